From an optimization exercise on the open Yosys and OpenROAD flow, aimed at small area and a short achievable clock period; shortcuts taken in it are not production practice. RTL that was checked went through simulation tests only; none was proved equivalent to the original. The runs stand in the order in which they began. Some may have run side by side, so a run need not build on the results above it, and the first need not be the original design. Not every run is shown, and edits may drop behaviour that the tests do not exercise. Function not checked in runs 5 to 12, 16 and 19: the RTL went through the layout flow alone. Power and IR drop assume default switching activity. The clock port is modelled as an ideal driver; clocking choices that lean on that would not hold on a real chip.

`config.mk`:
```
export PLATFORM = sky130hd
export DESIGN_NAME = block_relay
export DESIGN_NICKNAME = block_relay
export VERILOG_FILES = /design/flow/design.v
export SDC_FILE = /design/flow/constraint.sdc
export NUM_CORES = 4
export LEC_CHECK = 0
export CAP_MARGIN = 20
export CORE_MARGIN = 2
export CORE_UTILIZATION = 40
export SLEW_MARGIN = 20
```
`constraint.sdc`:
```
create_clock -name core_clock -period 10.0 [get_ports {clk}]
set_input_delay 2.0000 -clock core_clock [delete_from_list [all_inputs] [get_ports {clk}]]
set_output_delay 2.0000 -clock core_clock [all_outputs]
set_load 0.01 [all_outputs]
```
`design.v`:
```
package block_relay_pkg;
	typedef enum logic [1:0] {
		SEQ_IDLE,
		SEQ_FILL,
		SEQ_DRAIN,
		SEQ_CLOSE
	} seq_state_e;
	typedef enum logic [1:0] {
		TX_IDLE,
		TX_START,
		TX_DATA,
		TX_STOP
	} tx_state_e;
	typedef struct packed {
		logic        cyc;
		logic        stb;
		logic        we;
		logic [1:0]  adr;
		logic [15:0] dat;
	} wb_req_t;
	typedef struct packed {
		logic        ack;
		logic [15:0] dat;
	} wb_rsp_t;
	typedef struct packed {
		logic        vld;
		logic [15:0] data;
	} sample_t;
endpackage
module sample_fifo (
	input  logic        clk_sys,
	input  logic        rst_n,
	input  logic        wr,
	input  logic [15:0] wr_data,
	input  logic        rd,
	output logic [15:0] rd_data
);
	localparam int PTR_W = $clog2(64);
	logic [15:0]      mem [0:64-1];
	logic [PTR_W-1:0] wr_ptr;
	logic [PTR_W-1:0] rd_ptr;
	always_ff @(posedge clk_sys) begin
		if (wr) begin
			mem[wr_ptr] <= wr_data;
		end
	end
	always_ff @(posedge clk_sys or negedge rst_n) begin
		if (!rst_n) begin
			wr_ptr <= '0;
		end else if (wr) begin
			wr_ptr <= wr_ptr + PTR_W'(1);
		end
	end
	always_ff @(posedge clk_sys or negedge rst_n) begin
		if (!rst_n) begin
			rd_ptr <= '0;
		end else if (rd) begin
			rd_ptr <= rd_ptr + PTR_W'(1);
		end
	end
	assign rd_data = mem[rd_ptr];
endmodule
module block_sequencer (
	input  logic                 clk_sys,
	input  logic                 rst_n,
	input  logic                 in_vld,
	output logic                 in_rdy,
	input  logic [7-1:0] blk_len,
	output logic                 fifo_wr,
	output logic                 fifo_rd,
	output logic                 word_vld,
	input  logic                 word_rdy,
	output logic                 blk_done,
	output logic                 busy
);
	block_relay_pkg::seq_state_e           state;
	logic [7-1:0] len_q;
	logic [7-1:0] fill_cnt;
	logic [7-1:0] drain_cnt;
	logic                 accept;
	logic                 handover;
	logic                 fill_last;
	logic                 drain_end;
	assign in_rdy   = (state == block_relay_pkg::SEQ_IDLE) || (state == block_relay_pkg::SEQ_FILL);
	assign accept   = in_vld && in_rdy;
	assign fifo_wr  = accept;
	assign word_vld = (state == block_relay_pkg::SEQ_DRAIN) && (drain_cnt != len_q);
	assign handover = word_vld && word_rdy;
	assign fifo_rd  = handover;
	assign fill_last = (state == block_relay_pkg::SEQ_IDLE) ? (blk_len == 7'(1))
		: (fill_cnt + 7'(1) == len_q);
	assign drain_end = (state == block_relay_pkg::SEQ_DRAIN) && (drain_cnt == len_q) && word_rdy;
	assign blk_done = (state == block_relay_pkg::SEQ_CLOSE);
	assign busy     = (state != block_relay_pkg::SEQ_IDLE);
	always_ff @(posedge clk_sys or negedge rst_n) begin
		if (!rst_n) begin
			state <= block_relay_pkg::SEQ_IDLE;
			len_q <= '0;
		end else begin
			case (state)
				block_relay_pkg::SEQ_IDLE: begin
					if (accept) begin
						len_q <= blk_len;
						state <= fill_last ? block_relay_pkg::SEQ_DRAIN : block_relay_pkg::SEQ_FILL;
					end
				end
				block_relay_pkg::SEQ_FILL: begin
					if (accept && fill_last) begin
						state <= block_relay_pkg::SEQ_DRAIN;
					end
				end
				block_relay_pkg::SEQ_DRAIN: begin
					if (drain_end) begin
						state <= block_relay_pkg::SEQ_CLOSE;
					end
				end
				block_relay_pkg::SEQ_CLOSE: begin
					state <= block_relay_pkg::SEQ_IDLE;
				end
				default: begin
					state <= block_relay_pkg::SEQ_IDLE;
				end
			endcase
		end
	end
	always_ff @(posedge clk_sys or negedge rst_n) begin
		if (!rst_n) begin
			fill_cnt <= '0;
		end else if (accept) begin
			fill_cnt <= (state == block_relay_pkg::SEQ_IDLE) ? 7'(1) : fill_cnt + 7'(1);
		end else if (state == block_relay_pkg::SEQ_CLOSE) begin
			fill_cnt <= '0;
		end
	end
	always_ff @(posedge clk_sys or negedge rst_n) begin
		if (!rst_n) begin
			drain_cnt <= '0;
		end else if (handover) begin
			drain_cnt <= drain_cnt + 7'(1);
		end else if (state == block_relay_pkg::SEQ_CLOSE) begin
			drain_cnt <= '0;
		end
	end
endmodule
module uart_word_tx (
	input  logic        clk_sys,
	input  logic        rst_n,
	input  logic        word_vld,
	input  logic [15:0] word_data,
	output logic        word_rdy,
	output logic        txd
);
	localparam int BAUD_W = ($clog2(4) > 0) ? $clog2(4) : 1;
	block_relay_pkg::tx_state_e         state;
	logic [BAUD_W-1:0] baud_cnt;
	logic [2:0]        bit_cnt;
	logic              byte_idx;
	logic [15:0]       shreg;
	logic              baud_tick;
	logic              handover;
	assign word_rdy  = (state == block_relay_pkg::TX_IDLE);
	assign handover  = word_vld && word_rdy;
	assign baud_tick = (baud_cnt == BAUD_W'(4 - 1));
	always_ff @(posedge clk_sys or negedge rst_n) begin
		if (!rst_n) begin
			baud_cnt <= '0;
		end else if (state == block_relay_pkg::TX_IDLE || baud_tick) begin
			baud_cnt <= '0;
		end else begin
			baud_cnt <= baud_cnt + BAUD_W'(1);
		end
	end
	always_ff @(posedge clk_sys or negedge rst_n) begin
		if (!rst_n) begin
			state    <= block_relay_pkg::TX_IDLE;
			bit_cnt  <= '0;
			byte_idx <= 1'b0;
			txd      <= 1'b1;
		end else begin
			case (state)
				block_relay_pkg::TX_IDLE: begin
					txd <= 1'b1;
					if (handover) begin
						byte_idx <= 1'b0;
						state    <= block_relay_pkg::TX_START;
						txd      <= 1'b0;
					end
				end
				block_relay_pkg::TX_START: begin
					if (baud_tick) begin
						bit_cnt <= '0;
						state   <= block_relay_pkg::TX_DATA;
						txd     <= shreg[0];
					end
				end
				block_relay_pkg::TX_DATA: begin
					if (baud_tick) begin
						if (bit_cnt == 3'd7) begin
							state <= block_relay_pkg::TX_STOP;
							txd   <= 1'b1;
						end else begin
							bit_cnt <= bit_cnt + 3'd1;
							txd     <= shreg[1];
						end
					end
				end
				block_relay_pkg::TX_STOP: begin
					if (baud_tick) begin
						if (!byte_idx) begin
							byte_idx <= 1'b1;
							state    <= block_relay_pkg::TX_START;
							txd      <= 1'b0;
						end else begin
							state <= block_relay_pkg::TX_IDLE;
						end
					end
				end
				default: begin
					state <= block_relay_pkg::TX_IDLE;
					txd   <= 1'b1;
				end
			endcase
		end
	end
	always_ff @(posedge clk_sys) begin
		if (handover) begin
			shreg <= word_data;
		end else if (state == block_relay_pkg::TX_DATA && baud_tick) begin
			shreg <= shreg >> 1;
		end
	end
endmodule
module relay_regs (
	input  logic                 clk_sys,
	input  logic                 rst_n,
	input  block_relay_pkg::wb_req_t              wb_req,
	output block_relay_pkg::wb_rsp_t              wb_rsp,
	output logic [7-1:0] blk_len,
	input  logic                 blk_done,
	input  logic                 busy
);
	logic                 req;
	logic                 take;
	logic                 ack_q;
	logic                 served;
	logic [7-1:0] len_q;
	logic [7-1:0] len_clamped;
	logic [14:0]          blk_cnt;
	assign req  = wb_req.cyc && wb_req.stb;
	assign take = req && !ack_q && !served;
	always_ff @(posedge clk_sys or negedge rst_n) begin
		if (!rst_n) begin
			ack_q  <= 1'b0;
			served <= 1'b0;
		end else begin
			ack_q <= take;
			if (!req) begin
				served <= 1'b0;
			end else if (ack_q) begin
				served <= 1'b1;
			end
		end
	end
	always_comb begin
		if (wb_req.dat == 16'd0) begin
			len_clamped = 7'(1);
		end else if (wb_req.dat > 16'(64)) begin
			len_clamped = 7'(64);
		end else begin
			len_clamped = wb_req.dat[7-1:0];
		end
	end
	always_ff @(posedge clk_sys or negedge rst_n) begin
		if (!rst_n) begin
			len_q <= 7'(10);
		end else if (take && wb_req.we && wb_req.adr == 2'(0)) begin
			len_q <= len_clamped;
		end
	end
	always_ff @(posedge clk_sys or negedge rst_n) begin
		if (!rst_n) begin
			blk_cnt <= '0;
		end else if (blk_done) begin
			blk_cnt <= blk_cnt + 15'd1;
		end
	end
	assign blk_len = len_q;
	always_comb begin
		wb_rsp.ack = ack_q;
		case (wb_req.adr)
			2'(0):    wb_rsp.dat = 16'(len_q);
			2'(1): wb_rsp.dat = {blk_cnt, busy};
			default:            wb_rsp.dat = 16'h0000;
		endcase
	end
endmodule
module block_relay_top (
	input  logic    clk_sys,
	input  logic    rst_n,
	input  block_relay_pkg::wb_req_t wb_req,
	output block_relay_pkg::wb_rsp_t wb_rsp,
	input  block_relay_pkg::sample_t in_smp,
	output logic    in_rdy,
	output logic    uart_txd
);
	logic [7-1:0] blk_len;
	logic                 blk_done;
	logic                 busy;
	logic                 fifo_wr;
	logic                 fifo_rd;
	logic [15:0]          head_data;
	logic                 word_vld;
	logic                 word_rdy;
	relay_regs u_regs (
		.clk_sys  (clk_sys),
		.rst_n    (rst_n),
		.wb_req   (wb_req),
		.wb_rsp   (wb_rsp),
		.blk_len  (blk_len),
		.blk_done (blk_done),
		.busy     (busy)
	);
	block_sequencer u_seq (
		.clk_sys  (clk_sys),
		.rst_n    (rst_n),
		.in_vld   (in_smp.vld),
		.in_rdy   (in_rdy),
		.blk_len  (blk_len),
		.fifo_wr  (fifo_wr),
		.fifo_rd  (fifo_rd),
		.word_vld (word_vld),
		.word_rdy (word_rdy),
		.blk_done (blk_done),
		.busy     (busy)
	);
	sample_fifo u_fifo (
		.clk_sys (clk_sys),
		.rst_n   (rst_n),
		.wr      (fifo_wr),
		.wr_data (in_smp.data),
		.rd      (fifo_rd),
		.rd_data (head_data)
	);
	uart_word_tx u_tx (
		.clk_sys   (clk_sys),
		.rst_n     (rst_n),
		.word_vld  (word_vld),
		.word_data (head_data),
		.word_rdy  (word_rdy),
		.txd       (uart_txd)
	);
endmodule
module block_relay (
	input  logic        clk,
	input  logic        rst_n,
	input  logic        wb_cyc,
	input  logic        wb_stb,
	input  logic        wb_we,
	input  logic [1:0]  wb_adr,
	input  logic [15:0] wb_dat_i,
	output logic        wb_ack,
	output logic [15:0] wb_dat_o,
	input  logic        in_vld,
	input  logic [15:0] in_data,
	output logic        in_rdy,
	output logic        uart_txd
);
	block_relay_pkg::wb_req_t wb_req;
	block_relay_pkg::wb_rsp_t wb_rsp;
	block_relay_pkg::sample_t in_smp;
	assign wb_req   = {wb_cyc, wb_stb, wb_we, wb_adr, wb_dat_i};
	assign in_smp   = {in_vld, in_data};
	assign wb_ack   = wb_rsp.ack;
	assign wb_dat_o = wb_rsp.dat;
	block_relay_top u_top (
		.clk_sys  (clk),
		.rst_n    (rst_n),
		.wb_req   (wb_req),
		.wb_rsp   (wb_rsp),
		.in_smp   (in_smp),
		.in_rdy   (in_rdy),
		.uart_txd (uart_txd)
	);
endmodule
```
`run.sh`:
```
#!/bin/bash
# synth_recipe.tcl (not shown) runs the flow's synth.tcl, then flattens the netlist and writes it again
# the make line also repeats each setting of config.mk as NAME=value (left out here)
make -C /OpenROAD-flow-scripts/flow DESIGN_CONFIG=/design/flow/config.mk WORK_HOME=/design/flow/orfs CLKGATE_MAP_FILE= SYNTH_SCRIPT=/design/flow/synth_recipe.tcl finish
```
==> results of run 1 <==
[metal layers]
metal | vias to the layer above | GRT usage | share of wire
met2 | 610 | 0.281 | 0.49
met5 | - | 0 | 0
li1 | 8893 | - | -
met4 | 0 | 0.0425 | 0.021
met3 | 126 | 0.0253 | 0.053
met1 | 11000 | 0.238 | 0.44
[logic make-up (layout without fill, tap and decap cells)]
logic type      after synthesis  count (layout)  synth area share
flops                      1108            1108             0.756
buf+inv                     118             355            0.0123
mux                         384             384             0.167
simple gates                256             256            0.0273
compound gates              149             149            0.0236
fa+ha+maj                    16              16           0.00460
xor+xnor                     43              43           0.00865
[per-stage QoR]
| stage | setup WS, ps | total power, mW | util |
|---|---|---|---|
| after floorplan | 5110 | 7.43 | - |
| after global placement | 4190 | 8.23 | 0.425 |
| after detailed placement | 4120 | 8.28 | 0.425 |
| after CTS | 4120 | 12.4 | 0.458 |
| after global routing | 3990 | 12.7 | 0.458 |
| final | 4140 | 12.2 | 0.458 |
[cells in the final DEF, fill, tap and decap left out, types with 25 or more instances in the layout]
cell type        netlist  final
edfxtp_1            1040   1040
mux4_2               274    274
clkbuf_16              0    107
mux2i_1               93     93
nor2_1                94     91
buf_4                  9     90
dfrtp_1               65     61
nand2_1               60     60
clkdlybuf4s50_1        0     41
xnor2_1               31     31
o21ai_0               30     30
nand3_1               26     26
a22oi_1               26     26
clkinv_2               0     25
[cell type report]
class | count | area, µm²
flip-flops and latches | 1108 | 32900
clock buffers | 125 | 2760
repair buffers | 148 | 1220
multi-input cells | 848 | 10100
inverters | 10 | 37.5
well taps | 1414 | 1770
fillers | 8974 | 58700
clock inverters | 72 | 836
[worst paths after layout]
| path | endpoint | depth (start not counted) |
|---|---|---|
| setup reg to reg | u_top.u_tx.shreg[1] | 6 |
| hold reg to reg | u_top.u_tx.baud_cnt[0] | 1 |
| setup / recovery | wb_dat_o[10] | 4 |
| min in group asynchronous | u_top.u_tx.baud_cnt[0] | 1 |
| max in group asynchronous | u_top.u_fifo.rd_ptr[1] | 1 |
| hold / removal | u_top.u_tx.baud_cnt[0] | 1 |
[power breakdown]
group | internal [mW] | switching, mW
Sequential | 5.25 | 0.180
Clock | 2.39 | 1.71
Combinational | 1.25 | 1.46
Total | 8.89 | 3.35
[synthesized netlist by cell type, types with 26 or more instances]
master / instances / area (µm²)
a22oi_1: 26 / 195
buf_2: 35 / 175
clkbuf_1: 42 / 158
dfrtp_1: 65 / 1630
edfxtp_1: 1040 / 31200
mux2i_1: 93 / 931
mux4_2: 274 / 6170
nand2_1: 60 / 225
nand3_1: 26 / 130
nor2_1: 94 / 353
o21ai_0: 30 / 150
xnor2_1: 31 / 272
[state kept, by name, summed over array words and instances, names as in the netlist, 3 cells and up]
| name | flops |
|---|---|
| u_top.u_tx.shreg | 16 |
| u_top.u_regs.blk_cnt | 15 |
| u_top.u_regs.len_q | 7 |
| u_top.u_fifo.mem | 1024 |
| u_top.u_fifo.wr_ptr | 6 |
| u_top.u_tx.bit_cnt | 3 |
| u_top.u_seq.len_q | 7 |
| u_top.u_seq.drain_cnt | 7 |
| u_top.u_seq.fill_cnt | 7 |
| u_top.u_fifo.rd_ptr | 6 |
==> results.ini, run 1 <==
[outcome]
status = timing/DRC/antenna clean

[timing]
fin_skew_ps = 27.0
whs_ps = 435
setup_viol_count_final = 0
report.final.slew_viol_count = 0
fin_crit_ps = 5860
fin_setup_tns_ps = 0
fmax_mhz = 171
timing.final.crit_share = 0.586
slew_headroom = 0.274
final-hold-violation-count = 0
rsz0062_at_grt = false
worst_pin_slew_ps = 1090

[finish]
finish.net_count = 2278
antenna_cells = 0
fin_area_mm2 = 0.0497
syn2layout_area_growth_pct = 14.0
drive_above_1_share = 0.247
instances_no_fill = 3725

[worst_setup_path]
cp_slowest_cell = clkdlybuf4s50_1
cp_cell_sequence = clkdlybuf4s50_1 > nor2b_1 > and2_1 > clkdlybuf4s50_1
reg2reg_from = u_top.u_fifo.rd_ptr[0]
worstPathRequired_ps = 8000
cpMostUsedCell = clkdlybuf4s50_1
crit_fanout = 9
critPathKind = input pin to primary output
crit_path_end_kind = primary output
arrival_ps = 3860
slowest_delay_ps = 740
startpoint = wb_adr[0]
crit_family = buffers and inverters
rrSetupSlack_ps = 5600
critPathLaunchType = input pin
path_buf_inv = 2

[route]
via_per_inst = 5.54
drtIter0Drc = 1749
wl_per_cell_um = 25.6
firstDrtPassIters = 5
drt-total-wl_mm = 95.4
routed-via-count = 20600
drc = 0
final_antenna_net_count = 0

[global_route]
gr-total-overflow = 0
grt_antenna_before_repair = 0
grtUsageTotal = 0.170
grt_max_degree = 95
grt_pass1_wl_mm = 140
first_global_vias = 21100

[placement]
gp_congestion = 0.879
place_area_mm2 = 0.0461
dp.final_hpwl_mm = 55.7
portBuffers = 58
placed_cells = 3527

[floorplanning]
ios = 59
start_util = 0.402
die_x_um = 334
coreArea_mm2 = 0.108
dieArea_mm2 = 0.112
dieHeight_um = 334
rows = 121

[worst_hold_path]
hold_class = register to register
hp-start = u_top.u_tx.baud_cnt[0]

[synthesis]
postSynthCellCount = 2074
ys_seq_area_frac = 0.756
synth_seq_cells = 1108
synth-async-reset-ratio = 0.0614
syn_area_per_cell_um2 = 21.0
netlist_area_mm2 = 0.0436
synth-edff-count = 1040
syn_nets = 2130
synth_warnings = 4
ys_types = 56
ys.flop_type = edfxtp_1

[clock_tree]
cts_setup_buffers = 0
cts.sinks = 1108
htreeDepth = 3
numCtsBuffers = 106
clk_pin_slew_ps = 60
worst_skew_pair.late_latency_ps = 690
cts_tree = done
clockRootBuffer = clkbuf_16
cts_resized = 0
cts_buffer_depth = 3
postCtsHoldBufs = 0

[power]
power_density_mw_per_mm2 = 246
irDropWorstVdd_v = 0.000170
p_leak_nw = 15.7

[flow_run]
maxCapViolations = 0

==> run 2, diff against run 1 <==
==> design.v (replaced) <==
package block_relay_pkg;
	typedef enum logic [1:0] {
		SEQ_IDLE,
		SEQ_FILL,
		SEQ_DRAIN,
		SEQ_CLOSE
	} seq_state_e;
	typedef enum logic [1:0] {
		TX_IDLE,
		TX_START,
		TX_DATA,
		TX_STOP
	} tx_state_e;
	typedef struct packed {
		logic        cyc;
		logic        stb;
		logic        we;
		logic [1:0]  adr;
		logic [15:0] dat;
	} wb_req_t;
	typedef struct packed {
		logic        ack;
		logic [15:0] dat;
	} wb_rsp_t;
	typedef struct packed {
		logic        vld;
		logic [15:0] data;
	} sample_t;
endpackage
module block_relay (
	input  logic        clk,
	input  logic        rst_n,
	input  logic        wb_cyc,
	input  logic        wb_stb,
	input  logic        wb_we,
	input  logic [1:0]  wb_adr,
	input  logic [15:0] wb_dat_i,
	output logic        wb_ack,
	output logic [15:0] wb_dat_o,
	input  logic        in_vld,
	input  logic [15:0] in_data,
	output logic        in_rdy,
	output logic        uart_txd
);
	logic       rdy;       
	logic       act;       
	logic       drn;       
	logic       cls;       
	logic [5:0] cnt;       
	logic [5:0] lm1;       
	logic [1:0] baud;      
	logic [3:0] slot;      
	logic       hi;        
	logic [1:0] rot;       
	logic       txd_q;
	logic       idle;
	logic       accept;
	logic       first;
	logic       fill_last;
	logic       turn;
	logic       to_drain;
	logic [5:0] len_m1;
	logic       bit_end;
	logic [6:0] len_q;     
	assign idle      = rdy && !act;
	assign accept    = in_vld && rdy;
	assign first     = accept && !act;
	assign len_m1    = 6'(len_q - 7'd1);
	assign fill_last = act ? (cnt == 6'd1) : (len_q == 7'd1);
	assign to_drain  = accept && fill_last;
	assign turn      = drn && (rot != 2'd0);
	assign bit_end   = (baud == 2'd3);
	assign in_rdy   = rdy;
	assign uart_txd = txd_q;
	always_ff @(posedge clk or negedge rst_n) begin
		if (!rst_n) begin
			rdy  <= 1'b1;
			act  <= 1'b0;
			drn  <= 1'b0;
			cls  <= 1'b0;
			cnt  <= '0;
			lm1  <= '0;
			baud <= '0;
			slot <= '0;
			hi   <= 1'b0;
			rot  <= '0;
		end else begin
			cls <= 1'b0;
			if (first) begin
				lm1 <= len_m1;
			end
			if (turn) begin
				rot <= rot - 2'd1;
			end
			if (accept) begin
				if (fill_last) begin
					rdy  <= 1'b0;
					act  <= 1'b0;
					drn  <= 1'b1;
					cnt  <= first ? len_m1 : lm1;
					rot  <= ~(first ? len_m1[1:0] : lm1[1:0]);
					slot <= 4'd15;
					hi   <= 1'b0;
					baud <= 2'd0;
				end else begin
					act <= 1'b1;
					cnt <= first ? len_m1 : cnt - 6'd1;
				end
			end else if (drn) begin
				baud <= baud + 2'd1;
				case (slot)
					4'd8: begin
						if (bit_end) begin
							if (!hi) begin
								hi   <= 1'b1;
								slot <= 4'd15;
							end else begin
								slot <= 4'd9;
							end
						end
					end
					4'd9: begin
						baud <= 2'd0;
						if (cnt != 6'd0) begin
							cnt  <= cnt - 6'd1;
							hi   <= 1'b0;
							rot  <= 2'd1;
							slot <= 4'd15;
						end else begin
							slot <= 4'd10;
						end
					end
					4'd10: begin
						drn <= 1'b0;
						cls <= 1'b1;
					end
					default: begin
						if (bit_end) begin
							slot <= slot + 4'd1;
						end
					end
				endcase
			end else if (cls) begin
				rdy <= 1'b1;
			end
		end
	end
	logic [1023:0] ring;
	logic [15:0]   ring_in;
	logic          ring_en;
	assign ring_en = accept || turn;
	assign ring_in = drn ? ring[1023:1008] : in_data;
	always_ff @(posedge clk) begin
		if (ring_en) begin
			ring <= {ring[1007:0], ring_in};
		end
	end
	logic [255:0] cand;
	logic [15:0]  word;
	logic         dbit;
	always_comb begin
		for (int j = 0; j < 16; j++) begin
			cand[j*16 +: 16] = ring[(4*j+3)*16 +: 16];
		end
	end
	assign word = cand[lm1[5:2]*16 +: 16];
	assign dbit = word[{hi, slot[2:0]}];
	always_ff @(posedge clk or negedge rst_n) begin
		if (!rst_n) begin
			txd_q <= 1'b1;
		end else begin
			txd_q <= !drn || (slot != 4'd15 && (slot[3] || dbit));
		end
	end
	logic        req;
	logic        take;
	logic        ack_q;
	logic        served;
	logic [14:0] blk_cnt;
	logic [14:0] blk_nxt;
	logic        busy_nxt;
	logic [6:0]  len_clamped;
	logic [15:0] dat_q;
	assign req  = wb_cyc && wb_stb;
	assign take = req && !ack_q && !served;
	always_ff @(posedge clk or negedge rst_n) begin
		if (!rst_n) begin
			ack_q  <= 1'b0;
			served <= 1'b0;
		end else begin
			ack_q <= take;
			if (!req) begin
				served <= 1'b0;
			end else if (ack_q) begin
				served <= 1'b1;
			end
		end
	end
	always_comb begin
		if (wb_dat_i == 16'd0) begin
			len_clamped = 7'd1;
		end else if (wb_dat_i > 16'(64)) begin
			len_clamped = 7'(64);
		end else begin
			len_clamped = wb_dat_i[6:0];
		end
	end
	always_ff @(posedge clk or negedge rst_n) begin
		if (!rst_n) begin
			len_q <= 7'(10);
		end else if (take && wb_we && wb_adr == 2'd0) begin
			len_q <= len_clamped;
		end
	end
	assign blk_nxt = cls ? blk_cnt + 15'd1 : blk_cnt;
	always_ff @(posedge clk or negedge rst_n) begin
		if (!rst_n) begin
			blk_cnt <= '0;
		end else begin
			blk_cnt <= blk_nxt;
		end
	end
	assign busy_nxt = !(cls || (idle && !in_vld));
	always_ff @(posedge clk) begin
		case (wb_adr)
			2'd0:    dat_q <= 16'(wb_we ? len_clamped : len_q);
			2'd1:    dat_q <= {blk_nxt, busy_nxt};
			default: dat_q <= 16'h0000;
		endcase
	end
	assign wb_ack   = ack_q;
	assign wb_dat_o = dat_q;
endmodule
==> run 2 against run 1 <==
- area after synthesis fell by 17%
- sequential power grew 63%
- count of clock-buffer cells in the layout down 2
- setup slack gained 1400 ps
- maximum frequency grew 31%
- clock skew rose by 20 ps
- non-clock buffer count down 74
- critical path type is now input pin to register
==> results.ini, run 2 <==
[clock_tree]
clockRootBuffer = clkbuf_16
cts.sinks = 1090  ; -1.6%
htreeDepth = 3  ; unchanged
postCtsHoldBufs = 0  ; unchanged
worst_skew_pair.late_latency_ps = 670  ; -20 ps
cts_resized = 0  ; unchanged
cts_tree = done
cts_setup_buffers = 0  ; unchanged
cts_buffer_depth = 3  ; unchanged
clk_pin_slew_ps = 60  ; about the same
numCtsBuffers = 105  ; -0.94%

[timing]
setup_viol_count_final = 0  ; unchanged
rsz0062_at_grt = false
fmax_mhz = 224  ; +31%
report.final.slew_viol_count = 0  ; unchanged
worst_pin_slew_ps = 1160  ; +73.0 ps
timing.final.crit_share = 0.447  ; -0.139
fin_setup_tns_ps = 0  ; unchanged
fin_skew_ps = 47.0  ; +20.0 ps
fin_crit_ps = 4470  ; -1390 ps
slew_headroom = 0.227  ; -0.0472
final-hold-violation-count = 0  ; unchanged
fin_ws_ps = 5530  ; +1390 ps
whs_ps = 403  ; -31.7 ps

[placement]
place_area_mm2 = 0.0384  ; -17%
dp.final_hpwl_mm = 30.9  ; -45%
placed_cells = 2784  ; -21%
dp_slack_ps = 4930  ; +812 ps
gp_congestion = 0.771  ; -12%
portBuffers = 58  ; unchanged

[floorplanning]
die_x_um = 306  ; -8.5%
dieHeight_um = 306  ; -8.5%
coreArea_mm2 = 0.0900  ; -17%
rows = 110  ; -9.1%
start_util = 0.404  ; +0.00220
ios = 59  ; unchanged
dieArea_mm2 = 0.0933  ; -16%

[global_route]
grtUsageTotal = 0.121  ; -0.0485
grt_pass1_wl_mm = 87.3  ; -37%
first_global_vias = 14600  ; -31%
grt_antenna_before_repair = 0  ; unchanged
grt_max_degree = 226  ; +140%
gr-total-overflow = 0  ; unchanged

[worst_setup_path]
critPathKind = input pin to register
critPathLaunchType = input pin
arrival_ps = 4760  ; +900 ps
crit_path_end_kind = register
worstPathRequired_ps = 10290  ; +2290 ps
crit_fanout = 150  ; +141

[finish]
regMostFlops = ring
reg_top3 = ring (1024), dat_q (16), blk_cnt (15)
instances_no_fill = 2983  ; -20%
largest_reg_flops = 1024  ; unchanged
fin_area_mm2 = 0.0418  ; -16%
drive_above_1_share = 0.147  ; -0.0998
final_cell_mix = 1,024 x edfxtp_1, 106 x clkbuf_16, 57 x clkdlybuf4s50_1
fin_util = 0.464  ; +0.00604
syn2layout_area_growth_pct = 14.9
finish.net_count = 1767  ; -22%
layout_commonest_cell = edfxtp_1

[route]
drtIter0Drc = 1738  ; -0.63%
drt-total-wl_mm = 57.7  ; -40%
routed-via-count = 14700  ; -29%
final_antenna_net_count = 0  ; unchanged
via_per_inst = 4.94  ; -11%
drc = 0  ; unchanged
firstDrtPassIters = 5  ; unchanged
wl_per_cell_um = 19.3  ; -24%

[synthesis]
synth_warnings = 1  ; -3
synth.top_cells.by_count = 1,024 x edfxtp_1, 51 x nand2_1, 46 x dfrtp_1, 45 x mux4_2, 33 x nor2_1
yosysMostFrequentCell = edfxtp_1
syn_nets = 1623  ; -24%
synthTopCellsByArea = edfxtp_1 85%, dfrtp_1 3.2%, mux4_2 2.8%
synth-edff-count = 1024  ; -1.5%
ys_types = 69  ; +23%
synth-async-reset-ratio = 0.0459  ; -0.0155
syn_area_per_cell_um2 = 23.1  ; +10%
netlist_area_mm2 = 0.0364  ; -17%
postSynthCellCount = 1572  ; -24%
synth_seq_cells = 1090  ; -1.6%
yosysTopAreaCellShare = 0.845  ; +0.129
ys.flop_type = edfxtp_1
synth_top_cell_by_area = edfxtp_1
ys_seq_area_frac = 0.889  ; +0.133

[outcome]
status = timing/DRC/antenna clean

[power]
total_power_mw = 14.6  ; +19%
power_density_mw_per_mm2 = 349  ; +42%
irDropWorstVdd_v = 0.000239  ; +41%
p_leak_nw = 14.1  ; -10%

[flow_run]
maxCapViolations = 0  ; unchanged

[worst_hold_path]
hold_class = register to register

==> run 2: cell count changes in the layout (fill, tap and decap cells not counted), moves of 11 or more <==
| cell | previous run | this run |
|---|---|---|
| mux4_2 | 274 | 45 |
| buf_4 | 90 | 11 |
| mux2i_1 | 93 | 29 |
| nor2_1 | 91 | 33 |
| xnor2_1 | 31 | 11 |
| dfrtp_1 | 61 | 42 |
| a22o_1 | 18 | 2 |
| clkdlybuf4s50_1 | 41 | 57 |
| dfxtp_1 | 0 | 16 |
| edfxtp_1 | 1040 | 1024 |
| a22oi_1 | 26 | 14 |
| buf_2 | 13 | 1 |
| o211ai_1 | 12 | 1 |
==> run 2: path summary, 6_finish.rpt <==
kind / start / end / slack, ps / cells after the start
worst max-delay path: in_vld / ring[477] / 5530 / 5
worst min-delay path: ring[201] / ring[217] / 400 / 0
worst max register to register: lm1[2] / txd_q / 6260 / 8
worst min register to register: ring[201] / ring[217] / 400 / 0
max in group asynchronous: rst_n / lm1[2] / 8030 / 2
min in group asynchronous: rst_n / blk_cnt[14] / 1450 / 2
==> run 2: critical path, cell delays in order <==
cell and delay [ps]:
clkdlybuf4s50_1 540, nand2_1 270, nand2_8 810, buf_12 420, buf_16 500
==> run 2: routing by layer <==
layer,vias up,track usage,share of wire
met5,-,0,0
met4,0,0.0388,0.018
met3,79,0.0250,0.050
met2,348,0.171,0.44
met1,7695,0.189,0.49
li1,6626,-,-
==> run 2: layout make-up <==
class                   count  area [µm²]
fillers                  7394       48200
flip-flops and latches   1090       32300
multi-input cells         430        3770
clock buffers             123        2740
well taps                1176        1470
repair buffers             74         766
clock inverters            74         646
inverters                  15        56.3
diodes                      1        2.50
==> run 2: cell families (layout without fill, tap and decap cells) <==
| kind of cell | count (synthesis) | count (layout) | synth area share |
|---|---|---|---|
| flip-flops | 1090 | 1090 | 0.889 |
| AND/OR/NAND/NOR | 176 | 176 | 0.0246 |
| AO/OA/AOI/OAI | 120 | 120 | 0.0228 |
| multiplexers | 104 | 104 | 0.0476 |
| buffers and inverters | 52 | 286 | 0.00781 |
| XOR/XNOR | 19 | 19 | 0.00458 |
| adder cells (fa/ha/maj) | 11 | 11 | 0.00378 |
| other | 0 | 1 | 0 |
==> run 2: report_power, final <==
group          switching, mW  leakage, nW  internal [mW]  total (mW)
logic                   1.33         1.70          0.635        1.97
registers              0.834         10.7           7.99        8.83
clock network           1.67         1.66           2.13        3.80
==> run 3, diff against run 2 <==
--- a/design.v
+++ b/design.v
@@ -44,3 +44,3 @@
 );
-	logic       rdy;       
+	logic       rdy_o;     
 	logic       act;       
@@ -49,3 +49,3 @@
 	logic [5:0] cnt;       
-	logic [5:0] lm1;       
+	logic [5:0] pos;       
 	logic [1:0] baud;      
@@ -53,4 +53,4 @@
 	logic       hi;        
-	logic [1:0] rot;       
 	logic       txd_q;
+	logic       rdy;
 	logic       idle;
@@ -59,4 +59,2 @@
 	logic       fill_last;
-	logic       turn;
-	logic       to_drain;
 	logic [5:0] len_m1;
@@ -64,2 +62,3 @@
 	logic [6:0] len_q;     
+	assign rdy       = !drn && !cls;
 	assign idle      = rdy && !act;
@@ -69,19 +68,38 @@
 	assign fill_last = act ? (cnt == 6'd1) : (len_q == 7'd1);
-	assign to_drain  = accept && fill_last;
-	assign turn      = drn && (rot != 2'd0);
 	assign bit_end   = (baud == 2'd3);
-	assign in_rdy   = rdy;
+	assign in_rdy   = rdy_o;
 	assign uart_txd = txd_q;
-	always_ff @(posedge clk or negedge rst_n) begin
-		if (!rst_n) begin
-			rdy  <= 1'b1;
-			act  <= 1'b0;
-			drn  <= 1'b0;
-			cls  <= 1'b0;
-			cnt  <= '0;
-			lm1  <= '0;
-			baud <= '0;
-			slot <= '0;
-			hi   <= 1'b0;
-			rot  <= '0;
+	logic [15:0] smp_q;
+	logic        smp_vld;
+	always_ff @(posedge clk) begin
+		smp_q <= in_data;
+	end
+	always_ff @(posedge clk or negedge rst_n) begin
+		if (!rst_n) begin
+			smp_vld <= 1'b0;
+		end else begin
+			smp_vld <= accept;
+		end
+	end
+	logic [3:0] mask;
+	logic       m16;
+	logic       step;
+	logic       need;
+	logic       turn;
+	assign m16  = hi || slot == 4'd7 || slot == 4'd8;
+	assign mask = {m16, m16 || !(slot == 4'd15), 2'b11};
+	assign need = (~pos[3:0] & mask) != 4'd0;
+	assign step = (slot == 4'd9) && (cnt != 6'd0);
+	assign turn = drn && !smp_vld && (need || step);
+	always_ff @(posedge clk or negedge rst_n) begin
+		if (!rst_n) begin
+			rdy_o <= 1'b1;
+			act   <= 1'b0;
+			drn   <= 1'b0;
+			cls   <= 1'b0;
+			cnt   <= '0;
+			pos   <= '0;
+			baud  <= '0;
+			slot  <= '0;
+			hi    <= 1'b0;
 		end else begin
@@ -89,6 +107,6 @@
 			if (first) begin
-				lm1 <= len_m1;
+				pos <= len_m1;
 			end
-			if (turn) begin
-				rot <= rot - 2'd1;
+			if (turn && need) begin
+				pos <= pos + 6'd1;
 			end
@@ -96,10 +114,9 @@
 				if (fill_last) begin
-					rdy  <= 1'b0;
-					act  <= 1'b0;
-					drn  <= 1'b1;
-					cnt  <= first ? len_m1 : lm1;
-					rot  <= ~(first ? len_m1[1:0] : lm1[1:0]);
-					slot <= 4'd15;
-					hi   <= 1'b0;
-					baud <= 2'd0;
+					rdy_o <= 1'b0;
+					act   <= 1'b0;
+					drn   <= 1'b1;
+					cnt   <= first ? len_m1 : pos;
+					slot  <= 4'd15;
+					hi    <= 1'b0;
+					baud  <= 2'd0;
 				end else begin
@@ -126,3 +143,2 @@
 							hi   <= 1'b0;
-							rot  <= 2'd1;
 							slot <= 4'd15;
@@ -143,3 +159,3 @@
 			end else if (cls) begin
-				rdy <= 1'b1;
+				rdy_o <= 1'b1;
 			end
@@ -150,4 +166,4 @@
 	logic          ring_en;
-	assign ring_en = accept || turn;
-	assign ring_in = drn ? ring[1023:1008] : in_data;
+	assign ring_en = smp_vld || turn;
+	assign ring_in = smp_vld ? smp_q : ring[1023:1008];
 	always_ff @(posedge clk) begin
@@ -157,12 +173,14 @@
 	end
-	logic [255:0] cand;
-	logic [15:0]  word;
-	logic         dbit;
+	logic [3:0] bidx;
+	logic       dbit;
+	assign bidx = {hi, slot[2:0]};
 	always_comb begin
-		for (int j = 0; j < 16; j++) begin
-			cand[j*16 +: 16] = ring[(4*j+3)*16 +: 16];
-		end
-	end
-	assign word = cand[lm1[5:2]*16 +: 16];
-	assign dbit = word[{hi, slot[2:0]}];
+		if (bidx == 4'd0) begin
+			dbit = ring[{pos[5:2], 2'b11, 4'd0}];
+		end else if (!bidx[3]) begin
+			dbit = ring[{pos[5:3], 3'b111, bidx}];
+		end else begin
+			dbit = ring[{pos[5:4], 4'b1111, bidx}];
+		end
+	end
 	always_ff @(posedge clk or negedge rst_n) begin
@@ -170,4 +188,4 @@
 			txd_q <= 1'b1;
-		end else begin
-			txd_q <= !drn || (slot != 4'd15 && (slot[3] || dbit));
+		end else if (drn && baud == 2'd0) begin
+			txd_q <= slot != 4'd15 && (slot[3] || dbit);
 		end
@@ -176,4 +194,4 @@
 	logic        take;
+	logic        req_q;    
 	logic        ack_q;
-	logic        served;
 	logic [14:0] blk_cnt;
@@ -184,14 +202,10 @@
 	assign req  = wb_cyc && wb_stb;
-	assign take = req && !ack_q && !served;
-	always_ff @(posedge clk or negedge rst_n) begin
-		if (!rst_n) begin
-			ack_q  <= 1'b0;
-			served <= 1'b0;
-		end else begin
+	assign take = req && !req_q;
+	always_ff @(posedge clk or negedge rst_n) begin
+		if (!rst_n) begin
+			req_q <= 1'b0;
+			ack_q <= 1'b0;
+		end else begin
+			req_q <= req;
 			ack_q <= take;
-			if (!req) begin
-				served <= 1'b0;
-			end else if (ack_q) begin
-				served <= 1'b1;
-			end
 		end
==> run 3 against run 2 <==
- largest cell class unchanged
- synthesized cell count shrank 0.19%
- global-route usage shrank 0.59 points
- setup slack lost 860 ps
==> results.ini, run 3 <==
[floorplanning]
rows = 109  ; -0.91%
start_util = 0.403  ; -0.000588
coreArea_mm2 = 0.0882  ; -2.0%
dieHeight_um = 302  ; -1.0%
ios = 59  ; unchanged
dieArea_mm2 = 0.0914  ; -2.1%
die_x_um = 302  ; -1.0%

[clock_tree]
cts_resized = 0  ; unchanged
worst_skew_pair.late_latency_ps = 680  ; about the same
htreeDepth = 3  ; unchanged
cts.sinks = 1105  ; +1.4%
cts_buffer_depth = 3  ; unchanged
postCtsHoldBufs = 0  ; unchanged
clockRootBuffer = clkbuf_16
clk_pin_slew_ps = 60  ; about the same
cts_setup_buffers = 0  ; unchanged
numCtsBuffers = 104  ; -0.95%
cts_tree = done

[synthesis]
muxShareOfSynthArea = 0.0159  ; -0.0317
synth.top_cells.by_count = 1,024 x edfxtp_1, 53 x nand2_1, 53 x nor2_1, 45 x dfrtp_1, 41 x o21ai_0
synth_compound_area_frac = 0.0252  ; +0.00239
synthXorXnorAreaFrac = 0.00492  ; +0.000345
synth_fa_ha_area_frac = 0.00422  ; +0.000433
synth_top_cell_by_area = edfxtp_1
netlist_area_mm2 = 0.0356  ; -2.1%
syn_area_per_cell_um2 = 22.7  ; -1.9%
ys_types = 67  ; -2.9%
synthTopCellsByArea = edfxtp_1 86%, dfrtp_1 3.2%, dfxtp_1 1.8%
yosysMostFrequentCell = edfxtp_1
ys_seq_area_frac = 0.916  ; +0.0275
yosys.area_share.simple = 0.0283  ; +0.00369
postSynthCellCount = 1569  ; -0.19%
yosysTopAreaCellShare = 0.864  ; +0.0182
synth-edff-count = 1024  ; unchanged
synth_warnings = 1  ; unchanged
synth_seq_cells = 1105  ; +1.4%
syn_nets = 1621  ; -0.12%
ys.flop_type = edfxtp_1
synth_comb_area_leader = simple AND/OR/NAND/NOR gates
synth-async-reset-ratio = 0.0443  ; -0.00153

[power]
p_leak_nw = 14.8  ; +4.7%
total_power_mw = 13.7  ; -6.2%
irDropWorstVdd_v = 0.000181  ; -24%
power_density_mw_per_mm2 = 333  ; -4.5%

[flow_run]
maxCapViolations = 0  ; unchanged

[timing]
worst_pin_slew_ps = 1100  ; -61.9 ps
final-hold-violation-count = 0  ; unchanged
setup_viol_count_final = 0  ; unchanged
rsz0062_at_grt = false
report.final.slew_viol_count = 0  ; unchanged
fin_setup_tns_ps = 0  ; unchanged
fin_skew_ps = 60.9  ; +13.9 ps
slew_headroom = 0.268  ; +0.0413
fin_crit_ps = 5330  ; +863 ps
timing.final.crit_share = 0.533  ; +0.0863
fmax_mhz = 188  ; -16%

[route]
wl_per_cell_um = 17.9  ; -7.4%
drt-total-wl_mm = 53.2  ; -7.8%
drc = 0  ; unchanged
final_antenna_net_count = 0  ; unchanged
via_per_inst = 4.81  ; -2.6%
drtIter0Drc = 1396  ; -20%
firstDrtPassIters = 5  ; unchanged
routed-via-count = 14300  ; -3.0%

[finish]
fill_cells = 7170  ; -3.0%
regMostFlops = ring
reg_top3 = ring (1024), dat_q (16), smp_q (16)
fin_util = 0.465  ; +0.000948
layout_commonest_cell = edfxtp_1
largest_reg_flops = 1024  ; unchanged
final_cell_mix = 1,024 x edfxtp_1, 105 x clkbuf_16, 57 x clkdlybuf4s50_1
instances_no_fill = 2971  ; -0.40%
finish.net_count = 1771  ; +0.23%
drive_above_1_share = 0.115  ; -0.0326
syn2layout_area_growth_pct = 15.3

[placement]
dp.final_hpwl_mm = 30.4  ; -1.4%
gp_congestion = 0.831  ; +7.7%
portBuffers = 58  ; unchanged
placed_cells = 2778  ; -0.22%

[worst_hold_path]
hp-start = ring[390]
hold_class = register to register

[worst_setup_path]
startpoint = slot[0]
worstPathRequired_ps = 10290  ; about the same
critPathLaunchType = register
crit_fanout = 73  ; -51%
arrival_ps = 5620  ; +860 ps
critPathKind = register to register
crit_path_end_kind = register
reg2reg_from = slot[0]

[global_route]
first_global_vias = 13800  ; -5.6%
grt_antenna_before_repair = 5  ; +5
grt_max_degree = 213  ; -5.8%
grtUsageTotal = 0.115  ; -0.00591
gr-total-overflow = 0  ; unchanged
grt_pass1_wl_mm = 80.1  ; -8.2%

[outcome]
status = timing/DRC/antenna clean

## run 3: cell types whose count changed after synthesis, moves of 8 or more
cell,change
mux4_2,-39
nor2_1,+20
dfxtp_1,+16
mux2i_1,-14
a22oi_1,-11
o21ai_0,+11
a21oi_1,+8
## run 3: worst paths after layout
check | slack (ps) | depth (start not counted) | end
max | 4670 | 10 | ring[302]
min | 380 | 0 | ring[406]
max reg2reg | 4670 | 10 | ring[302]
min reg2reg | 380 | 0 | ring[406]
max in group asynchronous | 8090 | 2 | slot[0]
min in group asynchronous | 1430 | 2 | blk_cnt[8]
## run 3: cell families after synthesis
group,count (synthesis)
DFF,1105
xor gates and xnor gates,20
AOI/OAI and AO/OA,136
buffers and inverters,45
muxes,46
and+or+nand+nor,205
adders and majority gates,12
## run 3: where the power goes
part / internal [mW] / switching, mW
clock: 2.20 / 1.62
combinational: 0.152 / 0.580
sequential: 8.25 / 0.881
total: 10.6 / 3.08
## run 3: cell type report
class | instances | area [µm²] | share of cell area
Sequential cell | 1105 | 32600 | 0.795
Clock buffer | 137 | 2820 | 0.0686
Multi-Input combinational cell | 419 | 2800 | 0.0683
Tap cell | 1165 | 1460 | 0.0355
Timing Repair Buffer | 72 | 704 | 0.0172
Clock inverter | 55 | 573 | 0.0140
Inverter | 17 | 63.8 | 0.00155
Antenna cell | 1 | 2.50 | 0.0000610
## run 3: routing by layer
layer	vias up	global-route usage	routed length, µm
li1	6514	-	-
met1	7323	0.177	26100
met2	362	0.158	22600
met3	106	0.0286	2920
met4	0	0.0464	1510
met5	-	0	0
## run 3: through the flow
step	setup WS (ps)	hold slack, ps	area (µm²)
finish	4670	376	41000
CTS	4460	369	41000
detailed placement	4460	405	37600
floorplan	780	389	35600
global placement	4660	400	37600
global route	4220	385	41000
## run 3: critical path, stage by stage, from the launching register on
cell and delay [ps]:
dfrtp_2 390, buf_4 330, inv_1 430, ha_1 360, nand3b_2 200, a31oi_1 210
o21ai_0 150, a21oi_2 400, a211o_4 750, buf_4 800, buf_4 760
==> run 4, diff against run 3 <==
--- a/config.mk
+++ b/config.mk
@@ -10,2 +10,3 @@
 export CORE_UTILIZATION = 40
+export SETUP_SLACK_MARGIN = 5
 export SLEW_MARGIN = 20
==> run 4 against run 3 <==
- routed wire length up 2.0%
- power decreased by 0.59%
- global-route usage up 0.24 points
- worst hold slack improved by 16 ps
- core utilization about the same
- maximum frequency rose by 18%
- via count rose by 1.2%
- sequential cell count unchanged
- clock power decreased by 3%
- design area barely moved
- critical path depth decreased by 1
- critical endpoint is now ring[492]
- largest cell class unchanged
- largest power group unchanged
- highest routed layer unchanged
==> results.ini, run 4 <==
[outcome]
status = timing/DRC/antenna clean

[synthesis]
postSynthCellCount = 1569  ; unchanged
syn_nets = 1621  ; unchanged
synthTopCellsByArea = edfxtp_1 86%, dfrtp_1 3.2%, dfxtp_1 1.8%
syn_area_per_cell_um2 = 22.7  ; unchanged
yosysMostFrequentCell = edfxtp_1
synth_warnings = 1  ; unchanged
synth_seq_cells = 1105  ; unchanged
synth-edff-count = 1024  ; unchanged
ys_types = 67  ; unchanged
synth_top_cell_by_area = edfxtp_1
netlist_area_mm2 = 0.0356  ; unchanged
ys_seq_area_frac = 0.916  ; unchanged
synth-async-reset-ratio = 0.0443  ; unchanged
yosysTopAreaCellShare = 0.864  ; unchanged
synth.top_cells.by_count = 1,024 x edfxtp_1, 53 x nand2_1, 53 x nor2_1, 45 x dfrtp_1, 41 x o21ai_0
ys.flop_type = edfxtp_1

[global_route]
first_global_vias = 13800  ; -0.14%
grt_max_degree = 199  ; -6.6%
grtUsageTotal = 0.118  ; +0.00236
grt_antenna_before_repair = 7  ; +2
grt_pass1_wl_mm = 82.0  ; +2.3%
gr-total-overflow = 0  ; unchanged

[timing]
setup_viol_count_final = 0  ; unchanged
fin_skew_ps = 45.4  ; -15.5 ps
fmax_mhz = 222  ; +18%
final-hold-violation-count = 0  ; unchanged
rsz0062_at_grt = false
slew_headroom = 0.338  ; +0.0699
fin_setup_tns_ps = 0  ; unchanged
timing.final.crit_share = 0.451  ; -0.0822
report.final.slew_viol_count = 0  ; unchanged
fin_crit_ps = 4510  ; -822 ps
worst_pin_slew_ps = 992  ; -105 ps

[placement]
gp_congestion = 0.854  ; +2.8%
placed_cells = 2774  ; -0.14%
dp.final_hpwl_mm = 30.4  ; -0.28%
portBuffers = 58  ; unchanged

[worst_setup_path]
crit_path_end_kind = register
critPathKind = register to register
worst_r2r_endpoint = ring[492]
worstRegToRegCells = 9  ; -1
worstPathRequired_ps = 10260  ; -30 ps
cp_slowest_cell = dfrtp_2
cp_cell_sequence = buf_4 > ha_1 > nand2_1 > a31oi_1 > o21ai_1 > a21oi_2 > a211o_4 > buf_6 > buf_16
rrSetupSlack_ps = 5490  ; +820 ps
slowest_delay_ps = 730  ; -70 ps
critPathLaunchType = register
arrival_ps = 4770  ; -850 ps
reg2reg_from = slot[0]
crit_fanout = 163  ; +120%

[clock_tree]
cts_tree = done
numCtsBuffers = 106  ; +1.9%
clk_pin_slew_ps = 60  ; about the same
cts_buffer_depth = 3  ; unchanged
postCtsHoldBufs = 0  ; unchanged
worst_skew_pair.late_latency_ps = 670  ; about the same
htreeDepth = 3  ; unchanged
cts.sinks = 1105  ; unchanged
clockRootBuffer = clkbuf_16
cts_setup_buffers = 0  ; unchanged

[finish]
syn2layout_area_growth_pct = 15.2  ; about the same
regMostFlops = ring
layout_commonest_cell = edfxtp_1
largest_reg_flops = 1024  ; unchanged
reg_top3 = ring (1024), dat_q (16), smp_q (16)
antenna_cells = 0  ; -1
drive_above_1_share = 0.114  ; -0.000617
instances_no_fill = 2971  ; unchanged
finish.net_count = 1771  ; unchanged
final_cell_mix = 1,024 x edfxtp_1, 107 x clkbuf_16, 57 x clkdlybuf4s50_1

[flow_run]
maxCapViolations = 0  ; unchanged

[worst_hold_path]
hold_class = register to register
holdPathStages = 0  ; unchanged
min_to = ring[343]
hp-start = ring[327]

[power]
clkPwrFrac = 0.274  ; -0.005
internal-power_mw = 10.5  ; -0.83%
p_switching_mw = 3.09  ; +0.21%
power_density_mw_per_mm2 = 332  ; -0.51%
irDropWorstVdd_v = 0.000193  ; +6.5%
pwr-share-comb = 0.056  ; +0.003
p_leak_nw = 14.7  ; -0.21%
swShare = 0.227  ; +0.00181
seqPwrFrac = 0.671  ; +0.004

[route]
met1_length_mm = 26.6  ; +1.7%
drt-total-wl_mm = 54.3  ; +2.0%
dr_wl_met2_mm = 23.4  ; +3.5%
final_antenna_net_count = 0  ; unchanged
highest_layer = met4
wl_met3_mm = 2.75  ; -5.6%
wl_per_cell_um = 18.3  ; +2.0%
routed-via-count = 14500  ; +1.2%
via_per_inst = 4.87  ; +1.2%
drtIter0Drc = 1456  ; +4.3%
firstDrtPassIters = 5  ; unchanged
drc = 0  ; unchanged

[floorplanning]
coreArea_mm2 = 0.0882  ; unchanged
dieArea_mm2 = 0.0914  ; unchanged
ios = 59  ; unchanged
rows = 109  ; unchanged
die_x_um = 302  ; unchanged
start_util = 0.403  ; unchanged
dieHeight_um = 302  ; unchanged

## run 4: kinds of logic after synthesis
| family | count (synthesis) | synth area share |
|---|---|---|
| muxes | 46 | 0.0159 |
| buffers and inverters | 45 | 0.00517 |
| AOI/OAI and AO/OA | 136 | 0.0252 |
| and+or+nand+nor | 205 | 0.0283 |
| adders and majority gates | 12 | 0.00422 |
| xor gates and xnor gates | 20 | 0.00492 |
| DFF | 1105 | 0.916 |
## run 4: power by group through the flow
stage | logic, mW | clock network [mW] | registers (mW)
2_1_floorplan | 0.515 | 0 | 8.97
3_3_place_gp | 0.739 | 0 | 9.12
3_5_place_dp | 0.766 | 0 | 9.19
4_1_cts | 0.767 | 3.85 | 9.16
5_1_grt | 0.848 | 4.02 | 9.34
6_report | 0.761 | 3.72 | 9.12
## run 4: metal layers
layer | vias up | global-route usage
met4 | 0 | 0.0440
met2 | 371 | 0.162
met1 | 7471 | 0.183
met5 | - | 0
li1 | 6522 | -
met3 | 112 | 0.0259
## run 4: metrics by stage
step	util	worst slack, ps	power [mW]	hold slack (ps)	area [µm²]
2_1_floorplan	-	1200	9.49	389	35600
3_3_place_gp	0.427	4890	9.86	401	37700
3_5_place_dp	0.427	4720	9.95	405	37700
4_1_cts	0.464	5090	13.8	400	41000
5_1_grt	0.465	5110	14.2	409	41000
6_report	0.465	5490	13.6	392	41000
## run 4: worst max path at each step
stage,start,end,slack [ps]
final,slot[0],ring[492],5490
after global routing,slot[0],ring[492],5110
after CTS,slot[0],ring[694],5090
after detailed placement,slot[0],ring[725],4720
after global placement,slot[0],ring[661],4890
after floorplan,slot[0],ring[0],1200
## run 4: timing repair
action                                  CTS  global route
pin swaps                                 0             0
gates cloned                              1             1
resized for setup                         0             4
endpoints found under the setup margin  436           436
## run 4: cell type report
class                      instances  area, µm²
clock buffer                     140       2830
tap                             1165       1460
inverter                          17       66.3
sequential                      1105      32600
timing repair buffer              69        748
multi-input combinational        420       2840
clock inverter                    55        448
fill                            7207      47200
## run 4: critical path, delay by kind of cell, from the launching register on
kind / cells / cell delay, ps
buffers and inverters: 3 / 1540
AOI/OAI and AO/OA: 4 / 1300
DFF: 1 / 730
adders and majority gates: 1 / 300
and+or+nand+nor: 1 / 70
==> run 5, diff against run 4 <==
--- a/design.v
+++ b/design.v
@@ -53,5 +53,8 @@
 	logic       hi;        
+	logic       smp_vld;   
+	logic       mv;        
+	logic       hold;      
 	logic       txd_q;
+	logic [6:0] len_q;     
 	logic       rdy;
-	logic       idle;
 	logic       accept;
@@ -59,104 +62,118 @@
 	logic       fill_last;
-	logic [5:0] len_m1;
 	logic       bit_end;
-	logic [6:0] len_q;     
+	logic       turn;
 	assign rdy       = !drn && !cls;
-	assign idle      = rdy && !act;
 	assign accept    = in_vld && rdy;
 	assign first     = accept && !act;
-	assign len_m1    = 6'(len_q - 7'd1);
 	assign fill_last = act ? (cnt == 6'd1) : (len_q == 7'd1);
 	assign bit_end   = (baud == 2'd3);
+	assign turn      = mv && !smp_vld;
 	assign in_rdy   = rdy_o;
 	assign uart_txd = txd_q;
-	logic [15:0] smp_q;
-	logic        smp_vld;
-	always_ff @(posedge clk) begin
-		smp_q <= in_data;
-	end
-	always_ff @(posedge clk or negedge rst_n) begin
-		if (!rst_n) begin
-			smp_vld <= 1'b0;
-		end else begin
-			smp_vld <= accept;
-		end
-	end
-	logic [3:0] mask;
-	logic       m16;
-	logic       step;
-	logic       need;
-	logic       turn;
-	assign m16  = hi || slot == 4'd7 || slot == 4'd8;
-	assign mask = {m16, m16 || !(slot == 4'd15), 2'b11};
-	assign need = (~pos[3:0] & mask) != 4'd0;
-	assign step = (slot == 4'd9) && (cnt != 6'd0);
-	assign turn = drn && !smp_vld && (need || step);
-	always_ff @(posedge clk or negedge rst_n) begin
-		if (!rst_n) begin
-			rdy_o <= 1'b1;
-			act   <= 1'b0;
-			drn   <= 1'b0;
-			cls   <= 1'b0;
-			cnt   <= '0;
-			pos   <= '0;
-			baud  <= '0;
-			slot  <= '0;
-			hi    <= 1'b0;
-		end else begin
-			cls <= 1'b0;
-			if (first) begin
-				pos <= len_m1;
+	function automatic logic need_of(input logic [5:0] p, input logic [3:0] s, input logic h);
+		logic       m16;
+		logic [3:0] mask;
+		m16  = h || s == 4'd7 || s == 4'd8;
+		mask = {m16, m16 || s != 4'd15, 2'b11};
+		need_of = (~p[3:0] & mask) != 4'd0;
+	endfunction
+	logic       act_n, drn_n, cls_n, rdy_o_n, hi_n;
+	logic [5:0] cnt_n, pos_n;
+	logic [1:0] baud_n;
+	logic [3:0] slot_n;
+	logic       mv_n;
+	always_comb begin
+		act_n   = act;
+		drn_n   = drn;
+		cls_n   = 1'b0;
+		rdy_o_n = rdy_o;
+		cnt_n   = cnt;
+		pos_n   = pos;
+		baud_n  = baud;
+		slot_n  = slot;
+		hi_n    = hi;
+		if (first) begin
+			pos_n = len_q[5:0];
+		end
+		if (turn && need_of(pos, slot, hi)) begin
+			pos_n = pos + 6'd1;
+		end
+		if (accept) begin
+			if (fill_last) begin
+				rdy_o_n = 1'b0;
+				act_n   = 1'b0;
+				drn_n   = 1'b1;
+				cnt_n   = first ? len_q[5:0] : pos;
+				slot_n  = 4'd15;
+				hi_n    = 1'b0;
+				baud_n  = 2'd0;
+			end else begin
+				act_n = 1'b1;
+				cnt_n = first ? 6'(len_q - 7'd1) : cnt - 6'd1;
 			end
-			if (turn && need) begin
-				pos <= pos + 6'd1;
-			end
-			if (accept) begin
-				if (fill_last) begin
-					rdy_o <= 1'b0;
-					act   <= 1'b0;
-					drn   <= 1'b1;
-					cnt   <= first ? len_m1 : pos;
-					slot  <= 4'd15;
-					hi    <= 1'b0;
-					baud  <= 2'd0;
-				end else begin
-					act <= 1'b1;
-					cnt <= first ? len_m1 : cnt - 6'd1;
-				end
-			end else if (drn) begin
-				baud <= baud + 2'd1;
-				case (slot)
-					4'd8: begin
-						if (bit_end) begin
-							if (!hi) begin
-								hi   <= 1'b1;
-								slot <= 4'd15;
-							end else begin
-								slot <= 4'd9;
-							end
+		end else if (drn) begin
+			baud_n = baud + 2'd1;
+			case (slot)
+				4'd8: begin
+					if (bit_end) begin
+						if (!hi) begin
+							hi_n   = 1'b1;
+							slot_n = 4'd15;
+						end else begin
+							slot_n = 4'd9;
 						end
 					end
-					4'd9: begin
-						baud <= 2'd0;
-						if (cnt != 6'd0) begin
-							cnt  <= cnt - 6'd1;
-							hi   <= 1'b0;
-							slot <= 4'd15;
-						end else begin
-							slot <= 4'd10;
-						end
+				end
+				4'd9: begin
+					baud_n = 2'd0;
+					if (cnt != 6'd1) begin
+						cnt_n  = cnt - 6'd1;
+						hi_n   = 1'b0;
+						slot_n = 4'd15;
+					end else begin
+						slot_n = 4'd10;
 					end
-					4'd10: begin
-						drn <= 1'b0;
-						cls <= 1'b1;
+				end
+				4'd10: begin
+					drn_n = 1'b0;
+					cls_n = 1'b1;
+				end
+				default: begin
+					if (bit_end) begin
+						slot_n = slot + 4'd1;
 					end
-					default: begin
-						if (bit_end) begin
-							slot <= slot + 4'd1;
-						end
-					end
-				endcase
-			end else if (cls) begin
-				rdy_o <= 1'b1;
-			end
+				end
+			endcase
+		end else if (cls) begin
+			rdy_o_n = 1'b1;
+		end
+		mv_n = accept || (drn_n && (need_of(pos_n, slot_n, hi_n) || (slot_n == 4'd9 && cnt_n != 6'd1)));
+	end
+	always_ff @(posedge clk or negedge rst_n) begin
+		if (!rst_n) begin
+			rdy_o   <= 1'b1;
+			act     <= 1'b0;
+			drn     <= 1'b0;
+			cls     <= 1'b0;
+			cnt     <= '0;
+			pos     <= '0;
+			baud    <= '0;
+			slot    <= '0;
+			hi      <= 1'b0;
+			smp_vld <= 1'b0;
+			mv      <= 1'b0;
+			hold    <= 1'b1;
+		end else begin
+			rdy_o   <= rdy_o_n;
+			act     <= act_n;
+			drn     <= drn_n;
+			cls     <= cls_n;
+			cnt     <= cnt_n;
+			pos     <= pos_n;
+			baud    <= baud_n;
+			slot    <= slot_n;
+			hi      <= hi_n;
+			smp_vld <= accept;
+			mv      <= mv_n;
+			hold    <= !mv_n;
 		end
@@ -164,10 +181,9 @@
 	logic [1023:0] ring;
-	logic [15:0]   ring_in;
-	logic          ring_en;
-	assign ring_en = smp_vld || turn;
-	assign ring_in = smp_vld ? smp_q : ring[1023:1008];
 	always_ff @(posedge clk) begin
-		if (ring_en) begin
-			ring <= {ring[1007:0], ring_in};
-		end
+		if (rdy || mv) begin
+			ring[15:0] <= rdy ? in_data : ring[1023:1008];
+		end
+	end
+	always_ff @(posedge clk) begin
+		ring[1023:16] <= ({1008{mv}} & ring[1007:0]) | ({1008{hold}} & ring[1023:16]);
 	end
@@ -236,3 +252,3 @@
 	end
-	assign busy_nxt = !(cls || (idle && !in_vld));
+	assign busy_nxt = !(cls || (rdy && !act && !in_vld));
 	always_ff @(posedge clk) begin
--- a/config.mk
+++ b/config.mk
@@ -9,3 +9,5 @@
 export CORE_MARGIN = 2
-export CORE_UTILIZATION = 40
+export CORE_UTILIZATION = 60
+export CTS_CLUSTER_DIAMETER = 60
+export CTS_CLUSTER_SIZE = 25
 export SETUP_SLACK_MARGIN = 5
==> run 5 against run 4 <==
- still clean on timing, DRC and antenna
- clock power decreased by 31%
- sequential power decreased by 31%
- global-route usage increased by 10 points
- design area decreased by 7.2%
- power decreased by 12%
- setup slack improved by 110 ps
- first-iteration DRC count increased by 7.8%
- clock skew decreased by 12 ps
- worst hold slack improved by 42 ps
- maximum frequency increased by 2.4%
- sequential cell count decreased by 14
==> results.ini, run 5 <==
[floorplanning]
ios = 59  ; unchanged
coreArea_mm2 = 0.0587  ; -33%
dieHeight_um = 247  ; -18%
dieArea_mm2 = 0.0610  ; -33%
start_util = 0.604  ; +0.200
die_x_um = 247  ; -18%
rows = 89  ; -18%

[synthesis]
yosys.area_share.simple = 0.0322  ; +0.00398
synthXorXnorAreaFrac = 0.00544  ; +0.000517
synth-edff-count = 16  ; -98%
syn_area_per_cell_um2 = 12.5  ; -45%
synth_comb_area_leader = compound AO/OA/AOI/OAI gates
synth_fa_ha_area_frac = 0.00459  ; +0.000373
synth_warnings = 1  ; unchanged
synth_compound_area_frac = 0.278  ; +0.253
synth-async-reset-ratio = 0.0467  ; +0.00240
yosysTopAreaCellShare = 0.578  ; -0.285
synth_top_cell_by_area = dfxtp_1
syn_nets = 2886  ; +78%
netlist_area_mm2 = 0.0354  ; -0.46%
muxShareOfSynthArea = 0.0194  ; +0.00346
yosysMostFrequentCell = dfxtp_1
synth_seq_cells = 1091  ; -1.3%
synthTopCellsByArea = dfxtp_1 58%, a22o_1 25%, dfrtp_1 3.2%
postSynthCellCount = 2833  ; +81%
synth.top_cells.by_count = 1,024 x dfxtp_1, 1,009 x a22o_1, 235 x clkbuf_1, 55 x nand2_1, 46 x dfrtp_1
ys_types = 84  ; +25%
ys_seq_area_frac = 0.628  ; -0.288
ys.flop_type = dfxtp_1

[clock_tree]
cts.sinks = 1091  ; -1.3%
cts_setup_buffers = 0  ; unchanged
postCtsHoldBufs = 0  ; unchanged
worst_skew_pair.late_latency_ps = 640  ; -30 ps
clk_pin_slew_ps = 80  ; +20 ps
cts_tree = done
cts_buffer_depth = 3  ; unchanged
cts_resized = 0  ; unchanged
numCtsBuffers = 57  ; -46%
htreeDepth = 2  ; -1
clockRootBuffer = clkbuf_16

[worst_setup_path]
critPathLaunchType = input pin
crit_fanout = 16  ; -90%
worstRegToRegCells = 9  ; unchanged
reg2reg_from = slot[0]
worstPathRequired_ps = 10530  ; +270 ps
worst_r2r_endpoint = hold
critPathKind = input pin to register
cp_cell_sequence = clkdlybuf4s50_1 > or3b_1 > clkinv_8 > a41oi_2 > a311oi_2 > o221ai_1 > nor4_1 > o211ai_1 > a211oi_1
crit_family = compound AO/OA/AOI/OAI gates
crit_path_end_kind = register
arrival_ps = 4940  ; +170 ps
cp_slowest_cell = or3b_1
rrSetupSlack_ps = 6080  ; +590 ps
slowest_delay_ps = 640  ; -90 ps
path_buf_inv = 2  ; -1

[finish]
fin_util = 0.649  ; +0.184
fill_cells = 4464  ; -38%
reg_top3 = ring (1024), dat_q (16), blk_cnt (15)
syn2layout_area_growth_pct = 7.40
largest_reg_flops = 1024  ; unchanged
drive_above_1_share = 0.0613  ; -0.0528
seq_area_mm2 = 0.0223  ; -32%
instances_no_fill = 3515  ; +18%
antenna_cells = 0  ; unchanged
layout_commonest_cell = dfxtp_1
fin_area_mm2 = 0.0381  ; -7.2%
multi_input_area_mm2 = 0.0121  ; +330%
regMostFlops = ring
finish.net_count = 2763  ; +56%
final_cell_mix = 1,024 x dfxtp_1, 1,009 x a22o_1, 58 x clkbuf_16

[placement]
dp.final_hpwl_mm = 41.0  ; +35%
place_area_mm2 = 0.0362  ; -4.0%
gp_congestion = 0.820  ; -4.0%
placed_cells = 3421  ; +23%
dp_slack_ps = 4950  ; +237 ps
portBuffers = 58  ; unchanged

[outcome]
status = timing/DRC/antenna clean

[route]
wl_per_cell_um = 19.6  ; +7.2%
routed-via-count = 21900  ; +51%
drt-total-wl_mm = 68.8  ; +27%
final_antenna_net_count = 0  ; unchanged
drc = 0  ; unchanged
drtIter0Drc = 1570  ; +7.8%
via_per_inst = 6.22  ; +28%
firstDrtPassIters = 5  ; unchanged

[power]
p_leak_nw = 15.1  ; +2.4%
total_power_mw = 12.0  ; -12%
power_density_mw_per_mm2 = 316  ; -4.9%
irDropWorstVdd_v = 0.000550  ; +180%

[global_route]
grtUsageTotal = 0.220  ; +0.102
grt_max_degree = 294  ; +48%
grt_pass1_wl_mm = 110  ; +34%
gr-total-overflow = 0  ; unchanged
grt_antenna_before_repair = 0  ; -7
first_global_vias = 20000  ; +45%

[worst_hold_path]
holdPathStages = 1  ; +1
hold_class = register to register
hp-start = req_q
min_to = ack_q

[timing]
timing.final.crit_share = 0.440  ; -0.0106
fin_setup_tns_ps = 0  ; unchanged
rsz0062_at_grt = false
setup_viol_count_final = 0  ; unchanged
slew_headroom = 0.210  ; -0.128
fin_crit_ps = 4400  ; -106 ps
report.final.slew_viol_count = 0  ; unchanged
whs_ps = 434  ; +42.2 ps
fmax_mhz = 227  ; +2.4%
fin_ws_ps = 5600  ; +106 ps
fin_skew_ps = 33.0  ; -12.4 ps
worst_pin_slew_ps = 1180  ; +189 ps
final-hold-violation-count = 0  ; unchanged

[flow_run]
maxCapViolations = 0  ; unchanged

## run 5: cell count changes after synthesis, sizes merged, moves of 8 or more
cell / change
nor2: -17
a22o: +1008
inv: +8
edfxtp: -1008
dfxtp: +992
clkbuf: +217
buf: +15
o21ai: -14
## run 5: worst max-delay path by stage
stage                     depth (start not counted)    to  slack [ps]  startpoint
after global placement                            9  hold        4990      in_vld
after CTS                                         9  hold        5620      in_vld
after detailed placement                          9  hold        4950      in_vld
after floorplan                                   9    mv        6220      in_vld
after global routing                              9  hold        5420      in_vld
final                                             9  hold        5600      in_vld
## run 5: worst reg2reg max path: stages (launching register included)
cell and delay [ps]:
dfrtp_2 370, clkinv_1 690, ha_1 660, or3_4 460, and3_1 200, a311o_1 350, and2_1 200, nor4_1 410
o211ai_1 160, a211oi_1 330
## run 5: where the power goes
group	switching, mW	leakage (nW)	total, mW	internal (mW)
Combinational	1.87	5.09	3.17	1.30
Sequential	0.815	9.13	6.27	5.45
Clock	1.42	0.877	2.57	1.15
## run 5: cell families after synthesis
logic type / Yosys count
AO/OA/AOI/OAI: 1152
XOR/XNOR: 22
buffers and inverters: 286
multiplexers: 55
AND/OR/NAND/NOR: 214
adder cells (fa/ha/maj): 13
flip-flops: 1091
## run 5: metal layers
| layer | GRT usage | vias up | routed length, µm |
|---|---|---|---|
| met4 | 0.0471 | 0 | 928 |
| met1 | 0.335 | 10900 | 35000 |
| li1 | - | 10600 | - |
| met2 | 0.335 | 264 | 30900 |
| met3 | 0.0257 | 66 | 2070 |
| met5 | 0 | - | 0 |
## run 5: cell type report
| class | instances | area share |
|---|---|---|
| repair buffers | 78 | 0.0224 |
| flip-flops and latches | 1091 | 0.585 |
| inverters | 26 | 0.00289 |
| clock inverters | 22 | 0.00769 |
| well taps | 773 | 0.0254 |
| multi-input cells | 1456 | 0.317 |
| clock buffers | 69 | 0.0397 |
==> run 6, diff against run 5 <==
--- a/config.mk
+++ b/config.mk
@@ -9,5 +9,3 @@
 export CORE_MARGIN = 2
-export CORE_UTILIZATION = 60
-export CTS_CLUSTER_DIAMETER = 60
-export CTS_CLUSTER_SIZE = 25
+export CORE_UTILIZATION = 40
 export SETUP_SLACK_MARGIN = 5
==> run 6 against run 5 <==
- first-iteration DRC count shrank 0.51%
- register-to-register slack got worse by 150 ps
- sequential share of layout area down 3.3 points
- routed wire length increased by 5.9%
- global-route usage down 6.3 points
- sequential power barely moved
- design area grew 6.0%
- combinational power about the same
- sequential cell count unchanged
- via count rose by 1.7%
- clock skew increased by 15 ps
- critical endpoint is now mv
==> results.ini, run 6 <==
[outcome]
status = timing/DRC/antenna clean

[route]
drt-total-wl_mm = 72.9  ; +5.9%
routed-via-count = 22200  ; +1.7%
drc = 0  ; unchanged
via_per_inst = 5.54  ; -11%
final_antenna_net_count = 0  ; unchanged
wl_per_cell_um = 18.2  ; -7.3%
drtIter0Drc = 1562  ; -0.51%
firstDrtPassIters = 5  ; unchanged

[synthesis]
syn_area_per_cell_um2 = 12.5  ; unchanged
ys.flop_type = dfxtp_1
synth_top_cell_by_area = dfxtp_1
synth_seq_cells = 1091  ; unchanged
yosysMostFrequentCell = dfxtp_1
postSynthCellCount = 2833  ; unchanged
ys_types = 84  ; unchanged
syn_nets = 2886  ; unchanged
synth-edff-count = 16  ; unchanged
yosysTopAreaCellShare = 0.578  ; unchanged
synth-async-reset-ratio = 0.0467  ; unchanged
synth_warnings = 1  ; unchanged
synthTopCellsByArea = dfxtp_1 58%, a22o_1 25%, dfrtp_1 3.2%
netlist_area_mm2 = 0.0354  ; unchanged
synth.top_cells.by_count = 1,024 x dfxtp_1, 1,009 x a22o_1, 235 x clkbuf_1, 55 x nand2_1, 46 x dfrtp_1
ys_seq_area_frac = 0.628  ; unchanged

[floorplanning]
start_util = 0.402  ; -0.202
dieArea_mm2 = 0.0910  ; +49%
ios = 59  ; unchanged
coreArea_mm2 = 0.0881  ; +50%
rows = 109  ; +22%
dieHeight_um = 302  ; +22%
die_x_um = 302  ; +22%

[finish]
fin_area_mm2 = 0.0403  ; +6.0%
instances_no_fill = 4015  ; +14%
finish.net_count = 2815  ; +1.9%
reg_top3 = ring (1024), dat_q (16), blk_cnt (15)
syn2layout_area_growth_pct = 13.8
final_cell_mix = 1,024 x dfxtp_1, 1,009 x a22o_1, 110 x clkbuf_16
largest_reg_flops = 1024  ; unchanged
layout_commonest_cell = dfxtp_1
regMostFlops = ring
drive_above_1_share = 0.0874  ; +0.0261

[timing]
report.final.slew_viol_count = 0  ; unchanged
fin_crit_ps = 4400  ; -2.57 ps
timing.final.crit_share = 0.440  ; about the same
worst_pin_slew_ps = 1070  ; -108 ps
fin_setup_tns_ps = 0  ; unchanged
setup_viol_count_final = 0  ; unchanged
fin_skew_ps = 47.6  ; +14.6 ps
final-hold-violation-count = 0  ; unchanged
fin_ws_ps = 5600  ; +2.57 ps
fmax_mhz = 227  ; about the same
slew_headroom = 0.285  ; +0.0742
rsz0062_at_grt = false

[clock_tree]
cts_setup_buffers = 0  ; unchanged
cts_buffer_depth = 3  ; unchanged
postCtsHoldBufs = 0  ; unchanged
htreeDepth = 3  ; +1
cts.sinks = 1091  ; unchanged
clockRootBuffer = clkbuf_16
numCtsBuffers = 107  ; +88%
clk_pin_slew_ps = 60  ; -20 ps
worst_skew_pair.late_latency_ps = 690  ; +50 ps
cts_resized = 0  ; unchanged
cts_tree = done

[global_route]
grtUsageTotal = 0.157  ; -0.0630
first_global_vias = 20900  ; +4.6%
gr-total-overflow = 0  ; unchanged
grt_max_degree = 247  ; -16%
grt_pass1_wl_mm = 117  ; +6.7%
grt_antenna_before_repair = 2  ; +2

[placement]
dp.final_hpwl_mm = 42.5  ; +3.6%
place_area_mm2 = 0.0367  ; +1.4%
portBuffers = 58  ; unchanged
gp_congestion = 0.817  ; -0.48%
placed_cells = 3817  ; +12%
dp_slack_ps = 4920  ; -37.8 ps

[worst_setup_path]
crit_path_end_kind = register
worstPathRequired_ps = 10570  ; +40 ps
crit_fanout = 16  ; unchanged
critPathKind = input pin to register
crit_family = simple AND/OR/NAND/NOR gates
critPathLaunchType = input pin
cp_slowest_cell = clkdlybuf4s50_1
slowest_delay_ps = 650  ; about the same
cp_cell_sequence = clkdlybuf4s50_1 > or3b_1 > clkinv_8 > a41oi_2 > a311oi_2 > o221ai_1 > nor4_1 > o211ai_1 > a211o_1
arrival_ps = 4970  ; +30 ps
path_buf_inv = 2  ; unchanged

[power]
total_power_mw = 13.5  ; +12%
p_leak_nw = 16.0  ; +5.7%
power_density_mw_per_mm2 = 334  ; +6.0%
irDropWorstVdd_v = 0.000225  ; -59%

[worst_hold_path]
hold_class = register to register

[flow_run]
maxCapViolations = 0  ; unchanged

-- run 6: cell counts after synthesis --
No cell type changed its count.
-- run 6: per-stage QoR --
| stage | util | hold WS (ps) |
|---|---|---|
| 6_report | 0.458 | 435 |
| 3_3_place_gp | 0.416 | 423 |
| 5_1_grt | 0.458 | 451 |
| 2_1_floorplan | - | 388 |
| 3_5_place_dp | 0.416 | 413 |
| 4_1_cts | 0.457 | 435 |
-- run 6: final cells by class --
| cell class | count | area, µm² |
|---|---|---|
| diodes | 1 | 2.50 |
| clock buffers | 160 | 3090 |
| clock inverters | 36 | 529 |
| fillers | 7918 | 47800 |
| inverters | 26 | 110 |
| multi-input cells | 1456 | 12100 |
| flip-flops and latches | 1091 | 22300 |
| well taps | 1165 | 1460 |
| repair buffers | 80 | 802 |
-- run 6: logic make-up (layout without fill, tap and decap cells) --
| group | Yosys count | in the layout | share of synthesized area |
|---|---|---|---|
| multiplexers | 55 | 55 | 0.0194 |
| buffers and inverters | 286 | 302 | 0.0316 |
| XOR/XNOR | 22 | 22 | 0.00544 |
| other | 0 | 1 | 0 |
| adder cells (fa/ha/maj) | 13 | 13 | 0.00459 |
| AND/OR/NAND/NOR | 214 | 214 | 0.0322 |
| AO/OA/AOI/OAI | 1152 | 1152 | 0.278 |
| flip-flops | 1091 | 1091 | 0.628 |
-- run 6: where the power goes --
part | internal [mW] | total (mW) | switching [mW]
Sequential | 5.46 | 6.25 | 0.785
Clock | 2.34 | 4.04 | 1.70
Combinational | 1.28 | 3.20 | 1.92
Total | 9.08 | 13.5 | 4.40
-- run 6: worst paths after layout --
kind	from	end	slack (ps)	depth (start not counted)
min in group asynchronous	rst_n	blk_cnt[0]	1440	2
worst min-delay path	req_q	ack_q	440	1
worst min register to register	req_q	ack_q	440	1
worst max register to register	slot[0]	mv	5930	9
worst max-delay path	in_vld	mv	5600	9
max in group asynchronous	rst_n	mv	8010	2
-- run 6: layer usage --
metal | vias to the layer above | GRT usage | routed length, µm
met2 | 364 | 0.236 | 31700
li1 | 10800 | - | -
met5 | - | 0 | 23
met4 | 4 | 0.0523 | 1960
met1 | 11000 | 0.225 | 36300
met3 | 132 | 0.0285 | 2890
-- run 6: worst reg2reg max path, stage by stage (launching register included) --
cell,delay [ps]
dfrtp_2,400
clkinv_1,520
ha_1,450
nor2b_1,890
nand2_1,120
a311o_1,430
and2_1,200
nor4_1,440
o211ai_1,170
a211o_1,320
==> run 7, diff against run 6 <==
==> flow/run.sh (new file) <==
#!/bin/bash
# Standard layout (standard.sh: the standard flow's synthesis, floorplan, power grid, place,
# CTS, route), with these changes to how it is made:
#  - ports are buffered with buf_2 cells, which repair can resize,
#  - clock tree: larger sink clusters and no dummy loads.
set -euo pipefail
MARGIN=$(cat flow/margin.txt)
bash standard.sh \
  "SETUP_SLACK_MARGIN=${MARGIN}" \
  "BUFFER_PORTS_ARGS=-buffer_cell sky130_fd_sc_hd__buf_2" \
  "CTS_ARGS=-sink_clustering_enable -repair_clock_nets -sink_clustering_size 25 -sink_clustering_max_diameter 60 -dont_use_dummy_load" \
  finish > orfs_make.log 2>&1
==> flow/margin.txt (new file) <==
7
==> standard.sh (new file) <==
#!/bin/bash
# synth_recipe.tcl (not shown) runs the flow's synth.tcl, then flattens the netlist and writes it again
# the make line also repeats each setting of config.mk as NAME=value (left out here)
make -C /OpenROAD-flow-scripts/flow DESIGN_CONFIG=/design/flow/config.mk WORK_HOME=/design/flow/orfs CLKGATE_MAP_FILE= SYNTH_SCRIPT=/design/flow/synth_recipe.tcl "${@:-finish}"
--- a/config.mk
+++ b/config.mk
@@ -9,4 +9,3 @@
 export CORE_MARGIN = 2
-export CORE_UTILIZATION = 40
-export SETUP_SLACK_MARGIN = 5
+export CORE_UTILIZATION = 60
 export SLEW_MARGIN = 20
removed: run.sh
==> run 7 against run 6 <==
- still clean
- combinational power barely moved
- clock skew rose by 28 ps
- critical path depth rose by 1
- setup slack improved by 970 ps
- design area fell by 6.6%
- synthesized cell count did not move
- critical endpoint unchanged
- largest cell class unchanged
- largest power group unchanged
==> results.ini, run 7 <==
[synthesis]
syn_area_per_cell_um2 = 12.5  ; unchanged
synth_comb_area_leader = compound AO/OA/AOI/OAI gates
ys_types = 84  ; unchanged
synthXorXnorAreaFrac = 0.00544  ; unchanged
yosysMostFrequentCell = dfxtp_1
muxShareOfSynthArea = 0.0194  ; unchanged
syn_nets = 2886  ; unchanged
synthTopCellsByArea = dfxtp_1 58%, a22o_1 25%, dfrtp_1 3.2%
yosys.area_share.simple = 0.0322  ; unchanged
netlist_area_mm2 = 0.0354  ; unchanged
synth_seq_cells = 1091  ; unchanged
ys_seq_area_frac = 0.628  ; unchanged
ys.flop_type = dfxtp_1
synth-async-reset-ratio = 0.0467  ; unchanged
synth_fa_ha_area_frac = 0.00459  ; unchanged
synth_warnings = 1  ; unchanged
yosysTopAreaCellShare = 0.578  ; unchanged
synth.top_cells.by_count = 1,024 x dfxtp_1, 1,009 x a22o_1, 235 x clkbuf_1, 55 x nand2_1, 46 x dfrtp_1
synth_top_cell_by_area = dfxtp_1
synth_compound_area_frac = 0.278  ; unchanged
postSynthCellCount = 2833  ; unchanged
synth-edff-count = 16  ; unchanged

[power]
irDropWorstVdd_v = 0.000264  ; +17%
p_leak_nw = 15.1  ; -5.7%
pwr-share-comb = 0.275  ; +0.038
swShare = 0.339  ; +0.0126
internal-power_mw = 7.75  ; -15%
seqPwrFrac = 0.534  ; +0.071
p_switching_mw = 3.98  ; -9.6%
power_density_mw_per_mm2 = 311  ; -6.9%
clkPwrFrac = 0.192  ; -0.108

[worst_setup_path]
slowest_delay_ps = 490  ; -160 ps
path_buf_inv = 3  ; +1
worst_r2r_endpoint = mv
critPathLaunchType = input pin
worstRegToRegCells = 10  ; +1
cpMostUsedCell = buf_6
crit_fanout = 6  ; -10
crit_cells = 10  ; +1
startpoint = in_vld
crit_end = mv
arrival_ps = 3980  ; -990 ps
reg2reg_from = slot[1]
worstPathRequired_ps = 10550  ; -20 ps
critPathKind = input pin to register
cp_cell_sequence = buf_6 > or3b_4 > buf_6 > nor2_1 > a32oi_1 > o211ai_2 > inv_2 > or4_4 > a22oi_2 > a211o_1
cp_slowest_cell = or4_4
rrSetupSlack_ps = 6850  ; +920 ps
crit_family = simple AND/OR/NAND/NOR gates
crit_path_end_kind = register

[finish]
syn2layout_area_growth_pct = 6.34
final_cell_mix = 1,019 x dfxtp_1, 1,009 x a22o_1, 55 x clkbuf_16
reg_top3 = ring (1024), dat_q (16), blk_cnt (15)
fill_cells = 4469  ; -44%
layout_commonest_cell = dfxtp_1
fin_util = 0.642  ; +0.184
regMostFlops = ring
seq_area_mm2 = 0.0223  ; about the same
antenna_cells = 0  ; -1
largest_reg_flops = 1024  ; unchanged
finish.net_count = 2776  ; -1.4%
multi_input_area_mm2 = 0.0122  ; +1.3%
drive_above_1_share = 0.0900  ; +0.00264

[global_route]
first_global_vias = 20100  ; -3.9%
gr-total-overflow = 0  ; unchanged
grt_max_degree = 273  ; +11%
grt_pass1_wl_mm = 110  ; -5.9%
grtUsageTotal = 0.222  ; +0.0650
grt_antenna_before_repair = 7  ; +5

[timing]
timing.final.crit_share = 0.343  ; -0.0968
report.final.slew_viol_count = 0  ; unchanged
rsz0062_at_grt = true
final-hold-violation-count = 0  ; unchanged
worst_pin_slew_ps = 1130  ; +54.8 ps
fmax_mhz = 291  ; +28%
setup_viol_count_final = 0  ; unchanged
whs_ps = 413  ; -22.7 ps
fin_skew_ps = 75.7  ; +28.1 ps
fin_setup_tns_ps = 0  ; unchanged
slew_headroom = 0.248  ; -0.0365
fin_ws_ps = 6570  ; +968 ps
fin_crit_ps = 3430  ; -968 ps

[placement]
dp_slack_ps = 5350  ; +438 ps
dp.final_hpwl_mm = 41.9  ; -1.4%
portBuffers = 58  ; unchanged
gp_congestion = 0.825  ; +0.99%

[clock_tree]
worst_skew_pair.late_latency_ps = 640  ; -50 ps
htreeDepth = 2  ; -1
cts.sinks = 1091  ; unchanged
cts_tree = done
cts_buffer_depth = 3  ; unchanged
numCtsBuffers = 55  ; -49%
clockRootBuffer = clkbuf_16
clk_pin_slew_ps = 90  ; +30 ps

[route]
final_antenna_net_count = 0  ; unchanged
firstDrtPassIters = 5  ; unchanged
routed-via-count = 21900  ; -1.4%
drc = 0  ; unchanged
wl_per_cell_um = 19.8  ; +9.3%
drt-total-wl_mm = 69.3  ; -4.9%
drtIter0Drc = 1746  ; +12%
via_per_inst = 6.27  ; +13%

[floorplanning]
ios = 59  ; unchanged
start_util = 0.604  ; +0.202
die_x_um = 247  ; -18%
coreArea_mm2 = 0.0587  ; -33%
dieHeight_um = 247  ; -18%
dieArea_mm2 = 0.0610  ; -33%
rows = 89  ; -18%

[worst_hold_path]
hold_class = register to register

[outcome]
status = timing/DRC/antenna clean

[flow_run]
maxCapViolations = 0  ; unchanged

-- run 7: cell counts after synthesis --
No cell type changed its count.
-- run 7: power by group through the flow --
stage               Sequential (mW)  Clock, mW  Combinational [mW]
finish                         6.26       2.25                3.22
global route                   6.39       2.47                3.56
CTS                            6.25       2.32                3.20
detailed placement             6.38          0                3.04
global placement               6.36          0                2.98
floorplan                      5.98          0                2.74
-- run 7: kinds of logic (layout without fill, tap and decap cells) --
logic type	count (synthesis)	in the layout
simple gates	214	214
flops	1091	1091
compound gates	1152	1152
buf+inv	286	174
fa+ha+maj	13	13
mux	55	55
xor+xnor	22	22
-- run 7: routing by layer --
metal / track usage / wire length, µm / vias to the layer above / part of all wire
met5: 0 / 21 / - / 0.00030
met4: 0.0640 / 1690 / 4 / 0.024
met3: 0.0344 / 2960 / 91 / 0.043
met2: 0.329 / 29800 / 349 / 0.43
li1: - / - / 10600 / -
met1: 0.334 / 34800 / 10900 / 0.50
-- run 7: stage by stage --
stage | cell area, µm² | cells | power, mW
after global placement | 35900 | 3424 | 9.33
after CTS | 37500 | 3493 | 11.8
final | 37700 | 3494 | 11.7
after detailed placement | 35900 | 3424 | 9.42
after floorplan | 35500 | 2833 | 8.72
after global routing | 37700 | 3494 | 12.4
-- run 7: area by class of cell --
cell class / instances / share of cell area
Clock buffer: 55 / 0.0365
Multi-Input combinational cell: 1456 / 0.324
Timing Repair Buffer: 93 / 0.0194
Inverter: 26 / 0.00305
Sequential cell: 1091 / 0.591
Tap cell: 773 / 0.0257
-- run 7: how the worst min path moves through the flow --
stage / start / end / slack [ps] / depth (start not counted)
2_1_floorplan: req_q / ack_q / 390 / 1
3_3_place_gp: req_q / ack_q / 430 / 1
3_5_place_dp: req_q / ack_q / 430 / 1
4_1_cts: ring[942] / ring[958] / 420 / 1
5_1_grt: ring[923] / ring[939] / 430 / 1
6_report: ring[923] / ring[939] / 410 / 1
-- run 7: what timing repair did --
item / in CTS / in global routing
gates resized for setup: 25 / 38
setup endpoints to repair: 327 / 391
pin swaps: 8 / 4
hold buffers: 0 / 0
setup buffers: 14 / 1
==> run 8, diff against run 7 <==
==> flow/run.sh (replaced) <==
#!/bin/bash
set -euo pipefail
MARGIN=$(cat flow/margin.txt)
bash standard.sh "SETUP_SLACK_MARGIN=${MARGIN}" finish > orfs_make.log 2>&1
--- a/config.mk
+++ b/config.mk
@@ -9,3 +9,3 @@
 export CORE_MARGIN = 2
-export CORE_UTILIZATION = 60
+export CORE_UTILIZATION = 40
 export SLEW_MARGIN = 20
==> run 8 against run 7 <==
- still clean
- non-clock buffer count increased by 5
- setup slack got worse by 59 ps
- register-to-register slack got worse by 160 ps
- clock skew decreased by 33 ps
- worst hold slack improved by 20 ps
- clock power increased by 84%
- power increased by 15%
- global-route usage decreased by 6.3 points
- via count increased by 2.3%
- maximum frequency decreased by 1.7%
- design area increased by 8.5%
- critical endpoint unchanged
==> results.ini, run 8 <==
[synthesis]
synthTopCellsByArea = dfxtp_1 58%, a22o_1 25%, dfrtp_1 3.2%
synth_compound_area_frac = 0.278  ; unchanged
synth_warnings = 1  ; unchanged
synth_seq_cells = 1091  ; unchanged
yosysTopAreaCellShare = 0.578  ; unchanged
netlist_area_mm2 = 0.0354  ; unchanged
ys.flop_type = dfxtp_1
yosysMostFrequentCell = dfxtp_1
ys_types = 84  ; unchanged
synth_top_cell_by_area = dfxtp_1
yosys.area_share.simple = 0.0322  ; unchanged
synth-edff-count = 16  ; unchanged
postSynthCellCount = 2833  ; unchanged
syn_area_per_cell_um2 = 12.5  ; unchanged
synth_fa_ha_area_frac = 0.00459  ; unchanged
synth_comb_area_leader = compound AO/OA/AOI/OAI gates
syn_nets = 2886  ; unchanged
ys_seq_area_frac = 0.628  ; unchanged
synthXorXnorAreaFrac = 0.00544  ; unchanged
muxShareOfSynthArea = 0.0194  ; unchanged
synth.top_cells.by_count = 1,024 x dfxtp_1, 1,009 x a22o_1, 235 x clkbuf_1, 55 x nand2_1, 46 x dfrtp_1
synth-async-reset-ratio = 0.0467  ; unchanged

[worst_hold_path]
hold_class = register to register
hp-start = req_q

[placement]
gp_congestion = 0.803  ; -2.7%
portBuffers = 58  ; unchanged
dp.final_hpwl_mm = 42.8  ; +2.2%

[floorplanning]
coreArea_mm2 = 0.0881  ; +50%
rows = 109  ; +22%
dieHeight_um = 302  ; +22%
start_util = 0.402  ; -0.202
die_x_um = 302  ; +22%
dieArea_mm2 = 0.0910  ; +49%
ios = 59  ; unchanged

[finish]
syn2layout_area_growth_pct = 15.4
seq_area_mm2 = 0.0223  ; about the same
finish.net_count = 2834  ; +2.1%
fin_util = 0.464  ; -0.178
reg_top3 = ring (1024), dat_q (16), blk_cnt (15)
multi_input_area_mm2 = 0.0122  ; +0.19%
regMostFlops = ring
layout_commonest_cell = dfxtp_1
drive_above_1_share = 0.122  ; +0.0322
largest_reg_flops = 1024  ; unchanged
final_cell_mix = 1,011 x dfxtp_1, 1,009 x a22o_1, 112 x clkbuf_16
fill_cells = 7840  ; +75%

[route]
drtIter0Drc = 1579  ; -9.6%
via_per_inst = 5.55  ; -11%
drt-total-wl_mm = 74.0  ; +6.8%
firstDrtPassIters = 5  ; unchanged
routed-via-count = 22400  ; +2.3%
wl_per_cell_um = 18.3  ; -7.6%
final_antenna_net_count = 0  ; unchanged
drc = 0  ; unchanged

[timing]
slew_headroom = 0.358  ; +0.110
fmax_mhz = 286  ; -1.7%
report.final.slew_viol_count = 0  ; unchanged
setup_viol_count_final = 0  ; unchanged
worst_pin_slew_ps = 963  ; -165 ps
fin_skew_ps = 42.6  ; -33.1 ps
rsz0062_at_grt = true
fin_crit_ps = 3490  ; +59.0 ps
fin_setup_tns_ps = 0  ; unchanged
final-hold-violation-count = 0  ; unchanged
timing.final.crit_share = 0.349  ; +0.00590

[flow_run]
maxCapViolations = 0  ; unchanged

[clock_tree]
clk_pin_slew_ps = 60  ; -30 ps
postCtsHoldBufs = 0  ; unchanged
worst_skew_pair.late_latency_ps = 700  ; +60 ps
cts.sinks = 1091  ; unchanged
htreeDepth = 3  ; +1
clockRootBuffer = clkbuf_16
cts_tree = done
cts_buffer_depth = 3  ; unchanged
numCtsBuffers = 108  ; +96%

[power]
power_density_mw_per_mm2 = 330  ; +5.9%
p_leak_nw = 16.3  ; +8.0%
total_power_mw = 13.5  ; +15%
irDropWorstVdd_v = 0.000343  ; +30%

[worst_setup_path]
path_buf_inv = 3  ; unchanged
crit_fanout = 9  ; +3
reg2reg_from = slot[1]
startpoint = in_vld
crit_family = simple AND/OR/NAND/NOR gates
cp_slowest_cell = or4_4
worstPathRequired_ps = 10600  ; +50 ps
critPathLaunchType = input pin
crit_path_end_kind = register
cp_cell_sequence = buf_8 > or3b_4 > buf_4 > nor2_1 > a32oi_2 > o211ai_2 > inv_1 > or4_4 > a22oi_2 > a211o_1
arrival_ps = 4090  ; +110 ps
critPathKind = input pin to register
slowest_delay_ps = 510  ; +20 ps

[global_route]
grtUsageTotal = 0.158  ; -0.0634
grt_antenna_before_repair = 1  ; -6
grt_max_degree = 299  ; +9.5%
gr-total-overflow = 0  ; unchanged
grt_pass1_wl_mm = 118  ; +7.3%
first_global_vias = 21200  ; +5.6%

[outcome]
status = timing/DRC/antenna clean

## run 8: cell counts after synthesis
No cell type changed its count.
## run 8: per-layer routing
layer,routed length (µm),GRT usage,vias up
li1,-,-,10800
met1,36900,0.227,11100
met2,32400,0.241,343
met3,2950,0.0302,135
met4,1710,0.0461,0
met5,0,0,-
## run 8: path summary, 6_finish.rpt
check	slack, ps	cells past startpoint	to
max in group asynchronous	7960	2	mv
worst max-delay path	6510	10	mv
worst min-delay path	430	1	ack_q
worst max register to register	6690	10	mv
worst min register to register	430	1	ack_q
min in group asynchronous	1430	2	blk_cnt[4]
## run 8: timing repair
| item | CTS | global route |
|---|---|---|
| hold endpoints to repair | 0 | 0 |
| setup buffers | 14 | 5 |
| setup endpoints to repair | 438 | 253 |
| gates resized for setup | 140 | 37 |
| pin swaps | 11 | 16 |
## run 8: logic make-up after synthesis
kind of cell | count (synthesis)
AND/OR/NAND/NOR | 214
XOR/XNOR | 22
buffers and inverters | 286
flip-flops | 1091
adder cells (fa/ha/maj) | 13
multiplexers | 55
AO/OA/AOI/OAI | 1152
## run 8: metrics by stage
step / setup slack (ps) / hold WS, ps / instance area [µm²] / std cells
floorplan: 6280 / 388 / 35500 / 2833
global placement: 5000 / 428 / 36700 / 3815
detailed placement: 5030 / 435 / 36700 / 3815
CTS: 6540 / 434 / 40700 / 4030
global route: 6500 / 464 / 40900 / 4037
finish: 6510 / 433 / 40900 / 4038
## run 8: power by group
part / leakage, nW / internal [mW] / switching, mW
Sequential: 9.14 / 5.36 / 0.764
Combinational: 5.28 / 1.30 / 1.92
Clock: 1.85 / 2.41 / 1.72
Total: 16.3 / 9.08 / 4.40
## run 8: final cells by class
class                   count  share of cell area
diodes                      1           0.0000612
repair buffers             98              0.0251
well taps                1165              0.0356
inverters                  26             0.00309
multi-input cells        1456               0.299
flip-flops and latches   1091               0.545
clock buffers             160              0.0791
clock inverters            41              0.0129
==> run 9, diff against run 8 <==
--- a/design.v
+++ b/design.v
@@ -44,3 +44,3 @@
 );
-	logic       rdy_o;     
+	logic       nrdy_o;    
 	logic       act;       
@@ -56,3 +56,3 @@
 	logic       hold;      
-	logic       txd_q;
+	logic       ntxd_q;    
 	logic [6:0] len_q;     
@@ -70,4 +70,4 @@
 	assign turn      = mv && !smp_vld;
-	assign in_rdy   = rdy_o;
-	assign uart_txd = txd_q;
+	assign in_rdy   = !nrdy_o;
+	assign uart_txd = !ntxd_q;
 	function automatic logic need_of(input logic [5:0] p, input logic [3:0] s, input logic h);
@@ -79,3 +79,3 @@
 	endfunction
-	logic       act_n, drn_n, cls_n, rdy_o_n, hi_n;
+	logic       act_n, drn_n, cls_n, nrdy_o_n, hi_n;
 	logic [5:0] cnt_n, pos_n;
@@ -88,3 +88,3 @@
 		cls_n   = 1'b0;
-		rdy_o_n = rdy_o;
+		nrdy_o_n = nrdy_o;
 		cnt_n   = cnt;
@@ -102,3 +102,3 @@
 			if (fill_last) begin
-				rdy_o_n = 1'b0;
+				nrdy_o_n = 1'b1;
 				act_n   = 1'b0;
@@ -147,9 +147,41 @@
 		end else if (cls) begin
-			rdy_o_n = 1'b1;
-		end
-		mv_n = accept || (drn_n && (need_of(pos_n, slot_n, hi_n) || (slot_n == 4'd9 && cnt_n != 6'd1)));
-	end
-	always_ff @(posedge clk or negedge rst_n) begin
-		if (!rst_n) begin
-			rdy_o   <= 1'b1;
+			nrdy_o_n = 1'b0;
+		end
+	end
+	logic       turn_n;
+	logic [5:0] pos_d;
+	logic [3:0] slot_d;
+	logic       hi_d;
+	logic       more;
+	always_comb begin
+		more   = cnt != 6'd1;
+		pos_d  = (turn && need_of(pos, slot, hi)) ? pos + 6'd1 : pos;
+		slot_d = slot;
+		hi_d   = hi;
+		case (slot)
+			4'd8: begin
+				if (bit_end) begin
+					slot_d = hi ? 4'd9 : 4'd15;
+					hi_d   = 1'b1;
+				end
+			end
+			4'd9: begin
+				slot_d = more ? 4'd15 : 4'd10;
+				hi_d   = !more;
+			end
+			4'd10: begin
+				slot_d = slot;
+			end
+			default: begin
+				if (bit_end) begin
+					slot_d = slot + 4'd1;
+				end
+			end
+		endcase
+		turn_n = drn && slot != 4'd10 && (need_of(pos_d, slot_d, hi_d) || (slot_d == 4'd9 && more));
+	end
+	assign mv_n = accept || turn_n;
+	always_ff @(posedge clk or negedge rst_n) begin
+		if (!rst_n) begin
+			nrdy_o  <= 1'b0;
 			act     <= 1'b0;
@@ -162,7 +194,4 @@
 			hi      <= 1'b0;
-			smp_vld <= 1'b0;
-			mv      <= 1'b0;
-			hold    <= 1'b1;
-		end else begin
-			rdy_o   <= rdy_o_n;
+		end else begin
+			nrdy_o  <= nrdy_o_n;
 			act     <= act_n;
@@ -175,6 +204,8 @@
 			hi      <= hi_n;
-			smp_vld <= accept;
-			mv      <= mv_n;
-			hold    <= !mv_n;
-		end
+		end
+	end
+	always_ff @(posedge clk) begin
+		smp_vld <= accept;
+		mv      <= mv_n;
+		hold    <= !mv_n;
 	end
@@ -203,5 +234,5 @@
 		if (!rst_n) begin
-			txd_q <= 1'b1;
+			ntxd_q <= 1'b0;
 		end else if (drn && baud == 2'd0) begin
-			txd_q <= slot != 4'd15 && (slot[3] || dbit);
+			ntxd_q <= slot == 4'd15 || (!slot[3] && !dbit);
 		end
==> flow/run.sh (replaced) <==
#!/bin/bash
# Standard layout (standard.sh: the standard flow's synthesis, floorplan, power grid, place,
# CTS, route), with these changes to how it is made:
#  - ports are buffered with buf_2 cells, which repair can resize,
#  - clock tree: larger sink clusters and no dummy loads.
set -euo pipefail
MARGIN=$(cat flow/margin.txt)
bash standard.sh \
  "SETUP_SLACK_MARGIN=${MARGIN}" \
  "BUFFER_PORTS_ARGS=-buffer_cell sky130_fd_sc_hd__buf_2" \
  "CTS_ARGS=-sink_clustering_enable -repair_clock_nets -sink_clustering_size 30 -sink_clustering_max_diameter 50 -dont_use_dummy_load" \
  finish > orfs_make.log 2>&1
--- a/config.mk
+++ b/config.mk
@@ -9,3 +9,3 @@
 export CORE_MARGIN = 2
-export CORE_UTILIZATION = 40
+export CORE_UTILIZATION = 60
 export SLEW_MARGIN = 20
==> run 9 against run 8 <==
- sequential share of layout area grew 4.0 points
- first-iteration DRC count grew 12%
- core utilization grew 19 points
==> results.ini, run 9 <==
[floorplanning]
start_util = 0.609  ; +0.207
coreArea_mm2 = 0.0578  ; -34%
rows = 88  ; -19%
dieArea_mm2 = 0.0606  ; -33%
die_x_um = 246  ; -18%
ios = 59  ; unchanged
dieHeight_um = 246  ; -18%

[synthesis]
synth-edff-count = 16  ; unchanged
synth.top_cells.by_count = 1,027 x dfxtp_1, 1,008 x a22o_1, 231 x clkbuf_1, 57 x nand2_1, 48 x nor2_1
postSynthCellCount = 2820  ; -0.46%
synth-async-reset-ratio = 0.0440  ; -0.00275
yosysMostFrequentCell = dfxtp_1
netlist_area_mm2 = 0.0352  ; -0.64%
synth_warnings = 1  ; unchanged
synth_seq_cells = 1091  ; unchanged
yosysTopAreaCellShare = 0.584  ; +0.00541
synth_top_cell_by_area = dfxtp_1
syn_area_per_cell_um2 = 12.5  ; -0.18%
ys_seq_area_frac = 0.632  ; +0.00349
synthTopCellsByArea = dfxtp_1 58%, a22o_1 25%, dfrtp_1 3.3%
ys.flop_type = dfxtp_1
syn_nets = 2873  ; -0.45%
ys_types = 78  ; -7.1%

[timing]
timing.final.crit_share = 0.319  ; -0.0298
rsz0062_at_grt = true
worst_pin_slew_ps = 1010  ; +45.4 ps
fin_ws_ps = 6810  ; +298 ps
fmax_mhz = 313  ; +9.3%
report.final.slew_viol_count = 0  ; unchanged
fin_skew_ps = 64.3  ; +21.7 ps
final-hold-violation-count = 0  ; unchanged
whs_ps = 396  ; -37.2 ps
fin_setup_tns_ps = 0  ; unchanged
fin_crit_ps = 3190  ; -298 ps
setup_viol_count_final = 0  ; unchanged
slew_headroom = 0.328  ; -0.0302

[worst_setup_path]
cp_cell_sequence = inv_1 > buf_2
crit_fanout = 2  ; -7
crit_family = flip-flops
worstPathRequired_ps = 8000  ; -2600 ps
arrival_ps = 1190  ; -2900 ps
critPathLaunchType = register
slowest_delay_ps = 410  ; -100 ps
path_buf_inv = 2  ; -1
crit_path_end_kind = primary output
cp_slowest_cell = dfrtp_1
critPathKind = register to primary output

[global_route]
grt_antenna_before_repair = 0  ; -1
gr-total-overflow = 0  ; unchanged
first_global_vias = 20500  ; -3.3%
grt_max_degree = 227  ; -24%
grtUsageTotal = 0.220  ; +0.0621
grt_pass1_wl_mm = 110  ; -6.7%

[flow_run]
maxCapViolations = 0  ; unchanged

[route]
drtIter0Drc = 1764  ; +12%
drt-total-wl_mm = 68.0  ; -8.1%
firstDrtPassIters = 5  ; unchanged
final_antenna_net_count = 0  ; unchanged
via_per_inst = 6.26  ; +13%
drc = 0  ; unchanged
routed-via-count = 21900  ; -2.2%
wl_per_cell_um = 19.4  ; +6.0%

[worst_hold_path]
hold_class = register to register

[finish]
syn2layout_area_growth_pct = 8.07
multi_input_area_mm2 = 0.0120  ; -1.9%
regMostFlops = ring
largest_reg_flops = 1024  ; unchanged
finish.net_count = 2791  ; -1.5%
seq_area_mm2 = 0.0223  ; -0.14%
instances_no_fill = 3501  ; -13%
layout_commonest_cell = dfxtp_1
final_cell_mix = 1,022 x dfxtp_1, 1,008 x a22o_1, 81 x clkbuf_16
fill_cells = 4405  ; -44%
antenna_cells = 0  ; -1
drive_above_1_share = 0.0899  ; -0.0323
reg_top3 = ring (1024), dat_q (16), blk_cnt (15)

[outcome]
status = timing/DRC/antenna clean

[power]
irDropWorstVdd_v = 0.000346  ; +0.74%
power_density_mw_per_mm2 = 318  ; -3.5%
total_power_mw = 12.1  ; -10%
pwr-share-comb = 0.242  ; +0.003
seqPwrFrac = 0.529  ; +0.075
p_leak_nw = 15.5  ; -4.8%
clkPwrFrac = 0.229  ; -0.078
p_switching_mw = 3.82  ; -13%
swShare = 0.315  ; -0.0113
internal-power_mw = 8.29  ; -8.7%

[clock_tree]
htreeDepth = 3  ; unchanged
cts_tree = done
postCtsHoldBufs = 0  ; unchanged
clk_pin_slew_ps = 70  ; about the same
cts.sinks = 1091  ; unchanged
clockRootBuffer = clkbuf_16
worst_skew_pair.late_latency_ps = 630  ; -70 ps
numCtsBuffers = 81  ; -25%
cts_buffer_depth = 3  ; unchanged

[placement]
placed_cells = 3406  ; -11%
dp.final_hpwl_mm = 39.7  ; -7.2%
gp_congestion = 0.862  ; +7.3%
portBuffers = 58  ; unchanged
dp_slack_ps = 6310  ; +1280 ps

==> run 9: stage by stage <==
stage | instance area [µm²] | util
2_1_floorplan | 35200 | -
3_3_place_gp | 35700 | 0.617
3_5_place_dp | 35700 | 0.617
4_1_cts | 37800 | 0.655
5_1_grt | 38100 | 0.658
6_report | 38100 | 0.658
==> run 9: area by class of cell <==
type,count,area share
clock buffer,81,0.0533
inverter,20,0.00217
multi-input combinational,1454,0.315
sequential,1091,0.585
tap,765,0.0252
timing repair buffer,90,0.0191
==> run 9: power by group through the flow <==
stage / registers (mW) / logic (mW) / clock network (mW)
6_report: 6.40 / 2.93 / 2.78
4_1_cts: 6.41 / 2.89 / 2.86
3_5_place_dp: 6.48 / 2.80 / 0
2_1_floorplan: 6.12 / 2.45 / 0
3_3_place_gp: 6.46 / 2.72 / 0
5_1_grt: 6.54 / 3.24 / 3.02
==> run 9: cells by family (layout without fill, tap and decap cells) <==
| kind of cell | after synthesis | after routing | share of synthesized area |
|---|---|---|---|
| fa+ha+maj | 13 | 13 | 0.00462 |
| mux | 53 | 53 | 0.0188 |
| buf+inv | 276 | 191 | 0.0309 |
| xor+xnor | 22 | 22 | 0.00547 |
| flops | 1091 | 1091 | 0.632 |
| simple gates | 221 | 221 | 0.0317 |
| compound gates | 1144 | 1145 | 0.277 |
==> run 9: final timing paths <==
path,start,to,slack [ps],cells past startpoint
min,req_q,ack_q,400,1
min in group asynchronous,rst_n,blk_cnt[13],1520,2
max reg2reg,slot[1],hold,7100,11
max in group asynchronous,rst_n,slot[0],7960,2
max,ntxd_q,uart_txd,6810,2
min reg2reg,req_q,ack_q,400,1
==> run 9: what timing repair did <==
action                                  4_1_cts  5_1_grt
endpoints found under the setup margin      269      569
pin swaps                                     3       11
gates cloned                                  2        0
setup buffers                                 4        8
resized for setup                            16       30
==> run 9: metal layers <==
metal	GRT usage	up-vias	wire length [µm]
met1	0.338	10800	34700
li1	-	10600	-
met5	0	-	0
met2	0.322	392	29500
met3	0.0333	89	2560
met4	0.0606	0	1330
==> run 10, diff against run 9 <==
--- a/flow/run.sh
+++ b/flow/run.sh
@@ -10,3 +10,3 @@
   "BUFFER_PORTS_ARGS=-buffer_cell sky130_fd_sc_hd__buf_2" \
-  "CTS_ARGS=-sink_clustering_enable -repair_clock_nets -sink_clustering_size 30 -sink_clustering_max_diameter 50 -dont_use_dummy_load" \
+  "CTS_ARGS=-sink_clustering_enable -repair_clock_nets -sink_clustering_size 25 -sink_clustering_max_diameter 60 -dont_use_dummy_load" \
   finish > orfs_make.log 2>&1
==> run 10 against run 9 <==
- still clean
- sequential share of layout area increased by 0.96 points
- count of clock-buffer cells in the layout fell by 26
- clock skew is 1.5 ps lower
- worst hold slack gained 20 ps
- die area did not move
- final cell count decreased by 0.63%
- maximum frequency grew 0.11%
- non-clock buffer count is 4 higher
- clock power shrank 19%
- sequential cell count did not move
- critical path type unchanged
==> results.ini, run 10 <==
[power]
power_density_mw_per_mm2 = 309  ; -2.7%
total_power_mw = 11.6  ; -4.3%
irDropWorstVdd_v = 0.000346  ; about the same
p_leak_nw = 15.2  ; -1.9%

[finish]
fin_util = 0.648  ; -0.0106
regMostFlops = ring
largest_reg_flops = 1024  ; unchanged
reg_top3 = ring (1024), dat_q (16), blk_cnt (15)
syn2layout_area_growth_pct = 6.33
instances_no_fill = 3479  ; -0.63%
fin_area_mm2 = 0.0374  ; -1.6%
finish.net_count = 2769  ; -0.79%
final_cell_mix = 1,023 x dfxtp_1, 1,008 x a22o_1, 56 x nand2_1, 56 x clkbuf_16, 53 x buf_2
drive_above_1_share = 0.0814  ; -0.00848
layout_commonest_cell = dfxtp_1
antenna_cells = 0  ; unchanged

[clock_tree]
cts.sinks = 1091  ; unchanged
postCtsHoldBufs = 0  ; unchanged
numCtsBuffers = 55  ; -32%
htreeDepth = 2  ; -1
clk_pin_slew_ps = 60  ; about the same
cts_buffer_depth = 3  ; unchanged
clockRootBuffer = clkbuf_16
cts_tree = done
worst_skew_pair.late_latency_ps = 630  ; about the same

[global_route]
gr-total-overflow = 0  ; unchanged
grt_max_degree = 227  ; unchanged
grt_pass1_wl_mm = 108  ; -1.8%
grtUsageTotal = 0.216  ; -0.00434
grt_antenna_before_repair = 2  ; +2
first_global_vias = 20200  ; -1.6%

[synthesis]
synth.top_cells.by_count = 1,027 x dfxtp_1, 1,008 x a22o_1, 231 x clkbuf_1, 57 x nand2_1, 48 x nor2_1
ys_seq_area_frac = 0.632  ; unchanged
postSynthCellCount = 2820  ; unchanged
netlist_area_mm2 = 0.0352  ; unchanged
yosysMostFrequentCell = dfxtp_1
muxShareOfSynthArea = 0.0188  ; unchanged
ys.flop_type = dfxtp_1
ys_types = 78  ; unchanged
synth_fa_ha_area_frac = 0.00462  ; unchanged
synth-async-reset-ratio = 0.0440  ; unchanged
yosys.area_share.simple = 0.0317  ; unchanged
synth_warnings = 1  ; unchanged
synth_seq_cells = 1091  ; unchanged
synth_compound_area_frac = 0.277  ; unchanged
synth-edff-count = 16  ; unchanged
synthXorXnorAreaFrac = 0.00547  ; unchanged
syn_area_per_cell_um2 = 12.5  ; unchanged
synth_top_cell_by_area = dfxtp_1
synthTopCellsByArea = dfxtp_1 58%, a22o_1 25%, dfrtp_1 3.3%
yosysTopAreaCellShare = 0.584  ; unchanged
synth_comb_area_leader = compound AO/OA/AOI/OAI gates
syn_nets = 2873  ; unchanged

[floorplanning]
die_x_um = 246  ; unchanged
coreArea_mm2 = 0.0578  ; unchanged
dieHeight_um = 246  ; unchanged
start_util = 0.609  ; unchanged
dieArea_mm2 = 0.0606  ; unchanged
rows = 88  ; unchanged
ios = 59  ; unchanged

[worst_setup_path]
worstRegToRegCells = 11  ; unchanged
rrSetupSlack_ps = 7100  ; about the same
worstPathRequired_ps = 8000  ; about the same
reg2reg_from = slot[1]
critPathKind = register to primary output
crit_fanout = 2  ; unchanged
critPathLaunchType = register
crit_path_end_kind = primary output
worst_r2r_endpoint = hold
crit_end = uart_txd
startpoint = ntxd_q
arrival_ps = 1190  ; about the same

[route]
drtIter0Drc = 1831  ; +3.8%
wl_per_cell_um = 19.4  ; -0.20%
final_antenna_net_count = 0  ; unchanged
drt-total-wl_mm = 67.5  ; -0.83%
drc = 0  ; unchanged
firstDrtPassIters = 7  ; +2
routed-via-count = 21800  ; -0.61%
via_per_inst = 6.27  ; about the same

[placement]
portBuffers = 58  ; unchanged
gp_congestion = 0.862  ; unchanged
dp_slack_ps = 6310  ; unchanged
place_area_mm2 = 0.0357  ; unchanged
dp.final_hpwl_mm = 39.7  ; unchanged
placed_cells = 3406  ; unchanged

[timing]
fmax_mhz = 314  ; +0.11%
timing.final.crit_share = 0.319  ; -0.000340
fin_ws_ps = 6810  ; +3.40 ps
setup_viol_count_final = 0  ; unchanged
fin_skew_ps = 62.8  ; -1.52 ps
worst_pin_slew_ps = 1040  ; +33.2 ps
rsz0062_at_grt = true
fin_setup_tns_ps = 0  ; unchanged
slew_headroom = 0.306  ; -0.0221
final-hold-violation-count = 0  ; unchanged
whs_ps = 415  ; +19.7 ps
fin_crit_ps = 3190  ; -3.40 ps
report.final.slew_viol_count = 0  ; unchanged

[worst_hold_path]
hp-start = req_q
hold_class = register to register

[outcome]
status = timing/DRC/antenna clean

[flow_run]
maxCapViolations = 0  ; unchanged

-- run 10: cell counts after synthesis --
No cell type changed its count.
-- run 10: layout make-up --
cell class                      count  area [µm²]
Timing Repair Buffer               94         778
Inverter                           20        82.6
Tap cell                          765         957
Clock buffer                       55        1380
Fill cell                        4479       20400
Multi-Input combinational cell   1454       12000
Sequential cell                  1091       22300
-- run 10: worst min path at each step --
stage,endpoint,slack (ps),cells after the start
final,ack_q,420,1
after detailed placement,ack_q,430,1
after global routing,ack_q,430,1
after global placement,ack_q,420,1
after CTS,ack_q,420,1
after floorplan,ack_q,390,1
-- run 10: per-layer routing --
layer / up-vias / GRT usage / wire length, µm / share of wire
met5: - / 0 / 13 / 0.00019
met4: 2 / 0.0634 / 1580 / 0.023
met3: 95 / 0.0315 / 2600 / 0.038
met2: 365 / 0.315 / 28800 / 0.43
met1: 10800 / 0.332 / 34500 / 0.51
li1: 10600 / - / - / -
-- run 10: report_power, final --
part / internal, mW / total [mW] / switching, mW / leakage (nW)
combinational: 1.31 / 2.95 / 1.64 / 5.33
sequential: 5.56 / 6.40 / 0.838 / 9.17
clock: 0.977 / 2.24 / 1.26 / 0.678
total: 7.85 / 11.6 / 3.74 / 15.2
-- run 10: what timing repair did --
action                     4_1_cts  5_1_grt
setup endpoints to repair      255      558
setup buffers                    3       11
cloned                           2        1
pin swaps                        3        7
hold endpoints to repair         0        0
gates resized for setup         15       25
-- run 10: cell families (layout without fill, tap and decap cells) --
kind of cell | Yosys count | count (layout)
AND/OR/NAND/NOR | 221 | 221
flip-flops | 1091 | 1091
AO/OA/AOI/OAI | 1144 | 1145
buffers and inverters | 276 | 169
XOR/XNOR | 22 | 22
multiplexers | 53 | 53
adder cells (fa/ha/maj) | 13 | 13
-- run 10: worst max-delay path, stage by stage, from the launching register on --
cell and delay [ps]:
dfrtp_1 410, inv_1 80, buf_2 120
==> run 11, diff against run 10 <==
--- a/config.mk
+++ b/config.mk
@@ -9,3 +9,3 @@
 export CORE_MARGIN = 2
-export CORE_UTILIZATION = 60
+export CORE_UTILIZATION = 75
 export SLEW_MARGIN = 20
==> run 11 against run 10 <==
- largest power group unchanged
- highest routed layer is now met4
- critical path depth unchanged
- critical endpoint unchanged
- worst hold slack worse by 14 ps
- sequential power is 0.9% higher
- routed wire length rose by 2.1%
- global-route usage is 5.8 points higher
- design area shrank 0.48%
- first-iteration DRC count increased by 7.4%
- die area is 20% lower
- combinational power is 2% lower
- sequential share of layout area is 0.34 points higher
- register-to-register slack better by 100 ps
- critical path type unchanged
- power fell by 0.23%
==> results.ini, run 11 <==
[clock_tree]
worst_skew_pair.late_latency_ps = 630  ; about the same
clk_pin_slew_ps = 80  ; +20 ps
numCtsBuffers = 53  ; -3.6%
cts_buffer_depth = 3  ; unchanged
cts_tree = done
htreeDepth = 2  ; unchanged
postCtsHoldBufs = 0  ; unchanged
cts.sinks = 1091  ; unchanged
clockRootBuffer = clkbuf_16

[synthesis]
synth-async-reset-ratio = 0.0440  ; unchanged
synth.top_cells.by_count = 1,027 x dfxtp_1, 1,008 x a22o_1, 231 x clkbuf_1, 57 x nand2_1, 48 x nor2_1
ys.flop_type = dfxtp_1
ys_types = 78  ; unchanged
synth_top_cell_by_area = dfxtp_1
yosysMostFrequentCell = dfxtp_1
netlist_area_mm2 = 0.0352  ; unchanged
synthTopCellsByArea = dfxtp_1 58%, a22o_1 25%, dfrtp_1 3.3%
yosysTopAreaCellShare = 0.584  ; unchanged
synth_warnings = 1  ; unchanged
synth_seq_cells = 1091  ; unchanged
syn_area_per_cell_um2 = 12.5  ; unchanged
ys_seq_area_frac = 0.632  ; unchanged
postSynthCellCount = 2820  ; unchanged
syn_nets = 2873  ; unchanged
synth-edff-count = 16  ; unchanged

[floorplanning]
ios = 59  ; unchanged
die_x_um = 221  ; -10%
rows = 79  ; -10%
coreArea_mm2 = 0.0465  ; -20%
dieHeight_um = 221  ; -10%
dieArea_mm2 = 0.0487  ; -20%
start_util = 0.758  ; +0.149

[finish]
reg_top3 = ring (1024), dat_q (16), blk_cnt (15)
drive_above_1_share = 0.0880  ; +0.00660
syn2layout_area_growth_pct = 5.82
fin_util = 0.802  ; +0.154
fill_cells = 2783  ; -38%
regMostFlops = ring
final_cell_mix = 1,010 x dfxtp_1, 1,008 x a22o_1, 56 x nand2_1
largest_reg_flops = 1024  ; unchanged
finish.net_count = 2770  ; +0.036%
layout_commonest_cell = dfxtp_1
multi_input_area_mm2 = 0.0120  ; about the same
antenna_cells = 0  ; unchanged
seq_area_mm2 = 0.0223  ; about the same

[timing]
worst_pin_slew_ps = 1060  ; +20.3 ps
report.final.slew_viol_count = 0  ; unchanged
timing.final.crit_share = 0.323  ; +0.00376
setup_viol_count_final = 0  ; unchanged
final-hold-violation-count = 0  ; unchanged
fin_ws_ps = 6770  ; -37.6 ps
slew_headroom = 0.292  ; -0.0135
fin_skew_ps = 69.9  ; +7.12 ps
fin_setup_tns_ps = 0  ; unchanged
fmax_mhz = 310  ; -1.2%
rsz0062_at_grt = true
whs_ps = 401  ; -14.3 ps
fin_crit_ps = 3230  ; +37.6 ps

[route]
drtIter0Drc = 1967  ; +7.4%
wl_per_cell_um = 20.7  ; +6.9%
drc = 0  ; unchanged
drt-total-wl_mm = 68.9  ; +2.1%
routed-via-count = 22100  ; +1.5%
via_per_inst = 6.66  ; +6.3%
firstDrtPassIters = 6  ; -1
final_antenna_net_count = 0  ; unchanged

[worst_setup_path]
worstPathRequired_ps = 8000  ; about the same
critPathLaunchType = register
crit_path_end_kind = primary output
critPathKind = register to primary output
arrival_ps = 1230  ; +40 ps
crit_fanout = 2  ; unchanged
rrSetupSlack_ps = 7200  ; +100 ps

[power]
total_power_mw = 11.6  ; -0.23%
power_density_mw_per_mm2 = 310  ; +0.25%
irDropWorstVdd_v = 0.000279  ; -19%
clkPwrFrac = 0.190  ; -0.003
seqPwrFrac = 0.559  ; +0.007
p_switching_mw = 3.76  ; +0.55%
p_leak_nw = 15.2  ; -0.18%
pwr-share-comb = 0.251  ; -0.003
swShare = 0.325  ; +0.00250
internal-power_mw = 7.80  ; -0.59%

[global_route]
grt_max_degree = 276  ; +22%
grt_pass1_wl_mm = 109  ; +0.78%
first_global_vias = 20600  ; +2.1%
grt_antenna_before_repair = 0  ; -2
grtUsageTotal = 0.274  ; +0.0580
gr-total-overflow = 0  ; unchanged

[placement]
portBuffers = 58  ; unchanged
gp_congestion = 0.845  ; -1.9%
dp.final_hpwl_mm = 41.2  ; +3.8%
dp_slack_ps = 6270  ; -40.9 ps

[worst_hold_path]
hold_class = register to register

[outcome]
status = timing/DRC/antenna clean

[flow_run]
maxCapViolations = 0  ; unchanged

## run 11: cell type report
class	count	area share
clock buffers	53	0.0356
repair buffers	97	0.0222
multi-input cells	1454	0.322
inverters	20	0.00232
flip-flops and latches	1091	0.598
well taps	607	0.0204
## run 11: final timing paths
path	from	cells after the start	end
min in group asynchronous	rst_n	1	blk_cnt[7]
worst max register to register	mv	4	ring[236]
max in group asynchronous	rst_n	1	slot[1]
worst min register to register	req_q	1	ack_q
worst max-delay path	ntxd_q	2	uart_txd
worst min-delay path	req_q	1	ack_q
## run 11: metrics by stage
stage	area, µm²	std cells
after floorplan	35200	2820
after global placement	35400	3248
after detailed placement	35400	3248
after CTS	36900	3304
after global routing	37300	3322
final	37300	3322
## run 11: power groups by stage
stage / Clock [mW] / Sequential (mW) / Combinational [mW]
floorplan: 0 / 6.12 / 2.45
global placement: 0 / 6.45 / 2.65
detailed placement: 0 / 6.52 / 2.76
CTS: 2.25 / 6.45 / 2.81
global route: 2.38 / 6.59 / 3.19
finish: 2.20 / 6.46 / 2.90
## run 11: kinds of logic after synthesis
| logic type | after synthesis | share of synthesized area |
|---|---|---|
| fa+ha+maj | 13 | 0.00462 |
| compound gates | 1144 | 0.277 |
| buf+inv | 276 | 0.0309 |
| flops | 1091 | 0.632 |
| mux | 53 | 0.0188 |
| xor+xnor | 22 | 0.00547 |
| simple gates | 221 | 0.0317 |
## run 11: repair_timing
action	in CTS	in global routing
endpoints found under the setup margin	184	232
gates cloned	1	1
pin swaps	4	15
gates resized for setup	35	41
setup buffers	2	16
## run 11: routing by layer
layer / track usage / share of wire / routed length [µm]
met3: 0.0331 / 0.042 / 2870
met2: 0.422 / 0.45 / 31300
met4: 0.0833 / 0.024 / 1650
met1: 0.408 / 0.48 / 33100
met5: 0 / 0 / 0
## run 11: worst max-delay path, stage by stage (launching register included)
cell and delay [ps]:
dfrtp_1 430, inv_2 80, buf_6 100
==> run 12, diff against run 11 <==
--- a/flow/run.sh
+++ b/flow/run.sh
@@ -10,3 +10,3 @@
   "BUFFER_PORTS_ARGS=-buffer_cell sky130_fd_sc_hd__buf_2" \
-  "CTS_ARGS=-sink_clustering_enable -repair_clock_nets -sink_clustering_size 25 -sink_clustering_max_diameter 60 -dont_use_dummy_load" \
+  "CTS_ARGS=-sink_clustering_enable -repair_clock_nets -dont_use_dummy_load" \
   finish > orfs_make.log 2>&1
--- a/config.mk
+++ b/config.mk
@@ -9,3 +9,3 @@
 export CORE_MARGIN = 2
-export CORE_UTILIZATION = 75
+export CORE_UTILIZATION = 60
 export SLEW_MARGIN = 20
==> run 12 against run 11 <==
- critical path type unchanged
- sequential power down 0.8%
- still clean
- routed wire length fell by 0.39%
- sequential cell count did not move
- clock power is 46% higher
- critical path depth unchanged
- count of clock-buffer cells in the layout is 49 higher
- largest power group unchanged
- global-route usage down 5.2 points
==> results.ini, run 12 <==
[power]
power_density_mw_per_mm2 = 326  ; +5.0%
internal-power_mw = 8.65  ; +11%
p_switching_mw = 3.92  ; +4.2%
clkPwrFrac = 0.256  ; +0.066
p_leak_nw = 15.7  ; +3.9%
irDropWorstVdd_v = 0.000339  ; +22%
swShare = 0.312  ; -0.0137
total_power_mw = 12.6  ; +8.8%
seqPwrFrac = 0.510  ; -0.049
pwr-share-comb = 0.234  ; -0.017

[finish]
fin_area_mm2 = 0.0386  ; +3.5%
layout_commonest_cell = dfxtp_1
finish.net_count = 2812  ; +1.5%
drive_above_1_share = 0.0961  ; +0.00809
largest_reg_flops = 1024  ; unchanged
syn2layout_area_growth_pct = 9.57
regMostFlops = ring
final_cell_mix = 1,023 x dfxtp_1, 1,008 x a22o_1, 102 x clkbuf_16
antenna_cells = 0  ; unchanged
reg_top3 = ring (1024), dat_q (16), blk_cnt (15)

[placement]
place_area_mm2 = 0.0357  ; +0.66%
portBuffers = 58  ; unchanged
gp_congestion = 0.862  ; +2.0%
dp.final_hpwl_mm = 39.7  ; -3.7%
dp_slack_ps = 6310  ; +40.9 ps

[route]
routed-via-count = 22000  ; -0.37%
firstDrtPassIters = 7  ; +1
drc = 0  ; unchanged
via_per_inst = 6.26  ; -6.0%
final_antenna_net_count = 0  ; unchanged
drtIter0Drc = 1856  ; -5.6%
wl_per_cell_um = 19.5  ; -6.1%
drt-total-wl_mm = 68.6  ; -0.39%

[clock_tree]
worst_skew_pair.late_latency_ps = 640  ; about the same
numCtsBuffers = 102  ; +92%
cts_buffer_depth = 3  ; unchanged
cts_tree = done
clockRootBuffer = clkbuf_16
cts.sinks = 1091  ; unchanged
htreeDepth = 3  ; +1
clk_pin_slew_ps = 50  ; -30 ps
postCtsHoldBufs = 0  ; unchanged

[worst_setup_path]
critPathKind = register to primary output
arrival_ps = 1220  ; about the same
crit_fanout = 2  ; unchanged
critPathLaunchType = register
worstPathRequired_ps = 8000  ; about the same
crit_path_end_kind = primary output

[global_route]
grt_antenna_before_repair = 0  ; unchanged
grt_max_degree = 227  ; -18%
grt_pass1_wl_mm = 111  ; +1.8%
first_global_vias = 20700  ; +0.53%
grtUsageTotal = 0.222  ; -0.0520
gr-total-overflow = 0  ; unchanged

[timing]
fin_skew_ps = 45.5  ; -24.4 ps
fmax_mhz = 311  ; +0.32%
final-hold-violation-count = 0  ; unchanged
fin_ws_ps = 6780  ; +10.1 ps
rsz0062_at_grt = true
setup_viol_count_final = 0  ; unchanged
slew_headroom = 0.318  ; +0.0256
fin_setup_tns_ps = 0  ; unchanged
fin_crit_ps = 3220  ; -10.1 ps
report.final.slew_viol_count = 0  ; unchanged
worst_pin_slew_ps = 1020  ; -38.4 ps
timing.final.crit_share = 0.322  ; -0.00101

[synthesis]
ys.flop_type = dfxtp_1
synth-edff-count = 16  ; unchanged
ys_seq_area_frac = 0.632  ; unchanged
postSynthCellCount = 2820  ; unchanged
netlist_area_mm2 = 0.0352  ; unchanged
yosysTopAreaCellShare = 0.584  ; unchanged
synth_warnings = 1  ; unchanged
syn_nets = 2873  ; unchanged
yosysMostFrequentCell = dfxtp_1
ys_types = 78  ; unchanged
synth.top_cells.by_count = 1,027 x dfxtp_1, 1,008 x a22o_1, 231 x clkbuf_1, 57 x nand2_1, 48 x nor2_1
syn_area_per_cell_um2 = 12.5  ; unchanged
synthTopCellsByArea = dfxtp_1 58%, a22o_1 25%, dfrtp_1 3.3%
synth_seq_cells = 1091  ; unchanged
synth_top_cell_by_area = dfxtp_1
synth-async-reset-ratio = 0.0440  ; unchanged

[flow_run]
maxCapViolations = 0  ; unchanged

[floorplanning]
start_util = 0.609  ; -0.149
dieHeight_um = 246  ; +12%
rows = 88  ; +11%
die_x_um = 246  ; +12%
dieArea_mm2 = 0.0606  ; +25%
ios = 59  ; unchanged
coreArea_mm2 = 0.0578  ; +24%

[worst_hold_path]
hold_class = register to register

[outcome]
status = timing/DRC/antenna clean

run 12: cell count changes in the layout (fill, tap and decap cells not counted), moves of 3 or more:
cell and change:
buf_12 +3, buf_2 +15, buf_4 -6, buf_6 -20
clkbuf_16 +48, dfxtp_1 +13, dfxtp_2 -13
run 12: kinds of logic (layout without fill, tap and decap cells):
kind of cell	Yosys count	after routing	synth area share
mux	53	53	0.0188
simple gates	221	221	0.0317
fa+ha+maj	13	13	0.00462
xor+xnor	22	22	0.00547
buf+inv	276	213	0.0309
compound gates	1144	1144	0.277
flops	1091	1091	0.632
run 12: per-stage QoR:
step / utilization / hold slack, ps / std cells
2_1_floorplan: - / 388 / 2820
3_3_place_gp: 0.617 / 418 / 3406
3_5_place_dp: 0.617 / 428 / 3406
4_1_cts: 0.664 / 415 / 3515
5_1_grt: 0.667 / 444 / 3522
6_report: 0.667 / 417 / 3522
run 12: what timing repair did:
action	4_1_cts	5_1_grt
setup buffers	6	6
pin swaps	2	6
resized for setup	16	29
gates cloned	1	0
endpoints found under the setup margin	284	566
run 12: power by group through the flow:
stage                     clock network (mW)  logic, mW  registers (mW)
final                                   3.22       2.94            6.41
after floorplan                            0       2.45            6.12
after CTS                               3.30       2.89            6.41
after global placement                     0       2.72            6.46
after global routing                    3.48       3.26            6.54
after detailed placement                   0       2.80            6.48
run 12: worst paths after layout:
kind	slack [ps]	cells after the start	to	from
setup / recovery	6780	2	in_rdy	nrdy_o
hold / removal	420	1	ring[22]	ring[6]
setup reg to reg	7100	11	hold	slot[1]
hold reg to reg	420	1	ring[22]	ring[6]
max in group asynchronous	7990	2	slot[0]	rst_n
min in group asynchronous	1480	2	blk_cnt[6]	rst_n
run 12: cell type report:
cell class | count | area [µm²]
well taps | 765 | 957
fillers | 4347 | 19200
multi-input cells | 1453 | 12000
clock buffers | 102 | 2550
repair buffers | 91 | 753
flip-flops and latches | 1091 | 22300
inverters | 20 | 81.3
run 12: worst max-delay path, cell delays in order (launching register included):
cell     delay (ps)
dfrtp_1         400
inv_1            80
buf_6           100
run 12: layer usage:
metal  GRT usage  vias up  routed length [µm]
li1            -    10600                   -
met1       0.341    10900               35200
met2       0.324      379               29500
met3      0.0370      110                2570
met4      0.0572        0                1300
met5           0        -                   0
==> run 13, diff against run 12 <==
--- a/design.v
+++ b/design.v
@@ -56,2 +56,3 @@
 	logic       hold;      
+	logic       txd_h;     
 	logic       ntxd_q;    
@@ -79,3 +80,3 @@
 	endfunction
-	logic       act_n, drn_n, cls_n, nrdy_o_n, hi_n;
+	logic       act_n, drn_n, cls_n, hi_n;
 	logic [5:0] cnt_n, pos_n;
@@ -88,3 +89,2 @@
 		cls_n   = 1'b0;
-		nrdy_o_n = nrdy_o;
 		cnt_n   = cnt;
@@ -102,3 +102,2 @@
 			if (fill_last) begin
-				nrdy_o_n = 1'b1;
 				act_n   = 1'b0;
@@ -146,4 +145,2 @@
 			endcase
-		end else if (cls) begin
-			nrdy_o_n = 1'b0;
 		end
@@ -195,3 +192,3 @@
 		end else begin
-			nrdy_o  <= nrdy_o_n;
+			nrdy_o  <= drn_n || cls_n;
 			act     <= act_n;
@@ -232,7 +229,11 @@
 	end
-	always_ff @(posedge clk or negedge rst_n) begin
-		if (!rst_n) begin
+	logic txd_n;
+	assign txd_n = (drn && baud == 2'd0) ? (slot != 4'd15 && (slot[3] || dbit)) : txd_h;
+	always_ff @(posedge clk or negedge rst_n) begin
+		if (!rst_n) begin
+			txd_h  <= 1'b1;
 			ntxd_q <= 1'b0;
-		end else if (drn && baud == 2'd0) begin
-			ntxd_q <= slot == 4'd15 || (!slot[3] && !dbit);
+		end else begin
+			txd_h  <= txd_n;
+			ntxd_q <= !txd_n;
 		end
--- a/flow/run.sh
+++ b/flow/run.sh
@@ -10,3 +10,3 @@
   "BUFFER_PORTS_ARGS=-buffer_cell sky130_fd_sc_hd__buf_2" \
-  "CTS_ARGS=-sink_clustering_enable -repair_clock_nets -dont_use_dummy_load" \
+  "CTS_ARGS=-sink_clustering_enable -repair_clock_nets -sink_clustering_size 40 -sink_clustering_max_diameter 50 -dont_use_dummy_load" \
   finish > orfs_make.log 2>&1
==> run 13 against run 12 <==
- core utilization fell by 0.76 points
- global-route usage rose by 0.11 points
- highest routed layer is now met5
- non-clock buffer count fell by 3
- register-to-register slack barely moved
==> results.ini, run 13 <==
[route]
via_per_inst = 6.23  ; -0.47%
routed-via-count = 21800  ; -0.90%
wl_per_cell_um = 19.6  ; +0.55%
drtIter0Drc = 1675  ; -9.8%
drt-total-wl_mm = 68.7  ; +0.12%
drc = 0  ; unchanged
final_antenna_net_count = 0  ; unchanged
firstDrtPassIters = 5  ; -2

[floorplanning]
start_util = 0.609  ; about the same
coreArea_mm2 = 0.0579  ; +0.19%
dieArea_mm2 = 0.0608  ; +0.23%
die_x_um = 247  ; +0.11%
rows = 88  ; unchanged
ios = 59  ; unchanged
dieHeight_um = 247  ; +0.11%

[timing]
report.final.slew_viol_count = 0  ; unchanged
fin_ws_ps = 6800  ; +11.7 ps
fin_setup_tns_ps = 0  ; unchanged
fmax_mhz = 312  ; +0.37%
fin_skew_ps = 75.7  ; +30.2 ps
timing.final.crit_share = 0.320  ; -0.00117
rsz0062_at_grt = true
whs_ps = 393  ; -24.3 ps
final-hold-violation-count = 0  ; unchanged
setup_viol_count_final = 0  ; unchanged
worst_pin_slew_ps = 1010  ; -13.4 ps
fin_crit_ps = 3200  ; -11.7 ps
slew_headroom = 0.327  ; +0.00894

[outcome]
status = timing/DRC/antenna clean

[synthesis]
syn_nets = 2886  ; +0.45%
ys.flop_type = dfxtp_1
synth_warnings = 1  ; unchanged
ys_types = 66  ; -15%
synth.top_cells.by_count = 1,027 x dfxtp_1, 1,008 x a22o_1, 227 x clkbuf_1, 57 x nand2_1, 50 x nor2_1
synthXorXnorAreaFrac = 0.00744  ; +0.00197
synth_compound_area_frac = 0.277  ; +0.000355
ys_seq_area_frac = 0.631  ; -0.000711
synth-edff-count = 16  ; unchanged
yosysTopAreaCellShare = 0.583  ; -0.00135
synth_seq_cells = 1092  ; +0.092%
syn_area_per_cell_um2 = 12.5  ; -0.23%
synth_top_cell_by_area = dfxtp_1
netlist_area_mm2 = 0.0353  ; +0.23%
postSynthCellCount = 2833  ; +0.46%
yosysMostFrequentCell = dfxtp_1
yosys.area_share.simple = 0.0308  ; -0.000924
synth_fa_ha_area_frac = 0.00461  ; -0.0000106
synthTopCellsByArea = dfxtp_1 58%, a22o_1 25%, dfrtp_1 3.3%
synth_comb_area_leader = compound AO/OA/AOI/OAI gates
synth-async-reset-ratio = 0.0449  ; +0.000875
muxShareOfSynthArea = 0.0184  ; -0.000398

[clock_tree]
numCtsBuffers = 81  ; -21%
postCtsHoldBufs = 0  ; unchanged
cts.sinks = 1092  ; +0.092%
clk_pin_slew_ps = 60  ; about the same
cts_buffer_depth = 3  ; unchanged
htreeDepth = 3  ; unchanged
cts_tree = done
worst_skew_pair.late_latency_ps = 640  ; about the same
clockRootBuffer = clkbuf_16

[global_route]
grtUsageMet1 = 0.340  ; -0.000823
gr-total-overflow = 0  ; unchanged
gr-usage-met3 = 0.0367  ; -0.000327
grt_antenna_before_repair = 1  ; +1
first_global_vias = 20400  ; -1.7%
grtUsageTotal = 0.223  ; +0.00115
grt_pass1_wl_mm = 111  ; -0.14%
grt.met2_usage = 0.332  ; +0.00735
grt_max_degree = 278  ; +22%
grt.busiest_layer = met1

[finish]
fill_cells = 4286  ; -1.4%
antenna_cells = 0  ; unchanged
finish.net_count = 2797  ; -0.53%
syn2layout_area_growth_pct = 8.29
drive_above_1_share = 0.0959  ; -0.000204
reg_top3 = ring (1024), dat_q (16), blk_cnt (15)
final_cell_mix = 1,016 x dfxtp_1, 1,008 x a22o_1, 82 x clkbuf_16
largest_reg_flops = 1024  ; unchanged
layout_commonest_cell = dfxtp_1
regMostFlops = ring

[placement]
dp.final_hpwl_mm = 40.3  ; +1.5%
portBuffers = 58  ; unchanged
gp_congestion = 0.849  ; -1.5%
dp_slack_ps = 6200  ; -112 ps

[worst_hold_path]
hold_class = register to register

[worst_setup_path]
critPathLaunchType = register
crit_end = in_rdy
reg2reg_from = slot[0]
worstRegToRegCells = 9  ; -2
crit_path_end_kind = primary output
worst_r2r_endpoint = ntxd_q
critPathKind = register to primary output
crit_fanout = 1  ; -1
arrival_ps = 1200  ; -20 ps
worstPathRequired_ps = 8000  ; about the same
startpoint = nrdy_o
rrSetupSlack_ps = 7110  ; about the same

[flow_run]
maxCapViolations = 0  ; unchanged

## run 13: area by class of cell
type / instances / area (µm²) / share of cell area
Inverter: 21 / 80.1 / 0.00210
Sequential cell: 1092 / 22300 / 0.583
Timing Repair Buffer: 88 / 805 / 0.0211
Clock buffer: 81 / 2030 / 0.0530
Tap cell: 765 / 957 / 0.0250
Multi-Input combinational cell: 1460 / 12100 / 0.315
## run 13: worst min path at each step
stage                     start     to  slack (ps)  cells past startpoint
final                     req_q  ack_q         390                      1
after global routing      req_q  ack_q         420                      1
after CTS                 req_q  ack_q         390                      1
after detailed placement  req_q  ack_q         410                      1
after global placement    req_q  ack_q         400                      1
after floorplan           req_q  ack_q         390                      1
## run 13: logic make-up (layout without fill, tap and decap cells)
group           count (synthesis)  after routing
buf+inv                       281            190
mux                            53             53
flops                        1092           1092
compound gates               1145           1145
simple gates                  219            219
xor+xnor                       30             30
fa+ha+maj                      13             13
## run 13: repair_timing
item	CTS	global route
gates cloned	1	1
setup endpoints to repair	140	498
gates resized for setup	22	54
pin swaps	1	5
setup buffers	3	6
## run 13: metrics by stage
stage | instance area, µm² | utilization | cells
3_3_place_gp | 35800 | 0.617 | 3414
5_1_grt | 38200 | 0.660 | 3507
2_1_floorplan | 35300 | - | 2833
4_1_cts | 37900 | 0.655 | 3499
3_5_place_dp | 35800 | 0.617 | 3414
6_report | 38200 | 0.660 | 3507
## run 13: worst max-delay path, cell delays in order, from the launching register on
cell     delay (ps)
dfrtp_2         450
inv_2            60
buf_6            90
## run 13: routing by layer
metal | up-vias | wire length, µm
met5 | - | 13
met4 | 2 | 1150
met3 | 92 | 2490
met2 | 275 | 30200
met1 | 10900 | 34900
li1 | 10600 | -
Power of run 13 is not shown: the default activity estimate is doubtful for this run.
==> run 14, diff against run 13 <==
--- a/flow/run.sh
+++ b/flow/run.sh
@@ -10,3 +10,3 @@
   "BUFFER_PORTS_ARGS=-buffer_cell sky130_fd_sc_hd__buf_2" \
-  "CTS_ARGS=-sink_clustering_enable -repair_clock_nets -sink_clustering_size 40 -sink_clustering_max_diameter 50 -dont_use_dummy_load" \
+  "CTS_ARGS=-sink_clustering_enable -repair_clock_nets -sink_clustering_size 25 -sink_clustering_max_diameter 60 -dont_use_dummy_load" \
   finish > orfs_make.log 2>&1
==> run 14 against run 13 <==
- still clean
- worst hold slack improved by 25 ps
- non-clock buffer count unchanged
- setup slack got worse by 38 ps
- critical path type unchanged
- largest cell class unchanged
- highest routed layer unchanged
==> results.ini, run 14 <==
[timing]
fin_setup_tns_ps = 0  ; unchanged
final-hold-violation-count = 0  ; unchanged
fin_crit_ps = 3240  ; +38.4 ps
whs_ps = 418  ; +25.0 ps
slew_headroom = 0.221  ; -0.106
report.final.slew_viol_count = 0  ; unchanged
rsz0062_at_grt = true
timing.final.crit_share = 0.324  ; +0.00384
setup_viol_count_final = 0  ; unchanged
worst_pin_slew_ps = 1170  ; +159 ps
fmax_mhz = 308  ; -1.2%
fin_skew_ps = 49.2  ; -26.4 ps

[route]
drc = 0  ; unchanged
final_antenna_net_count = 0  ; unchanged
routed-via-count = 21600  ; -1.1%
via_per_inst = 6.21  ; -0.35%
firstDrtPassIters = 5  ; unchanged
wl_per_cell_um = 19.5  ; -0.35%
drtIter0Drc = 1752  ; +4.6%
drt-total-wl_mm = 68.0  ; -1.1%

[finish]
reg_top3 = ring (1024), dat_q (16), blk_cnt (15)
regMostFlops = ring
final_cell_mix = 1,015 x dfxtp_1, 1,008 x a22o_1, 56 x clkbuf_16
fill_cells = 4372  ; +2.0%
seq_area_mm2 = 0.0223  ; about the same
antenna_cells = 0  ; unchanged
layout_commonest_cell = dfxtp_1
multi_input_area_mm2 = 0.0121  ; about the same
finish.net_count = 2771  ; -0.93%
largest_reg_flops = 1024  ; unchanged
drive_above_1_share = 0.0880  ; -0.00792
fin_util = 0.649  ; -0.0113
syn2layout_area_growth_pct = 6.43

[clock_tree]
clockRootBuffer = clkbuf_16
cts_tree = done
htreeDepth = 2  ; -1
numCtsBuffers = 55  ; -32%
clk_pin_slew_ps = 90  ; +30 ps
cts.sinks = 1092  ; unchanged
worst_skew_pair.late_latency_ps = 630  ; about the same
cts_buffer_depth = 3  ; unchanged

[synthesis]
yosysMostFrequentCell = dfxtp_1
ys_types = 66  ; unchanged
syn_area_per_cell_um2 = 12.5  ; unchanged
synth.top_cells.by_count = 1,027 x dfxtp_1, 1,008 x a22o_1, 227 x clkbuf_1, 57 x nand2_1, 50 x nor2_1
synthTopCellsByArea = dfxtp_1 58%, a22o_1 25%, dfrtp_1 3.3%
synth_warnings = 1  ; unchanged
ys.flop_type = dfxtp_1
synth_seq_cells = 1092  ; unchanged
syn_nets = 2886  ; unchanged
ys_seq_area_frac = 0.631  ; unchanged
synth-async-reset-ratio = 0.0449  ; unchanged
netlist_area_mm2 = 0.0353  ; unchanged
postSynthCellCount = 2833  ; unchanged
synth-edff-count = 16  ; unchanged
synth_top_cell_by_area = dfxtp_1
yosysTopAreaCellShare = 0.583  ; unchanged

[worst_setup_path]
arrival_ps = 1240  ; +40 ps
crit_path_end_kind = primary output
critPathKind = register to primary output
crit_fanout = 1  ; unchanged
worstRegToRegCells = 9  ; unchanged
critPathLaunchType = register
worstPathRequired_ps = 8000  ; about the same

[placement]
portBuffers = 58  ; unchanged
gp_congestion = 0.849  ; unchanged
dp.final_hpwl_mm = 40.3  ; unchanged

[flow_run]
maxCapViolations = 0  ; unchanged

[global_route]
first_global_vias = 20200  ; -0.85%
gr-total-overflow = 0  ; unchanged
grt_pass1_wl_mm = 110  ; -0.84%
grtUsageTotal = 0.220  ; -0.00298
grt_max_degree = 278  ; unchanged
grt_antenna_before_repair = 1  ; unchanged

[floorplanning]
dieArea_mm2 = 0.0608  ; unchanged
rows = 88  ; unchanged
die_x_um = 247  ; unchanged
ios = 59  ; unchanged
start_util = 0.609  ; unchanged
coreArea_mm2 = 0.0579  ; unchanged
dieHeight_um = 247  ; unchanged

[worst_hold_path]
holdPathStages = 1  ; unchanged
hold_class = register to register

[outcome]
status = timing/DRC/antenna clean

==> run 14: cell families (layout without fill, tap and decap cells) <==
kind of cell / after synthesis / count (layout) / synth area share
mux: 53 / 53 / 0.0184
flops: 1092 / 1092 / 0.631
simple gates: 219 / 219 / 0.0308
fa+ha+maj: 13 / 13 / 0.00461
xor+xnor: 30 / 30 / 0.00744
buf+inv: 281 / 164 / 0.0306
compound gates: 1145 / 1145 / 0.277
==> run 14: path summary, 6_finish.rpt <==
kind | startpoint | endpoint | slack, ps
min in group asynchronous | rst_n | blk_cnt[6] | 1500
worst max-delay path | nrdy_o | in_rdy | 6760
max in group asynchronous | rst_n | slot[1] | 7940
worst max register to register | slot[0] | ntxd_q | 7150
worst min-delay path | req_q | ack_q | 420
worst min register to register | req_q | ack_q | 420
==> run 14: timing repair <==
action / CTS / global route
pin swaps: 1 / 5
resized for setup: 23 / 53
setup buffers: 3 / 6
setup endpoints to repair: 140 / 258
cloned: 1 / 1
hold buffers: 0 / 0
==> run 14: metal layers <==
metal	vias to the layer above	GRT usage	routed length (µm)
met1	10700	0.340	34700
met3	71	0.0281	2370
met4	2	0.0455	1080
li1	10500	-	-
met5	-	0	12
met2	273	0.330	29800
==> run 14: cell type report <==
type,count,share of cell area
flip-flops and latches,1092,0.594
repair buffers,88,0.0212
inverters,21,0.00220
clock buffers,55,0.0366
well taps,765,0.0255
multi-input cells,1460,0.321
==> run 14: worst max-delay path, stage by stage, from the launching register on <==
cell and delay [ps]:
dfrtp_2 460, inv_2 60, buf_6 90
==> run 14: per-stage QoR <==
stage / instances / instance area (µm²) / worst slack, ps
finish: 3481 / 37600 / 6760
global route: 3481 / 37600 / 6710
CTS: 3473 / 37300 / 6680
detailed placement: 3414 / 35800 / 6200
global placement: 3414 / 35800 / 6310
floorplan: 2833 / 35300 / 6550
Power of run 14 is not shown: the default activity estimate is doubtful for this run.
==> run 15, diff against run 14 <==
--- a/config.mk
+++ b/config.mk
@@ -10,2 +10,3 @@
 export CORE_UTILIZATION = 60
+export GPL_TIMING_DRIVEN = 1
 export SLEW_MARGIN = 20
==> run 15 against run 14 <==
- highest routed layer unchanged
- critical endpoint unchanged
- largest cell class unchanged
- still clean on timing, DRC and antenna
- clock skew stayed put
- global-route usage stayed put
- core utilization stayed put
- non-clock buffer count stayed put
==> results.ini, run 15 <==
[synthesis]
synth_top_cell_by_area = dfxtp_1
syn_nets = 2886  ; unchanged
yosys.area_share.simple = 0.0308  ; unchanged
synthXorXnorAreaFrac = 0.00744  ; unchanged
yosysTopAreaCellShare = 0.583  ; unchanged
synth_warnings = 1  ; unchanged
synth_compound_area_frac = 0.277  ; unchanged
postSynthCellCount = 2833  ; unchanged
synth-edff-count = 16  ; unchanged
ys_seq_area_frac = 0.631  ; unchanged
netlist_area_mm2 = 0.0353  ; unchanged
muxShareOfSynthArea = 0.0184  ; unchanged
ys_types = 66  ; unchanged
ys.flop_type = dfxtp_1
synth-async-reset-ratio = 0.0449  ; unchanged
synth_fa_ha_area_frac = 0.00461  ; unchanged
synth.top_cells.by_count = 1,027 x dfxtp_1, 1,008 x a22o_1, 227 x clkbuf_1, 57 x nand2_1, 50 x nor2_1
syn_area_per_cell_um2 = 12.5  ; unchanged
synthTopCellsByArea = dfxtp_1 58%, a22o_1 25%, dfrtp_1 3.3%
synth_seq_cells = 1092  ; unchanged
yosysMostFrequentCell = dfxtp_1
synth_comb_area_leader = compound AO/OA/AOI/OAI gates

[floorplanning]
dieHeight_um = 247  ; unchanged
die_x_um = 247  ; unchanged
start_util = 0.609  ; unchanged
dieArea_mm2 = 0.0608  ; unchanged
ios = 59  ; unchanged
coreArea_mm2 = 0.0579  ; unchanged
rows = 88  ; unchanged

[global_route]
grt_pass1_wl_mm = 110  ; unchanged
grt_max_degree = 278  ; unchanged
gr-total-overflow = 0  ; unchanged
first_global_vias = 20200  ; unchanged
grt_antenna_before_repair = 1  ; unchanged
grtUsageTotal = 0.220  ; unchanged

[finish]
antenna_cells = 0  ; unchanged
multi_input_area_mm2 = 0.0121  ; unchanged
layout_commonest_cell = dfxtp_1
seq_area_mm2 = 0.0223  ; unchanged
largest_reg_flops = 1024  ; unchanged
reg_top3 = ring (1024), dat_q (16), blk_cnt (15)
fill_cells = 4372  ; unchanged
drive_above_1_share = 0.0880  ; unchanged
syn2layout_area_growth_pct = 6.43  ; unchanged
finish.net_count = 2771  ; unchanged
regMostFlops = ring
final_cell_mix = 1,015 x dfxtp_1, 1,008 x a22o_1, 56 x clkbuf_16

[timing]
worst_pin_slew_ps = 1170  ; unchanged
fin_skew_ps = 49.2  ; unchanged
report.final.slew_viol_count = 0  ; unchanged
fmax_mhz = 308  ; unchanged
timing.final.crit_share = 0.324  ; unchanged
slew_headroom = 0.221  ; unchanged
fin_setup_tns_ps = 0  ; unchanged
rsz0062_at_grt = true
fin_crit_ps = 3240  ; unchanged
final-hold-violation-count = 0  ; unchanged
setup_viol_count_final = 0  ; unchanged

[clock_tree]
cts.sinks = 1092  ; unchanged
clk_pin_slew_ps = 90  ; about the same
clockRootBuffer = clkbuf_16
worst_skew_pair.late_latency_ps = 630  ; about the same
postCtsHoldBufs = 0  ; unchanged
cts_tree = done
htreeDepth = 2  ; unchanged
numCtsBuffers = 55  ; unchanged
cts_buffer_depth = 3  ; unchanged

[placement]
gp_congestion = 0.849  ; unchanged
dp.final_hpwl_mm = 40.3  ; unchanged
portBuffers = 58  ; unchanged

[worst_setup_path]
critPathLaunchType = register
arrival_ps = 1240  ; about the same
critPathKind = register to primary output
worstPathRequired_ps = 8000  ; about the same
crit_path_end_kind = primary output
crit_fanout = 1  ; unchanged

[route]
final_antenna_net_count = 0  ; unchanged
drt-total-wl_mm = 68.0  ; unchanged
drc = 0  ; unchanged
routed-via-count = 21600  ; unchanged
via_per_inst = 6.21  ; unchanged
drtIter0Drc = 1752  ; unchanged
wl_per_cell_um = 19.5  ; unchanged
firstDrtPassIters = 5  ; unchanged

[worst_hold_path]
hold_class = register to register

[flow_run]
maxCapViolations = 0  ; unchanged

[outcome]
status = timing/DRC/antenna clean

==> run 15: kinds of logic (layout without fill, tap and decap cells) <==
kind of cell,count (synthesis),in the layout
mux,53,53
compound gates,1145,1145
xor+xnor,30,30
flops,1092,1092
simple gates,219,219
buf+inv,281,164
fa+ha+maj,13,13
==> run 15: layer usage <==
| layer | GRT usage | part of all wire |
|---|---|---|
| met5 | 0 | 0.00018 |
| met3 | 0.0281 | 0.035 |
| met4 | 0.0455 | 0.016 |
| met2 | 0.330 | 0.44 |
| met1 | 0.340 | 0.51 |
==> run 15: worst max-delay path, cell delays in order (launching register included) <==
cell	delay [ps]
dfrtp_2	460
inv_2	60
buf_6	90
==> run 15: timing repair <==
action	4_1_cts	5_1_grt
setup buffers	3	6
resized for setup	23	53
setup endpoints to repair	140	258
cloned	1	1
pin swaps	1	5
==> run 15: worst paths after layout <==
path / start / to / slack, ps / cells past startpoint
max in group asynchronous: rst_n / slot[1] / 7940 / 2
worst max register to register: slot[0] / ntxd_q / 7150 / 9
min in group asynchronous: rst_n / blk_cnt[6] / 1500 / 2
worst min register to register: req_q / ack_q / 420 / 1
worst min-delay path: req_q / ack_q / 420 / 1
worst max-delay path: nrdy_o / in_rdy / 6760 / 2
==> run 15: layout make-up <==
type	count	share of cell area
sequential	1092	0.594
multi-input combinational	1460	0.321
clock buffer	55	0.0366
tap	765	0.0255
timing repair buffer	88	0.0212
inverter	21	0.00220
==> run 15: stage by stage <==
stage / hold WS [ps] / setup WS, ps / std cells / utilization / area, µm²
after floorplan: 388 / 6550 / 2833 / - / 35300
after global placement: 400 / 6310 / 3414 / 0.617 / 35800
after detailed placement: 408 / 6200 / 3414 / 0.617 / 35800
after CTS: 416 / 6680 / 3473 / 0.644 / 37300
after global routing: 448 / 6710 / 3481 / 0.649 / 37600
final: 418 / 6760 / 3481 / 0.649 / 37600
Power of run 15 is not shown: the default activity estimate is doubtful for this run.
==> run 16, diff against run 15 <==
--- a/design.v
+++ b/design.v
@@ -29,2 +29,29 @@
 endpackage
+module relay_read (
+	input  logic        wb_we,
+	input  logic [1:0]  wb_adr,
+	input  logic [15:0] wb_dat_i,
+	input  logic [6:0]  len_q,
+	input  logic [14:0] blk_nxt,
+	input  logic        busy_nxt,
+	output logic [6:0]  len_clamped,
+	output logic [15:0] dat_n
+);
+	always_comb begin
+		if (wb_dat_i == 16'd0) begin
+			len_clamped = 7'd1;
+		end else if (wb_dat_i > 16'(64)) begin
+			len_clamped = 7'(64);
+		end else begin
+			len_clamped = wb_dat_i[6:0];
+		end
+	end
+	always_comb begin
+		case (wb_adr)
+			2'd0:    dat_n = 16'(wb_we ? len_clamped : len_q);
+			2'd1:    dat_n = {blk_nxt, busy_nxt};
+			default: dat_n = 16'h0000;
+		endcase
+	end
+endmodule
 module block_relay (
@@ -260,11 +287,13 @@
 	end
-	always_comb begin
-		if (wb_dat_i == 16'd0) begin
-			len_clamped = 7'd1;
-		end else if (wb_dat_i > 16'(64)) begin
-			len_clamped = 7'(64);
-		end else begin
-			len_clamped = wb_dat_i[6:0];
-		end
-	end
+	logic [15:0] dat_n;
+	relay_read u_read (
+		.wb_we       (wb_we),
+		.wb_adr      (wb_adr),
+		.wb_dat_i    (wb_dat_i),
+		.len_q       (len_q),
+		.blk_nxt     (blk_nxt),
+		.busy_nxt    (busy_nxt),
+		.len_clamped (len_clamped),
+		.dat_n       (dat_n)
+	);
 	always_ff @(posedge clk or negedge rst_n) begin
@@ -286,7 +315,3 @@
 	always_ff @(posedge clk) begin
-		case (wb_adr)
-			2'd0:    dat_q <= 16'(wb_we ? len_clamped : len_q);
-			2'd1:    dat_q <= {blk_nxt, busy_nxt};
-			default: dat_q <= 16'h0000;
-		endcase
+		dat_q <= dat_n;
 	end
--- a/config.mk
+++ b/config.mk
@@ -10,3 +10,3 @@
 export CORE_UTILIZATION = 60
-export GPL_TIMING_DRIVEN = 1
 export SLEW_MARGIN = 20
+export SYNTH_HIERARCHICAL = 1
==> run 16 against run 15 <==
- register-to-register slack worse by 140 ps
- non-clock buffer count down 7
- still clean on timing, DRC and antenna
- global-route usage fell by 0.45 points
- maximum frequency increased by 2.3%
- die area grew 0.42%
==> results.ini, run 16 <==
[finish]
antenna_cells = 0  ; unchanged
largest_reg_flops = 1024  ; unchanged
finish.net_count = 2767  ; -0.14%
regMostFlops = ring
syn2layout_area_growth_pct = 5.99
final_cell_mix = 1,015 x dfxtp_1, 1,009 x a22o_1, 57 x clkbuf_16
drive_above_1_share = 0.0852  ; -0.00282
reg_top3 = ring (1024), dat_q (16), blk_cnt (15)
layout_commonest_cell = dfxtp_1
fill_cells = 4507  ; +3.1%

[floorplanning]
start_util = 0.604  ; -0.00543
die_x_um = 247  ; +0.21%
dieHeight_um = 247  ; +0.21%
dieArea_mm2 = 0.0610  ; +0.42%
rows = 89  ; +1.1%
ios = 59  ; unchanged
coreArea_mm2 = 0.0587  ; +1.3%

[timing]
fmax_mhz = 316  ; +2.3%
fin_crit_ps = 3170  ; -74.1 ps
report.final.slew_viol_count = 0  ; unchanged
worst_pin_slew_ps = 991  ; -178 ps
final-hold-violation-count = 0  ; unchanged
rsz0062_at_grt = true
slew_headroom = 0.339  ; +0.119
setup_viol_count_final = 0  ; unchanged
timing.final.crit_share = 0.317  ; -0.00741
fin_setup_tns_ps = 0  ; unchanged
whs_ps = 428  ; +9.97 ps
fin_skew_ps = 57.4  ; +8.14 ps

[clock_tree]
cts_buffer_depth = 3  ; unchanged
worst_skew_pair.late_latency_ps = 630  ; about the same
postCtsHoldBufs = 0  ; unchanged
clk_pin_slew_ps = 100  ; about the same
numCtsBuffers = 55  ; unchanged
cts_tree = done
htreeDepth = 2  ; unchanged
cts.sinks = 1092  ; unchanged
clockRootBuffer = clkbuf_16

[global_route]
grt_max_degree = 262  ; -5.8%
first_global_vias = 20300  ; +0.40%
gr-total-overflow = 0  ; unchanged
grt_pass1_wl_mm = 109  ; -0.90%
grtUsageTotal = 0.216  ; -0.00450
grt_antenna_before_repair = 1  ; unchanged

[worst_hold_path]
hold_class = register to register
hp-start = ring[849]

[placement]
portBuffers = 58  ; unchanged
gp_congestion = 0.823  ; -3.1%
dp.final_hpwl_mm = 39.5  ; -2.1%

[worst_setup_path]
arrival_ps = 1170  ; -70 ps
crit_path_end_kind = primary output
startpoint = ntxd_q
reg2reg_from = slot[0]
critPathLaunchType = register
crit_fanout = 1  ; unchanged
critPathKind = register to primary output
worstPathRequired_ps = 8000  ; about the same

[synthesis]
synth_top_cell_by_area = dfxtp_1
ys_types = 87  ; +32%
postSynthCellCount = 2832  ; -0.035%
synth.top_cells.by_count = 1,027 x dfxtp_1, 1,009 x a22o_1, 224 x clkbuf_1, 51 x nand2_1, 46 x dfrtp_1
synth_seq_cells = 1092  ; unchanged
syn_area_per_cell_um2 = 12.5  ; +0.46%
synth_warnings = 8  ; +7
yosysTopAreaCellShare = 0.580  ; -0.00247
ys.flop_type = dfxtp_1
synthTopCellsByArea = dfxtp_1 58%, a22o_1 25%, dfrtp_1 3.2%
ys_seq_area_frac = 0.628  ; -0.00267
synth-edff-count = 16  ; unchanged
netlist_area_mm2 = 0.0354  ; +0.43%
synth-async-reset-ratio = 0.0449  ; unchanged
yosysMostFrequentCell = dfxtp_1
syn_nets = 2885  ; -0.035%

[route]
via_per_inst = 6.25  ; +0.73%
drt-total-wl_mm = 67.6  ; -0.51%
dr_wl_met2_mm = 29.2  ; -1.9%
drc = 0  ; unchanged
firstDrtPassIters = 5  ; unchanged
wl_per_cell_um = 19.4  ; -0.63%
highest_layer = met4
met1_length_mm = 35.4  ; +2.1%
final_antenna_net_count = 0  ; unchanged
routed-via-count = 21800  ; +0.85%
wl_met3_mm = 2.08  ; -12%
drtIter0Drc = 1635  ; -6.7%

[power]
irDropWorstVdd_v = 0.000213
total_power_mw = 8.89
p_leak_nw = 14.9
power_density_mw_per_mm2 = 237

[flow_run]
maxCapViolations = 0  ; unchanged

[outcome]
status = timing/DRC/antenna clean

[run 16: cell count changes after synthesis, sizes merged, moves of 6 or more]
cell,change
a211oi,-8
a22oi,+6
and2,+11
inv,+6
mux2,+7
nor2,-7
nor2b,-10
o211ai,-6
o22ai,+10
xor2,-8
[run 16: logic make-up (layout without fill, tap and decap cells)]
logic type	count (synthesis)	count (layout)	synth area share
AND/OR/NAND/NOR	207	207	0.0325
flip-flops	1092	1092	0.628
adder cells (fa/ha/maj)	13	13	0.00459
buffers and inverters	282	162	0.0316
multiplexers	55	55	0.0179
XOR/XNOR	21	21	0.00519
AO/OA/AOI/OAI	1162	1162	0.280
[run 16: area by class of cell]
cell class / instances / area (µm²) / share of cell area
sequential: 1092 / 22300 / 0.594
multi-input combinational: 1458 / 12100 / 0.323
clock buffer: 55 / 1380 / 0.0366
tap: 773 / 967 / 0.0257
timing repair buffer: 81 / 699 / 0.0186
inverter: 26 / 101 / 0.00270
[run 16: stage by stage]
stage,area [µm²],std cells,setup slack (ps),utilization
after floorplan,35500,2832,6730,-
after global placement,35900,3424,6170,0.611
after detailed placement,35900,3424,6040,0.611
after CTS,37400,3481,6770,0.638
after global routing,37600,3485,6780,0.640
final,37600,3485,6830,0.640
[run 16: per-module statistics from Yosys, one instance, submodules excluded]
module	cell area (µm²)	copies in the design
block_relay	35100	1
relay_read	349	1
[run 16: metal layers]
layer | track usage | up-vias
met5 | 0 | -
met4 | 0.0427 | 0
met3 | 0.0272 | 64
met2 | 0.320 | 259
met1 | 0.337 | 10900
li1 | - | 10600
[run 16: timing repair]
action / 4_1_cts / 5_1_grt
gates cloned: 0 / 2
pin swaps: 0 / 1
setup endpoints to repair: 485 / 602
gates resized for setup: 40 / 17
setup buffers: 2 / 2
[run 16: worst max-delay path, stage by stage, from the launching register on]
cell     delay [ps]
dfrtp_1         390
inv_2            80
buf_6           100
[run 16: path summary, 6_finish.rpt]
path,end,slack (ps),cells past startpoint
worst max-delay path,uart_txd,6830,2
worst min-delay path,ring[865],430,1
worst max register to register,ntxd_q,7010,9
worst min register to register,ring[865],430,1
max in group asynchronous,slot[1],7930,2
min in group asynchronous,nrdy_o,1530,2
[run 16: report_power, final]
group / switching (mW) / internal (mW)
sequential: 0.430 / 4.96
combinational: 0.631 / 0.615
clock: 1.27 / 0.978
total: 2.33 / 6.55
==> run 17, diff against run 16 <==
--- a/design.v
+++ b/design.v
@@ -29,29 +29,2 @@
 endpackage
-module relay_read (
-	input  logic        wb_we,
-	input  logic [1:0]  wb_adr,
-	input  logic [15:0] wb_dat_i,
-	input  logic [6:0]  len_q,
-	input  logic [14:0] blk_nxt,
-	input  logic        busy_nxt,
-	output logic [6:0]  len_clamped,
-	output logic [15:0] dat_n
-);
-	always_comb begin
-		if (wb_dat_i == 16'd0) begin
-			len_clamped = 7'd1;
-		end else if (wb_dat_i > 16'(64)) begin
-			len_clamped = 7'(64);
-		end else begin
-			len_clamped = wb_dat_i[6:0];
-		end
-	end
-	always_comb begin
-		case (wb_adr)
-			2'd0:    dat_n = 16'(wb_we ? len_clamped : len_q);
-			2'd1:    dat_n = {blk_nxt, busy_nxt};
-			default: dat_n = 16'h0000;
-		endcase
-	end
-endmodule
 module block_relay (
@@ -287,13 +260,11 @@
 	end
-	logic [15:0] dat_n;
-	relay_read u_read (
-		.wb_we       (wb_we),
-		.wb_adr      (wb_adr),
-		.wb_dat_i    (wb_dat_i),
-		.len_q       (len_q),
-		.blk_nxt     (blk_nxt),
-		.busy_nxt    (busy_nxt),
-		.len_clamped (len_clamped),
-		.dat_n       (dat_n)
-	);
+	always_comb begin
+		if (wb_dat_i == 16'd0) begin
+			len_clamped = 7'd1;
+		end else if (wb_dat_i > 16'(64)) begin
+			len_clamped = 7'(64);
+		end else begin
+			len_clamped = wb_dat_i[6:0];
+		end
+	end
 	always_ff @(posedge clk or negedge rst_n) begin
@@ -315,3 +286,7 @@
 	always_ff @(posedge clk) begin
-		dat_q <= dat_n;
+		case (wb_adr)
+			2'd0:    dat_q <= 16'(wb_we ? len_clamped : len_q);
+			2'd1:    dat_q <= {blk_nxt, busy_nxt};
+			default: dat_q <= 16'h0000;
+		endcase
 	end
--- a/flow/run.sh
+++ b/flow/run.sh
@@ -10,3 +10,3 @@
   "BUFFER_PORTS_ARGS=-buffer_cell sky130_fd_sc_hd__buf_2" \
-  "CTS_ARGS=-sink_clustering_enable -repair_clock_nets -sink_clustering_size 25 -sink_clustering_max_diameter 60 -dont_use_dummy_load" \
+  "CTS_ARGS=-sink_clustering_enable -repair_clock_nets -sink_clustering_size 30 -sink_clustering_max_diameter 80 -dont_use_dummy_load" \
   finish > orfs_make.log 2>&1
--- a/config.mk
+++ b/config.mk
@@ -11,2 +11 @@
 export SLEW_MARGIN = 20
-export SYNTH_HIERARCHICAL = 1
==> run 17 against run 16 <==
- still clean on timing, DRC and antenna
- non-clock buffer count grew 7
- synthesized cell count is essentially flat
- sequential share of layout area grew 0.45 points
- via count shrank 1.1%
- area after synthesis shrank 0.42%
- final cell count shrank 0.43%
- critical path depth is the same
- design area shrank 0.74%
- die area shrank 0.42%
- largest cell class unchanged
==> results.ini, run 17 <==
[worst_hold_path]
hold_class = register to register
min_to = ack_q
hp-start = req_q
holdPathStages = 1  ; unchanged

[clock_tree]
cts_buffer_depth = 3  ; unchanged
htreeDepth = 2  ; unchanged
cts.sinks = 1092  ; unchanged
clockRootBuffer = clkbuf_16
worst_skew_pair.late_latency_ps = 620  ; about the same
numCtsBuffers = 44  ; -20%
cts_tree = done
postCtsHoldBufs = 0  ; unchanged
clk_pin_slew_ps = 110  ; about the same

[timing]
fmax_mhz = 310  ; -1.9%
rsz0062_at_grt = true
slew_headroom = 0.256  ; -0.0833
fin_crit_ps = 3230  ; +61.4 ps
setup_viol_count_final = 0  ; unchanged
fin_skew_ps = 64.8  ; +7.43 ps
final-hold-violation-count = 0  ; unchanged
worst_pin_slew_ps = 1120  ; +125 ps
report.final.slew_viol_count = 0  ; unchanged
fin_setup_tns_ps = 0  ; unchanged
fin_ws_ps = 6770  ; -61.4 ps
timing.final.crit_share = 0.323  ; +0.00614

[synthesis]
yosysMostFrequentCell = dfxtp_1
synthTopCellsByArea = dfxtp_1 58%, a22o_1 25%, dfrtp_1 3.3%
synth-edff-count = 16  ; unchanged
syn_area_per_cell_um2 = 12.5  ; -0.46%
synth-async-reset-ratio = 0.0449  ; unchanged
netlist_area_mm2 = 0.0353  ; -0.42%
synth_warnings = 1  ; -7
postSynthCellCount = 2833  ; +0.035%
ys_types = 66  ; -24%
ys.flop_type = dfxtp_1
yosysTopAreaCellShare = 0.583  ; +0.00247
synth.top_cells.by_count = 1,027 x dfxtp_1, 1,008 x a22o_1, 227 x clkbuf_1, 57 x nand2_1, 50 x nor2_1
ys_seq_area_frac = 0.631  ; +0.00267
synth_top_cell_by_area = dfxtp_1
synth_seq_cells = 1092  ; unchanged
syn_nets = 2886  ; +0.035%

[placement]
dp_slack_ps = 6200  ; +157 ps
dp.final_hpwl_mm = 40.3  ; +2.2%
portBuffers = 58  ; unchanged
placed_cells = 3414  ; -0.29%
gp_congestion = 0.849  ; +3.2%

[floorplanning]
dieArea_mm2 = 0.0608  ; -0.42%
coreArea_mm2 = 0.0579  ; -1.3%
ios = 59  ; unchanged
rows = 88  ; -1.1%
die_x_um = 247  ; -0.21%
start_util = 0.609  ; +0.00543
dieHeight_um = 247  ; -0.21%

[route]
drtIter0Drc = 1904  ; +16%
via_per_inst = 6.21  ; -0.69%
final_antenna_net_count = 0  ; unchanged
wl_per_cell_um = 19.5  ; +0.51%
routed-via-count = 21500  ; -1.1%
firstDrtPassIters = 5  ; unchanged
drc = 0  ; unchanged
drt-total-wl_mm = 67.7  ; about the same

[flow_run]
maxCapViolations = 0  ; unchanged

[finish]
reg_top3 = ring (1024), dat_q (16), blk_cnt (15)
syn2layout_area_growth_pct = 5.65
fin_util = 0.644  ; +0.00371
regMostFlops = ring
layout_commonest_cell = dfxtp_1
finish.net_count = 2760  ; -0.25%
largest_reg_flops = 1024  ; unchanged
antenna_cells = 0  ; unchanged
drive_above_1_share = 0.0839  ; -0.00126
instances_no_fill = 3470  ; -0.43%
final_cell_mix = 1,016 x dfxtp_1, 1,008 x a22o_1, 51 x nand2_1

[worst_setup_path]
critPathLaunchType = register
arrival_ps = 1230  ; +60 ps
cp_cell_sequence = inv_2 > buf_6
worst_r2r_endpoint = ntxd_q
critPathKind = register to primary output
slowest_delay_ps = 460  ; +70 ps
cp_slowest_cell = dfrtp_2
worstPathRequired_ps = 8000  ; about the same
rrSetupSlack_ps = 7160  ; +150 ps
worstRegToRegCells = 9  ; unchanged
crit_path_end_kind = primary output
crit_fanout = 1  ; unchanged
crit_family = flip-flops
path_buf_inv = 2  ; unchanged
reg2reg_from = slot[1]

[global_route]
grtUsageTotal = 0.219  ; +0.00317
grt_max_degree = 278  ; +6.1%
grt_pass1_wl_mm = 110  ; +0.42%
grt_antenna_before_repair = 0  ; -1
gr-total-overflow = 0  ; unchanged
first_global_vias = 20100  ; -1.1%

[outcome]
status = timing/DRC/antenna clean

## run 17: cell count changes after synthesis, sizes merged, moves of 7 or more
cell / previous run / this run
nor2: 43 / 50
xor2: 9 / 17
o22ai: 12 / 2
mux2: 33 / 26
and2: 15 / 4
nor2b: 8 / 18
a211oi: 5 / 13
## run 17: routing by layer
layer | part of all wire | GRT usage | routed length, µm | vias up
met2 | 0.44 | 0.329 | 29800 | 238
met5 | 0 | 0 | 0 | -
met3 | 0.034 | 0.0291 | 2330 | 54
met1 | 0.51 | 0.339 | 34600 | 10700
li1 | - | - | - | 10500
met4 | 0.013 | 0.0381 | 880 | 0
## run 17: cell type report
type | count | area [µm²]
multi-input cells | 1460 | 12100
flip-flops and latches | 1092 | 22300
repair buffers | 88 | 790
clock buffers | 44 | 1100
well taps | 765 | 957
fillers | 4415 | 20600
inverters | 21 | 82.6
## run 17: worst max-delay path by stage
stage,startpoint,endpoint,slack [ps],depth (start not counted)
after floorplan,wb_dat_i[2],dat_q[3],6550,7
after global placement,wb_dat_i[2],dat_q[3],6310,8
after detailed placement,slot[1],ntxd_q,6200,9
after CTS,nrdy_o,in_rdy,6700,2
after global routing,nrdy_o,in_rdy,6710,2
final,nrdy_o,in_rdy,6770,2
## run 17: what timing repair did
item / CTS / global route
cloned: 1 / 1
gates resized for setup: 22 / 52
setup buffers: 6 / 3
hold endpoints to repair: 0 / 0
setup endpoints to repair: 139 / 258
pin swaps: 1 / 6
## run 17: cells by family after synthesis
logic type	share of synthesized area
AOI/OAI and AO/OA	0.277
DFF	0.631
buffers and inverters	0.0306
and+or+nand+nor	0.0308
muxes	0.0184
xor gates and xnor gates	0.00744
adders and majority gates	0.00461
## run 17: metrics by stage
stage	area (µm²)	hold WS, ps
6_report	37300	423
3_3_place_gp	35800	400
2_1_floorplan	35300	388
5_1_grt	37300	454
4_1_cts	37000	421
3_5_place_dp	35800	408
Power of run 17 is not shown: the default activity estimate is doubtful for this run.
==> run 18, diff against run 17 <==
--- a/flow/run.sh
+++ b/flow/run.sh
@@ -10,3 +10,3 @@
   "BUFFER_PORTS_ARGS=-buffer_cell sky130_fd_sc_hd__buf_2" \
-  "CTS_ARGS=-sink_clustering_enable -repair_clock_nets -sink_clustering_size 30 -sink_clustering_max_diameter 80 -dont_use_dummy_load" \
+  "CTS_ARGS=-sink_clustering_enable -repair_clock_nets -sink_clustering_size 35 -sink_clustering_max_diameter 70 -dont_use_dummy_load" \
   finish > orfs_make.log 2>&1
==> run 18 against run 17 <==
- global-route usage barely moved
- critical path depth did not move
- sequential cell count unchanged
- non-clock buffer count up 1
- area after synthesis is the same
- sequential share of layout area about the same
- still clean
- die area unchanged
- design area about the same
- maximum frequency rose by 1.6%
- setup slack better by 52 ps
- worst hold slack worse by 3.3 ps
==> results.ini, run 18 <==
[route]
wl_met3_mm = 2.65  ; +14%
routed-via-count = 21600  ; +0.37%
wl_per_cell_um = 19.5  ; -0.24%
final_antenna_net_count = 0  ; unchanged
highest_layer = met4
drtIter0Drc = 1734  ; -8.9%
dr_wl_met2_mm = 29.6  ; -0.92%
drt-total-wl_mm = 67.5  ; -0.18%
met1_length_mm = 34.4  ; -0.64%
firstDrtPassIters = 5  ; unchanged
via_per_inst = 6.23  ; +0.31%
drc = 0  ; unchanged

[worst_hold_path]
hp-start = req_q
holdPathStages = 1  ; unchanged
hold_class = register to register
min_to = ack_q

[clock_tree]
cts_tree = done
htreeDepth = 2  ; unchanged
clockRootBuffer = clkbuf_16
postCtsHoldBufs = 0  ; unchanged
clk_pin_slew_ps = 70  ; -40 ps
worst_skew_pair.late_latency_ps = 640  ; +20 ps
cts_buffer_depth = 3  ; unchanged
numCtsBuffers = 45  ; +2.3%
cts.sinks = 1092  ; unchanged

[global_route]
grt_pass1_wl_mm = 110  ; about the same
grtUsageTotal = 0.219  ; about the same
grt_antenna_before_repair = 0  ; unchanged
grt_max_degree = 278  ; unchanged
gr-total-overflow = 0  ; unchanged
first_global_vias = 20000  ; -0.22%

[finish]
fin_util = 0.644  ; about the same
syn2layout_area_growth_pct = 5.73  ; about the same
fill_cells = 4407  ; -0.18%
reg_top3 = ring (1024), dat_q (16), blk_cnt (15)
drive_above_1_share = 0.0850  ; +0.00105
instances_no_fill = 3472  ; +0.058%
finish.net_count = 2762  ; +0.072%
regMostFlops = ring
final_cell_mix = 1,016 x dfxtp_1, 1,008 x a22o_1, 51 x nand2_1
layout_commonest_cell = dfxtp_1
antenna_cells = 0  ; unchanged
largest_reg_flops = 1024  ; unchanged

[synthesis]
syn_nets = 2886  ; unchanged
postSynthCellCount = 2833  ; unchanged
synthTopCellsByArea = dfxtp_1 58%, a22o_1 25%, dfrtp_1 3.3%
ys_seq_area_frac = 0.631  ; unchanged
synth_seq_cells = 1092  ; unchanged
synth_top_cell_by_area = dfxtp_1
synth-edff-count = 16  ; unchanged
netlist_area_mm2 = 0.0353  ; unchanged
yosysMostFrequentCell = dfxtp_1
ys_types = 66  ; unchanged
ys.flop_type = dfxtp_1
yosysTopAreaCellShare = 0.583  ; unchanged
synth-async-reset-ratio = 0.0449  ; unchanged
synth.top_cells.by_count = 1,027 x dfxtp_1, 1,008 x a22o_1, 227 x clkbuf_1, 57 x nand2_1, 50 x nor2_1
synth_warnings = 1  ; unchanged
syn_area_per_cell_um2 = 12.5  ; unchanged

[flow_run]
maxCapViolations = 0  ; unchanged

[worst_setup_path]
worstPathRequired_ps = 8000  ; about the same
worst_r2r_endpoint = ntxd_q
crit_fanout = 1  ; unchanged
startpoint = nrdy_o
critPathLaunchType = register
crit_path_end_kind = primary output
arrival_ps = 1180  ; -50 ps
critPathKind = register to primary output
worstRegToRegCells = 9  ; unchanged
reg2reg_from = slot[0]
rrSetupSlack_ps = 7150  ; about the same

[placement]
gp_congestion = 0.849  ; unchanged
dp.final_hpwl_mm = 40.3  ; unchanged
portBuffers = 58  ; unchanged
placed_cells = 3414  ; unchanged
dp_slack_ps = 6200  ; unchanged

[timing]
fin_ws_ps = 6820  ; +52.2 ps
setup_viol_count_final = 0  ; unchanged
final-hold-violation-count = 0  ; unchanged
fin_setup_tns_ps = 0  ; unchanged
rsz0062_at_grt = true
slew_headroom = 0.299  ; +0.0427
worst_pin_slew_ps = 1050  ; -64.1 ps
fin_skew_ps = 95.2  ; +30.4 ps
timing.final.crit_share = 0.318  ; -0.00522
fmax_mhz = 315  ; +1.6%
fin_crit_ps = 3180  ; -52.2 ps
report.final.slew_viol_count = 0  ; unchanged

[floorplanning]
rows = 88  ; unchanged
die_x_um = 247  ; unchanged
start_util = 0.609  ; unchanged
ios = 59  ; unchanged
dieArea_mm2 = 0.0608  ; unchanged
coreArea_mm2 = 0.0579  ; unchanged
dieHeight_um = 247  ; unchanged

[outcome]
status = timing/DRC/antenna clean

==> run 18: cell counts after synthesis <==
Identical to the previous run, type by type.
==> run 18: worst max-delay path by stage <==
stage | to | slack [ps]
after CTS | in_rdy | 6740
after global routing | in_rdy | 6760
after floorplan | dat_q[3] | 6550
after global placement | dat_q[3] | 6310
final | in_rdy | 6820
after detailed placement | ntxd_q | 6200
==> run 18: through the flow <==
step / cell area, µm² / hold WS [ps]
finish: 37300 / 420
global placement: 35800 / 400
floorplan: 35300 / 388
detailed placement: 35800 / 408
CTS: 37100 / 419
global route: 37300 / 440
==> run 18: cell type report <==
type	instances	area [µm²]	share of cell area
clock buffers	45	1130	0.0302
inverters	21	80.1	0.00215
multi-input cells	1460	12100	0.323
flip-flops and latches	1092	22300	0.598
well taps	765	957	0.0257
repair buffers	89	796	0.0213
==> run 18: kinds of logic (layout without fill, tap and decap cells) <==
logic type / Yosys count / in the layout / share of synthesized area
AND/OR/NAND/NOR: 219 / 219 / 0.0308
flip-flops: 1092 / 1092 / 0.631
multiplexers: 53 / 53 / 0.0184
XOR/XNOR: 30 / 30 / 0.00744
buffers and inverters: 281 / 155 / 0.0306
AO/OA/AOI/OAI: 1145 / 1145 / 0.277
adder cells (fa/ha/maj): 13 / 13 / 0.00461
==> run 18: critical path: stages (launching register included) <==
cell and delay, ps:
dfrtp_2 440, inv_2 60, buf_6 90
==> run 18: layer usage <==
metal / global-route usage / up-vias
met5: 0 / -
met2: 0.328 / 265
met1: 0.341 / 10800
met4: 0.0381 / 0
li1: - / 10500
met3: 0.0289 / 59
==> run 18: what timing repair did <==
action / CTS / global route
resized for setup: 23 / 51
setup buffers: 6 / 4
setup endpoints to repair: 140 / 256
gates cloned: 1 / 1
pin swaps: 1 / 6
Power of run 18 is not shown: the default activity estimate is doubtful for this run.
==> run 19, diff against run 18 <==
--- a/design.v
+++ b/design.v
@@ -29,2 +29,29 @@
 endpackage
+module relay_read (
+	input  logic        wb_we,
+	input  logic [1:0]  wb_adr,
+	input  logic [15:0] wb_dat_i,
+	input  logic [6:0]  len_q,
+	input  logic [14:0] blk_nxt,
+	input  logic        busy_nxt,
+	output logic [6:0]  len_clamped,
+	output logic [15:0] dat_n
+);
+	always_comb begin
+		if (wb_dat_i == 16'd0) begin
+			len_clamped = 7'd1;
+		end else if (wb_dat_i > 16'(64)) begin
+			len_clamped = 7'(64);
+		end else begin
+			len_clamped = wb_dat_i[6:0];
+		end
+	end
+	always_comb begin
+		case (wb_adr)
+			2'd0:    dat_n = 16'(wb_we ? len_clamped : len_q);
+			2'd1:    dat_n = {blk_nxt, busy_nxt};
+			default: dat_n = 16'h0000;
+		endcase
+	end
+endmodule
 module block_relay (
@@ -260,11 +287,13 @@
 	end
-	always_comb begin
-		if (wb_dat_i == 16'd0) begin
-			len_clamped = 7'd1;
-		end else if (wb_dat_i > 16'(64)) begin
-			len_clamped = 7'(64);
-		end else begin
-			len_clamped = wb_dat_i[6:0];
-		end
-	end
+	logic [15:0] dat_n;
+	relay_read u_read (
+		.wb_we       (wb_we),
+		.wb_adr      (wb_adr),
+		.wb_dat_i    (wb_dat_i),
+		.len_q       (len_q),
+		.blk_nxt     (blk_nxt),
+		.busy_nxt    (busy_nxt),
+		.len_clamped (len_clamped),
+		.dat_n       (dat_n)
+	);
 	always_ff @(posedge clk or negedge rst_n) begin
@@ -286,7 +315,3 @@
 	always_ff @(posedge clk) begin
-		case (wb_adr)
-			2'd0:    dat_q <= 16'(wb_we ? len_clamped : len_q);
-			2'd1:    dat_q <= {blk_nxt, busy_nxt};
-			default: dat_q <= 16'h0000;
-		endcase
+		dat_q <= dat_n;
 	end
--- a/flow/run.sh
+++ b/flow/run.sh
@@ -10,3 +10,3 @@
   "BUFFER_PORTS_ARGS=-buffer_cell sky130_fd_sc_hd__buf_2" \
-  "CTS_ARGS=-sink_clustering_enable -repair_clock_nets -sink_clustering_size 35 -sink_clustering_max_diameter 70 -dont_use_dummy_load" \
+  "CTS_ARGS=-sink_clustering_enable -repair_clock_nets -sink_clustering_size 30 -sink_clustering_max_diameter 100 -dont_use_dummy_load" \
   finish > orfs_make.log 2>&1
--- a/config.mk
+++ b/config.mk
@@ -11 +11,2 @@
 export SLEW_MARGIN = 20
+export SYNTH_HIERARCHICAL = 1
==> run 19 against run 18 <==
- sequential share of layout area grew 0.12 points
- core utilization shrank 0.97 points
- count of clock-buffer cells in the layout shrank 3
- final cell count is the same
- routed wire length shrank 0.36%
- design area shrank 0.20%
- area after synthesis grew 0.43%
- first-iteration DRC count shrank 0.81%
- clock skew shrank 35 ps
- critical path type unchanged
- critical endpoint is now uart_txd
- largest cell class unchanged
- highest routed layer unchanged
==> results.ini, run 19 <==
[global_route]
first_global_vias = 20300  ; +1.5%
grt_pass1_wl_mm = 110  ; about the same
gr-total-overflow = 0  ; unchanged
grt_max_degree = 259  ; -6.8%
grt_antenna_before_repair = 1  ; +1
grtUsageTotal = 0.217  ; -0.00213

[clock_tree]
cts_tree = done
clockRootBuffer = clkbuf_16
clk_pin_slew_ps = 110  ; +40 ps
cts.sinks = 1092  ; unchanged
cts_buffer_depth = 3  ; unchanged
worst_skew_pair.late_latency_ps = 620  ; -20 ps
htreeDepth = 2  ; unchanged
numCtsBuffers = 42  ; -6.7%

[synthesis]
postSynthCellCount = 2832  ; -0.035%
muxShareOfSynthArea = 0.0179  ; -0.000572
synth-async-reset-ratio = 0.0449  ; unchanged
synth-edff-count = 16  ; unchanged
syn_area_per_cell_um2 = 12.5  ; +0.46%
synth.top_cells.by_count = 1,027 x dfxtp_1, 1,009 x a22o_1, 224 x clkbuf_1, 51 x nand2_1, 46 x dfrtp_1
netlist_area_mm2 = 0.0354  ; +0.43%
synthTopCellsByArea = dfxtp_1 58%, a22o_1 25%, dfrtp_1 3.2%
synthXorXnorAreaFrac = 0.00519  ; -0.00226
yosys.area_share.simple = 0.0325  ; +0.00171
yosysMostFrequentCell = dfxtp_1
synth_comb_area_leader = compound AO/OA/AOI/OAI gates
syn_nets = 2885  ; -0.035%
ys_seq_area_frac = 0.628  ; -0.00267
synth_seq_cells = 1092  ; unchanged
synth_fa_ha_area_frac = 0.00459  ; -0.0000195
ys_types = 87  ; +32%
synth_top_cell_by_area = dfxtp_1
yosysTopAreaCellShare = 0.580  ; -0.00247
ys.flop_type = dfxtp_1
synth_compound_area_frac = 0.280  ; +0.00282
synth_warnings = 8  ; +7

[finish]
largest_reg_flops = 1024  ; unchanged
syn2layout_area_growth_pct = 5.07
final_cell_mix = 1,015 x dfxtp_1, 1,009 x a22o_1, 49 x nand2_1
layout_commonest_cell = dfxtp_1
regMostFlops = ring
antenna_cells = 0  ; unchanged
fin_area_mm2 = 0.0372  ; -0.20%
fin_util = 0.635  ; -0.00975
drive_above_1_share = 0.0808  ; -0.00419
finish.net_count = 2754  ; -0.29%
reg_top3 = ring (1024), dat_q (16), blk_cnt (15)

[route]
drtIter0Drc = 1720  ; -0.81%
wl_met3_mm = 2.06  ; -22%
final_antenna_net_count = 0  ; unchanged
routed-via-count = 21700  ; +0.15%
highest_layer = met4
drc = 0  ; unchanged
dr_wl_met2_mm = 29.0  ; -1.9%
wl_per_cell_um = 19.4  ; -0.36%
via_per_inst = 6.24  ; +0.15%
drt-total-wl_mm = 67.3  ; -0.36%
met1_length_mm = 35.3  ; +2.6%
firstDrtPassIters = 5  ; unchanged

[power]
power_density_mw_per_mm2 = 231
p_leak_nw = 14.7
irDropWorstVdd_v = 0.000231

[timing]
fmax_mhz = 317  ; +0.83%
final-hold-violation-count = 0  ; unchanged
fin_ws_ps = 6850  ; +26.3 ps
whs_ps = 430  ; +10.2 ps
fin_setup_tns_ps = 0  ; unchanged
slew_headroom = 0.266  ; -0.0325
worst_pin_slew_ps = 1100  ; +48.7 ps
report.final.slew_viol_count = 0  ; unchanged
setup_viol_count_final = 0  ; unchanged
fin_skew_ps = 60.1  ; -35.1 ps
timing.final.crit_share = 0.315  ; -0.00263
fin_crit_ps = 3150  ; -26.3 ps
rsz0062_at_grt = true

[floorplanning]
die_x_um = 247  ; +0.21%
ios = 59  ; unchanged
dieHeight_um = 247  ; +0.21%
coreArea_mm2 = 0.0587  ; +1.3%
rows = 89  ; +1.1%
start_util = 0.604  ; -0.00543
dieArea_mm2 = 0.0610  ; +0.42%

[worst_setup_path]
critPathKind = register to primary output
cp_slowest_cell = dfrtp_1
worstPathRequired_ps = 8000  ; about the same
crit_fanout = 1  ; unchanged
crit_path_end_kind = primary output
reg2reg_from = slot[0]
path_buf_inv = 2  ; unchanged
crit_family = flip-flops
critPathLaunchType = register
cp_cell_sequence = inv_2 > buf_6
slowest_delay_ps = 410  ; -30 ps
startpoint = ntxd_q
arrival_ps = 1150  ; -30 ps

[placement]
dp_slack_ps = 6040  ; -157 ps
gp_congestion = 0.823  ; -3.1%
place_area_mm2 = 0.0359  ; +0.31%
portBuffers = 58  ; unchanged
dp.final_hpwl_mm = 39.5  ; -2.1%

[flow_run]
maxCapViolations = 0  ; unchanged

[worst_hold_path]
hp-start = req_q
hold_class = register to register

[outcome]
status = timing/DRC/antenna clean

==> run 19: final timing paths <==
path	end	cells past startpoint	slack, ps
max in group asynchronous	slot[1]	2	7910
min	ack_q	1	430
min reg2reg	ack_q	1	430
max reg2reg	ntxd_q	9	7010
max	uart_txd	2	6850
min in group asynchronous	ntxd_q	2	1550
==> run 19: Yosys stat by module (local to each module, per instance) <==
| module | copies in the design | flip-flops and latches | cells | cell area [µm²] |
|---|---|---|---|---|
| relay_read | 1 | 0 | 52 | 349 |
| block_relay | 1 | 1092 | 2780 | 35100 |
==> run 19: timing repair <==
action / in CTS / in global routing
setup buffers: 2 / 3
gates cloned: 1 / 0
hold buffers: 0 / 0
setup endpoints to repair: 472 / 555
resized for setup: 41 / 15
pin swaps: 0 / 1
==> run 19: worst register-to-register path: stages (launching register included) <==
cell	delay, ps
dfrtp_2	440
inv_1	310
ha_4	290
or3b_4	460
nand2_2	190
o22ai_1	170
o221ai_1	290
a221o_1	220
a32oi_2	160
a311o_1	360
==> run 19: report_power, final <==
group          switching [mW]  leakage [nW]  internal [mW]  total [mW]
Combinational           0.635          5.07          0.616        1.25
Clock                    1.22         0.518          0.761        1.98
Sequential              0.426          9.13           4.96        5.39
Total                    2.28          14.7           6.34        8.62
==> run 19: cells by family (layout without fill, tap and decap cells) <==
kind of cell	Yosys count	in the layout
adders and majority gates	13	13
and+or+nand+nor	207	207
DFF	1092	1092
muxes	55	55
xor gates and xnor gates	21	21
buffers and inverters	282	149
AOI/OAI and AO/OA	1162	1162
==> run 19: area by class of cell <==
type,instances,area [µm²]
fill,4553,21400
multi-input combinational,1458,12100
sequential,1092,22300
timing repair buffer,81,698
inverter,26,101
tap,773,967
clock buffer,42,1050
==> run 19: through the flow <==
step / total power, mW / instances
after global placement: 6.64 / 3424
after CTS: 8.69 / 3469
final: 8.62 / 3472
after global routing: 9.03 / 3472
after detailed placement: 6.67 / 3424
after floorplan: 6.31 / 2832
==> run 19: routing by layer <==
layer | track usage | vias up
met2 | 0.325 | 245
met4 | 0.0420 | 0
met3 | 0.0236 | 61
met1 | 0.339 | 10800
li1 | - | 10500
met5 | 0 | -
==> run 20, diff against run 19 <==
--- a/design.v
+++ b/design.v
@@ -80,3 +80,2 @@
 	logic       hi;        
-	logic       smp_vld;   
 	logic       mv;        
@@ -92,2 +91,3 @@
 	logic       turn;
+	logic [5:0] len_m1;
 	assign rdy       = !drn && !cls;
@@ -97,3 +97,4 @@
 	assign bit_end   = (baud == 2'd3);
-	assign turn      = mv && !smp_vld;
+	assign turn      = mv && drn;
+	assign len_m1    = 6'(len_q - 7'd1);
 	assign in_rdy   = !nrdy_o;
@@ -122,3 +123,3 @@
 		if (first) begin
-			pos_n = len_q[5:0];
+			pos_n = len_m1;
 		end
@@ -131,3 +132,3 @@
 				drn_n   = 1'b1;
-				cnt_n   = first ? len_q[5:0] : pos;
+				cnt_n   = first ? len_m1 : pos;
 				slot_n  = 4'd15;
@@ -137,3 +138,3 @@
 				act_n = 1'b1;
-				cnt_n = first ? 6'(len_q - 7'd1) : cnt - 6'd1;
+				cnt_n = first ? len_m1 : cnt - 6'd1;
 			end
@@ -154,3 +155,3 @@
 					baud_n = 2'd0;
-					if (cnt != 6'd1) begin
+					if (cnt != 6'd0) begin
 						cnt_n  = cnt - 6'd1;
@@ -180,3 +181,3 @@
 	always_comb begin
-		more   = cnt != 6'd1;
+		more   = cnt != 6'd0;
 		pos_d  = (turn && need_of(pos, slot, hi)) ? pos + 6'd1 : pos;
@@ -206,3 +207,3 @@
 	end
-	assign mv_n = accept || turn_n;
+	assign mv_n = (accept && !fill_last) || turn_n;
 	always_ff @(posedge clk or negedge rst_n) begin
@@ -231,3 +232,2 @@
 	always_ff @(posedge clk) begin
-		smp_vld <= accept;
 		mv      <= mv_n;
@@ -237,4 +237,4 @@
 	always_ff @(posedge clk) begin
-		if (rdy || mv) begin
-			ring[15:0] <= rdy ? in_data : ring[1023:1008];
+		if (rdy) begin
+			ring[15:0] <= in_data;
 		end
==> run 20 against run 19 <==
- routed wire length decreased by 5.8%
- area after synthesis decreased by 0.95%
- global-route usage decreased by 0.98 points
- final cell count decreased by 1.2%
- count of clock-buffer cells in the layout unchanged
- die area decreased by 0.93%
==> results.ini, run 20 <==
[synthesis]
synth_comb_area_leader = compound AO/OA/AOI/OAI gates
synth-async-reset-ratio = 0.0449  ; about the same
ys_types = 80  ; -8.0%
ys_seq_area_frac = 0.634  ; +0.00543
synth_fa_ha_area_frac = 0.00499  ; +0.000400
syn_area_per_cell_um2 = 12.5  ; +0.19%
ys.flop_type = dfxtp_1
synth_top_cell_by_area = dfxtp_1
syn_nets = 2854  ; -1.1%
synth.top_cells.by_count = 1,026 x dfxtp_1, 1,010 x a22o_1, 221 x clkbuf_1, 46 x dfrtp_1, 43 x nand2_1
yosysTopAreaCellShare = 0.585  ; +0.00497
muxShareOfSynthArea = 0.0131  ; -0.00475
synth_seq_cells = 1091  ; -0.092%
synthXorXnorAreaFrac = 0.00549  ; +0.000299
synth-edff-count = 16  ; unchanged
netlist_area_mm2 = 0.0351  ; -0.95%
postSynthCellCount = 2800  ; -1.1%
synth_compound_area_frac = 0.282  ; +0.00210
yosys.area_share.simple = 0.0299  ; -0.00254
synthTopCellsByArea = dfxtp_1 59%, a22o_1 25%, dfrtp_1 3.3%
yosysMostFrequentCell = dfxtp_1
synth_warnings = 8  ; unchanged

[finish]
finish.net_count = 2722  ; -1.2%
reg_top3 = ring (1024), dat_q (16), blk_cnt (15)
instances_no_fill = 3431  ; -1.2%
drive_above_1_share = 0.0683  ; -0.0125
antenna_cells = 0  ; unchanged
regMostFlops = ring
fin_area_mm2 = 0.0368  ; -1.2%
largest_reg_flops = 1024  ; unchanged
syn2layout_area_growth_pct = 4.83
final_cell_mix = 1,017 x dfxtp_1, 1,010 x a22o_1, 50 x buf_2
layout_commonest_cell = dfxtp_1

[timing]
slew_headroom = 0.250  ; -0.0165
setup_viol_count_final = 0  ; unchanged
worst_pin_slew_ps = 1130  ; +24.7 ps
rsz0062_at_grt = true
report.final.slew_viol_count = 0  ; unchanged
fin_skew_ps = 51.3  ; -8.81 ps
fin_setup_tns_ps = 0  ; unchanged
timing.final.crit_share = 0.327  ; +0.0121
whs_ps = 424  ; -5.92 ps
fin_crit_ps = 3270  ; +121 ps
fmax_mhz = 306  ; -3.7%
final-hold-violation-count = 0  ; unchanged

[clock_tree]
cts_tree = done
clockRootBuffer = clkbuf_16
htreeDepth = 2  ; unchanged
cts.sinks = 1091  ; -0.092%
numCtsBuffers = 42  ; unchanged
worst_skew_pair.late_latency_ps = 630  ; about the same
clk_pin_slew_ps = 110  ; about the same
cts_buffer_depth = 3  ; unchanged

[worst_setup_path]
path_buf_inv = 2  ; unchanged
crit_path_end_kind = primary output
cp_cell_sequence = inv_1 > buf_2
cp_slowest_cell = dfrtp_1
crit_fanout = 1  ; unchanged
worstPathRequired_ps = 8000  ; about the same
crit_cells = 2  ; unchanged
critPathLaunchType = register
arrival_ps = 1270  ; +120 ps
critPathKind = register to primary output
crit_family = flip-flops
worstRegToRegCells = 9  ; unchanged
slowest_delay_ps = 440  ; +30 ps

[floorplanning]
ios = 59  ; unchanged
dieHeight_um = 246  ; -0.47%
die_x_um = 246  ; -0.47%
start_util = 0.607  ; +0.00339
dieArea_mm2 = 0.0605  ; -0.93%
coreArea_mm2 = 0.0578  ; -1.5%
rows = 88  ; -1.1%

[global_route]
first_global_vias = 20300  ; -0.034%
grt_pass1_wl_mm = 105  ; -4.3%
grt_antenna_before_repair = 0  ; -1
gr-total-overflow = 0  ; unchanged
grt_max_degree = 290  ; +12%
grtUsageTotal = 0.207  ; -0.00983

[worst_hold_path]
hold_class = register to register
holdPathStages = 1  ; unchanged

[placement]
placed_cells = 3387  ; -1.1%
dp.final_hpwl_mm = 37.2  ; -5.8%
gp_congestion = 0.864  ; +5.0%
place_area_mm2 = 0.0356  ; -0.86%
portBuffers = 58  ; unchanged

[route]
via_per_inst = 6.23  ; -0.11%
drc = 0  ; unchanged
firstDrtPassIters = 6  ; +1
drt-total-wl_mm = 63.4  ; -5.8%
routed-via-count = 21400  ; -1.3%
wl_per_cell_um = 18.5  ; -4.7%
final_antenna_net_count = 0  ; unchanged
drtIter0Drc = 1596  ; -7.2%

[outcome]
status = timing/DRC/antenna clean

[flow_run]
maxCapViolations = 0  ; unchanged

## run 20: cell count changes in the layout (fill, tap and decap cells not counted), sizes merged, moves of 4 or more
cell,before,now
a211oi,5,11
a21oi,30,36
a311o,5,0
inv,25,21
mux2,33,14
nand2,52,44
nand3,15,21
nor2,43,37
nor2b,8,4
o21ai,31,36
o22ai,12,5
xnor2,12,16
## run 20: final timing paths
path / startpoint / to / slack [ps]
max: ntxd_q / uart_txd / 6730
min: req_q / ack_q / 420
max reg2reg: slot[0] / hold / 7160
min reg2reg: req_q / ack_q / 420
max in group asynchronous: rst_n / slot[0] / 8020
min in group asynchronous: rst_n / ack_q / 1490
## run 20: area by class of cell
class,instances,area (µm²)
Clock buffer,42,1050
Fill cell,4469,21000
Inverter,21,78.8
Multi-Input combinational cell,1432,11800
Sequential cell,1091,22300
Tap cell,765,957
Timing Repair Buffer,80,632
## run 20: kinds of logic after synthesis
kind of cell | Yosys count
AO/OA/AOI/OAI | 1165
flip-flops | 1091
buffers and inverters | 277
AND/OR/NAND/NOR | 193
multiplexers | 38
XOR/XNOR | 22
adder cells (fa/ha/maj) | 14
## run 20: per-layer routing
| layer | track usage | vias to the layer above | share of wire |
|---|---|---|---|
| li1 | - | 10400 | - |
| met1 | 0.297 | 10600 | 0.48 |
| met2 | 0.328 | 293 | 0.46 |
| met3 | 0.0282 | 87 | 0.034 |
| met4 | 0.0574 | 0 | 0.024 |
| met5 | 0 | - | 0 |
## run 20: through the flow
step	utilization	setup slack [ps]
global placement	0.615	6360
finish	0.637	6730
global route	0.637	6650
floorplan	-	6920
CTS	0.635	6660
detailed placement	0.615	6440
## run 20: timing repair
action	CTS	global route
setup endpoints to repair	345	160
resized for setup	19	12
setup buffers	1	0
pin swaps	0	0
hold buffers	0	0
## run 20: Yosys stat by module, one instance, submodules excluded
module | flip-flops and latches | cells | area [µm²]
block_relay | 1091 | 2748 | 34800
relay_read | 0 | 52 | 349
Power of run 20 is not shown: the default activity estimate is doubtful for this run.
==> run 21, diff against run 20 <==
==> flow/run.sh (replaced) <==
#!/bin/bash
# Standard layout (standard.sh: the standard flow's synthesis, floorplan, power grid, place,
# CTS, route), with these changes to how it is made:
#  - ports are buffered with buf_2 cells, which repair can resize,
#  - clock tree: larger sink clusters and no dummy loads,
#  - after placement, each output's register is moved next to its port buffer
#    (pull_outputs.tcl), before the clock tree is built.
set -euo pipefail
MARGIN=$(cat flow/margin.txt)
ARGS=(
  "SETUP_SLACK_MARGIN=${MARGIN}"
  "BUFFER_PORTS_ARGS=-buffer_cell sky130_fd_sc_hd__buf_2"
  "CTS_ARGS=-sink_clustering_enable -repair_clock_nets -sink_clustering_size 30 -sink_clustering_max_diameter 100 -dont_use_dummy_load"
)
bash standard.sh "${ARGS[@]}" place > orfs_place.log 2>&1
RESULTS=orfs/results/sky130hd/block_relay/base openroad -no_init -exit flow/pull_outputs.tcl > pull_outputs.log 2>&1
bash standard.sh "${ARGS[@]}" finish > orfs_make.log 2>&1
==> flow/pull_outputs.tcl (new file) <==
# Move each output port's register (and any inverter or buffer between it and the
# port's buffer) next to the port's buffer, then legalize. Runs on the placed design
# before clock tree synthesis; changes placement only.
set res $::env(RESULTS)
read_db $res/3_place.odb
set block [ord::get_db_block]
proc driver_of {net} {
  foreach it [$net getITerms] {
    if {[$it isOutputSignal]} { return $it }
  }
  return ""
}
set moved 0
foreach bt [$block getBTerms] {
  if {[$bt getIoType] ne "OUTPUT"} { continue }
  set net [$bt getNet]
  set drv [driver_of $net]
  if {$drv eq ""} { continue }
  set obuf [$drv getInst]
  set loc [$obuf getLocation]
  set x [lindex $loc 0]; set y [lindex $loc 1]
  # walk back from the port buffer through single-input cells with one load
  set inst $obuf
  for {set k 0} {$k < 3} {incr k} {
    set in ""
    foreach it [$inst getITerms] {
      if {[$it isInputSignal]} { set in $it }
    }
    if {$in eq ""} { break }
    set n [$in getNet]
    if {$n eq "NULL"} { break }
    set d [driver_of $n]
    if {$d eq ""} { break }
    set prev [$d getInst]
    set loads 0
    foreach it [$n getITerms] { if {[$it isInputSignal]} { incr loads } }
    set m [[$prev getMaster] getName]
    if {$loads != 1 && ![string match "*df*" $m]} { break }
    if {[$prev isFixed]} { break }
    $prev setLocation $x $y
    incr moved
    puts "moved [$prev getName] ($m) to port [$bt getName]"
    if {[string match "*df*" $m]} { break }
    set inst $prev
  }
}
puts "moved $moved cells"
detailed_placement
check_placement
write_db $res/3_place.odb
==> run 21 against run 20 <==
- clock skew down 28 ps
- sequential cell count unchanged
- critical endpoint unchanged
- worst hold slack better by 17 ps
- core utilization up 0.13 points
- sequential share of layout area down 0.099 points
- count of clock-buffer cells in the layout unchanged
- non-clock buffer count up 1
- setup slack better by 130 ps
- design area up 0.20%
- first-iteration DRC count down 0.13%
==> results.ini, run 21 <==
[timing]
report.final.slew_viol_count = 0  ; unchanged
slew_headroom = 0.165  ; -0.0847
fin_crit_ps = 3150  ; -127 ps
setup_viol_count_final = 0  ; unchanged
worst_pin_slew_ps = 1250  ; +127 ps
final-hold-violation-count = 0  ; unchanged
timing.final.crit_share = 0.315  ; -0.0127
fmax_mhz = 318  ; +4.0%
fin_setup_tns_ps = 0  ; unchanged
rsz0062_at_grt = true
fin_skew_ps = 23.3  ; -28.0 ps

[worst_setup_path]
arrival_ps = 1150  ; -120 ps
crit_path_end_kind = primary output
worstPathRequired_ps = 8000  ; about the same
cp_cell_sequence = inv_1 > buf_2
critPathKind = register to primary output
critPathLaunchType = register
cp_slowest_cell = dfrtp_1
path_buf_inv = 2  ; unchanged
crit_family = flip-flops
slowest_delay_ps = 380  ; -60 ps
crit_fanout = 1  ; unchanged

[floorplanning]
ios = 59  ; unchanged
dieArea_mm2 = 0.0605  ; unchanged
die_x_um = 246  ; unchanged
start_util = 0.607  ; unchanged
dieHeight_um = 246  ; unchanged
rows = 88  ; unchanged
coreArea_mm2 = 0.0578  ; unchanged

[placement]
gp_congestion = 0.864  ; unchanged
portBuffers = 58  ; unchanged
dp.final_hpwl_mm = 37.2  ; unchanged
place_area_mm2 = 0.0356  ; unchanged

[clock_tree]
clockRootBuffer = clkbuf_16
worst_skew_pair.late_latency_ps = 600  ; -30 ps
cts.sinks = 1091  ; unchanged
clk_pin_slew_ps = 100  ; about the same
htreeDepth = 2  ; unchanged
cts_tree = done
postCtsHoldBufs = 0  ; unchanged
cts_buffer_depth = 3  ; unchanged
numCtsBuffers = 42  ; unchanged

[global_route]
grt_pass1_wl_mm = 105  ; +0.43%
first_global_vias = 20300  ; +0.059%
grt_max_degree = 290  ; unchanged
gr-total-overflow = 0  ; unchanged
grt_antenna_before_repair = 0  ; unchanged
grtUsageTotal = 0.207  ; +0.000560

[synthesis]
ys.flop_type = dfxtp_1
netlist_area_mm2 = 0.0351  ; unchanged
synth_top_cell_by_area = dfxtp_1
synth_warnings = 8  ; unchanged
synth.top_cells.by_count = 1,026 x dfxtp_1, 1,010 x a22o_1, 221 x clkbuf_1, 46 x dfrtp_1, 43 x nand2_1
synth-edff-count = 16  ; unchanged
yosysMostFrequentCell = dfxtp_1
syn_area_per_cell_um2 = 12.5  ; unchanged
synth_seq_cells = 1091  ; unchanged
synthTopCellsByArea = dfxtp_1 59%, a22o_1 25%, dfrtp_1 3.3%
ys_seq_area_frac = 0.634  ; unchanged
yosysTopAreaCellShare = 0.585  ; unchanged
postSynthCellCount = 2800  ; unchanged
syn_nets = 2854  ; unchanged
synth-async-reset-ratio = 0.0449  ; unchanged
ys_types = 80  ; unchanged

[route]
final_antenna_net_count = 0  ; unchanged
firstDrtPassIters = 5  ; -1
drt-total-wl_mm = 64.1  ; +1.2%
routed-via-count = 21500  ; +0.49%
drtIter0Drc = 1594  ; -0.13%
wl_per_cell_um = 18.7  ; +1.1%
via_per_inst = 6.26  ; +0.46%
drc = 0  ; unchanged

[finish]
largest_reg_flops = 1024  ; unchanged
drive_above_1_share = 0.0709  ; +0.00260
regMostFlops = ring
syn2layout_area_growth_pct = 5.04
finish.net_count = 2723  ; +0.037%
final_cell_mix = 1,011 x dfxtp_1, 1,010 x a22o_1, 45 x buf_2
antenna_cells = 0  ; unchanged
layout_commonest_cell = dfxtp_1
reg_top3 = ring (1024), dat_q (16), blk_cnt (15)
fin_area_mm2 = 0.0369  ; +0.20%

[flow_run]
maxCapViolations = 0  ; unchanged

[outcome]
status = timing/DRC/antenna clean

[worst_hold_path]
hold_class = register to register

## run 21: cell counts after synthesis
Identical to the previous run, type by type.
## run 21: final cells by class
type / instances / area (µm²)
fill: 4448 / 20900
sequential: 1091 / 22300
multi-input combinational: 1432 / 11800
tap: 765 / 957
inverter: 21 / 78.8
timing repair buffer: 81 / 679
clock buffer: 42 / 1050
## run 21: path summary, 6_finish.rpt
| kind | from | endpoint | slack, ps | cells past startpoint |
|---|---|---|---|---|
| worst max-delay path | ntxd_q | uart_txd | 6850 | 2 |
| worst min-delay path | req_q | ack_q | 440 | 1 |
| worst max register to register | slot[0] | mv | 7140 | 9 |
| worst min register to register | req_q | ack_q | 440 | 1 |
| max in group asynchronous | rst_n | slot[0] | 7950 | 2 |
| min in group asynchronous | rst_n | req_q | 1530 | 2 |
## run 21: what timing repair did
| action | in CTS | in global routing |
|---|---|---|
| gates cloned | 0 | 0 |
| pin swaps | 0 | 1 |
| endpoints found under the setup margin | 346 | 288 |
| setup buffers | 1 | 1 |
| gates resized for setup | 11 | 35 |
| hold endpoints to repair | 0 | 0 |
## run 21: kinds of logic (layout without fill, tap and decap cells)
| family | count (synthesis) | in the layout | share of synthesized area |
|---|---|---|---|
| AO/OA/AOI/OAI | 1165 | 1165 | 0.282 |
| XOR/XNOR | 22 | 22 | 0.00549 |
| adder cells (fa/ha/maj) | 14 | 14 | 0.00499 |
| buffers and inverters | 277 | 144 | 0.0306 |
| flip-flops | 1091 | 1091 | 0.634 |
| multiplexers | 38 | 38 | 0.0131 |
| AND/OR/NAND/NOR | 193 | 193 | 0.0299 |
## run 21: per-stage QoR
step            util  worst slack (ps)  instances  hold slack [ps]
6_report       0.638              6850       3432              441
5_1_grt        0.638              6800       3432              463
4_1_cts        0.635              6810       3430              442
3_5_place_dp   0.615              6440       3387              408
3_3_place_gp   0.615              6360       3387              406
2_1_floorplan      -              6920       2800              389
## run 21: layer usage
layer | wire length, µm | vias up | share of wire | GRT usage
met5 | 0 | - | 0 | 0
met4 | 1690 | 0 | 0.026 | 0.0645
met3 | 1670 | 112 | 0.026 | 0.0222
met2 | 29500 | 304 | 0.46 | 0.330
met1 | 31200 | 10600 | 0.49 | 0.298
li1 | - | 10400 | - | -
## run 21: per-module statistics from Yosys, one instance, submodules excluded
module	cell area [µm²]	flip-flops and latches	copies in the design
block_relay	34800	1091	1
relay_read	349	0	1
Power of run 21 is not shown: the default activity estimate is doubtful for this run.
==> run 22, diff against run 21 <==
--- a/flow/run.sh
+++ b/flow/run.sh
@@ -6,3 +6,4 @@
 #  - after placement, each output's register is moved next to its port buffer
-#    (pull_outputs.tcl), before the clock tree is built.
+#    (pull_outputs.tcl), before the clock tree is built; the port buffers of
+#    in_rdy, uart_txd and wb_ack become buf_6.
 set -euo pipefail
--- a/flow/pull_outputs.tcl
+++ b/flow/pull_outputs.tcl
@@ -2,3 +2,3 @@
 # port's buffer) next to the port's buffer, then legalize. Runs on the placed design
-# before clock tree synthesis; changes placement only.
+# before clock tree synthesis; changes placement (and the size of three port buffers) only.
 set res $::env(RESULTS)
@@ -19,2 +19,7 @@
   set obuf [$drv getInst]
+  # the single-bit control outputs go through an inverter or a reset register: a stronger port buffer
+  if {[lsearch {in_rdy uart_txd wb_ack} [$bt getName]] >= 0} {
+    $obuf swapMaster [[ord::get_db] findMaster sky130_fd_sc_hd__buf_6]
+    puts "port buffer of [$bt getName] is now buf_6"
+  }
   set loc [$obuf getLocation]
==> run 22 against run 21 <==
- sequential share of layout area barely moved
- non-clock buffer count did not move
- routed wire length fell by 0.14%
- first-iteration DRC count fell by 2.3%
- setup slack got worse by 9.3 ps
- register-to-register slack improved by 20 ps
==> results.ini, run 22 <==
[outcome]
status = timing/DRC/antenna clean

[synthesis]
ys_types = 80  ; unchanged
synth-edff-count = 16  ; unchanged
syn_area_per_cell_um2 = 12.5  ; unchanged
synth_top_cell_by_area = dfxtp_1
netlist_area_mm2 = 0.0351  ; unchanged
synth_seq_cells = 1091  ; unchanged
ys.flop_type = dfxtp_1
synth-async-reset-ratio = 0.0449  ; unchanged
ys_seq_area_frac = 0.634  ; unchanged
synth_warnings = 8  ; unchanged
yosysTopAreaCellShare = 0.585  ; unchanged
synth.top_cells.by_count = 1,026 x dfxtp_1, 1,010 x a22o_1, 221 x clkbuf_1, 46 x dfrtp_1, 43 x nand2_1
postSynthCellCount = 2800  ; unchanged
syn_nets = 2854  ; unchanged
synthTopCellsByArea = dfxtp_1 59%, a22o_1 25%, dfrtp_1 3.3%
yosysMostFrequentCell = dfxtp_1

[finish]
largest_reg_flops = 1024  ; unchanged
final_cell_mix = 1,012 x dfxtp_1, 1,010 x a22o_1, 44 x dfrtp_1
antenna_cells = 0  ; unchanged
layout_commonest_cell = dfxtp_1
finish.net_count = 2723  ; unchanged
syn2layout_area_growth_pct = 5.07  ; about the same
regMostFlops = ring
reg_top3 = ring (1024), dat_q (16), blk_cnt (15)
drive_above_1_share = 0.0705  ; -0.000375

[timing]
rsz0062_at_grt = true
report.final.slew_viol_count = 0  ; unchanged
timing.final.crit_share = 0.315  ; +0.000931
fin_setup_tns_ps = 0  ; unchanged
final-hold-violation-count = 0  ; unchanged
worst_pin_slew_ps = 1230  ; -19.5 ps
fin_crit_ps = 3150  ; +9.31 ps
fmax_mhz = 317  ; -0.30%
fin_skew_ps = 24.1  ; +0.773 ps
slew_headroom = 0.178  ; +0.0130
setup_viol_count_final = 0  ; unchanged

[floorplanning]
dieHeight_um = 246  ; unchanged
dieArea_mm2 = 0.0605  ; unchanged
die_x_um = 246  ; unchanged
start_util = 0.607  ; unchanged
coreArea_mm2 = 0.0578  ; unchanged
ios = 59  ; unchanged
rows = 88  ; unchanged

[placement]
dp.final_hpwl_mm = 37.2  ; unchanged
portBuffers = 58  ; unchanged
gp_congestion = 0.864  ; unchanged

[worst_setup_path]
arrival_ps = 1150  ; about the same
worstPathRequired_ps = 8000  ; about the same
crit_path_end_kind = primary output
critPathKind = register to primary output
crit_fanout = 1  ; unchanged
critPathLaunchType = register

[clock_tree]
numCtsBuffers = 42  ; unchanged
cts_buffer_depth = 3  ; unchanged
clockRootBuffer = clkbuf_16
htreeDepth = 2  ; unchanged
postCtsHoldBufs = 0  ; unchanged
cts.sinks = 1091  ; unchanged
cts_tree = done
worst_skew_pair.late_latency_ps = 590  ; about the same
clk_pin_slew_ps = 100  ; about the same

[route]
drt-total-wl_mm = 64.0  ; -0.14%
wl_per_cell_um = 18.7  ; -0.14%
via_per_inst = 6.25  ; -0.18%
routed-via-count = 21400  ; -0.18%
drtIter0Drc = 1558  ; -2.3%
drc = 0  ; unchanged
final_antenna_net_count = 0  ; unchanged
firstDrtPassIters = 6  ; +1

[global_route]
grtUsageTotal = 0.207  ; about the same
first_global_vias = 20300  ; -0.015%
gr-total-overflow = 0  ; unchanged
grt_pass1_wl_mm = 105  ; about the same
grt_max_degree = 290  ; unchanged
grt_antenna_before_repair = 0  ; unchanged

[worst_hold_path]
hold_class = register to register

[flow_run]
maxCapViolations = 0  ; unchanged

-- run 22: cell count changes in the layout (fill, tap and decap cells not counted) --
cell and delta:
buf_2 -2, buf_6 +2, dfxtp_1 +1, dfxtp_2 -1
-- run 22: final timing paths --
check | slack, ps | to | from | cells after the start
max | 6850 | uart_txd | ntxd_q | 2
min | 440 | ack_q | req_q | 1
max reg2reg | 7160 | mv | slot[0] | 9
min reg2reg | 440 | ack_q | req_q | 1
max in group asynchronous | 7960 | slot[0] | rst_n | 2
min in group asynchronous | 1520 | req_q | rst_n | 2
-- run 22: what timing repair did --
item	CTS	global route
endpoints found under the setup margin	346	289
resized for setup	11	33
setup buffers	1	1
pin swaps	0	1
-- run 22: kinds of logic (layout without fill, tap and decap cells) --
group / Yosys count / count (layout) / synth area share
AO/OA/AOI/OAI: 1165 / 1165 / 0.282
flip-flops: 1091 / 1091 / 0.634
adder cells (fa/ha/maj): 14 / 14 / 0.00499
XOR/XNOR: 22 / 22 / 0.00549
AND/OR/NAND/NOR: 193 / 193 / 0.0299
multiplexers: 38 / 38 / 0.0131
buffers and inverters: 277 / 144 / 0.0306
-- run 22: routing by layer --
| metal | track usage | part of all wire | vias up | wire length (µm) |
|---|---|---|---|---|
| li1 | - | - | 10400 | - |
| met1 | 0.298 | 0.49 | 10600 | 31100 |
| met2 | 0.329 | 0.46 | 297 | 29600 |
| met3 | 0.0219 | 0.027 | 100 | 1710 |
| met4 | 0.0649 | 0.025 | 0 | 1610 |
| met5 | 0 | 0 | - | 0 |
-- run 22: metrics by stage --
stage	setup slack (ps)	std cells	utilization	instance area (µm²)	hold WS, ps
final	6850	3432	0.638	36900	440
after global routing	6800	3432	0.638	36900	463
after floorplan	6920	2800	-	35100	389
after detailed placement	6440	3387	0.615	35600	408
after global placement	6360	3387	0.615	35600	406
after CTS	6810	3430	0.635	36700	440
-- run 22: layout make-up --
type | count | area (µm²)
clock buffers | 42 | 1050
fillers | 4436 | 20900
inverters | 21 | 78.8
multi-input cells | 1432 | 11800
flip-flops and latches | 1091 | 22300
well taps | 765 | 957
repair buffers | 81 | 692
-- run 22: Yosys stat by module (local to each module, per instance) --
| module | copies in the design | area, µm² | cells inside | flops+latches |
|---|---|---|---|---|
| relay_read | 1 | 349 | 52 | 0 |
| block_relay | 1 | 34800 | 2748 | 1091 |
-- run 22: worst max-delay path, stage by stage, from the launching register on --
cell and delay [ps]:
dfrtp_1 390, inv_1 70, buf_6 100
Power of run 22 is not shown: the default activity estimate is doubtful for this run.
==> run 23, diff against run 22 <==
--- a/flow/run.sh
+++ b/flow/run.sh
@@ -6,4 +6,3 @@
 #  - after placement, each output's register is moved next to its port buffer
-#    (pull_outputs.tcl), before the clock tree is built; the port buffers of
-#    in_rdy, uart_txd and wb_ack become buf_6.
+#    (pull_outputs.tcl), before the clock tree is built.
 set -euo pipefail
--- a/flow/pull_outputs.tcl
+++ b/flow/pull_outputs.tcl
@@ -2,3 +2,3 @@
 # port's buffer) next to the port's buffer, then legalize. Runs on the placed design
-# before clock tree synthesis; changes placement (and the size of three port buffers) only.
+# before clock tree synthesis; changes placement only.
 set res $::env(RESULTS)
@@ -19,7 +19,2 @@
   set obuf [$drv getInst]
-  # the single-bit control outputs go through an inverter or a reset register: a stronger port buffer
-  if {[lsearch {in_rdy uart_txd wb_ack} [$bt getName]] >= 0} {
-    $obuf swapMaster [[ord::get_db] findMaster sky130_fd_sc_hd__buf_6]
-    puts "port buffer of [$bt getName] is now buf_6"
-  }
   set loc [$obuf getLocation]
--- a/config.mk
+++ b/config.mk
@@ -9,3 +9,3 @@
 export CORE_MARGIN = 2
-export CORE_UTILIZATION = 60
+export CORE_UTILIZATION = 70
 export SLEW_MARGIN = 20
==> run 23 against run 22 <==
- register-to-register slack got worse by 60 ps
- routed wire length is 0.37% lower
- sequential cell count is the same
- setup slack got worse by 7.8 ps
- global-route usage grew 3.5 points
- critical path depth did not move
- area after synthesis is the same
- via count rose by 0.45%
- highest routed layer unchanged
==> results.ini, run 23 <==
[finish]
syn2layout_area_growth_pct = 4.69
antenna_cells = 0  ; unchanged
regMostFlops = ring
largest_reg_flops = 1024  ; unchanged
drive_above_1_share = 0.0709  ; +0.000402
finish.net_count = 2722  ; -0.037%
final_cell_mix = 1,010 x a22o_1, 1,010 x dfxtp_1, 44 x dfrtp_1, 44 x buf_2, 43 x nand2_1
reg_top3 = ring (1024), dat_q (16), blk_cnt (15)

[synthesis]
muxShareOfSynthArea = 0.0131  ; unchanged
synth_comb_area_leader = compound AO/OA/AOI/OAI gates
syn_area_per_cell_um2 = 12.5  ; unchanged
netlist_area_mm2 = 0.0351  ; unchanged
yosysMostFrequentCell = dfxtp_1
synthXorXnorAreaFrac = 0.00549  ; unchanged
synthTopCellsByArea = dfxtp_1 59%, a22o_1 25%, dfrtp_1 3.3%
synth_warnings = 8  ; unchanged
postSynthCellCount = 2800  ; unchanged
synth_compound_area_frac = 0.282  ; unchanged
synth_top_cell_by_area = dfxtp_1
ys_types = 80  ; unchanged
synth.top_cells.by_count = 1,026 x dfxtp_1, 1,010 x a22o_1, 221 x clkbuf_1, 46 x dfrtp_1, 43 x nand2_1
synth-async-reset-ratio = 0.0449  ; unchanged
syn_nets = 2854  ; unchanged
synth-edff-count = 16  ; unchanged
yosys.area_share.simple = 0.0299  ; unchanged
ys.flop_type = dfxtp_1
ys_seq_area_frac = 0.634  ; unchanged
yosysTopAreaCellShare = 0.585  ; unchanged
synth_fa_ha_area_frac = 0.00499  ; unchanged
synth_seq_cells = 1091  ; unchanged

[route]
final_antenna_net_count = 0  ; unchanged
drtIter0Drc = 1784  ; +15%
routed-via-count = 21500  ; +0.45%
firstDrtPassIters = 5  ; -1
via_per_inst = 6.45  ; +3.3%
drc = 0  ; unchanged
wl_per_cell_um = 19.1  ; +2.4%
drt-total-wl_mm = 63.8  ; -0.37%

[floorplanning]
start_util = 0.704  ; +0.0967
dieArea_mm2 = 0.0520  ; -14%
ios = 59  ; unchanged
die_x_um = 228  ; -7.3%
rows = 82  ; -6.8%
coreArea_mm2 = 0.0499  ; -14%
dieHeight_um = 228  ; -7.3%

[timing]
rsz0062_at_grt = true
fmax_mhz = 316  ; -0.25%
fin_skew_ps = 45.9  ; +21.8 ps
setup_viol_count_final = 0  ; unchanged
final-hold-violation-count = 0  ; unchanged
slew_headroom = 0.321  ; +0.143
report.final.slew_viol_count = 0  ; unchanged
worst_pin_slew_ps = 1020  ; -216 ps
timing.final.crit_share = 0.316  ; +0.000783
fin_setup_tns_ps = 0  ; unchanged
fin_crit_ps = 3160  ; +7.83 ps

[worst_setup_path]
reg2reg_from = slot[1]
critPathLaunchType = register
crit_fanout = 1  ; unchanged
arrival_ps = 1160  ; about the same
worstPathRequired_ps = 8000  ; about the same
worst_r2r_endpoint = ntxd_q
worstRegToRegCells = 9  ; unchanged
rrSetupSlack_ps = 7100  ; -60 ps
startpoint = ntxd_q
critPathKind = register to primary output
crit_path_end_kind = primary output
crit_end = uart_txd

[global_route]
first_global_vias = 20800  ; +2.2%
grtUsageTotal = 0.242  ; +0.0350
grt_pass1_wl_mm = 107  ; +1.6%
grt_antenna_before_repair = 1  ; +1
gr-total-overflow = 0  ; unchanged
grt_max_degree = 299  ; +3.1%

[clock_tree]
htreeDepth = 2  ; unchanged
postCtsHoldBufs = 0  ; unchanged
worst_skew_pair.late_latency_ps = 620  ; +30 ps
cts_buffer_depth = 3  ; unchanged
clk_pin_slew_ps = 110  ; about the same
numCtsBuffers = 42  ; unchanged
cts.sinks = 1091  ; unchanged
cts_tree = done
clockRootBuffer = clkbuf_16

[worst_hold_path]
hold_class = register to register

[outcome]
status = timing/DRC/antenna clean

[flow_run]
maxCapViolations = 0  ; unchanged

[placement]
portBuffers = 58  ; unchanged
gp_congestion = 0.876  ; +1.5%
dp.final_hpwl_mm = 38.3  ; +3.0%

run 23: changes by cell type in the layout (fill, tap and decap cells not counted), moves of 2 or more:
cell,before,now
buf_4,7,10
buf_6,23,18
dfxtp_1,1012,1010
dfxtp_2,12,14
run 23: Yosys stat by module, one instance, submodules excluded:
module       copies in the design  cell area [µm²]
relay_read                      1              349
block_relay                     1            34800
run 23: layout make-up:
type,instances,area (µm²)
Tap cell,672,841
Inverter,21,82.6
Clock buffer,42,1050
Timing Repair Buffer,80,688
Sequential cell,1091,22300
Fill cell,3389,13100
Multi-Input combinational cell,1432,11800
run 23: per-layer routing:
| metal | global-route usage | vias to the layer above | part of all wire |
|---|---|---|---|
| li1 | - | 10400 | - |
| met1 | 0.344 | 10700 | 0.47 |
| met2 | 0.397 | 341 | 0.48 |
| met3 | 0.0298 | 93 | 0.035 |
| met4 | 0.0617 | 0 | 0.021 |
| met5 | 0 | - | 0 |
run 23: cell families after synthesis:
kind of cell,after synthesis
mux,38
compound gates,1165
buf+inv,277
fa+ha+maj,14
simple gates,193
flops,1091
xor+xnor,22
run 23: worst min path at each step:
stage / cells after the start / start / end
after global placement: 1 / req_q / ack_q
after global routing: 1 / req_q / ack_q
after detailed placement: 1 / req_q / ack_q
final: 1 / req_q / ack_q
after floorplan: 1 / req_q / ack_q
after CTS: 1 / req_q / ack_q
run 23: repair_timing:
item / in CTS / in global routing
endpoints found under the setup margin: 123 / 34
setup buffers: 0 / 0
gates resized for setup: 26 / 20
hold endpoints to repair: 0 / 0
cloned: 1 / 0
run 23: critical path, stage by stage, from the launching register on:
cell,delay [ps]
dfrtp_1,390
inv_1,50
buf_2,110
run 23: through the flow:
step / cells / hold WS [ps] / area (µm²) / util / worst slack (ps)
detailed placement: 3293 / 415 / 35400 / 0.711 / 6300
global placement: 3293 / 402 / 35400 / 0.711 / 6360
finish: 3338 / 424 / 36800 / 0.737 / 6840
floorplan: 2800 / 389 / 35100 / - / 6920
CTS: 3336 / 428 / 36600 / 0.735 / 6810
global route: 3338 / 441 / 36800 / 0.737 / 6780
Power of run 23 is not shown: the default activity estimate is doubtful for this run.
==> run 24, diff against run 23 <==
--- a/config.mk
+++ b/config.mk
@@ -7,5 +7,6 @@
 export LEC_CHECK = 0
+export ABC_AREA = 1
 export CAP_MARGIN = 20
 export CORE_MARGIN = 2
-export CORE_UTILIZATION = 70
+export CORE_UTILIZATION = 60
 export SLEW_MARGIN = 20
==> run 24 against run 23 <==
- sequential share of layout area decreased by 3.0 points
- die area up 22%
- non-clock buffer count up 3
- design area is 5.1% higher
- critical endpoint is now in_rdy
==> results.ini, run 24 <==
[timing]
fin_ws_ps = 6860  ; +17.8 ps
worst_pin_slew_ps = 999  ; -17.4 ps
final-hold-violation-count = 0  ; unchanged
fin_skew_ps = 36.7  ; -9.20 ps
fmax_mhz = 318  ; +0.57%
slew_headroom = 0.334  ; +0.0130
setup_viol_count_final = 0  ; unchanged
timing.final.crit_share = 0.314  ; -0.00178
fin_setup_tns_ps = 0  ; unchanged
fin_crit_ps = 3140  ; -17.8 ps
rsz0062_at_grt = true
report.final.slew_viol_count = 0  ; unchanged

[worst_setup_path]
reg2reg_from = slot[0]
worst_r2r_endpoint = ntxd_q
cp_slowest_cell = dfrtp_1
arrival_ps = 1140  ; -20 ps
crit_path_end_kind = primary output
critPathKind = register to primary output
critPathLaunchType = register
worstRegToRegCells = 18  ; +9
worstPathRequired_ps = 8000  ; about the same
startpoint = nrdy_o
rrSetupSlack_ps = 6980  ; -120 ps
crit_fanout = 1  ; unchanged
slowest_delay_ps = 380  ; about the same
cp_cell_sequence = inv_1 > buf_6

[worst_hold_path]
holdPathStages = 2  ; +1
hold_class = register to register
min_to = ring[493]
hp-start = ring[477]

[finish]
antenna_cells = 0  ; unchanged
layout_commonest_cell = inv_1
seq_area_mm2 = 0.0223  ; about the same
final_cell_mix = 1,091 x inv_1, 1,012 x dfxtp_1, 986 x o22ai_1
syn2layout_area_growth_pct = 4.89
multi_input_area_mm2 = 0.00946  ; -20%
finish.net_count = 4006  ; +47%
largest_reg_flops = 1024  ; unchanged
fill_cells = 5174  ; +53%
regMostFlops = ring
drive_above_1_share = 0.0456  ; -0.0253
reg_top3 = ring (1024), dat_q (16), blk_cnt (15)

[synthesis]
synth_comb_area_leader = compound AO/OA/AOI/OAI gates
synth-async-reset-ratio = 0.0449  ; unchanged
synth_warnings = 8  ; unchanged
synth_fa_ha_area_frac = 0.00476  ; -0.000233
synthTopCellsByArea = dfxtp_1 56%, o22ai_1 17%, inv_1 11%
yosys.area_share.simple = 0.0520  ; +0.0220
synthXorXnorAreaFrac = 0.00452  ; -0.000970
ys_types = 48  ; -40%
netlist_area_mm2 = 0.0368  ; +4.9%
yosysMostFrequentCell = inv_1
synth_top_cell_by_area = dfxtp_1
yosysTopAreaCellShare = 0.558  ; -0.0274
ys_seq_area_frac = 0.604  ; -0.0296
syn_area_per_cell_um2 = 9.02  ; -28%
synth.top_cells.by_count = 1,093 x inv_1, 1,026 x dfxtp_1, 986 x o22ai_1, 214 x clkbuf_1, 205 x nand2_1
muxShareOfSynthArea = 0.00122  ; -0.0119
synth-edff-count = 16  ; unchanged
synth_compound_area_frac = 0.193  ; -0.0892
postSynthCellCount = 4084  ; +46%
ys.flop_type = dfxtp_1
syn_nets = 4138  ; +45%
synth_seq_cells = 1091  ; unchanged

[placement]
dp.final_hpwl_mm = 46.7  ; +22%
dp_slack_ps = 6550  ; +253 ps
portBuffers = 58  ; unchanged
gp_congestion = 0.848  ; -3.3%

[power]
seqPwrFrac = 0.504
swShare = 0.362
irDropWorstVdd_v = 0.000225
power_density_mw_per_mm2 = 332
pwr-share-comb = 0.341
clkPwrFrac = 0.155
p_switching_mw = 4.64
total_power_mw = 12.8
internal-power_mw = 8.17
p_leak_nw = 14.6

[clock_tree]
htreeDepth = 2  ; unchanged
numCtsBuffers = 42  ; unchanged
cts_buffer_depth = 3  ; unchanged
worst_skew_pair.late_latency_ps = 600  ; -20 ps
clk_pin_slew_ps = 120  ; about the same
cts_tree = done
cts_setup_buffers = 0  ; unchanged
clockRootBuffer = clkbuf_16
cts.sinks = 1091  ; unchanged
postCtsHoldBufs = 0  ; unchanged

[floorplanning]
start_util = 0.609  ; -0.0950
coreArea_mm2 = 0.0605  ; +21%
dieArea_mm2 = 0.0634  ; +22%
die_x_um = 252  ; +10%
rows = 90  ; +9.8%
dieHeight_um = 252  ; +10%
ios = 59  ; unchanged

[global_route]
grt_pass1_wl_mm = 118  ; +11%
grtUsageTotal = 0.223  ; -0.0188
first_global_vias = 24000  ; +15%
gr-total-overflow = 0  ; unchanged
grt_antenna_before_repair = 0  ; -1
grt_max_degree = 237  ; -21%

[route]
wl_per_cell_um = 15.4  ; -19%
firstDrtPassIters = 5  ; unchanged
drt-total-wl_mm = 73.0  ; +14%
routed-via-count = 25700  ; +20%
final_antenna_net_count = 0  ; unchanged
drtIter0Drc = 1925  ; +7.9%
drc = 0  ; unchanged
via_per_inst = 5.44  ; -16%

[outcome]
status = timing/DRC/antenna clean

[flow_run]
maxCapViolations = 0  ; unchanged

[run 24: how the worst max path moves through the flow]
stage | endpoint | slack (ps)
after floorplan | cnt[1] | 7000
after global placement | hi | 6550
after detailed placement | ring[284] | 6550
after CTS | in_rdy | 6810
after global routing | uart_txd | 6800
final | in_rdy | 6860
[run 24: per-module statistics from Yosys (local to each module, per instance)]
module	flip-flops and latches	area [µm²]	cells	copies in the design
block_relay	1091	36400	3983	1
relay_read	0	423	101	1
[run 24: kinds of logic after synthesis]
group                    after synthesis
buffers and inverters               1364
AO/OA/AOI/OAI                       1156
flip-flops                          1091
AND/OR/NAND/NOR                      436
XOR/XNOR                              19
adder cells (fa/ha/maj)               14
multiplexers                           4
[run 24: power by group through the flow]
stage	Combinational [mW]	Clock, mW	Sequential [mW]
final	4.37	1.98	6.46
after global routing	4.95	2.19	6.61
after CTS	4.33	2.05	6.47
after detailed placement	4.28	0	6.58
after global placement	4.12	0	6.53
after floorplan	3.45	0	6.39
[run 24: critical path: cells and delay by family (launching register included)]
kind,cells,cell delay [ps]
DFF,1,380
buffers and inverters,2,160
[run 24: timing repair]
item	CTS	global route
gates resized for setup	31	33
endpoints found under the hold margin	0	0
cloned	0	2
pin swaps	0	1
endpoints found under the setup margin	666	630
[run 24: area by class of cell]
| type | instances | area share |
|---|---|---|
| Multi-Input combinational cell | 1630 | 0.245 |
| Clock buffer | 42 | 0.0272 |
| Timing Repair Buffer | 83 | 0.0182 |
| Inverter | 1104 | 0.108 |
| Sequential cell | 1091 | 0.576 |
| Tap cell | 782 | 0.0253 |
[run 24: per-layer routing]
layer,part of all wire,track usage,vias to the layer above
met4,0.022,0.0587,0
li1,-,-,13100
met2,0.49,0.383,340
met1,0.45,0.302,12200
met3,0.033,0.0253,92
met5,0,0,-
[run 24: metrics by stage]
step / area (µm²) / utilization / std cells / hold WS [ps]
floorplan: 36800 / - / 4084 / 389
global placement: 37300 / 0.617 / 4688 / 406
detailed placement: 37300 / 0.617 / 4688 / 431
CTS: 38500 / 0.636 / 4730 / 424
global route: 38600 / 0.639 / 4732 / 449
finish: 38600 / 0.639 / 4732 / 431
==> run 25, diff against run 24 <==
==> flow/margin.txt (replaced) <==
6.85
--- a/config.mk
+++ b/config.mk
@@ -7,3 +7,2 @@
 export LEC_CHECK = 0
-export ABC_AREA = 1
 export CAP_MARGIN = 20
==> run 25 against run 24 <==
- via count is 17% lower
- synthesized cell count shrank 31%
- sequential share of layout area rose by 2.9 points
- die area shrank 4.6%
- area after synthesis fell by 4.7%
- critical endpoint unchanged
==> results.ini, run 25 <==
[floorplanning]
dieHeight_um = 246  ; -2.3%
rows = 88  ; -2.2%
dieArea_mm2 = 0.0605  ; -4.6%
coreArea_mm2 = 0.0578  ; -4.4%
die_x_um = 246  ; -2.3%
ios = 59  ; unchanged
start_util = 0.607  ; -0.00173

[worst_setup_path]
worstRegToRegCells = 9  ; -9
crit_family = flip-flops
worstPathRequired_ps = 8000  ; about the same
reg2reg_from = slot[1]
worst_r2r_endpoint = ntxd_q
rrSetupSlack_ps = 7030  ; +50 ps
crit_fanout = 1  ; unchanged
critPathLaunchType = register
cp_slowest_cell = dfrtp_1
arrival_ps = 1160  ; +20 ps
critPathKind = register to primary output
path_buf_inv = 2  ; unchanged
startpoint = nrdy_o
crit_path_end_kind = primary output
slowest_delay_ps = 390  ; about the same
crit_end = in_rdy
crit_cells = 2  ; unchanged
cp_cell_sequence = inv_1 > buf_2

[route]
firstDrtPassIters = 4  ; -1
drt-total-wl_mm = 63.8  ; -13%
drc = 0  ; unchanged
wl_per_cell_um = 18.6  ; +20%
routed-via-count = 21400  ; -17%
final_antenna_net_count = 0  ; unchanged
via_per_inst = 6.24  ; +15%
drtIter0Drc = 1623  ; -16%

[clock_tree]
htreeDepth = 2  ; unchanged
cts.sinks = 1091  ; unchanged
clk_pin_slew_ps = 110  ; about the same
cts_buffer_depth = 3  ; unchanged
worst_skew_pair.late_latency_ps = 610  ; about the same
cts_tree = done
numCtsBuffers = 42  ; unchanged
clockRootBuffer = clkbuf_16

[timing]
fin_setup_tns_ps = 0  ; unchanged
report.final.slew_viol_count = 0  ; unchanged
worst_pin_slew_ps = 1150  ; +147 ps
setup_viol_count_final = 0  ; unchanged
fin_crit_ps = 3160  ; +18.7 ps
timing.final.crit_share = 0.316  ; +0.00187
slew_headroom = 0.236  ; -0.0983
whs_ps = 424  ; -7.16 ps
rsz0062_at_grt = true
fmax_mhz = 316  ; -0.59%
final-hold-violation-count = 0  ; unchanged
fin_skew_ps = 30.0  ; -6.68 ps

[synthesis]
synth.top_cells.by_count = 1,026 x dfxtp_1, 1,010 x a22o_1, 221 x clkbuf_1, 46 x dfrtp_1, 43 x nand2_1
yosysMostFrequentCell = dfxtp_1
postSynthCellCount = 2800  ; -31%
synthTopCellsByArea = dfxtp_1 59%, a22o_1 25%, dfrtp_1 3.3%
ys_seq_area_frac = 0.634  ; +0.0296
synth-edff-count = 16  ; unchanged
yosysTopAreaCellShare = 0.585  ; +0.0274
syn_nets = 2854  ; -31%
synth_warnings = 8  ; unchanged
syn_area_per_cell_um2 = 12.5  ; +39%
synth_top_cell_by_area = dfxtp_1
synth-async-reset-ratio = 0.0449  ; unchanged
ys.flop_type = dfxtp_1
ys_types = 80  ; +67%
synth_seq_cells = 1091  ; unchanged
netlist_area_mm2 = 0.0351  ; -4.7%

[finish]
layout_commonest_cell = dfxtp_1
final_cell_mix = 1,024 x dfxtp_1, 1,010 x a22o_1, 56 x buf_2
regMostFlops = ring
finish.net_count = 2721  ; -32%
fill_cells = 4545  ; -12%
syn2layout_area_growth_pct = 4.73
largest_reg_flops = 1024  ; unchanged
fin_area_mm2 = 0.0368  ; -4.8%
reg_top3 = ring (1024), dat_q (16), blk_cnt (15)
drive_above_1_share = 0.0642  ; +0.0186

[placement]
portBuffers = 58  ; unchanged
dp.final_hpwl_mm = 37.0  ; -21%
place_area_mm2 = 0.0356  ; -4.7%
gp_congestion = 0.856  ; +1.0%

[worst_hold_path]
hold_class = register to register

[global_route]
gr-total-overflow = 0  ; unchanged
grt_antenna_before_repair = 1  ; +1
grt_pass1_wl_mm = 105  ; -11%
grt_max_degree = 288  ; +22%
first_global_vias = 20400  ; -15%
grtUsageTotal = 0.206  ; -0.0179

[outcome]
status = timing/DRC/antenna clean

[flow_run]
maxCapViolations = 0  ; unchanged

## run 25: cell count changes after synthesis, moves of 10 or more
cell      before   now
and2_1         0    17
xnor2_1        6    16
a21oi_1       54    36
nand2_1      205    43
mux2i_1        0    19
a211oi_1       0    11
nor2_1        69    37
nand3_1      130    20
mux2_2         4    14
nor3_1         5    19
o22ai_1      986     5
inv_1       1093    20
a22o_1         0  1010
o21ai_0       77    31
## run 25: through the flow
| stage | cells | util | setup WS, ps |
|---|---|---|---|
| detailed placement | 3383 | 0.615 | 6310 |
| CTS | 3427 | 0.634 | 6780 |
| floorplan | 2800 | - | 6910 |
| global route | 3431 | 0.636 | 6770 |
| finish | 3431 | 0.636 | 6840 |
| global placement | 3383 | 0.615 | 6420 |
## run 25: worst min path at each step
stage / from / to / slack, ps / depth (start not counted)
3_3_place_gp: req_q / ack_q / 410 / 1
3_5_place_dp: req_q / ack_q / 410 / 1
5_1_grt: req_q / ack_q / 450 / 1
2_1_floorplan: req_q / ack_q / 390 / 1
4_1_cts: req_q / ack_q / 430 / 1
6_report: req_q / ack_q / 420 / 1
## run 25: routing by layer
metal  track usage  wire length, µm
met1         0.294            30800
met4        0.0585             1450
met5             0                0
met2         0.330            29600
met3        0.0248             1990
## run 25: kinds of logic after synthesis
family	after synthesis	synth area share
AOI/OAI and AO/OA	1165	0.282
DFF	1091	0.634
buffers and inverters	277	0.0306
and+or+nand+nor	193	0.0299
muxes	38	0.0131
xor gates and xnor gates	22	0.00549
adders and majority gates	14	0.00499
## run 25: final cells by class
class	instances	area, µm²	area share
clock buffer	42	1050	0.0286
inverter	21	82.6	0.00225
tap	765	957	0.0260
timing repair buffer	79	609	0.0166
sequential	1091	22300	0.605
antenna	1	2.50	0.0000681
multi-input combinational	1432	11800	0.321
## run 25: modules after synthesis (local to each module, per instance)
module | times used | cells | area (µm²) | flops+latches
block_relay | 1 | 2748 | 34800 | 1091
relay_read | 1 | 52 | 349 | 0
## run 25: timing repair
action | CTS | global route
setup buffers | 2 | 1
resized for setup | 8 | 3
hold buffers | 0 | 0
cloned | 0 | 2
endpoints found under the setup margin | 576 | 577
Power of run 25 is not shown: the default activity estimate is doubtful for this run.

-- static timing again, ports no longer ideal --
The results above use ideal ports. As a check the final layouts listed here were re-extracted and re-timed, cells and wires unchanged.
Step 1, drivers: a clkbuf_16 drives clk and a buf_2 each remaining input, both assumed.
Step 2, shift: input delay + t, output delay - t, t = (earliest + latest rising clock arrival at the registers) / 2. This alone moves slack from input paths to output paths.
Three values: no drivers, after step 1, after step 2; two values: the first two.
run | t, ns | setup WS [ns] | worst hold slack (ns)
run 1 | 0.750 | 4.141 / 4.116 / 4.116 | 0.435 / 0.435 / 0.435
run 2 | 0.708 | 5.532 / 5.535 / 4.827 | 0.403 / 0.403 / 0.403
run 3 | 0.714 | 4.669 / 4.669 / 4.669 | 0.376 / 0.376 / 0.376
run 4 | 0.720 | 5.492 / 5.492 / 5.492 | 0.392 / 0.392 / 0.392
run 5 | 0.693 | 5.598 / 5.540 / 4.847 | 0.434 / 0.434 / 0.434
run 6 | 0.731 | 5.601 / 5.568 / 4.837 | 0.435 / 0.435 / 0.435
run 7 | 0.666 | 6.569 / 6.481 / 5.815 | 0.413 / 0.413 / 0.413
run 8 | 0.740 | 6.510 / 6.405 / 5.665 | 0.433 / 0.433 / 0.433
run 9 | 0.662 | 6.808 / 6.744 / 6.242 | 0.396 / 0.396 / 0.396
run 10 | 0.661 | 6.811 / 6.747 / 6.289 | 0.415 / 0.415 / 0.415
run 11 | 0.659 | 6.774 / 6.710 / 6.171 | 0.401 / 0.401 / 0.401
run 12 | 0.685 | 6.784 / 6.718 / 6.316 | 0.417 / 0.417 / 0.417
run 13 | 0.667 | 6.796 / 6.733 / 6.250 | 0.393 / 0.393 / 0.393
run 14 | 0.665 | 6.757 / 6.692 / 6.261 | 0.418 / 0.418 / 0.418
run 15 | 0.665 | 6.757 / 6.692 / 6.261 | 0.418 / 0.418 / 0.418
run 16 | 0.665 | 6.831 / 6.765 / 6.390 | 0.428 / 0.428 / 0.428
run 17 | 0.647 | 6.770 / 6.707 / 6.277 | 0.423 / 0.423 / 0.423
run 18 | 0.651 | 6.822 / 6.760 / 6.259 | 0.420 / 0.420 / 0.420
run 19 | 0.654 | 6.848 / 6.781 / 6.400 | 0.430 / 0.430 / 0.430
run 20 | 0.674 | 6.727 / 6.659 / 6.614 | 0.424 / 0.424 / 0.424
run 21 | 0.653 | 6.855 / 6.788 / 6.558 | 0.441 / 0.441 / 0.441
run 22 | 0.651 | 6.845 / 6.780 / 6.598 | 0.440 / 0.440 / 0.440
run 23 | 0.653 | 6.837 / 6.777 / 6.581 | 0.424 / 0.424 / 0.424
run 24 | 0.651 | 6.855 / 6.793 / 6.540 | 0.431 / 0.431 / 0.431
run 25 | 0.658 | 6.837 / 6.772 / 6.279 | 0.424 / 0.424 / 0.424
After both steps setup and hold are still met in every run listed. The setup slack of run 8, which loses most, moves by -0.105 ns with the drivers and by -0.845 ns with both steps.
